From an optimization exercise on the open Yosys and OpenROAD flow, aimed at small area, a short achievable clock period and few clock cycles; shortcuts taken in it are not production practice. Where RTL was checked, it was by simulation tests only, not by an equivalence proof against the original. Runs are listed by start time; runs that overlapped did not see each other's results, and the first one shown may already differ from the original design. The series may have gaps, and a smaller design here may also do less where the tests do not look. No functional check of the RTL was part of runs 3 to 15.

### flow/config.mk
export PLATFORM = sky130hd
export DESIGN_NAME = word_length_histogram
export DESIGN_NICKNAME = word_length_histogram
export VERILOG_FILES = /design/flow/design.v
export SDC_FILE = /design/flow/constraint.sdc
export NUM_CORES = 4
export LEC_CHECK = 0
export CAP_MARGIN = 20
export CORE_MARGIN = 2
export CORE_UTILIZATION = 40
export SLEW_MARGIN = 20
### flow/constraint.sdc
create_clock -name core_clock -period 7.0 [get_ports {clk}]
set_input_delay 1.4000 -clock core_clock [delete_from_list [all_inputs] [get_ports {clk}]]
set_output_delay 1.4000 -clock core_clock [all_outputs]
set_load 0.01 [all_outputs]
### flow/design.v
package wlh_pkg;
  localparam int NUM_BINS    = 16;
  localparam int COUNT_WIDTH = 20;
  localparam int LEN_W       = 7;
  localparam int BAR_W       = 7;
  localparam int CHAR_W      = 8;
  localparam int BIN_AW      = (NUM_BINS > 1) ? $clog2(NUM_BINS) : 1;
  localparam int NUM_W       = COUNT_WIDTH + BAR_W;
  localparam int STEP_W      = $clog2(BAR_W);
  localparam logic [LEN_W-1:0]       LEN_MAX   = {LEN_W{1'b1}};
  localparam logic [COUNT_WIDTH-1:0] COUNT_MAX = {COUNT_WIDTH{1'b1}};
  localparam logic [CHAR_W-1:0] CHAR_SPACE   = 8'h20;
  localparam logic [CHAR_W-1:0] CHAR_TAB     = 8'h09;
  localparam logic [CHAR_W-1:0] CHAR_NEWLINE = 8'h0A;
  localparam logic ACT_TEXT   = 1'b0;
  localparam logic ACT_REPORT = 1'b1;
  typedef struct packed {
    logic              action;
    logic [CHAR_W-1:0] char_code;
  } in_item_t;
  typedef struct packed {
    logic [LEN_W-1:0]       word_length;
    logic [COUNT_WIDTH-1:0] word_count;
    logic [BAR_W-1:0]       bar_length;
    logic [COUNT_WIDTH-1:0] overflow_words;
    logic                   last_bin;
  } out_item_t;
endpackage
import wlh_pkg::*;
module word_length_histogram (
  input  logic                     clk,
  input  logic                     rst,
  input  logic                     start,
  input  wlh_pkg::in_item_t        cmd,
  output logic                     busy,
  input  logic                     cfg_wr_en,
  input  logic [wlh_pkg::BAR_W-1:0] cfg_wr_data,
  output logic                     result_strobe,
  output wlh_pkg::out_item_t       result
);
  function automatic logic [COUNT_WIDTH-1:0] sat_inc(input logic [COUNT_WIDTH-1:0] v);
    sat_inc = (v == COUNT_MAX) ? COUNT_MAX : v + COUNT_WIDTH'(1);
  endfunction
  typedef enum logic [5:0] {
    S_IDLE   = 6'b000001,
    S_PK_RD  = 6'b000010,
    S_PK_ACC = 6'b000100,
    S_BIN_RD = 6'b001000,
    S_BIN_LD = 6'b010000,
    S_DIV    = 6'b100000
  } state_t;
  state_t state;
  logic [BAR_W-1:0]       max_bar_height;
  logic [COUNT_WIDTH-1:0] overflow_count;
  logic                   inside_word;
  logic [LEN_W-1:0]       current_length;
  logic [COUNT_WIDTH-1:0] mem [NUM_BINS];
  logic [NUM_BINS-1:0]    bin_valid;
  logic [COUNT_WIDTH-1:0] rd_data;
  logic                   rd_valid;
  logic                   rd_en;
  logic [BIN_AW-1:0]      rd_addr;
  logic                   wr_pend;
  logic [BIN_AW-1:0]      wr_addr;
  logic [COUNT_WIDTH-1:0] count_rd;
  logic [BIN_AW-1:0]      idx;
  logic [COUNT_WIDTH-1:0] peak;
  logic [COUNT_WIDTH-1:0] cur_cnt;
  logic [NUM_W-1:0]       num;
  logic [NUM_W-1:0]       dsh;
  logic [BAR_W-1:0]       quot;
  logic [STEP_W-1:0]      step;
  logic             accept;
  logic             is_sep;
  logic             word_end;
  logic             in_range;
  logic             div_ge;
  logic [BAR_W-1:0] quot_next;
  logic [BAR_W-1:0] bar;
  logic             idx_last;
  assign busy     = (state != S_IDLE);
  assign accept   = start && !busy;
  assign is_sep   = (cmd.char_code == CHAR_SPACE) || (cmd.char_code == CHAR_TAB) ||
                    (cmd.char_code == CHAR_NEWLINE);
  assign word_end = accept && (cmd.action == ACT_TEXT) && is_sep && inside_word;
  assign in_range = (current_length >= LEN_W'(1)) &&
                    (current_length <= LEN_W'(NUM_BINS));
  assign count_rd = rd_valid ? rd_data : '0;
  assign idx_last = (idx == BIN_AW'(NUM_BINS - 1));
  assign div_ge    = (num >= dsh);
  assign quot_next = {quot[BAR_W-2:0], div_ge};
  always_comb begin
    if (cur_cnt == '0) begin
      bar = '0;
    end else if (quot_next == '0) begin
      bar = BAR_W'(1);
    end else begin
      bar = quot_next;
    end
  end
  always_comb begin
    if (state == S_IDLE) begin
      rd_en   = word_end && in_range;
      rd_addr = BIN_AW'(current_length - LEN_W'(1));
    end else begin
      rd_en   = (state == S_PK_RD) || (state == S_BIN_RD);
      rd_addr = idx;
    end
  end
  always_ff @(posedge clk) begin
    if (wr_pend) begin
      mem[wr_addr] <= sat_inc(count_rd);
    end
    if (rd_en) begin
      rd_data  <= mem[rd_addr];
      rd_valid <= bin_valid[rd_addr];
    end
  end
  always_ff @(posedge clk) begin
    if (rst) begin
      bin_valid <= '0;
    end else if (state == S_DIV && step == '0 && idx_last) begin
      bin_valid <= '0;
    end else if (wr_pend) begin
      bin_valid[wr_addr] <= 1'b1;
    end
  end
  always_ff @(posedge clk) begin
    if (rst) begin
      max_bar_height <= BAR_W'(16);
    end else if (cfg_wr_en) begin
      max_bar_height <= cfg_wr_data;
    end
  end
  always_ff @(posedge clk) begin
    if (rst) begin
      inside_word    <= 1'b0;
      current_length <= '0;
      wr_pend        <= 1'b0;
      overflow_count <= '0;
    end else begin
      wr_pend <= word_end && in_range;
      if (accept && cmd.action == ACT_REPORT) begin
        inside_word    <= 1'b0;
        current_length <= '0;
      end else if (accept) begin
        if (is_sep) begin
          if (inside_word) begin
            if (!in_range) begin
              overflow_count <= sat_inc(overflow_count);
            end
            inside_word    <= 1'b0;
            current_length <= '0;
          end
        end else begin
          inside_word <= 1'b1;
          if (current_length != LEN_MAX) begin
            current_length <= current_length + LEN_W'(1);
          end
        end
      end
      if (state == S_DIV && step == '0 && idx_last) begin
        overflow_count <= '0;
      end
    end
    if (rd_en && state == S_IDLE) begin
      wr_addr <= rd_addr;
    end
  end
  always_ff @(posedge clk) begin
    if (rst) begin
      state         <= S_IDLE;
      result_strobe <= 1'b0;
    end else begin
      result_strobe <= (state == S_DIV) && (step == '0);
      unique case (state)
        S_IDLE: begin
          if (accept && cmd.action == ACT_REPORT) begin
            state <= S_PK_RD;
          end
        end
        S_PK_RD: begin
          state <= S_PK_ACC;
        end
        S_PK_ACC: begin
          state <= idx_last ? S_BIN_RD : S_PK_RD;
        end
        S_BIN_RD: begin
          state <= S_BIN_LD;
        end
        S_BIN_LD: begin
          state <= S_DIV;
        end
        S_DIV: begin
          if (step == '0) begin
            state <= idx_last ? S_IDLE : S_BIN_RD;
          end
        end
        default: begin
          state <= S_IDLE;
        end
      endcase
    end
  end
  always_ff @(posedge clk) begin
    case (state)
      S_IDLE: begin
        idx  <= '0;
        peak <= '0;
      end
      S_PK_ACC: begin
        if (count_rd > peak) begin
          peak <= count_rd;
        end
        idx <= idx_last ? '0 : idx + BIN_AW'(1);
      end
      S_BIN_LD: begin
        cur_cnt <= count_rd;
        num     <= NUM_W'(count_rd) * NUM_W'(max_bar_height);
        dsh     <= {1'b0, peak, {(BAR_W - 1){1'b0}}};
        quot    <= '0;
        step    <= STEP_W'(BAR_W - 1);
      end
      S_DIV: begin
        if (div_ge) begin
          num <= num - dsh;
        end
        dsh  <= dsh >> 1;
        quot <= quot_next;
        if (step == '0) begin
          result.word_length    <= LEN_W'(idx) + LEN_W'(1);
          result.word_count     <= cur_cnt;
          result.bar_length     <= bar;
          result.overflow_words <= overflow_count;
          result.last_bin       <= idx_last;
          idx                   <= idx + BIN_AW'(1);
        end else begin
          step <= step - STEP_W'(1);
        end
      end
      default: begin
      end
    endcase
  end
endmodule
### flow/run.sh
#!/bin/bash
# synth_recipe.tcl (not shown) runs the flow's synth.tcl, then flattens the netlist and writes it again
# the make line also repeats each setting of config.mk as NAME=value (left out here)
make -C /OpenROAD-flow-scripts/flow DESIGN_CONFIG=/design/flow/config.mk WORK_HOME=/design/flow/orfs CLKGATE_MAP_FILE= SYNTH_SCRIPT=/design/flow/synth_recipe.tcl finish
==> key figures, run 1 <==
Run status
  • Status: no timing/DRC/antenna violations

Routing
  • Wire per inst: 20.2 um
  • DRT antenna net count: 0
  • Number of vias per cell: 5.44
  • Drt pass-1 iters: 7
  • DR vias: 19500
  • DRT Wirelength: 72500 um
  • Drc violations: 0
  • Starting DRT DRC Count: 1697

Critical path
  • Worst EP required: 7370 ps
  • Most used cell, CP: fa_1
  • Critical path's largest stage delay: 550 ps
  • Arrival @ worst endpoint: 6220 ps
  • CP top delay family: adder cells
  • Crit path cell chain: buf_4 -> and2_1 -> nand2_1 -> fa_1 -> fa_1 -> inv_1 -> fa_1 -> inv_1 -> fa_1 -> inv_1 -> ha_1 -> a21oi_1 -> o22ai_1 -> o41ai_1 -> o31a_1 -> o21bai_1 -> a221oi_1 -> xnor2_1 -> mux2i_1
  • CP Class: reg -> reg
  • Setup crit start kind: register
  • Crit path buffers/inverters: 4
  • Worst Setup End Kind: register
  • Crit-path max FO: 19
  • CP max-delay cell: fa_1

Floorplan
  • Core area: 71400 um2
  • Cell Rows: 98
  • Initial core utilization: 40.3%
  • Die width: 272 um
  • Die height: 272 um
  • Full die area: 74100 um2
  • Top Ports: 77

Timing
  • Normalized max-slew margin: 28.1%
  • Setup slack after layout: 1150 ps
  • Min Tclk post-route: 5850 ps
  • Setup violators final: 0
  • RSZ-0062 raised after global routing: false
  • Tightest Pin Transition: 1050 ps
  • Fin crit share: 83.5%
  • Clock Skew: 51.3 ps
  • Slew Limit Fails: 0
  • Setup_tns: 0 ps
  • Fmax: 171 MHz
  • Hold Violations, Final: 0

Min path
  • Hold Path Class: reg -> reg

Finish
  • # fillers: 6491
  • Share of cells above drive strength 1: 6.51%
  • Final Non-Filler Cells: 3591
  • Antenna Cells: 0
  • Finished Core Util: 45.7%
  • Final net count: 2808
  • Layout area overhead: 13.3%

Logic synthesis
  • Sequential share of the synthesized area: 56.6%
  • Unique masters post-synth: 72
  • Post-synth EDFFs: 503
  • Mapped cell area: 28800 um2
  • Synth cell count leaders: 503 x edfxtp_1, 417 x nand2_1, 167 x inv_1
  • Synthesized flop and latch total: 562
  • Adder-cell area share of the yosys netlist: 10.8%
  • Synth top area cells: edfxtp_1 52%, fa_1 6.3%, nand2_1 5.4%
  • YS warnings: 1
  • Post-Synthesis Cells: 2559
  • XOR/XNOR Fraction of Synth Area: 2.25%
  • Complex-gate fraction of the synthesized area: 8.74%
  • Largest area contributor in the netlist: edfxtp_1
  • Dominant cell by count in the synthesized netlist: edfxtp_1
  • Yosys top cell area share: 52.5%
  • Post-synthesis simple-gate area fraction: 16.7%
  • Synthesized area per cell: 11.2 um2
  • Mux contribution to synthesized area: 0.674%
  • Primary flip-flop cell chosen by synthesis mapping: edfxtp_1
  • Async SR Flop Fraction: 0%
  • Main combinational cell family by area after synthesis: simple AND/OR/NAND/NOR gates

Clock network
  • Post-CTS resize count: 0
  • CTS tree: built
  • CTS buffer count: 58
  • CTS Buffer Depth: 3
  • Clk root buf: clkbuf_16
  • Post-CTS Hold Buffers: 0
  • H-tree Lvls: 2
  • Reg clk slew, reported paths: 60 ps
  • Post-CTS Setup Bufs: 0
  • Clk Latency, worst-skew pair: 650 ps
  • CTS sink cnt: 562

Placement
  • Placed cells: 3483
  • GPL Wtd Cong: 0.899
  • Detail Placement HPWL: 47300 um
  • Dpl ws: 1190 ps
  • # port buffers: 74

GRT
  • Total GRT Usage: 19.6%
  • First-pass GRT wire length: 113000 um
  • Number of global-route vias before repair: 19500
  • Largest net degree at the start of global routing: 91
  • Grt total ovfl: 0
  • Initial antenna violation count: 0

Flow run
  • MaxCap Viol Count: 0
[sequential cells by signal (all words and copies together), names as in the netlist, 3 cells and up]
register	flops
mem	320
result	52
num	27
dsh	26
cur_cnt	20
overflow_count	20
peak	20
rd_data	20
bin_valid	16
current_length	7
max_bar_height	7
quot	6
state	6
idx	4
wr_addr	4
step	3
[per-stage QoR]
step | hold slack [ps] | area (um2)
after floorplan | 424 | 28800
after global placement | 442 | 30600
after detailed placement | 443 | 30600
after CTS | 453 | 32600
after global routing | 465 | 32600
final | 451 | 32600
[path summary, 6_finish.rpt]
check                  startpoint                   end  slack, ps  depth (start not counted)
min reg2reg  cur_cnt[9]$_DFFE_PP_  result[37]$_DFFE_PP_        450                          0
max            rd_valid$_DFFE_PP_     num[26]$_DFFE_PP_       1150                         19
min          cur_cnt[9]$_DFFE_PP_  result[37]$_DFFE_PP_        450                          0
max reg2reg    rd_valid$_DFFE_PP_     num[26]$_DFFE_PP_       1150                         19
[worst register-to-register path: stages (launching register included)]
cell and delay (ps):
edfxtp_1 430, buf_4 230, and2_1 370, nand2_1 130, fa_1 510, fa_1 550
inv_1 50, fa_1 520, inv_1 50, fa_1 530, inv_1 40, ha_1 350
a21oi_1 180, o22ai_1 140, o41ai_1 480, o31a_1 270, o21bai_1 150, a221oi_1 330
xnor2_1 170, mux2i_1 90
[cell families after synthesis]
| kind of cell | Yosys count |
|---|---|
| buffers and inverters | 307 |
| adder cells (fa/ha/maj) | 195 |
| AND/OR/NAND/NOR | 1007 |
| flip-flops | 562 |
| AO/OA/AOI/OAI | 395 |
| XOR/XNOR | 74 |
| other | 1 |
| multiplexers | 18 |
[area by class of cell]
cell class | count | area, um2 | area share, %
clock buffers | 68 | 1500 | 4.60
flip-flops and latches | 562 | 16300 | 50.0
inverters | 170 | 642 | 1.97
clock inverters | 40 | 515 | 1.58
well taps | 950 | 1190 | 3.65
multi-input cells | 1691 | 11400 | 35.1
repair buffers | 110 | 1020 | 3.14
[per-layer routing]
| layer | up-vias | part of all wire (%) | global-route usage [%] |
|---|---|---|---|
| li1 | 9164 | - | - |
| met5 | - | 0 | 0 |
| met2 | 579 | 47 | 32.2 |
| met1 | 9680 | 46 | 27.3 |
| met4 | 0 | 2.6 | 5.58 |
| met3 | 112 | 5.1 | 2.53 |
[cells in the final DEF, fill, tap and decap left out, types with 36 or more instances in the layout]
cell | synthesis | final
inv_1 | 167 | 166
a31oi_1 | 54 | 54
fa_1 | 90 | 90
xor2_1 | 36 | 36
clkbuf_16 | 0 | 58
and2_1 | 88 | 88
nand2_1 | 417 | 417
nor2_1 | 141 | 125
and3_1 | 111 | 110
a211oi_1 | 51 | 51
ha_1 | 105 | 105
edfxtp_1 | 503 | 503
nand4_1 | 47 | 47
clkdlybuf4s50_1 | 0 | 74
o21ai_0 | 62 | 60
a21oi_1 | 89 | 89
nand3_1 | 111 | 110
xnor2_1 | 38 | 38
dfxtp_1 | 59 | 59
Testbench counts, summed over its fixed seeds: cycles 68,394.
Power of run 1 is not shown: the default activity estimate is doubtful for this run.
==> inputs of run 2 (changes only) <==
==> flow/design.v (replaced) <==
package wlh_pkg;
  localparam int NUM_BINS    = 16;
  localparam int COUNT_WIDTH = 20;
  localparam int LEN_W       = 7;
  localparam int BAR_W       = 7;
  localparam int CHAR_W      = 8;
  localparam int BIN_AW      = (NUM_BINS > 1) ? $clog2(NUM_BINS) : 1;
  localparam int NUM_W       = COUNT_WIDTH + BAR_W;
  localparam int STEP_W      = $clog2(BAR_W);
  localparam logic [LEN_W-1:0]       LEN_MAX   = {LEN_W{1'b1}};
  localparam logic [COUNT_WIDTH-1:0] COUNT_MAX = {COUNT_WIDTH{1'b1}};
  localparam logic [CHAR_W-1:0] CHAR_SPACE   = 8'h20;
  localparam logic [CHAR_W-1:0] CHAR_TAB     = 8'h09;
  localparam logic [CHAR_W-1:0] CHAR_NEWLINE = 8'h0A;
  localparam logic ACT_TEXT   = 1'b0;
  localparam logic ACT_REPORT = 1'b1;
  typedef struct packed {
    logic              action;
    logic [CHAR_W-1:0] char_code;
  } in_item_t;
  typedef struct packed {
    logic [LEN_W-1:0]       word_length;
    logic [COUNT_WIDTH-1:0] word_count;
    logic [BAR_W-1:0]       bar_length;
    logic [COUNT_WIDTH-1:0] overflow_words;
    logic                   last_bin;
  } out_item_t;
endpackage
import wlh_pkg::*;
module word_length_histogram (
  input  logic                     clk,
  input  logic                     rst,
  input  logic                     start,
  input  wlh_pkg::in_item_t        cmd,
  output logic                     busy,
  input  logic                     cfg_wr_en,
  input  logic [wlh_pkg::BAR_W-1:0] cfg_wr_data,
  output logic                     result_strobe,
  output wlh_pkg::out_item_t       result
);
  localparam int SIDE_W = 3;
  function automatic logic [COUNT_WIDTH-1:0] sat_inc(input logic [COUNT_WIDTH-1:0] v);
    sat_inc = (v == COUNT_MAX) ? COUNT_MAX : v + COUNT_WIDTH'(1);
  endfunction
  logic accept, is_sep;
  logic a_char, a_sep, a_eot;
  assign accept = start && !busy;
  assign is_sep = (cmd.char_code == CHAR_SPACE) || (cmd.char_code == CHAR_TAB) ||
                  (cmd.char_code == CHAR_NEWLINE);
  always_ff @(posedge clk) begin
    if (rst) begin
      a_char <= 1'b0;
      a_sep  <= 1'b0;
      a_eot  <= 1'b0;
    end else begin
      a_char <= accept && cmd.action == ACT_TEXT && !is_sep;
      a_sep  <= accept && cmd.action == ACT_TEXT && is_sep;
      a_eot  <= accept && cmd.action == ACT_REPORT;
    end
  end
  logic [BAR_W-1:0]       max_bar_height;
  logic [4:0]             len;           
  logic [COUNT_WIDTH-1:0] ovf;
  logic [COUNT_WIDTH-1:0] peak_run;
  logic [COUNT_WIDTH-1:0] bin  [NUM_BINS];    
  logic [SIDE_W-1:0]      side [NUM_BINS];
  logic                   wr_pend;
  logic [BIN_AW-1:0]      wr_b;
  logic [COUNT_WIDTH-1:0] rd_data;
  logic                   pend;          
  logic                   rep_on;        
  logic                   clr;           
  logic [4:0]             ld_b;          
  logic                   mg;            
  logic                   mgc;           
  logic [4:0]             out_b;         
  logic                   dv_run;
  logic [2:0]             step;
  logic [COUNT_WIDTH-1:0] c;
  logic                   cz;
  logic [COUNT_WIDTH-1:0] r;
  logic [BAR_W-1:0]       q;
  logic [COUNT_WIDTH-1:0] peak_rep;
  logic [COUNT_WIDTH-1:0] ovf_rep;
  logic we_bin, we_ovf, side_cls, we_main, fwd;
  logic [COUNT_WIDTH-1:0] rmux;
  logic [SIDE_W-1:0]      side_sel;
  assign we_bin   = a_sep && (len != 5'd0) && (len != 5'd17);
  assign we_ovf   = a_sep && (len == 5'd17);
  assign side_cls = rep_on && (len >= ld_b);
  assign we_main  = we_bin && !side_cls;
  assign side_sel = side[out_b[3:0]];
  assign fwd      = mg && (len[3:0] == out_b[3:0]);
  logic [BIN_AW-1:0] raddr;
  logic              load;
  logic              start_rep;
  assign load      = rep_on && (clr || (!dv_run && !we_main));
  assign raddr     = load ? ld_b[3:0] : len[3:0];
  assign rmux      = bin[raddr];
  assign start_rep = pend && !rep_on && !dv_run && !mg;
  logic [COUNT_WIDTH-1:0] wdata;
  logic [COUNT_WIDTH-1:0] inc_val;
  assign inc_val = sat_inc(rd_data);
  assign wdata   = wr_pend ? inc_val : COUNT_WIDTH'(mgc ? '0 : side_sel);
  always_ff @(posedge clk) begin
    for (int b = 0; b < NUM_BINS; b++) begin
      if ((wr_pend && wr_b == BIN_AW'(b)) || (mg && out_b[3:0] == BIN_AW'(b))) begin
        bin[b] <= wdata;
      end
    end
  end
  always_ff @(posedge clk) begin
    for (int b = 0; b < NUM_BINS; b++) begin
      if (mg && out_b[3:0] == BIN_AW'(b)) begin
        side[b] <= '0;
      end else if (we_bin && side_cls && len[3:0] == BIN_AW'(b)) begin
        side[b] <= side[b] + SIDE_W'(1);
      end
    end
  end
  always_ff @(posedge clk) begin
    if (we_main) begin
      rd_data <= fwd ? COUNT_WIDTH'(side_sel) : rmux;
      wr_b    <= len[3:0];
    end
  end
  always_ff @(posedge clk) begin
    if (rst) begin
      max_bar_height <= BAR_W'(16);
    end else if (cfg_wr_en) begin
      max_bar_height <= cfg_wr_data;
    end
  end
  always_ff @(posedge clk) begin
    if (rst) begin
      len      <= '0;
      ovf      <= '0;
      wr_pend  <= 1'b0;
      peak_run <= '0;
    end else begin
      wr_pend <= we_main;
      if (a_char) begin
        if (len != 5'd17) len <= len + 5'd1;
      end else if (a_sep || a_eot) begin
        len <= '0;
      end
      if (start_rep) begin
        ovf <= '0;
      end else if (we_ovf) begin
        ovf <= sat_inc(ovf);
      end
      if (start_rep) begin
        peak_run <= '0;
      end else if (wr_pend) begin
        if (rd_data == peak_run) peak_run <= inc_val;
      end else if (mg && !mgc) begin
        if (COUNT_WIDTH'(side_sel) > peak_run) peak_run <= COUNT_WIDTH'(side_sel);
      end
    end
  end
  logic pend_n, rep_on_n, dv_run_n, mg_n, clr_n;
  always_comb begin
    pend_n   = (pend && !start_rep) || a_eot;
    rep_on_n = start_rep || (rep_on && !(load && ld_b == 5'd16));
    clr_n    = clr && !(load && ld_b == 5'd16);
    mg_n     = load;
    if (load && !clr) dv_run_n = 1'b1;
    else if (dv_run && step == 3'd0) dv_run_n = 1'b0;
    else dv_run_n = dv_run;
  end
  always_ff @(posedge clk) begin
    if (rst) begin
      pend          <= 1'b0;
      rep_on        <= 1'b1;
      clr           <= 1'b1;
      ld_b          <= 5'd1;
      mg            <= 1'b0;
      mgc           <= 1'b0;
      dv_run        <= 1'b0;
      busy          <= 1'b1;
      result_strobe <= 1'b0;
    end else begin
      pend          <= pend_n;
      rep_on        <= rep_on_n;
      clr           <= clr_n;
      mg            <= mg_n;
      mgc           <= load && clr;
      dv_run        <= dv_run_n;
      busy          <= clr_n || ((a_eot_n || pend_n) &&
                                 (rep_on_n || dv_run_n || mg_n || (a_eot_n && pend_n)));
      result_strobe <= dv_run && step == 3'd0;
      if (start_rep) begin
        ld_b <= 5'd1;
      end else if (load) begin
        ld_b <= ld_b + 5'd1;
      end
    end
  end
  logic a_eot_n;
  assign a_eot_n = accept && cmd.action == ACT_REPORT;
  logic [COUNT_WIDTH+1:0] t, t1, t2;
  logic                   hbit;
  logic [1:0]             d;
  logic [BAR_W-1:0]       qn;
  logic [COUNT_WIDTH-1:0] rn;
  always_comb begin
    hbit = max_bar_height[step];
    t  = {1'b0, r, 1'b0} + (hbit ? (COUNT_WIDTH+2)'(c) : '0);
    t1 = t - (COUNT_WIDTH+2)'(peak_rep);
    t2 = t - (COUNT_WIDTH+2)'({peak_rep, 1'b0});
    if (t >= (COUNT_WIDTH+2)'({peak_rep, 1'b0})) begin
      d  = 2'd2;
      rn = t2[COUNT_WIDTH-1:0];
    end else if (t >= (COUNT_WIDTH+2)'(peak_rep)) begin
      d  = 2'd1;
      rn = t1[COUNT_WIDTH-1:0];
    end else begin
      d  = 2'd0;
      rn = t[COUNT_WIDTH-1:0];
    end
    qn = {q[BAR_W-2:0], 1'b0} + BAR_W'(d);
  end
  always_ff @(posedge clk) begin
    if (start_rep) begin
      peak_rep <= peak_run;
      ovf_rep  <= ovf;
    end
    if (load) begin
      c     <= rmux;
      cz    <= (rmux == '0);
      r     <= '0;
      q     <= '0;
      step  <= 3'd6;
      out_b <= ld_b;
    end else if (dv_run) begin
      r    <= rn;
      step <= step - 3'd1;
      if (step != 3'd0) begin
        q <= qn;
      end else if (cz) begin
        q <= '0;
      end else begin
        q <= (qn == '0) ? BAR_W'(1) : qn;
      end
    end
  end
  assign result.word_length    = LEN_W'(out_b);
  assign result.word_count     = c;
  assign result.bar_length     = q;
  assign result.overflow_words = ovf_rep;
  assign result.last_bin       = out_b[4];
endmodule
==> run 2 against run 1 <==
Maximum frequency shrank 9.6%. Utilization grew 1.1 points. Clock-buffer cell count grew 3. Still clean on timing, DRC and antenna. Worst setup slack lost 620 ps. First-iteration DRC count grew 12%. Largest cell class unchanged. Non-clock buffer count grew 39.
==> key figures, run 2 <==
Logic synthesis
  • Primary flip-flop cell chosen by synthesis mapping: edfxtp_1
  • Dominant cell by count in the synthesized netlist: edfxtp_1
  • YS warnings: 3
  • Synth cell count leaders: 410 x edfxtp_1, 203 x nor2_1, 153 x nand2_1
  • Synth top area cells: edfxtp_1 48%, dfxtp_1 11%, ha_1 4.6%
  • Synthesized area per cell: 11.7 um2
  • Yosys top cell area share: 47.6%
  • Unique masters post-synth: 87
  • Mapped cell area: 25800 um2
  • Post-Synthesis Cells: 2200
  • Async SR Flop Fraction: 0%
  • Post-synth EDFFs: 410
  • Largest area contributor in the netlist: edfxtp_1
  • Synthesized flop and latch total: 557
  • Sequential share of the synthesized area: 59.0%

Clock network
  • CTS tree: built
  • H-tree Lvls: 2
  • CTS buffer count: 58
  • Post-CTS Setup Bufs: 0
  • Reg clk slew, reported paths: 60 ps
  • CTS Buffer Depth: 3
  • CTS sink cnt: 557
  • Clk Latency, worst-skew pair: 650 ps
  • Clk root buf: clkbuf_16

Finish
  • Commonest non-fill, non-tap cells in the layout: 410 x edfxtp_1, 202 x nor2_1, 153 x nand2_1, 147 x dfxtp_1, 136 x a21oi_1
  • # fillers: 5819
  • Share of cells above drive strength 1: 9.32%
  • Biggest regs: bin (320), side (48)
  • Antenna Cells: 0
  • Commonest non-fill, non-tap cell in the layout: edfxtp_1
  • Top reg by flops: bin
  • Max FFs per register: 320
  • Finished Core Util: 46.8%
  • Final net count: 2441
  • Layout area overhead: 16.1%

Routing
  • Number of vias per cell: 5.83
  • DRT Wirelength: 75900 um
  • Starting DRT DRC Count: 1906
  • Drt pass-1 iters: 8
  • Wire per inst: 23.5 um
  • Drc violations: 0
  • DRT antenna net count: 0
  • DR vias: 18800

GRT
  • Grt total ovfl: 0
  • First-pass GRT wire length: 114000 um
  • Largest net degree at the start of global routing: 49
  • Total GRT Usage: 22.4%
  • Number of global-route vias before repair: 18500
  • Initial antenna violation count: 0

Floorplan
  • Die height: 258 um
  • Core area: 64100 um2
  • Top Ports: 77
  • Initial core utilization: 40.3%
  • Full die area: 66700 um2
  • Cell Rows: 93
  • Die width: 258 um

Placement
  • GPL Wtd Cong: 0.908
  • # port buffers: 74
  • Detail Placement HPWL: 50900 um

Run status
  • Status: no timing/DRC/antenna violations

Timing
  • Hold Violations, Final: 0
  • Min Tclk post-route: 6470 ps
  • Clock Skew: 68.1 ps
  • Setup violators final: 0
  • Normalized max-slew margin: 26.7%
  • Fin crit share: 92.4%
  • RSZ-0062 raised after global routing: false
  • Setup_tns: 0 ps
  • Fmax: 155 MHz
  • Min Hold Slack: 482 ps
  • Slew Limit Fails: 0
  • Tightest Pin Transition: 1100 ps

Critical path
  • Worst Setup End Kind: register
  • Arrival @ worst endpoint: 6950 ps
  • CP Class: reg -> reg
  • Setup crit start kind: register
  • Crit-path max FO: 35
  • Worst EP required: 7480 ps

Min path
  • Hold Path Class: reg -> reg

Flow run
  • MaxCap Viol Count: 0
[run 2: cell types whose count changed in the layout (fill, tap and decap cells not counted), moves of 87 or more]
cell | previous run | this run
nand2_1 | 417 | 153
edfxtp_1 | 503 | 410
fa_1 | 90 | 3
and3_1 | 110 | 21
inv_1 | 166 | 74
dfxtp_1 | 59 | 147
[run 2: path summary, 6_finish.rpt]
| path | from | to | slack, ps | cells after the start |
|---|---|---|---|---|
| max | step[0]$_SDFFE_PP0P_ | r[19]$_SDFFE_PP0P_ | 530 | 24 |
| min | ovf[13]$_SDFFE_PP0P_ | ovf_rep[13]$_DFFE_PP_ | 480 | 0 |
| max reg2reg | step[0]$_SDFFE_PP0P_ | r[19]$_SDFFE_PP0P_ | 530 | 24 |
| min reg2reg | ovf[13]$_SDFFE_PP0P_ | ovf_rep[13]$_DFFE_PP_ | 480 | 0 |
[run 2: worst max-delay path, cell delays in order, from the launching register on]
cell and delay [ps]:
dfxtp_1 430, mux4_2 540, o21ai_2 220, nor2b_1 80, ha_1 230, fa_1 440, a211oi_1 260, nor2_1 110
o22ai_1 310, o31a_1 320, o21ai_0 130, a21oi_1 240, nor2b_1 70, o41ai_1 450, inv_1 130, ha_1 360
a21o_1 180, a21oi_1 200, o211ai_1 120, buf_4 180, buf_4 240, nor2_1 550, o221a_2 310, o211ai_1 100
o2111a_1 130
[run 2: kinds of logic after synthesis]
group,count (synthesis),synth area share [%]
xor gates and xnor gates,140,4.75
and+or+nand+nor,598,10.9
buffers and inverters,163,2.49
adders and majority gates,98,4.83
AOI/OAI and AO/OA,590,15.8
DFF,557,59.0
other,1,0.0145
muxes,53,2.18
[run 2: routing by layer]
metal | GRT usage [%] | share of wire (%)
met1 | 30.2 | 42
met2 | 35.9 | 46
met3 | 4.42 | 8.6
met4 | 8.65 | 3.6
met5 | 0 | 0
[run 2: area by class of cell]
cell class                      instances  area (um2)  share of cell area [%]
Clock buffer                           71        1500                    5.00
Clock inverter                         38         359                    1.20
Inverter                               76         285                   0.951
Multi-Input combinational cell       1481       10200                    34.0
Sequential cell                       557       15300                    50.9
Tap cell                              855        1070                    3.57
Timing Repair Buffer                  149        1320                    4.39
[run 2: what timing repair did]
item / in CTS / in global routing
hold buffers: 0 / 0
gates resized for setup: 0 / 3
setup endpoints to repair: 0 / 2
[run 2: stage by stage]
step           instances  setup slack [ps]  cell area (um2)
6_report            3227               533            30000
3_3_place_gp        3118               380            28100
5_1_grt             3227              56.9            30000
4_1_cts             3227               255            30000
3_5_place_dp        3118               311            28100
2_1_floorplan       2201               603            25800
Testbench counts for the RTL of run 2, summed over its fixed seeds: cycles 37,689.
Power of run 2 is not shown: the default activity estimate is doubtful for this run.
==> inputs of run 3 (changes only) <==
--- a/flow/design.v
+++ b/flow/design.v
@@ -80,2 +80,3 @@
   logic                   cz;
+  logic                   first;
   logic [COUNT_WIDTH-1:0] r;
@@ -96,4 +97,4 @@
   logic              start_rep;
-  assign load      = rep_on && (clr || (!dv_run && !we_main));
-  assign raddr     = load ? ld_b[3:0] : len[3:0];
+  assign load      = rep_on && (clr || (!dv_run && !we_bin));
+  assign raddr     = we_bin ? len[3:0] : ld_b[3:0];
   assign rmux      = bin[raddr];
@@ -200,4 +201,5 @@
   assign a_eot_n = accept && cmd.action == ACT_REPORT;
-  logic [COUNT_WIDTH+1:0] t, t1, t2;
-  logic                   hbit;
+  logic                   hb;            
+  logic                   ceq;           
+  logic [COUNT_WIDTH+1:0] t0, t1, t2;
   logic [1:0]             d;
@@ -205,11 +207,11 @@
   logic [COUNT_WIDTH-1:0] rn;
+  logic [2:0]             step_n;
   always_comb begin
-    hbit = max_bar_height[step];
-    t  = {1'b0, r, 1'b0} + (hbit ? (COUNT_WIDTH+2)'(c) : '0);
-    t1 = t - (COUNT_WIDTH+2)'(peak_rep);
-    t2 = t - (COUNT_WIDTH+2)'({peak_rep, 1'b0});
-    if (t >= (COUNT_WIDTH+2)'({peak_rep, 1'b0})) begin
+    t0 = {1'b0, r, 1'b0} + (hb ? (COUNT_WIDTH+2)'(c) : '0);
+    t1 = {1'b0, r, 1'b0} + (hb ? (COUNT_WIDTH+2)'(c) : '0) - (COUNT_WIDTH+2)'(peak_rep);
+    t2 = {1'b0, r, 1'b0} + (hb ? (COUNT_WIDTH+2)'(c) : '0) - (COUNT_WIDTH+2)'({peak_rep, 1'b0});
+    if (!t2[COUNT_WIDTH+1]) begin
       d  = 2'd2;
       rn = t2[COUNT_WIDTH-1:0];
-    end else if (t >= (COUNT_WIDTH+2)'(peak_rep)) begin
+    end else if (!t1[COUNT_WIDTH+1]) begin
       d  = 2'd1;
@@ -218,5 +220,6 @@
       d  = 2'd0;
-      rn = t[COUNT_WIDTH-1:0];
+      rn = t0[COUNT_WIDTH-1:0];
     end
     qn = {q[BAR_W-2:0], 1'b0} + BAR_W'(d);
+    step_n = load ? 3'd5 : step - 3'd1;
   end
@@ -227,12 +230,20 @@
     end
+    if (load || dv_run) begin
+      hb <= max_bar_height[step_n];
+    end
     if (load) begin
       c     <= rmux;
-      cz    <= (rmux == '0);
-      r     <= '0;
+      r     <= max_bar_height[6] ? rmux : '0;
       q     <= '0;
-      step  <= 3'd6;
+      step  <= 3'd5;
       out_b <= ld_b;
+      first <= 1'b1;
     end else if (dv_run) begin
-      r    <= rn;
-      step <= step - 3'd1;
+      r     <= rn;
+      step  <= step - 3'd1;
+      first <= 1'b0;
+      if (first) begin
+        cz  <= (c == '0);
+        ceq <= (c == peak_rep);
+      end
       if (step != 3'd0) begin
@@ -241,2 +252,4 @@
         q <= '0;
+      end else if (ceq) begin
+        q <= (max_bar_height == '0) ? BAR_W'(1) : max_bar_height;
       end else begin
==> run 3 against run 2 <==
Clock-buffer cell count down 2. Global-route usage up 0.85 points. Final area up 2.8%. Sequential share of layout area down 0.45 points. Final cell count up 1.3%. Critical path type unchanged. Clock skew up 16 ps. Synthesized cell count up 2.0%. Worst setup slack better by 410 ps.
==> key figures, run 3 <==
Floorplan
  • Cell Rows: 94
  • Die width: 262 um
  • Top Ports: 77
  • Core area: 65700 um2
  • Full die area: 68600 um2
  • Die height: 262 um
  • Initial core utilization: 40.5%

Routing
  • Drc violations: 0
  • Starting DRT DRC Count: 2190
  • DRT Wirelength: 80000 um
  • DRT antenna net count: 0
  • Drt pass-1 iters: 7
  • Wire per inst: 24.5 um
  • Number of vias per cell: 5.94
  • DR vias: 19400

Logic synthesis
  • Synthesized flop and latch total: 560
  • Async SR Flop Fraction: 0%
  • Synth top area cells: edfxtp_1 49%, dfxtp_1 9.6%, ha_1 4.5%
  • Synthesized area per cell: 11.9 um2
  • YS warnings: 3
  • Dominant cell by count in the synthesized netlist: edfxtp_1
  • Primary flip-flop cell chosen by synthesis mapping: edfxtp_1
  • Unique masters post-synth: 88
  • Largest area contributor in the netlist: edfxtp_1
  • Mapped cell area: 26600 um2
  • Yosys top cell area share: 48.8%
  • Synth cell count leaders: 432 x edfxtp_1, 183 x nor2_1, 133 x nand2_1
  • Post-Synthesis Cells: 2243
  • Sequential share of the synthesized area: 58.4%
  • Post-synth EDFFs: 432

Clock network
  • Clk root buf: clkbuf_16
  • CTS Buffer Depth: 3
  • CTS tree: built
  • CTS sink cnt: 560
  • Clk Latency, worst-skew pair: 660 ps
  • Post-CTS resize count: 0
  • Post-CTS Setup Bufs: 0
  • Post-CTS Hold Buffers: 0
  • Reg clk slew, reported paths: 60 ps
  • CTS buffer count: 59
  • H-tree Lvls: 2

Critical path
  • Setup crit start kind: register
  • R2R Setup Slk: 940 ps
  • CP Class: reg -> reg
  • Worst r2r dst: q[3]$_SDFFE_PP0P_
  • Worst EP required: 7500 ps
  • Arrival @ worst endpoint: 6560 ps
  • Worst Setup End Kind: register
  • R2r startpoint: hb$_DFFE_PP_
  • Crit-path max FO: 20
  • R2R cell count: 25

Timing
  • Normalized max-slew margin: 26.2%
  • Fin crit share: 86.6%
  • Clock Skew: 84.1 ps
  • Setup violators final: 0
  • Min Tclk post-route: 6060 ps
  • Setup_tns: 0 ps
  • Slew Limit Fails: 0
  • RSZ-0062 raised after global routing: false
  • Tightest Pin Transition: 1110 ps
  • Fmax: 165 MHz
  • Hold Violations, Final: 0

Finish
  • Top reg by flops: bin
  • Share of cells above drive strength 1: 9.73%
  • Layout area overhead: 15.9%
  • Final net count: 2474
  • Max FFs per register: 320
  • Antenna Cells: 0
  • Commonest non-fill, non-tap cell in the layout: edfxtp_1
  • Biggest regs: bin (320), side (48)
  • Commonest non-fill, non-tap cells in the layout: 432 x edfxtp_1, 183 x nor2_1, 133 x nand2_1, 128 x dfxtp_1, 110 x a21oi_1

GRT
  • Initial antenna violation count: 1
  • Grt total ovfl: 0
  • Total GRT Usage: 23.3%
  • First-pass GRT wire length: 120000 um
  • Number of global-route vias before repair: 18900
  • Largest net degree at the start of global routing: 45

Min path
  • End of the worst hold path: first$_SDFFE_PP1P_
  • Hold path start: first$_SDFFE_PP1P_
  • Worst Hold Path Cells: 1
  • Hold Path Class: reg -> reg

Run status
  • Status: no timing/DRC/antenna violations

Placement
  • # port buffers: 74
  • Detail Placement HPWL: 53200 um
  • GPL Wtd Cong: 0.936

Flow run
  • MaxCap Viol Count: 0
-- run 3: changes by cell type in the layout (fill, tap and decap cells not counted), sizes merged, moves of 12 or more --
cell and change:
dfxtp -19, nand2 -21, nor2 -20, a21oi -22, nor2b -13, edfxtp +22
nand3 +42, and2 +20, xor2 +13, mux2i +14, o31ai +12, nor3 +13
o22ai -12, buf -14
-- run 3: layout make-up --
| cell class | instances | area, um2 |
|---|---|---|
| clock buffers | 69 | 1520 |
| inverters | 71 | 267 |
| clock inverters | 41 | 509 |
| well taps | 864 | 1080 |
| multi-input cells | 1529 | 10700 |
| flip-flops and latches | 560 | 15500 |
| repair buffers | 135 | 1200 |
| fillers | 5855 | 34900 |
-- run 3: cells by family after synthesis --
family,after synthesis,synth area share (%)
muxes,71,2.83
DFF,560,58.4
buffers and inverters,155,2.29
AOI/OAI and AO/OA,540,14.2
xor gates and xnor gates,164,5.40
adders and majority gates,98,4.69
other,1,0.0141
and+or+nand+nor,654,12.2
-- run 3: worst max-delay path by stage --
| stage | from | end | slack [ps] | cells after the start |
|---|---|---|---|---|
| 4_1_cts | hb$_DFFE_PP_ | q[3]$_SDFFE_PP0P_ | 980 | 25 |
| 2_1_floorplan | dv_run$_SDFF_PP0_ | ovf[19]$_SDFFE_PP0P_ | 980 | 5 |
| 3_5_place_dp | hb$_DFFE_PP_ | q[3]$_SDFFE_PP0P_ | 1010 | 25 |
| 6_report | hb$_DFFE_PP_ | q[3]$_SDFFE_PP0P_ | 940 | 25 |
| 3_3_place_gp | hb$_DFFE_PP_ | q[0]$_SDFFE_PP0P_ | 1080 | 26 |
| 5_1_grt | hb$_DFFE_PP_ | q[3]$_SDFFE_PP0P_ | 450 | 25 |
-- run 3: critical path: stages (launching register included) --
cell and delay, ps:
edfxtp_1 640, and2_1 260, ha_1 200, fa_1 440, a211oi_1 240, o21ai_0 190, a21boi_0 320, nor2b_1 120
o21ai_0 160, nand2b_1 80, xor2_1 310, ha_1 260, a21oi_1 120, a21oi_1 200, a211oi_1 120, a211oi_1 390
nor2_1 90, buf_4 200, xnor2_1 260, inv_1 140, ha_1 240, ha_1 240, xnor2_1 200, o21ai_0 110
a221oi_1 300, nor2_1 70
-- run 3: layer usage --
metal  GRT usage [%]  wire (um)  vias to the layer above
li1                -          -                     8809
met1            32.0      34000                     9679
met2            38.3      37700                      776
met3            3.42       6260                      143
met4            6.93       2010                        0
met5               0          0                        -
-- run 3: through the flow --
step                      instance area [um2]  instances  setup WS (ps)  util [%]  hold WS (ps)
after floorplan                         26600       2244            979         -           406
after global placement                  28800       3159           1080      43.7           434
after detailed placement                28800       3159           1010      43.8           439
after CTS                               30800       3269            983      46.8           452
after global routing                    30800       3269            446      46.9           482
final                                   30800       3269            939      46.9           448
Power of run 3 is not shown: the default activity estimate is doubtful for this run.
==> inputs of run 4 (changes only) <==
--- a/flow/config.mk
+++ b/flow/config.mk
@@ -10,2 +10,3 @@
 export CORE_UTILIZATION = 40
+export SETUP_SLACK_MARGIN = 4.2
 export SLEW_MARGIN = 20
==> run 4 against run 3 <==
Non-clock buffer count is 280 higher. Global-route usage up 3.0 points. Sequential share of layout area fell by 6.9 points. Wire length rose by 15%. Final area is 16% higher. Flip-flop and latch count unchanged. Maximum frequency up 23%. Critical path type unchanged. Area after synthesis is the same. Via count grew 9.9%. Worst setup slack better by 1100 ps.
==> key figures, run 4 <==
Logic synthesis
  • Synthesized area per cell: 11.9 um2
  • Largest area contributor in the netlist: edfxtp_1
  • Async SR Flop Fraction: 0%
  • Synth cell count leaders: 432 x edfxtp_1, 183 x nor2_1, 133 x nand2_1
  • Primary flip-flop cell chosen by synthesis mapping: edfxtp_1
  • YS warnings: 3
  • Synth top area cells: edfxtp_1 49%, dfxtp_1 9.6%, ha_1 4.5%
  • Dominant cell by count in the synthesized netlist: edfxtp_1
  • Post-Synthesis Cells: 2243
  • Yosys top cell area share: 48.8%
  • Unique masters post-synth: 88
  • Post-synth EDFFs: 432
  • Synthesized flop and latch total: 560
  • Sequential share of the synthesized area: 58.4%
  • Mapped cell area: 26600 um2

Clock network
  • Clk Latency, worst-skew pair: 670 ps
  • CTS buffer count: 59
  • Clk root buf: clkbuf_16
  • CTS Buffer Depth: 3
  • CTS sink cnt: 560
  • H-tree Lvls: 2
  • Reg clk slew, reported paths: 60 ps
  • Post-CTS Hold Buffers: 0
  • CTS tree: built

Routing
  • Number of vias per cell: 6.00
  • Drc violations: 0
  • DRT Wirelength: 92000 um
  • Starting DRT DRC Count: 2331
  • DRT antenna net count: 0
  • Wire per inst: 25.9 um
  • Drt pass-1 iters: 7
  • DR vias: 21300

Timing
  • Min Tclk post-route: 4920 ps
  • Min Hold Slack: 454 ps
  • Hold Violations, Final: 0
  • Setup_tns: 0 ps
  • Fin crit share: 70.2%
  • Fmax: 203 MHz
  • Normalized max-slew margin: 36.7%
  • Setup violators final: 0
  • Slew Limit Fails: 0
  • Clock Skew: 83.1 ps
  • RSZ-0062 raised after global routing: true
  • Tightest Pin Transition: 948 ps

Critical path
  • Worst EP required: 7330 ps
  • Most used cell, CP: buf_4
  • CP startpoint: hb$_DFFE_PP_
  • Crit path to: r[8]$_DFFE_PP_
  • Critical path's largest stage delay: 450 ps
  • R2R cell count: 28
  • R2R Setup Slk: 2080 ps
  • CP Class: reg -> reg
  • Setup crit start kind: register
  • Worst Setup End Kind: register
  • Crit-path max FO: 8
  • Crit path buffers/inverters: 13
  • Critical path depth: 28
  • R2r startpoint: hb$_DFFE_PP_
  • CP top delay family: buffers and inverters
  • Arrival @ worst endpoint: 5250 ps
  • CP max-delay cell: edfxtp_1
  • Worst r2r dst: r[8]$_DFFE_PP_

Finish
  • Top reg by flops: bin
  • Commonest non-fill, non-tap cells in the layout: 432 x edfxtp_1, 198 x buf_4, 172 x nor2_1, 128 x nand2_1, 115 x dfxtp_1
  • Biggest regs: bin (320), side (48)
  • Layout area overhead: 34.6%
  • Commonest non-fill, non-tap cell in the layout: edfxtp_1
  • Share of cells above drive strength 1: 29.3%
  • Final instance area: 35800 um2
  • Final net count: 2757
  • Max FFs per register: 320
  • Antenna Cells: 0

Placement
  • # port buffers: 74
  • GPL Wtd Cong: 0.926
  • Placement Cell Area: 29100 um2
  • Detail Placement HPWL: 53500 um

Min path
  • Hold Path Class: reg -> reg
  • Hold path start: first$_SDFFE_PP1P_

Floorplan
  • Top Ports: 77
  • Core area: 65700 um2
  • Initial core utilization: 40.5%
  • Cell Rows: 94
  • Full die area: 68600 um2
  • Die width: 262 um
  • Die height: 262 um

GRT
  • Initial antenna violation count: 3
  • Largest net degree at the start of global routing: 45
  • Grt total ovfl: 0
  • Number of global-route vias before repair: 20600
  • First-pass GRT wire length: 133000 um
  • Total GRT Usage: 26.2%

Run status
  • Status: no timing/DRC/antenna violations

Flow run
  • MaxCap Viol Count: 0
[run 4: cell counts after synthesis]
Identical to the previous run, type by type.
[run 4: worst min-delay path by stage]
stage                                        end  slack (ps)  depth (start not counted)
final                         first$_SDFFE_PP1P_         450                          1
after CTS                     first$_SDFFE_PP1P_         460                          1
after global placement        first$_SDFFE_PP1P_         440                          1
after global routing      peak_rep[11]$_DFFE_PP_         480                          0
after detailed placement      first$_SDFFE_PP1P_         440                          1
after floorplan               out_b[2]$_DFFE_PP_         410                          0
[run 4: worst register-to-register path, delay by kind of cell, from the launching register on]
| kind | cells | cell delay, ps |
|---|---|---|
| buf+inv | 13 | 1450 |
| compound gates | 5 | 980 |
| xor+xnor | 1 | 200 |
| flops | 1 | 450 |
| mux | 1 | 100 |
| fa+ha+maj | 2 | 540 |
| simple gates | 6 | 880 |
[run 4: per-stage QoR]
| stage | utilization (%) | setup WS, ps | cells |
|---|---|---|---|
| final | 54.5 | 2080 | 3554 |
| after global routing | 54.5 | 1900 | 3554 |
| after CTS | 52.3 | 2170 | 3476 |
| after detailed placement | 44.3 | 1310 | 3157 |
| after global placement | 44.3 | 1560 | 3156 |
| after floorplan | - | 2480 | 2244 |
[run 4: kinds of logic after synthesis]
logic type      synth area share, %
other cells                  0.0141
xor+xnor                       5.40
fa+ha+maj                      4.69
simple gates                   12.2
compound gates                 14.2
flops                          58.4
mux                            2.83
buf+inv                        2.29
[run 4: layout make-up]
cell class                      instances  area (um2)
Timing Repair Buffer                  415        4320
Clock buffer                           69        1540
Inverter                               71         280
Tap cell                              864        1080
Clock inverter                         43         503
Multi-Input combinational cell       1532       12500
Fill cell                            5308       29900
Sequential cell                       560       15600
[run 4: layer usage]
metal	global-route usage [%]	wire length, um
met2	43.1	43100
met4	8.98	3660
met5	0	11
met3	4.13	8270
met1	35.4	37000
[run 4: repair_timing]
| action | CTS | global route |
|---|---|---|
| resized for setup | 437 | 179 |
| setup buffers | 191 | 75 |
| cloned | 16 | 3 |
| pin swaps | 85 | 128 |
| endpoints found under the setup margin | 540 | 393 |
Power of run 4 is not shown: the default activity estimate is doubtful for this run.
==> inputs of run 5 (changes only) <==
--- a/flow/config.mk
+++ b/flow/config.mk
@@ -7,2 +7,3 @@
 export LEC_CHECK = 0
+export ABC_CLOCK_PERIOD_IN_PS = 2800
 export CAP_MARGIN = 20
==> run 5 against run 4 <==
Die area unchanged. Highest routed layer unchanged. Final cell count unchanged. Non-clock buffer count did not move. Synthesized cell count did not move. Clock skew unchanged. Still clean on timing, DRC and antenna.
==> key figures, run 5 <==
Timing
  • Hold Violations, Final: 0
  • Fmax: 203 MHz
  • Min Tclk post-route: 4920 ps
  • Setup violators final: 0
  • Min Hold Slack: 454 ps
  • Setup_tns: 0 ps
  • Tightest Pin Transition: 948 ps
  • Clock Skew: 83.1 ps
  • RSZ-0062 raised after global routing: true
  • Slew Limit Fails: 0
  • Fin crit share: 70.2%
  • Normalized max-slew margin: 36.7%

Flow run
  • MaxCap Viol Count: 0

Logic synthesis
  • Synth cell count leaders: 432 x edfxtp_1, 183 x nor2_1, 133 x nand2_1
  • Unique masters post-synth: 88
  • Synth top area cells: edfxtp_1 49%, dfxtp_1 9.6%, ha_1 4.5%
  • Post-synth EDFFs: 432
  • Synthesized flop and latch total: 560
  • YS warnings: 3
  • Largest area contributor in the netlist: edfxtp_1
  • Sequential share of the synthesized area: 58.4%
  • Dominant cell by count in the synthesized netlist: edfxtp_1
  • Synthesized area per cell: 11.9 um2
  • Yosys top cell area share: 48.8%
  • Primary flip-flop cell chosen by synthesis mapping: edfxtp_1
  • Mapped cell area: 26600 um2
  • Async SR Flop Fraction: 0%
  • Post-Synthesis Cells: 2243

Routing
  • Drt pass-1 iters: 7
  • Wire per inst: 25.9 um
  • DRT Wirelength: 92000 um
  • Drc violations: 0
  • Number of vias per cell: 6.00
  • DR vias: 21300
  • Starting DRT DRC Count: 2331
  • DRT antenna net count: 0

Clock network
  • Post-CTS Hold Buffers: 0
  • H-tree Lvls: 2
  • CTS tree: built
  • CTS buffer count: 59
  • CTS Buffer Depth: 3
  • Clk Latency, worst-skew pair: 670 ps
  • Clk root buf: clkbuf_16
  • CTS sink cnt: 560
  • Reg clk slew, reported paths: 60 ps

Floorplan
  • Initial core utilization: 40.5%
  • Die height: 262 um
  • Cell Rows: 94
  • Full die area: 68600 um2
  • Die width: 262 um
  • Top Ports: 77
  • Core area: 65700 um2

Min path
  • Hold Path Class: reg -> reg

Critical path
  • Crit path to: r[8]$_DFFE_PP_
  • CP Class: reg -> reg
  • R2R Setup Slk: 2080 ps
  • Most used cell, CP: buf_4
  • R2r startpoint: hb$_DFFE_PP_
  • Crit-path max FO: 8
  • CP startpoint: hb$_DFFE_PP_
  • CP max-delay cell: edfxtp_1
  • R2R cell count: 28
  • Arrival @ worst endpoint: 5250 ps
  • Setup crit start kind: register
  • Worst Setup End Kind: register
  • Worst r2r dst: r[8]$_DFFE_PP_
  • Worst EP required: 7330 ps
  • Critical path's largest stage delay: 450 ps

Placement
  • # port buffers: 74
  • Placement Cell Area: 29100 um2
  • GPL Wtd Cong: 0.926
  • Detail Placement HPWL: 53500 um

GRT
  • Largest net degree at the start of global routing: 45
  • Number of global-route vias before repair: 20600
  • Total GRT Usage: 26.2%
  • Grt total ovfl: 0
  • Initial antenna violation count: 3
  • First-pass GRT wire length: 133000 um

Finish
  • Max FFs per register: 320
  • Antenna Cells: 0
  • Final instance area: 35800 um2
  • Layout area overhead: 34.6%
  • Share of cells above drive strength 1: 29.3%
  • Biggest regs: bin (320), side (48)
  • Top reg by flops: bin
  • Final net count: 2757
  • Commonest non-fill, non-tap cells in the layout: 432 x edfxtp_1, 198 x buf_4, 172 x nor2_1, 128 x nand2_1, 115 x dfxtp_1
  • Commonest non-fill, non-tap cell in the layout: edfxtp_1

Run status
  • Status: no timing/DRC/antenna violations
-- run 5: how the worst min path moves through the flow --
| stage | startpoint | to | cells after the start |
|---|---|---|---|
| after floorplan | ld_b[2]$_SDFFE_PP0P_ | out_b[2]$_DFFE_PP_ | 0 |
| after global placement | first$_SDFFE_PP1P_ | first$_SDFFE_PP1P_ | 1 |
| after detailed placement | first$_SDFFE_PP1P_ | first$_SDFFE_PP1P_ | 1 |
| after CTS | first$_SDFFE_PP1P_ | first$_SDFFE_PP1P_ | 1 |
| after global routing | peak_run[11]$_SDFFE_PP0P_ | peak_rep[11]$_DFFE_PP_ | 0 |
| final | first$_SDFFE_PP1P_ | first$_SDFFE_PP1P_ | 1 |
-- run 5: final cells by class --
cell class              instances  area (um2)
repair buffers                415        4320
flip-flops and latches        560       15600
inverters                      71         280
clock inverters                43         503
multi-input cells            1532       12500
clock buffers                  69        1540
well taps                     864        1080
fillers                      5308       29900
-- run 5: critical path, delay by kind of cell, from the launching register on --
| family | cells | cell delay, ps |
|---|---|---|
| buf+inv | 13 | 1450 |
| mux | 1 | 100 |
| compound gates | 5 | 980 |
| simple gates | 6 | 870 |
| flops | 1 | 450 |
| fa+ha+maj | 2 | 540 |
| xor+xnor | 1 | 200 |
-- run 5: stage by stage --
stage	utilization, %	std cells	setup slack [ps]
5_1_grt	54.5	3554	1900
3_3_place_gp	44.3	3156	1560
4_1_cts	52.3	3476	2170
6_report	54.5	3554	2080
3_5_place_dp	44.3	3157	1310
2_1_floorplan	-	2244	2480
-- run 5: layer usage --
metal	track usage (%)	vias up	share of wire (%)
met3	4.13	207	9.0
met5	0	-	0.012
li1	-	9396	-
met4	8.98	2	4.0
met1	35.4	10700	40
met2	43.1	1075	47
-- run 5: kinds of logic (layout without fill, tap and decap cells) --
family,Yosys count,in the layout,share of synthesized area [%]
other,1,2,0.0141
AOI/OAI and AO/OA,540,542,14.2
adders and majority gates,98,98,4.69
xor gates and xnor gates,164,164,5.40
buffers and inverters,155,598,2.29
and+or+nand+nor,654,655,12.2
muxes,71,71,2.83
DFF,560,560,58.4
-- run 5: repair_timing --
item,in CTS,in global routing
setup buffers,191,75
gates resized for setup,437,179
cloned,16,3
endpoints found under the setup margin,540,393
hold endpoints to repair,0,0
pin swaps,85,128
Power of run 5 is not shown: the default activity estimate is doubtful for this run.
==> inputs of run 6 (changes only) <==
--- a/flow/design.v
+++ b/flow/design.v
@@ -41,2 +41,3 @@
   localparam int SIDE_W = 3;
+  localparam int DW     = 23;    
   function automatic logic [COUNT_WIDTH-1:0] sat_inc(input logic [COUNT_WIDTH-1:0] v);
@@ -44,7 +45,26 @@
   endfunction
+  function automatic logic [22:0] add23(input logic [22:0] a, input logic [22:0] b,
+                                        input logic ci);
+    logic [22:0] g, p, gg, pp;
+    g = a & b;
+    p = a ^ b;
+    gg = g;
+    pp = p;
+    gg[0] = g[0] | (p[0] & ci);
+    for (int l = 0; l < 5; l++) begin
+      for (int i = 0; i < 23; i++) begin
+        if (((i >> l) & 1) == 1) begin
+          gg[i] = gg[i] | (pp[i] & gg[((i >> l) << l) - 1]);
+          pp[i] = pp[i] & pp[((i >> l) << l) - 1];
+        end
+      end
+    end
+    add23 = p ^ {gg[21:0], ci};
+  endfunction
   logic accept, is_sep;
-  logic a_char, a_sep, a_eot;
-  assign accept = start && !busy;
-  assign is_sep = (cmd.char_code == CHAR_SPACE) || (cmd.char_code == CHAR_TAB) ||
-                  (cmd.char_code == CHAR_NEWLINE);
+  logic a_char, a_sep, a_eot, a_eot_n;
+  assign accept  = start && !busy;
+  assign is_sep  = (cmd.char_code == CHAR_SPACE) || (cmd.char_code == CHAR_TAB) ||
+                   (cmd.char_code == CHAR_NEWLINE);
+  assign a_eot_n = accept && cmd.action == ACT_REPORT;
   always_ff @(posedge clk) begin
@@ -57,3 +77,3 @@
       a_sep  <= accept && cmd.action == ACT_TEXT && is_sep;
-      a_eot  <= accept && cmd.action == ACT_REPORT;
+      a_eot  <= a_eot_n;
     end
@@ -62,2 +82,3 @@
   logic [4:0]             len;           
+  logic                   ge;            
   logic [COUNT_WIDTH-1:0] ovf;
@@ -70,2 +91,3 @@
   logic                   pend;          
+  logic                   st;            
   logic                   rep_on;        
@@ -75,2 +97,4 @@
   logic                   mgc;           
+  logic [BIN_AW-1:0]      mg_b;          
+  logic [SIDE_W-1:0]      mg_side;       
   logic [4:0]             out_b;         
@@ -80,3 +104,5 @@
   logic                   cz;
+  logic                   ceq;
   logic                   first;
+  logic [COUNT_WIDTH-1:0] hc;            
   logic [COUNT_WIDTH-1:0] r;
@@ -85,18 +111,13 @@
   logic [COUNT_WIDTH-1:0] ovf_rep;
-  logic we_bin, we_ovf, side_cls, we_main, fwd;
+  logic we_bin, we_ovf, side_cls, we_main, fwd, load;
+  logic [BIN_AW-1:0]      raddr;
   logic [COUNT_WIDTH-1:0] rmux;
-  logic [SIDE_W-1:0]      side_sel;
   assign we_bin   = a_sep && (len != 5'd0) && (len != 5'd17);
   assign we_ovf   = a_sep && (len == 5'd17);
-  assign side_cls = rep_on && (len >= ld_b);
+  assign side_cls = rep_on && ge;
   assign we_main  = we_bin && !side_cls;
-  assign side_sel = side[out_b[3:0]];
-  assign fwd      = mg && (len[3:0] == out_b[3:0]);
-  logic [BIN_AW-1:0] raddr;
-  logic              load;
-  logic              start_rep;
-  assign load      = rep_on && (clr || (!dv_run && !we_bin));
-  assign raddr     = we_bin ? len[3:0] : ld_b[3:0];
-  assign rmux      = bin[raddr];
-  assign start_rep = pend && !rep_on && !dv_run && !mg;
+  assign fwd      = mg && (len[3:0] == mg_b);
+  assign load  = rep_on && (clr || (!dv_run && !a_sep));
+  assign raddr = a_sep ? len[3:0] : ld_b[3:0];
+  assign rmux  = bin[raddr];
   logic [COUNT_WIDTH-1:0] wdata;
@@ -104,6 +125,6 @@
   assign inc_val = sat_inc(rd_data);
-  assign wdata   = wr_pend ? inc_val : COUNT_WIDTH'(mgc ? '0 : side_sel);
+  assign wdata   = wr_pend ? inc_val : COUNT_WIDTH'(mgc ? '0 : mg_side);
   always_ff @(posedge clk) begin
     for (int b = 0; b < NUM_BINS; b++) begin
-      if ((wr_pend && wr_b == BIN_AW'(b)) || (mg && out_b[3:0] == BIN_AW'(b))) begin
+      if ((wr_pend && wr_b == BIN_AW'(b)) || (mg && mg_b == BIN_AW'(b))) begin
         bin[b] <= wdata;
@@ -114,3 +135,3 @@
     for (int b = 0; b < NUM_BINS; b++) begin
-      if (mg && out_b[3:0] == BIN_AW'(b)) begin
+      if (mg && mg_b == BIN_AW'(b)) begin
         side[b] <= '0;
@@ -122,6 +143,4 @@
   always_ff @(posedge clk) begin
-    if (we_main) begin
-      rd_data <= fwd ? COUNT_WIDTH'(side_sel) : rmux;
-      wr_b    <= len[3:0];
-    end
+    rd_data <= fwd ? COUNT_WIDTH'(mg_side) : rmux;
+    wr_b    <= len[3:0];
   end
@@ -134,2 +153,12 @@
   end
+  logic [4:0] len_n;
+  logic [4:0] ld_b_n;
+  always_comb begin
+    len_n = len;
+    if (a_char) begin
+      if (len != 5'd17) len_n = len + 5'd1;
+    end else if (a_sep || a_eot) begin
+      len_n = '0;
+    end
+  end
   always_ff @(posedge clk) begin
@@ -137,2 +166,3 @@
       len      <= '0;
+      ge       <= 1'b0;
       ovf      <= '0;
@@ -141,9 +171,6 @@
     end else begin
+      len     <= len_n;
+      ge      <= (len_n >= ld_b_n);
       wr_pend <= we_main;
-      if (a_char) begin
-        if (len != 5'd17) len <= len + 5'd1;
-      end else if (a_sep || a_eot) begin
-        len <= '0;
-      end
-      if (start_rep) begin
+      if (st) begin
         ovf <= '0;
@@ -152,3 +179,3 @@
       end
-      if (start_rep) begin
+      if (st) begin
         peak_run <= '0;
@@ -157,3 +184,3 @@
       end else if (mg && !mgc) begin
-        if (COUNT_WIDTH'(side_sel) > peak_run) peak_run <= COUNT_WIDTH'(side_sel);
+        if (COUNT_WIDTH'(mg_side) > peak_run) peak_run <= COUNT_WIDTH'(mg_side);
       end
@@ -163,4 +190,4 @@
   always_comb begin
-    pend_n   = (pend && !start_rep) || a_eot;
-    rep_on_n = start_rep || (rep_on && !(load && ld_b == 5'd16));
+    pend_n   = (pend && !st) || a_eot;
+    rep_on_n = st || (rep_on && !(load && ld_b == 5'd16));
     clr_n    = clr && !(load && ld_b == 5'd16);
@@ -170,2 +197,5 @@
     else dv_run_n = dv_run;
+    if (st) ld_b_n = 5'd1;
+    else if (load) ld_b_n = ld_b + 5'd1;
+    else ld_b_n = ld_b;
   end
@@ -174,2 +204,3 @@
       pend          <= 1'b0;
+      st            <= 1'b0;
       rep_on        <= 1'b1;
@@ -184,2 +215,3 @@
       pend          <= pend_n;
+      st            <= pend_n && !rep_on_n && !dv_run_n && !mg_n;
       rep_on        <= rep_on_n;
@@ -192,16 +224,15 @@
       result_strobe <= dv_run && step == 3'd0;
-      if (start_rep) begin
-        ld_b <= 5'd1;
-      end else if (load) begin
-        ld_b <= ld_b + 5'd1;
-      end
-    end
-  end
-  logic a_eot_n;
-  assign a_eot_n = accept && cmd.action == ACT_REPORT;
-  logic                   hb;            
-  logic                   ceq;           
-  logic [COUNT_WIDTH+1:0] t0, t1, t2;
+      ld_b          <= ld_b_n;
+    end
+  end
+  always_ff @(posedge clk) begin
+    if (load) begin
+      mg_b    <= ld_b[3:0];
+      mg_side <= side[ld_b[3:0]];
+    end
+  end
+  logic [DW-1:0]          da, db, np1, np2, s1, k1, s2, k2, t0, t1, t2;
   logic [1:0]             d;
   logic [BAR_W-1:0]       qn;
+  logic [BAR_W-2:0]       q_inc;
   logic [COUNT_WIDTH-1:0] rn;
@@ -209,9 +240,17 @@
   always_comb begin
-    t0 = {1'b0, r, 1'b0} + (hb ? (COUNT_WIDTH+2)'(c) : '0);
-    t1 = {1'b0, r, 1'b0} + (hb ? (COUNT_WIDTH+2)'(c) : '0) - (COUNT_WIDTH+2)'(peak_rep);
-    t2 = {1'b0, r, 1'b0} + (hb ? (COUNT_WIDTH+2)'(c) : '0) - (COUNT_WIDTH+2)'({peak_rep, 1'b0});
-    if (!t2[COUNT_WIDTH+1]) begin
+    da  = {2'b00, r, 1'b0};
+    db  = {3'b000, hc};
+    np1 = ~{3'b000, peak_rep};
+    np2 = ~{2'b00, peak_rep, 1'b0};
+    s1  = da ^ db ^ np1;
+    k1  = {((da[DW-2:0] & db[DW-2:0]) | (da[DW-2:0] & np1[DW-2:0]) | (db[DW-2:0] & np1[DW-2:0])), 1'b0};
+    s2  = da ^ db ^ np2;
+    k2  = {((da[DW-2:0] & db[DW-2:0]) | (da[DW-2:0] & np2[DW-2:0]) | (db[DW-2:0] & np2[DW-2:0])), 1'b0};
+    t0  = add23(da, db, 1'b0);
+    t1  = add23(s1, k1, 1'b1);
+    t2  = add23(s2, k2, 1'b1);
+    if (!t2[DW-1]) begin
       d  = 2'd2;
       rn = t2[COUNT_WIDTH-1:0];
-    end else if (!t1[COUNT_WIDTH+1]) begin
+    end else if (!t1[DW-1]) begin
       d  = 2'd1;
@@ -222,3 +261,4 @@
     end
-    qn = {q[BAR_W-2:0], 1'b0} + BAR_W'(d);
+    q_inc  = q[BAR_W-2:0] + (BAR_W-1)'(1);
+    qn     = d[1] ? {q_inc, 1'b0} : {q[BAR_W-2:0], d[0]};
     step_n = load ? 3'd5 : step - 3'd1;
@@ -226,3 +266,3 @@
   always_ff @(posedge clk) begin
-    if (start_rep) begin
+    if (st) begin
       peak_rep <= peak_run;
@@ -231,3 +271,6 @@
     if (load || dv_run) begin
-      hb <= max_bar_height[step_n];
+      hc <= max_bar_height[step_n] ? (load ? rmux : c) : '0;
+    end
+    if (load && !clr) begin
+      out_b <= ld_b;
     end
@@ -235,9 +278,6 @@
       c     <= rmux;
-      r     <= max_bar_height[6] ? rmux : '0;
       q     <= '0;
       step  <= 3'd5;
-      out_b <= ld_b;
       first <= 1'b1;
     end else if (dv_run) begin
-      r     <= rn;
       step  <= step - 3'd1;
@@ -259,2 +299,5 @@
   end
+  always_ff @(posedge clk) begin
+    r <= load ? (max_bar_height[6] ? rmux : '0) : rn;
+  end
   assign result.word_length    = LEN_W'(out_b);
--- a/flow/config.mk
+++ b/flow/config.mk
@@ -7,3 +7,2 @@
 export LEC_CHECK = 0
-export ABC_CLOCK_PERIOD_IN_PS = 2800
 export CAP_MARGIN = 20
@@ -11,3 +10,3 @@
 export CORE_UTILIZATION = 40
-export SETUP_SLACK_MARGIN = 4.2
+export SETUP_SLACK_MARGIN = 4.5
 export SLEW_MARGIN = 20
==> run 6 against run 5 <==
Still clean. Non-clock buffer count decreased by 37. Final area increased by 1.8%. Maximum frequency up 42%. Critical path depth decreased by 14. Flip-flop and latch count grew 28. Die area rose by 3.5%. Final cell count is 2.6% higher. Via count is essentially flat. Wire length fell by 1.0%. Critical path type unchanged.
==> key figures, run 6 <==
Min path
  • Hold Path Class: reg -> reg

Critical path
  • Crit-path max FO: 6
  • Crit path to: q[5]$_SDFFE_PP0P_
  • CP Class: reg -> reg
  • R2R cell count: 14
  • R2r startpoint: peak_rep[2]$_DFFE_PP_
  • Worst EP required: 7490 ps
  • R2R Setup Slk: 3530 ps
  • Worst Setup End Kind: register
  • CP startpoint: peak_rep[2]$_DFFE_PP_
  • Worst r2r dst: q[5]$_SDFFE_PP0P_
  • Setup crit start kind: register
  • Arrival @ worst endpoint: 3960 ps

Finish
  • Commonest non-fill, non-tap cell in the layout: edfxtp_1
  • # fillers: 5510
  • Max FFs per register: 320
  • Final net count: 2882
  • Share of cells above drive strength 1: 29.0%
  • Finished Core Util: 53.3%
  • Multi-input gate area: 12800 um2
  • Antenna Cells: 0
  • Biggest regs: bin (320), side (48)
  • Sequential cell area: 15900 um2
  • Layout area overhead: 32.3%
  • Commonest non-fill, non-tap cells in the layout: 394 x edfxtp_1, 214 x nand2_1, 181 x buf_4, 168 x nor2_1, 147 x dfxtp_1
  • Top reg by flops: bin

Floorplan
  • Initial core utilization: 40.3%
  • Cell Rows: 96
  • Core area: 68300 um2
  • Die height: 266 um
  • Die width: 266 um
  • Full die area: 71000 um2
  • Top Ports: 77

Clock network
  • CTS buffer count: 66
  • Clk root buf: clkbuf_16
  • Clk Latency, worst-skew pair: 630 ps
  • CTS sink cnt: 588
  • Post-CTS Hold Buffers: 0
  • Reg clk slew, reported paths: 60 ps
  • CTS Buffer Depth: 3
  • CTS tree: built
  • H-tree Lvls: 3

GRT
  • First-pass GRT wire length: 133000 um
  • Grt met1 use: 32.3%
  • Grt total ovfl: 0
  • GR Layer Usage met2: 42.1%
  • Number of global-route vias before repair: 21300
  • Largest net degree at the start of global routing: 49
  • Met3 GRT Util: 4.70%
  • GRT busiest layer: met2
  • Total GRT Usage: 25.3%
  • Initial antenna violation count: 0

Routing
  • Drc violations: 0
  • Starting DRT DRC Count: 2009
  • Number of vias per cell: 5.85
  • DR vias: 21300
  • Drt pass-1 iters: 6
  • DRT antenna net count: 0
  • Wire per inst: 25.0 um
  • DRT Wirelength: 91100 um

Logic synthesis
  • Post-Synthesis Cells: 2359
  • Synthesized area per cell: 11.7 um2
  • Post-synth EDFFs: 394
  • Synthesized flop and latch total: 588
  • Largest area contributor in the netlist: edfxtp_1
  • Primary flip-flop cell chosen by synthesis mapping: edfxtp_1
  • Async SR Flop Fraction: 0%
  • Sequential share of the synthesized area: 57.1%
  • Dominant cell by count in the synthesized netlist: edfxtp_1
  • Synth cell count leaders: 394 x edfxtp_1, 229 x nand2_1, 194 x dfxtp_1
  • Mapped cell area: 27500 um2
  • Unique masters post-synth: 85
  • YS warnings: 3
  • Synth top area cells: edfxtp_1 43%, dfxtp_1 14%, ha_1 4.4%
  • Yosys top cell area share: 43.0%

Timing
  • Min Tclk post-route: 3470 ps
  • Fin crit share: 49.6%
  • Hold Violations, Final: 0
  • Setup violators final: 0
  • Setup_tns: 0 ps
  • Slew Limit Fails: 0
  • Fmax: 288 MHz
  • Clock Skew: 38.7 ps
  • Normalized max-slew margin: 25.6%
  • Tightest Pin Transition: 1120 ps
  • RSZ-0062 raised after global routing: true

Run status
  • Status: no timing/DRC/antenna violations

Placement
  • Detail Placement HPWL: 52700 um
  • # port buffers: 74
  • GPL Wtd Cong: 0.911

Flow run
  • MaxCap Viol Count: 0
==> run 6: cell count changes in the layout (fill, tap and decap cells not counted), sizes merged, moves of 40 or more <==
cell / change
inv: +62
nand2: +96
mux2i: -40
nand3: -48
fa: +49
dfxtp: +66
==> run 6: worst max-delay path, cell delays in order (launching register included) <==
cell      delay, ps
edfxtp_1        440
buf_6           150
fa_1            500
inv_2            50
ha_4            280
o211ai_1        160
a211oi_4        300
o21bai_4        100
a211oi_4        290
buf_12          160
buf_6            90
o211a_4         180
mux2_4          300
a221oi_2        250
nor2_1           60
==> run 6: how the worst min path moves through the flow <==
stage                       start                  to  slack (ps)  depth (start not counted)
6_report       first$_SDFFE_PP1P_  first$_SDFFE_PP1P_         450                          1
5_1_grt        first$_SDFFE_PP1P_  first$_SDFFE_PP1P_         480                          1
4_1_cts        first$_SDFFE_PP1P_  first$_SDFFE_PP1P_         460                          1
3_5_place_dp   first$_SDFFE_PP1P_  first$_SDFFE_PP1P_         440                          1
3_3_place_gp   first$_SDFFE_PP1P_  first$_SDFFE_PP1P_         440                          1
2_1_floorplan   len[3]$_SDFF_PP0_     wr_b[3]$_DFF_P_         350                          0
==> run 6: repair_timing <==
action                     4_1_cts  5_1_grt
gates resized for setup        635      116
pin swaps                      138      100
setup endpoints to repair      653      420
setup buffers                  203       51
hold endpoints to repair         0        0
cloned                          14        0
==> run 6: through the flow <==
stage               worst slack, ps  instances  hold slack, ps  cell area (um2)
global placement               2760       3259             435            29500
CTS                            3610       3595             456            35400
finish                         3530       3646             450            36400
detailed placement             2740       3260             443            29500
floorplan                      3870       2360             354            27700
global route                   3450       3646             476            36400
==> run 6: cell type report <==
type / count / share of cell area [%]
Clock buffer: 87 / 4.92
Multi-Input combinational cell: 1547 / 35.2
Clock inverter: 31 / 1.16
Tap cell: 882 / 3.03
Sequential cell: 588 / 43.5
Timing Repair Buffer: 378 / 10.7
Inverter: 132 / 1.39
Timing Repair inverter: 1 / 0.0206
==> run 6: cell families after synthesis <==
kind of cell	after synthesis	synth area share, %
and+or+nand+nor	683	11.7
DFF	588	57.1
other	1	0.0136
buffers and inverters	231	3.46
xor gates and xnor gates	150	4.77
adders and majority gates	148	8.14
AOI/OAI and AO/OA	530	13.6
muxes	28	1.23
==> run 6: metal layers <==
metal	up-vias	routed length [um]
met2	947	43700
met5	-	0
met3	211	7790
met4	0	3870
li1	9434	-
met1	10700	35700
Power of run 6 is not shown: the default activity estimate is doubtful for this run.
==> inputs of run 7 (changes only) <==
--- a/flow/config.mk
+++ b/flow/config.mk
@@ -12 +12,2 @@
 export SLEW_MARGIN = 20
+export TNS_END_PERCENT = 5
==> run 7 against run 6 <==
Worst setup slack better by 88 ps. Wire length is 8.2% lower. Flip-flop and latch count stayed put. Via count is 4.6% lower. Utilization is 4.0 points lower. Maximum frequency is 2.6% higher. Area after synthesis stayed put.
==> key figures, run 7 <==
Min path
  • End of the worst hold path: peak_rep[2]$_DFFE_PP_
  • Worst Hold Path Cells: 0
  • Hold path start: peak_run[2]$_SDFFE_PP0P_
  • Hold Path Class: reg -> reg

Critical path
  • R2R cell count: 11
  • Crit path cell chain: ha_1 -> and2_1 -> a221oi_2 -> a21oi_1 -> a21oi_1 -> nand2b_1 -> fa_1 -> xor2_1 -> nand2_1 -> o211ai_1 -> a32o_1
  • Worst Setup End Kind: register
  • CP top delay family: compound AO/OA/AOI/OAI gates
  • Critical path's largest stage delay: 500 ps
  • Most used cell, CP: a21oi_1
  • Crit path buffers/inverters: 0
  • Worst EP required: 7500 ps
  • Setup crit start kind: register
  • CP max-delay cell: edfxtp_1
  • R2r startpoint: hc[4]$_SDFFCE_PN0P_
  • Arrival @ worst endpoint: 3880 ps
  • R2R Setup Slk: 3620 ps
  • Worst r2r dst: r[17]$_DFF_P_
  • Crit-path max FO: 4
  • CP Class: reg -> reg

Logic synthesis
  • Synthesized flop and latch total: 588
  • YS warnings: 3
  • Yosys top cell area share: 43.0%
  • Dominant cell by count in the synthesized netlist: edfxtp_1
  • Unique masters post-synth: 85
  • Synth top area cells: edfxtp_1 43%, dfxtp_1 14%, ha_1 4.4%
  • Synth cell count leaders: 394 x edfxtp_1, 229 x nand2_1, 194 x dfxtp_1
  • Post-synth EDFFs: 394
  • Sequential share of the synthesized area: 57.1%
  • Largest area contributor in the netlist: edfxtp_1
  • Synthesized area per cell: 11.7 um2
  • Async SR Flop Fraction: 0%
  • Primary flip-flop cell chosen by synthesis mapping: edfxtp_1
  • Post-Synthesis Cells: 2359
  • Mapped cell area: 27500 um2

GRT
  • First-pass GRT wire length: 124000 um
  • Number of global-route vias before repair: 20100
  • Initial antenna violation count: 1
  • Grt total ovfl: 0
  • Largest net degree at the start of global routing: 49
  • Total GRT Usage: 23.2%

Finish
  • Final Non-Filler Cells: 3499
  • # fillers: 5915
  • Layout area overhead: 22.3%
  • Biggest regs: bin (320), side (48)
  • Commonest non-fill, non-tap cell in the layout: edfxtp_1
  • Commonest non-fill, non-tap cells in the layout: 394 x edfxtp_1, 219 x nand2_1, 179 x dfxtp_1, 176 x nor2_1, 127 x buf_4
  • Finished Core Util: 49.3%
  • Share of cells above drive strength 1: 17.8%
  • Top reg by flops: bin
  • Max FFs per register: 320
  • Final net count: 2734

Timing
  • Normalized max-slew margin: 25.1%
  • Setup_tns: 0 ps
  • Min Tclk post-route: 3380 ps
  • Setup violators final: 0
  • Setup slack after layout: 3620 ps
  • RSZ-0062 raised after global routing: true
  • Fmax: 295 MHz
  • Hold Violations, Final: 0
  • Clock Skew: 78.7 ps
  • Fin crit share: 48.4%
  • Slew Limit Fails: 0
  • Tightest Pin Transition: 1120 ps

Floorplan
  • Die height: 266 um
  • Cell Rows: 96
  • Initial core utilization: 40.3%
  • Die width: 266 um
  • Full die area: 71000 um2
  • Core area: 68300 um2
  • Top Ports: 77

Routing
  • Starting DRT DRC Count: 2020
  • Drc violations: 0
  • Number of vias per cell: 5.81
  • DRT antenna net count: 0
  • Wire per inst: 23.9 um
  • DRT Wirelength: 83600 um
  • Drt pass-1 iters: 7
  • DR vias: 20300

Placement
  • Dpl ws: 2940 ps
  • Detail Placement HPWL: 52700 um
  • Placed cells: 3266
  • GPL Wtd Cong: 0.900
  • # port buffers: 74

Clock network
  • Clk Latency, worst-skew pair: 680 ps
  • H-tree Lvls: 2
  • CTS Buffer Depth: 3
  • CTS buffer count: 60
  • Reg clk slew, reported paths: 70 ps
  • Clk root buf: clkbuf_16
  • CTS tree: built
  • CTS sink cnt: 588
  • Post-CTS Hold Buffers: 0

Run status
  • Status: no timing/DRC/antenna violations

Flow run
  • MaxCap Viol Count: 0
[run 7: changes by cell type in the layout (fill, tap and decap cells not counted), sizes merged, moves of 3 or more]
| cell | before | now |
|---|---|---|
| clkbuf | 87 | 73 |
| clkdlybuf4s50 | 20 | 74 |
| buf | 355 | 164 |
| clkinvlp | 2 | 5 |
| clkinv | 22 | 26 |
[run 7: cells by family (layout without fill, tap and decap cells)]
| logic type | after synthesis | count (layout) | synth area share, % |
|---|---|---|---|
| simple gates | 683 | 685 | 11.7 |
| flops | 588 | 588 | 57.1 |
| compound gates | 530 | 531 | 13.6 |
| buf+inv | 231 | 483 | 3.46 |
| xor+xnor | 150 | 150 | 4.77 |
| fa+ha+maj | 148 | 148 | 8.14 |
| mux | 28 | 28 | 1.23 |
| other cells | 1 | 4 | 0.0136 |
[run 7: timing repair]
item / CTS / global route
gates resized for setup: 184 / 45
setup endpoints to repair: 656 / 622
gates cloned: 6 / 1
pin swaps: 65 / 19
setup buffers: 91 / 22
[run 7: per-layer routing]
layer | share of wire (%) | wire (um) | global-route usage, % | vias to the layer above
li1 | - | - | - | 9137
met1 | 42 | 35000 | 30.9 | 10300
met2 | 49 | 40900 | 39.4 | 788
met3 | 6.4 | 5380 | 2.88 | 155
met4 | 2.8 | 2350 | 7.11 | 0
met5 | 0 | 0 | 0 | -
[run 7: through the flow]
| stage | hold slack [ps] | cell area [um2] |
|---|---|---|
| CTS | 460 | 33300 |
| global route | 470 | 33700 |
| global placement | 434 | 29500 |
| floorplan | 354 | 27600 |
| detailed placement | 446 | 29500 |
| finish | 460 | 33700 |
[run 7: worst max path at each step]
stage	start	to	slack [ps]	depth (start not counted)
2_1_floorplan	hc[2]$_SDFFCE_PN0P_	r[16]$_DFF_P_	3860	12
3_3_place_gp	ld_b[3]$_SDFF_PP0_	hc[0]$_SDFFCE_PN0P_	2950	10
3_5_place_dp	hc[2]$_SDFFCE_PN0P_	q[2]$_SDFFE_PP0P_	2940	12
4_1_cts	peak_rep[12]$_DFFE_PP_	q[0]$_SDFFE_PP0P_	3620	10
5_1_grt	peak_rep[2]$_DFFE_PP_	r[16]$_DFF_P_	3490	13
6_report	hc[4]$_SDFFCE_PN0P_	r[17]$_DFF_P_	3620	11
[run 7: area by class of cell]
type | count | area (um2) | area share, %
Sequential cell | 588 | 15700 | 46.7
Antenna cell | 2 | 5.00 | 0.0149
Timing Repair Buffer | 239 | 2300 | 6.83
Inverter | 132 | 500 | 1.49
Clock buffer | 73 | 1590 | 4.72
Clock inverter | 38 | 472 | 1.40
Timing Repair inverter | 1 | 5.00 | 0.0149
Tap cell | 882 | 1100 | 3.28
Multi-Input combinational cell | 1544 | 12000 | 35.5
Power of run 7 is not shown: the default activity estimate is doubtful for this run.
==> inputs of run 8 (changes only) <==
--- a/flow/design.v
+++ b/flow/design.v
@@ -40,3 +40,4 @@
 );
-  localparam int SIDE_W = 3;
+  localparam int SIDE_W = 2;
+  localparam int OVS_W  = 3;
   localparam int DW     = 23;    
@@ -110,3 +111,4 @@
   logic [COUNT_WIDTH-1:0] peak_rep;
-  logic [COUNT_WIDTH-1:0] ovf_rep;
+  logic [OVS_W-1:0]       ovf_side;      
+  logic                   ovf_mode;      
   logic we_bin, we_ovf, side_cls, we_main, fwd, load;
@@ -133,2 +135,10 @@
   end
+  logic side_full;
+  always_comb begin
+    side_full = 1'b0;
+    for (int b = 0; b < NUM_BINS; b++) begin
+      if (side[b] == '1) side_full = 1'b1;
+      if (we_bin && side_cls && len[3:0] == BIN_AW'(b) && side[b] == SIDE_W'(2)) side_full = 1'b1;
+    end
+  end
   always_ff @(posedge clk) begin
@@ -153,2 +163,4 @@
   end
+  logic ovf_end;
+  assign ovf_end = result_strobe && out_b[4];
   logic [4:0] len_n;
@@ -168,2 +180,4 @@
       ovf      <= '0;
+      ovf_side <= '0;
+      ovf_mode <= 1'b0;
       wr_pend  <= 1'b0;
@@ -174,6 +188,13 @@
       wr_pend <= we_main;
-      if (st) begin
-        ovf <= '0;
+      if (ovf_end) begin
+        ovf      <= COUNT_WIDTH'(ovf_side) + COUNT_WIDTH'(we_ovf);
+        ovf_side <= '0;
       end else if (we_ovf) begin
-        ovf <= sat_inc(ovf);
+        if (ovf_mode) ovf_side <= ovf_side + OVS_W'(1);
+        else          ovf <= sat_inc(ovf);
+      end
+      if (st) begin
+        ovf_mode <= 1'b1;
+      end else if (ovf_end) begin
+        ovf_mode <= 1'b0;
       end
@@ -221,3 +242,3 @@
       dv_run        <= dv_run_n;
-      busy          <= clr_n || ((a_eot_n || pend_n) &&
+      busy          <= clr_n || side_full || ((a_eot_n || pend_n) &&
                                  (rep_on_n || dv_run_n || mg_n || (a_eot_n && pend_n)));
@@ -234,4 +255,4 @@
   logic [DW-1:0]          da, db, np1, np2, s1, k1, s2, k2, t0, t1, t2;
-  logic [1:0]             d;
-  logic [BAR_W-1:0]       qn;
+  logic [BAR_W-1:0]       qn, qd0, qd1, qd2;
+  logic [COUNT_WIDTH-1:0] rd01, rd2, r_init;
   logic [BAR_W-2:0]       q_inc;
@@ -239,2 +260,10 @@
   logic [2:0]             step_n;
+  function automatic logic [BAR_W-1:0] qfix(input logic [BAR_W-1:0] v);
+    if (step != 3'd0)  qfix = v;
+    else if (cz)       qfix = '0;
+    else if (ceq)      qfix = (max_bar_height == '0) ? BAR_W'(1) : max_bar_height;
+    else if (v == '0)  qfix = BAR_W'(1);
+    else               qfix = v;
+  endfunction
+  assign r_init = max_bar_height[6] ? rmux : '0;
   always_comb begin
@@ -251,14 +280,10 @@
     t2  = add23(s2, k2, 1'b1);
-    if (!t2[DW-1]) begin
-      d  = 2'd2;
-      rn = t2[COUNT_WIDTH-1:0];
-    end else if (!t1[DW-1]) begin
-      d  = 2'd1;
-      rn = t1[COUNT_WIDTH-1:0];
-    end else begin
-      d  = 2'd0;
-      rn = t0[COUNT_WIDTH-1:0];
-    end
-    q_inc  = q[BAR_W-2:0] + (BAR_W-1)'(1);
-    qn     = d[1] ? {q_inc, 1'b0} : {q[BAR_W-2:0], d[0]};
+    q_inc = q[BAR_W-2:0] + (BAR_W-1)'(1);
+    qd0   = qfix({q[BAR_W-2:0], 1'b0});
+    qd1   = qfix({q[BAR_W-2:0], 1'b1});
+    qd2   = qfix({q_inc, 1'b0});
+    rd01  = load ? r_init : (t1[DW-1] ? t0[COUNT_WIDTH-1:0] : t1[COUNT_WIDTH-1:0]);
+    rd2   = load ? r_init : t2[COUNT_WIDTH-1:0];
+    rn    = t2[DW-1] ? rd01 : rd2;
+    qn    = t2[DW-1] ? (t1[DW-1] ? qd0 : qd1) : qd2;
     step_n = load ? 3'd5 : step - 3'd1;
@@ -268,3 +293,2 @@
       peak_rep <= peak_run;
-      ovf_rep  <= ovf;
     end
@@ -288,11 +312,3 @@
       end
-      if (step != 3'd0) begin
-        q <= qn;
-      end else if (cz) begin
-        q <= '0;
-      end else if (ceq) begin
-        q <= (max_bar_height == '0) ? BAR_W'(1) : max_bar_height;
-      end else begin
-        q <= (qn == '0) ? BAR_W'(1) : qn;
-      end
+      q <= qn;
     end
@@ -300,3 +316,3 @@
   always_ff @(posedge clk) begin
-    r <= load ? (max_bar_height[6] ? rmux : '0) : rn;
+    r <= rn;
   end
@@ -305,3 +321,3 @@
   assign result.bar_length     = q;
-  assign result.overflow_words = ovf_rep;
+  assign result.overflow_words = ovf;
   assign result.last_bin       = out_b[4];
==> run 8 against run 7 <==
Flip-flop and latch count down 33. Maximum frequency down 2.4%. Sequential share of layout area down 1.3 points. Non-clock buffer count shrank 4. Synthesized cell count down 2.2%. Global-route usage up 0.29 points. Worst hold slack worse by 7.4 ps. Final area down 2.8%. Via count shrank 1.5%. Final cell count down 2.0%. Area after synthesis is 1.8% lower. Critical path type unchanged.
==> key figures, run 8 <==
Logic synthesis
  • Synthesized area per cell: 11.7 um2
  • Post-Synthesis Cells: 2306
  • Largest area contributor in the netlist: edfxtp_1
  • Async SR Flop Fraction: 0%
  • Unique masters post-synth: 99
  • Post-synth EDFFs: 373
  • Mapped cell area: 27000 um2
  • Primary flip-flop cell chosen by synthesis mapping: edfxtp_1
  • Synthesized flop and latch total: 555
  • Sequential share of the synthesized area: 54.9%
  • Dominant cell by count in the synthesized netlist: edfxtp_1
  • YS warnings: 3
  • Synth top area cells: edfxtp_1 41%, dfxtp_1 13%, ha_1 5.3%
  • Synth cell count leaders: 373 x edfxtp_1, 182 x dfxtp_1, 181 x nor2_1
  • Yosys top cell area share: 41.4%

Timing
  • Setup violators final: 0
  • Slew Limit Fails: 0
  • Fin crit share: 49.5%
  • Normalized max-slew margin: 28.4%
  • Hold Violations, Final: 0
  • Min Hold Slack: 453 ps
  • Clock Skew: 23.0 ps
  • Fmax: 288 MHz
  • Tightest Pin Transition: 1070 ps
  • RSZ-0062 raised after global routing: true
  • Min Tclk post-route: 3470 ps
  • Setup_tns: 0 ps
  • Setup slack after layout: 3530 ps

Critical path
  • R2r startpoint: hc[13]$_SDFFCE_PN0P_
  • Worst EP required: 7510 ps
  • Worst Setup End Kind: register
  • Critical path's largest stage delay: 580 ps
  • R2R cell count: 13
  • Crit path cell chain: inv_2 -> fa_1 -> inv_2 -> ha_4 -> a21o_1 -> a211oi_2 -> or3b_4 -> o21ai_4 -> o21bai_2 -> fa_2 -> mux2i_2 -> a21oi_1 -> a21o_1
  • R2R Setup Slk: 3530 ps
  • Crit path to: r[16]$_DFF_P_
  • CP Class: reg -> reg
  • CP max-delay cell: fa_1
  • Setup crit start kind: register
  • Crit-path max FO: 2
  • CP startpoint: hc[13]$_SDFFCE_PN0P_
  • Arrival @ worst endpoint: 3980 ps
  • Worst r2r dst: r[16]$_DFF_P_

Clock network
  • H-tree Lvls: 2
  • CTS sink cnt: 555
  • Post-CTS Hold Buffers: 0
  • CTS Buffer Depth: 3
  • CTS buffer count: 58
  • Clk root buf: clkbuf_16
  • CTS tree: built
  • Clk Latency, worst-skew pair: 630 ps
  • Reg clk slew, reported paths: 60 ps

Floorplan
  • Full die area: 69700 um2
  • Die height: 264 um
  • Cell Rows: 95
  • Top Ports: 77
  • Die width: 264 um
  • Core area: 67000 um2
  • Initial core utilization: 40.3%

GRT
  • Grt total ovfl: 0
  • GR Layer Usage met2: 39.0%
  • Met3 GRT Util: 3.24%
  • Initial antenna violation count: 1
  • GRT busiest layer: met2
  • Grt met1 use: 31.0%
  • Largest net degree at the start of global routing: 50
  • Number of global-route vias before repair: 19900
  • Total GRT Usage: 23.5%
  • First-pass GRT wire length: 125000 um

Placement
  • Detail Placement HPWL: 52800 um
  • GPL Wtd Cong: 0.938
  • # port buffers: 74
  • Dpl ws: 2890 ps

Finish
  • Sequential cell area: 14900 um2
  • # fillers: 5835
  • Commonest non-fill, non-tap cells in the layout: 373 x edfxtp_1, 176 x nor2_1, 171 x dfxtp_1, 151 x inv_1, 145 x nand2_1
  • Max FFs per register: 320
  • Top reg by flops: bin
  • Share of cells above drive strength 1: 17.2%
  • Finished Core Util: 48.9%
  • Multi-input gate area: 12000 um2
  • Antenna Cells: 0
  • Final net count: 2694
  • Layout area overhead: 21.1%
  • Biggest regs: bin (320), side (32)
  • Commonest non-fill, non-tap cell in the layout: edfxtp_1

Routing
  • Drt pass-1 iters: 9
  • DR vias: 20000
  • Wire per inst: 24.3 um
  • DRT Wirelength: 83300 um
  • Drc violations: 0
  • DRT antenna net count: 0
  • Number of vias per cell: 5.84
  • Starting DRT DRC Count: 1994

Run status
  • Status: no timing/DRC/antenna violations

Min path
  • Hold Path Class: reg -> reg

Flow run
  • MaxCap Viol Count: 0
[run 8: how the worst min path moves through the flow]
stage | slack [ps] | startpoint | to | depth (start not counted)
after CTS | 450 | first$_SDFFE_PP1P_ | first$_SDFFE_PP1P_ | 2
after detailed placement | 440 | first$_SDFFE_PP1P_ | first$_SDFFE_PP1P_ | 2
after global placement | 440 | first$_SDFFE_PP1P_ | first$_SDFFE_PP1P_ | 2
final | 450 | first$_SDFFE_PP1P_ | first$_SDFFE_PP1P_ | 2
after floorplan | 330 | len[3]$_SDFF_PP0_ | wr_b[3]$_DFF_P_ | 0
after global routing | 490 | len[0]$_SDFF_PP0_ | wr_b[0]$_DFF_P_ | 0
[run 8: cell families after synthesis]
group,Yosys count,synth area share [%]
buf+inv,262,4.31
simple gates,609,11.3
fa+ha+maj,167,9.17
flops,555,54.9
xor+xnor,122,3.95
other cells,1,0.0139
compound gates,548,14.8
mux,42,1.62
[run 8: critical path: cells and delay by family (launching register included)]
| family | cells | cell delay [ps] |
|---|---|---|
| AOI/OAI and AO/OA | 6 | 970 |
| adders and majority gates | 3 | 1240 |
| buffers and inverters | 2 | 130 |
| DFF | 1 | 380 |
| muxes | 1 | 210 |
| and+or+nand+nor | 1 | 420 |
[run 8: routing by layer]
layer	vias to the layer above	wire (um)
li1	8958	-
met5	-	0
met3	206	6060
met4	0	3670
met1	9979	34000
met2	886	39500
[run 8: through the flow]
step / instances / instance area [um2]
detailed placement: 3210 / 28900
floorplan: 2307 / 27100
finish: 3428 / 32800
CTS: 3409 / 32400
global route: 3428 / 32800
global placement: 3210 / 28900
[run 8: layout make-up]
cell class	count	share of cell area, %
Sequential cell	555	45.4
Multi-Input combinational cell	1492	36.6
Timing Repair Buffer	235	7.04
Clock buffer	75	4.69
Tap cell	873	3.33
Inverter	165	1.91
Clock inverter	33	1.04
[run 8: timing repair]
item,4_1_cts,5_1_grt
gates resized for setup,181,34
endpoints found under the setup margin,620,629
pin swaps,75,31
cloned,5,1
setup buffers,86,18
Power of run 8 is not shown: the default activity estimate is doubtful for this run.
==> inputs of run 9 (changes only) <==
--- a/flow/config.mk
+++ b/flow/config.mk
@@ -10,4 +10,4 @@
 export CORE_UTILIZATION = 40
-export SETUP_SLACK_MARGIN = 4.5
+export SETUP_SLACK_MARGIN = 4.8
 export SLEW_MARGIN = 20
-export TNS_END_PERCENT = 5
+export TNS_END_PERCENT = 1
==> run 9 against run 8 <==
Critical path depth unchanged. Final area increased by 0.22%. Critical path type unchanged. First-iteration DRC count is 4.7% higher. Critical endpoint unchanged. Non-clock buffer count up 7. Wire length fell by 1.4%.
==> key figures, run 9 <==
Logic synthesis
  • Synthesized area per cell: 11.7 um2
  • Post-Synthesis Cells: 2306
  • Yosys top cell area share: 41.4%
  • YS warnings: 3
  • Async SR Flop Fraction: 0%
  • Largest area contributor in the netlist: edfxtp_1
  • Primary flip-flop cell chosen by synthesis mapping: edfxtp_1
  • Dominant cell by count in the synthesized netlist: edfxtp_1
  • Synthesized flop and latch total: 555
  • Sequential share of the synthesized area: 54.9%
  • Unique masters post-synth: 99
  • Synth cell count leaders: 373 x edfxtp_1, 182 x dfxtp_1, 181 x nor2_1
  • Synth top area cells: edfxtp_1 41%, dfxtp_1 13%, ha_1 5.3%
  • Mapped cell area: 27000 um2
  • Post-synth EDFFs: 373

Min path
  • Hold Path Class: reg -> reg

Routing
  • DRT antenna net count: 0
  • DRT Wirelength: 82100 um
  • Number of vias per cell: 5.77
  • DR vias: 19800
  • Starting DRT DRC Count: 2088
  • Drt pass-1 iters: 6
  • Wire per inst: 23.9 um
  • Drc violations: 0

Critical path
  • Worst EP required: 7560 ps
  • Arrival @ worst endpoint: 3980 ps
  • CP Class: reg -> reg
  • Setup crit start kind: register
  • Crit-path max FO: 2
  • Worst Setup End Kind: register
  • R2R Setup Slk: 3570 ps

Finish
  • Layout area overhead: 21.4%
  • Commonest non-fill, non-tap cell in the layout: edfxtp_1
  • Antenna Cells: 0
  • Biggest regs: bin (320), side (32)
  • Top reg by flops: bin
  • Max FFs per register: 320
  • Final Non-Filler Cells: 3429
  • Share of cells above drive strength 1: 17.8%
  • Final net count: 2698
  • Commonest non-fill, non-tap cells in the layout: 373 x edfxtp_1, 177 x nor2_1, 170 x dfxtp_1, 147 x inv_1, 144 x nand2_1
  • Final instance area: 32800 um2

Timing
  • Fin crit share: 48.9%
  • Min Tclk post-route: 3430 ps
  • Setup violators final: 0
  • Normalized max-slew margin: 20.5%
  • Slew Limit Fails: 0
  • Tightest Pin Transition: 1190 ps
  • Clock Skew: 30.2 ps
  • Min Hold Slack: 451 ps
  • Setup_tns: 0 ps
  • Fmax: 292 MHz
  • RSZ-0062 raised after global routing: true
  • Hold Violations, Final: 0

GRT
  • Initial antenna violation count: 2
  • Total GRT Usage: 23.0%
  • Grt total ovfl: 0
  • First-pass GRT wire length: 122000 um
  • Largest net degree at the start of global routing: 35
  • Number of global-route vias before repair: 19800

Floorplan
  • Die width: 264 um
  • Top Ports: 77
  • Full die area: 69700 um2
  • Cell Rows: 95
  • Die height: 264 um
  • Core area: 67000 um2
  • Initial core utilization: 40.3%

Clock network
  • H-tree Lvls: 2
  • Post-CTS Hold Buffers: 0
  • Clk root buf: clkbuf_16
  • CTS Buffer Depth: 3
  • CTS sink cnt: 555
  • Reg clk slew, reported paths: 60 ps
  • Clk Latency, worst-skew pair: 630 ps
  • CTS buffer count: 57
  • CTS tree: built

Placement
  • Placement Cell Area: 29000 um2
  • # port buffers: 74
  • Detail Placement HPWL: 53100 um
  • Placed cells: 3209
  • GPL Wtd Cong: 0.899

Flow run
  • MaxCap Viol Count: 0

Run status
  • Status: no timing/DRC/antenna violations
==> run 9: final cells by class <==
class | count | area (um2)
Clock buffer | 67 | 1480
Clock inverter | 37 | 433
Fill cell | 5860 | 34200
Inverter | 165 | 636
Multi-Input combinational cell | 1490 | 12000
Sequential cell | 555 | 14900
Tap cell | 873 | 1090
Timing Repair Buffer | 242 | 2340
==> run 9: cell families after synthesis <==
family	Yosys count	share of synthesized area (%)
simple gates	609	11.3
buf+inv	262	4.31
other cells	1	0.0139
xor+xnor	122	3.95
flops	555	54.9
compound gates	548	14.8
fa+ha+maj	167	9.17
mux	42	1.62
==> run 9: routing by layer <==
layer,vias to the layer above,track usage (%),wire [um]
met2,737,39.6,40400
met4,0,6.59,2190
met3,144,3.43,5920
met5,-,0,0
met1,9941,30.0,33500
li1,8962,-,-
==> run 9: path summary, 6_finish.rpt <==
| check | end | startpoint | cells after the start |
|---|---|---|---|
| worst min register to register | first$_SDFFE_PP1P_ | first$_SDFFE_PP1P_ | 2 |
| worst max register to register | r[16]$_DFF_P_ | hc[12]$_SDFFCE_PN0P_ | 13 |
| worst min-delay path | first$_SDFFE_PP1P_ | first$_SDFFE_PP1P_ | 2 |
| worst max-delay path | r[16]$_DFF_P_ | hc[12]$_SDFFCE_PN0P_ | 13 |
==> run 9: through the flow <==
| step | util [%] | setup WS [ps] |
|---|---|---|
| after floorplan | - | 3800 |
| after global placement | 43.3 | 2880 |
| after detailed placement | 43.3 | 2920 |
| after CTS | 47.6 | 3530 |
| after global routing | 49.0 | 3480 |
| final | 49.0 | 3570 |
==> run 9: timing repair <==
| item | 4_1_cts | 5_1_grt |
|---|---|---|
| resized for setup | 93 | 94 |
| pin swaps | 29 | 43 |
| setup endpoints to repair | 781 | 757 |
| setup buffers | 61 | 50 |
| gates cloned | 4 | 1 |
==> run 9: critical path: stages, from the launching register on <==
cell      delay, ps
edfxtp_1        350
inv_1            90
fa_2            580
inv_2            50
ha_4            150
a21o_1          190
a211oi_2        260
or3b_4          420
o21ai_4         200
o21bai_1        100
fa_2            560
mux2i_4          80
a21oi_2         200
a21o_1          110
Power of run 9 is not shown: the default activity estimate is doubtful for this run.
==> inputs of run 10 (changes only) <==
--- a/flow/design.v
+++ b/flow/design.v
@@ -46,10 +46,8 @@
   endfunction
-  function automatic logic [22:0] add23(input logic [22:0] a, input logic [22:0] b,
-                                        input logic ci);
+  function automatic logic [22:0] add23(input logic [22:0] a, input logic [22:0] b);
     logic [22:0] g, p, gg, pp;
-    g = a & b;
-    p = a ^ b;
+    g  = a & b;
+    p  = a ^ b;
     gg = g;
     pp = p;
-    gg[0] = g[0] | (p[0] & ci);
     for (int l = 0; l < 5; l++) begin
@@ -62,10 +60,13 @@
     end
-    add23 = p ^ {gg[21:0], ci};
+    add23 = p ^ {gg[21:0], 1'b0};
   endfunction
   logic accept, is_sep;
-  logic a_char, a_sep, a_eot, a_eot_n;
-  assign accept  = start && !busy;
-  assign is_sep  = (cmd.char_code == CHAR_SPACE) || (cmd.char_code == CHAR_TAB) ||
-                   (cmd.char_code == CHAR_NEWLINE);
-  assign a_eot_n = accept && cmd.action == ACT_REPORT;
+  logic a_char, a_sep, a_eot;
+  logic a_char_n, a_sep_n, a_eot_n;
+  assign accept   = start && !busy;
+  assign is_sep   = (cmd.char_code == CHAR_SPACE) || (cmd.char_code == CHAR_TAB) ||
+                    (cmd.char_code == CHAR_NEWLINE);
+  assign a_char_n = accept && cmd.action == ACT_TEXT && !is_sep;
+  assign a_sep_n  = accept && cmd.action == ACT_TEXT && is_sep;
+  assign a_eot_n  = accept && cmd.action == ACT_REPORT;
   always_ff @(posedge clk) begin
@@ -76,4 +77,4 @@
     end else begin
-      a_char <= accept && cmd.action == ACT_TEXT && !is_sep;
-      a_sep  <= accept && cmd.action == ACT_TEXT && is_sep;
+      a_char <= a_char_n;
+      a_sep  <= a_sep_n;
       a_eot  <= a_eot_n;
@@ -85,2 +86,4 @@
   logic [COUNT_WIDTH-1:0] ovf;
+  logic [OVS_W-1:0]       ovf_side;      
+  logic                   ovf_mode;      
   logic [COUNT_WIDTH-1:0] peak_run;
@@ -88,5 +91,6 @@
   logic [SIDE_W-1:0]      side [NUM_BINS];
+  logic [NUM_BINS-1:0]    wen;                
   logic                   wr_pend;
-  logic [BIN_AW-1:0]      wr_b;
   logic [COUNT_WIDTH-1:0] rd_data;
+  logic [BIN_AW-1:0]      raddr;
   logic                   pend;          
@@ -100,3 +104,4 @@
   logic [SIDE_W-1:0]      mg_side;       
-  logic [4:0]             out_b;         
+  logic                   cf;            
+  logic [4:0]             cb;            
   logic                   dv_run;
@@ -104,22 +109,24 @@
   logic [COUNT_WIDTH-1:0] c;
-  logic                   cz;
-  logic                   ceq;
-  logic                   first;
-  logic [COUNT_WIDTH-1:0] hc;            
-  logic [COUNT_WIDTH-1:0] r;
+  logic                   cz;            
+  logic                   ceq;           
+  logic                   cfast;         
+  logic [COUNT_WIDTH-1:0] r;             
   logic [BAR_W-1:0]       q;
+  logic [4:0]             out_b;         
   logic [COUNT_WIDTH-1:0] peak_rep;
-  logic [OVS_W-1:0]       ovf_side;      
-  logic                   ovf_mode;      
-  logic we_bin, we_ovf, side_cls, we_main, fwd, load;
-  logic [BIN_AW-1:0]      raddr;
+  logic [COUNT_WIDTH-1:0] w0;            
+  logic [COUNT_WIDTH:0]   w1;            
+  logic [COUNT_WIDTH+1:0] w2;            
+  logic we_bin, we_ovf, side_cls, we_main, fwd, pf, last, start_div, fast;
   logic [COUNT_WIDTH-1:0] rmux;
-  assign we_bin   = a_sep && (len != 5'd0) && (len != 5'd17);
-  assign we_ovf   = a_sep && (len == 5'd17);
-  assign side_cls = rep_on && ge;
-  assign we_main  = we_bin && !side_cls;
-  assign fwd      = mg && (len[3:0] == mg_b);
-  assign load  = rep_on && (clr || (!dv_run && !a_sep));
-  assign raddr = a_sep ? len[3:0] : ld_b[3:0];
-  assign rmux  = bin[raddr];
+  assign we_bin    = a_sep && (len != 5'd0) && (len != 5'd17);
+  assign we_ovf    = a_sep && (len == 5'd17);
+  assign side_cls  = rep_on && ge;
+  assign we_main   = we_bin && !side_cls;
+  assign fwd       = mg && (len[3:0] == mg_b);
+  assign last      = dv_run && (step == 3'd0);
+  assign start_div = cf && !dv_run && !cfast;
+  assign fast      = cf && !dv_run && cfast;
+  assign pf   = rep_on && (clr || (!a_sep && ((!cf && (!dv_run || last)) || fast)));
+  assign rmux = bin[raddr];
   logic [COUNT_WIDTH-1:0] wdata;
@@ -130,3 +137,3 @@
     for (int b = 0; b < NUM_BINS; b++) begin
-      if ((wr_pend && wr_b == BIN_AW'(b)) || (mg && mg_b == BIN_AW'(b))) begin
+      if (wen[b]) begin
         bin[b] <= wdata;
@@ -154,3 +161,2 @@
     rd_data <= fwd ? COUNT_WIDTH'(mg_side) : rmux;
-    wr_b    <= len[3:0];
   end
@@ -163,6 +169,6 @@
   end
-  logic ovf_end;
-  assign ovf_end = result_strobe && out_b[4];
   logic [4:0] len_n;
   logic [4:0] ld_b_n;
+  logic       ovf_end;
+  assign ovf_end = result_strobe && out_b[4];
   always_comb begin
@@ -183,2 +189,4 @@
       wr_pend  <= 1'b0;
+      wen      <= '0;
+      raddr    <= BIN_AW'(1);
       peak_run <= '0;
@@ -188,2 +196,6 @@
       wr_pend <= we_main;
+      for (int b = 0; b < NUM_BINS; b++) begin
+        wen[b] <= (we_main && len[3:0] == BIN_AW'(b)) || (pf && ld_b[3:0] == BIN_AW'(b));
+      end
+      raddr   <= a_sep_n ? len_n[3:0] : ld_b_n[3:0];
       if (ovf_end) begin
@@ -209,13 +221,12 @@
   end
-  logic pend_n, rep_on_n, dv_run_n, mg_n, clr_n;
+  logic pend_n, rep_on_n, dv_run_n, mg_n, clr_n, cf_n;
   always_comb begin
     pend_n   = (pend && !st) || a_eot;
-    rep_on_n = st || (rep_on && !(load && ld_b == 5'd16));
-    clr_n    = clr && !(load && ld_b == 5'd16);
-    mg_n     = load;
-    if (load && !clr) dv_run_n = 1'b1;
-    else if (dv_run && step == 3'd0) dv_run_n = 1'b0;
-    else dv_run_n = dv_run;
+    rep_on_n = st || (rep_on && !(pf && ld_b == 5'd16));
+    clr_n    = clr && !(pf && ld_b == 5'd16);
+    mg_n     = pf;
+    cf_n     = (pf && !clr) || (cf && !start_div && !fast);
+    dv_run_n = start_div || (dv_run && !last);
     if (st) ld_b_n = 5'd1;
-    else if (load) ld_b_n = ld_b + 5'd1;
+    else if (pf) ld_b_n = ld_b + 5'd1;
     else ld_b_n = ld_b;
@@ -231,2 +242,3 @@
       mgc           <= 1'b0;
+      cf            <= 1'b0;
       dv_run        <= 1'b0;
@@ -236,3 +248,3 @@
       pend          <= pend_n;
-      st            <= pend_n && !rep_on_n && !dv_run_n && !mg_n;
+      st            <= pend_n && !rep_on_n && !cf_n && !dv_run_n && !mg_n;
       rep_on        <= rep_on_n;
@@ -240,7 +252,8 @@
       mg            <= mg_n;
-      mgc           <= load && clr;
+      mgc           <= pf && clr;
+      cf            <= cf_n;
       dv_run        <= dv_run_n;
       busy          <= clr_n || side_full || ((a_eot_n || pend_n) &&
-                                 (rep_on_n || dv_run_n || mg_n || (a_eot_n && pend_n)));
-      result_strobe <= dv_run && step == 3'd0;
+                         (rep_on_n || cf_n || dv_run_n || mg_n || (a_eot_n && pend_n)));
+      result_strobe <= last || fast;
       ld_b          <= ld_b_n;
@@ -249,3 +262,3 @@
   always_ff @(posedge clk) begin
-    if (load) begin
+    if (pf) begin
       mg_b    <= ld_b[3:0];
@@ -253,69 +266,68 @@
     end
+    if (pf && !clr) begin
+      c     <= rmux;
+      cb    <= ld_b;
+      cz    <= (rmux == '0);
+      ceq   <= (rmux == peak_rep);
+      cfast <= (rmux == '0) || (rmux == peak_rep);
+    end
+    if (st) begin
+      peak_rep <= peak_run;
+    end
   end
-  logic [DW-1:0]          da, db, np1, np2, s1, k1, s2, k2, t0, t1, t2;
+  logic [DW-1:0]          da, t0, t1, t2;
   logic [BAR_W-1:0]       qn, qd0, qd1, qd2;
-  logic [COUNT_WIDTH-1:0] rd01, rd2, r_init;
   logic [BAR_W-2:0]       q_inc;
-  logic [COUNT_WIDTH-1:0] rn;
-  logic [2:0]             step_n;
+  logic [COUNT_WIDTH-1:0] r01, r2, r_early;
+  logic                   hb;            
+  logic [COUNT_WIDTH:0]   e1;
+  logic [COUNT_WIDTH+1:0] e2;
   function automatic logic [BAR_W-1:0] qfix(input logic [BAR_W-1:0] v);
-    if (step != 3'd0)  qfix = v;
-    else if (cz)       qfix = '0;
-    else if (ceq)      qfix = (max_bar_height == '0) ? BAR_W'(1) : max_bar_height;
-    else if (v == '0)  qfix = BAR_W'(1);
-    else               qfix = v;
+    if (step == 3'd0 && v == '0) qfix = BAR_W'(1);
+    else                         qfix = v;
   endfunction
-  assign r_init = max_bar_height[6] ? rmux : '0;
   always_comb begin
-    da  = {2'b00, r, 1'b0};
-    db  = {3'b000, hc};
-    np1 = ~{3'b000, peak_rep};
-    np2 = ~{2'b00, peak_rep, 1'b0};
-    s1  = da ^ db ^ np1;
-    k1  = {((da[DW-2:0] & db[DW-2:0]) | (da[DW-2:0] & np1[DW-2:0]) | (db[DW-2:0] & np1[DW-2:0])), 1'b0};
-    s2  = da ^ db ^ np2;
-    k2  = {((da[DW-2:0] & db[DW-2:0]) | (da[DW-2:0] & np2[DW-2:0]) | (db[DW-2:0] & np2[DW-2:0])), 1'b0};
-    t0  = add23(da, db, 1'b0);
-    t1  = add23(s1, k1, 1'b1);
-    t2  = add23(s2, k2, 1'b1);
-    q_inc = q[BAR_W-2:0] + (BAR_W-1)'(1);
-    qd0   = qfix({q[BAR_W-2:0], 1'b0});
-    qd1   = qfix({q[BAR_W-2:0], 1'b1});
-    qd2   = qfix({q_inc, 1'b0});
-    rd01  = load ? r_init : (t1[DW-1] ? t0[COUNT_WIDTH-1:0] : t1[COUNT_WIDTH-1:0]);
-    rd2   = load ? r_init : t2[COUNT_WIDTH-1:0];
-    rn    = t2[DW-1] ? rd01 : rd2;
-    qn    = t2[DW-1] ? (t1[DW-1] ? qd0 : qd1) : qd2;
-    step_n = load ? 3'd5 : step - 3'd1;
+    da = {2'b00, r, 1'b0};
+    t0 = add23(da, {3'b000, w0});
+    t1 = add23(da, {{2{w1[COUNT_WIDTH]}}, w1});
+    t2 = add23(da, {w2[COUNT_WIDTH+1], w2});
+    q_inc   = q[BAR_W-2:0] + (BAR_W-1)'(1);
+    qd0     = qfix({q[BAR_W-2:0], 1'b0});
+    qd1     = qfix({q[BAR_W-2:0], 1'b1});
+    qd2     = qfix({q_inc, 1'b0});
+    qn      = t2[DW-1] ? (t1[DW-1] ? qd0 : qd1) : qd2;
+    r_early = start_div ? (max_bar_height[6] ? c : '0) : c;
+    r01     = (start_div || last || fast) ? r_early :
+              (t1[DW-1] ? t0[COUNT_WIDTH-1:0] : t1[COUNT_WIDTH-1:0]);
+    r2      = (start_div || last || fast) ? r_early : t2[COUNT_WIDTH-1:0];
+    e1    = {1'b0, c} - {1'b0, peak_rep};
+    e2    = {2'b00, c} - {1'b0, peak_rep, 1'b0};
+  end
+  logic [2:0] step_nx, hb_idx;
+  always_comb begin
+    if (start_div)   step_nx = 3'd5;
+    else if (dv_run) step_nx = step - 3'd1;
+    else             step_nx = step;
+    hb_idx = (cf_n && !dv_run_n) ? 3'd5 : step_nx - 3'd1;
   end
   always_ff @(posedge clk) begin
-    if (st) begin
-      peak_rep <= peak_run;
-    end
-    if (load || dv_run) begin
-      hc <= max_bar_height[step_n] ? (load ? rmux : c) : '0;
-    end
-    if (load && !clr) begin
-      out_b <= ld_b;
-    end
-    if (load) begin
-      c     <= rmux;
+    r  <= t2[DW-1] ? r01 : r2;
+    w0 <= hb ? c : '0;
+    w1 <= hb ? e1 : -{1'b0, peak_rep};
+    w2 <= hb ? e2 : -{1'b0, peak_rep, 1'b0};
+    hb <= max_bar_height[hb_idx];
+    if (fast) begin
+      q     <= cz ? '0 : (max_bar_height == '0) ? BAR_W'(1) : max_bar_height;
+      out_b <= cb;
+    end else if (start_div) begin
       q     <= '0;
       step  <= 3'd5;
-      first <= 1'b1;
+      out_b <= cb;
     end else if (dv_run) begin
+      q     <= qn;
       step  <= step - 3'd1;
-      first <= 1'b0;
-      if (first) begin
-        cz  <= (c == '0);
-        ceq <= (c == peak_rep);
-      end
-      q <= qn;
     end
   end
-  always_ff @(posedge clk) begin
-    r <= rn;
-  end
   assign result.word_length    = LEN_W'(out_b);
-  assign result.word_count     = c;
+  assign result.word_count     = r;
   assign result.bar_length     = q;
--- a/flow/config.mk
+++ b/flow/config.mk
@@ -10,4 +10,4 @@
 export CORE_UTILIZATION = 40
-export SETUP_SLACK_MARGIN = 4.8
+export SETUP_SLACK_MARGIN = 4.5
 export SLEW_MARGIN = 20
-export TNS_END_PERCENT = 1
+export TNS_END_PERCENT = 5
==> run 10 against run 9 <==
Worst setup slack gained 430 ps. Area after synthesis grew 10%. Die area is 9.8% higher. Register-to-register slack gained 430 ps. Maximum frequency up 14%. First-iteration DRC count rose by 13%. Sequential share of layout area is 1.2 points lower. Wire length rose by 15%. Clock skew is 7.8 ps higher. Critical endpoint is now w2[21]$_DFF_P_.
==> key figures, run 10 <==
Placement
  • # port buffers: 74
  • Detail Placement HPWL: 60100 um
  • GPL Wtd Cong: 0.918
  • Dpl ws: 3070 ps

Routing
  • Drc violations: 0
  • Wire per inst: 24.2 um
  • Number of vias per cell: 5.90
  • DRT antenna net count: 0
  • DR vias: 23000
  • Drt pass-1 iters: 8
  • Starting DRT DRC Count: 2366
  • DRT Wirelength: 94500 um

Floorplan
  • Initial core utilization: 40.6%
  • Die width: 277 um
  • Core area: 73300 um2
  • Die height: 277 um
  • Top Ports: 77
  • Full die area: 76500 um2
  • Cell Rows: 99

Logic synthesis
  • Primary flip-flop cell chosen by synthesis mapping: edfxtp_1
  • Synthesized area per cell: 11.4 um2
  • Post-Synthesis Cells: 2617
  • Yosys top cell area share: 39.2%
  • Mapped cell area: 29700 um2
  • Synthesized flop and latch total: 620
  • Async SR Flop Fraction: 0%
  • YS warnings: 3
  • Synth cell count leaders: 388 x edfxtp_1, 239 x nor2_1, 232 x dfxtp_1
  • Post-synth EDFFs: 388
  • Unique masters post-synth: 95
  • Dominant cell by count in the synthesized netlist: edfxtp_1
  • Sequential share of the synthesized area: 54.8%
  • Synth top area cells: edfxtp_1 39%, dfxtp_1 16%, ha_1 6.5%
  • Largest area contributor in the netlist: edfxtp_1

GRT
  • First-pass GRT wire length: 138000 um
  • Initial antenna violation count: 0
  • Number of global-route vias before repair: 22500
  • Total GRT Usage: 23.6%
  • Largest net degree at the start of global routing: 43
  • Grt total ovfl: 0

Critical path
  • Crit-path max FO: 3
  • R2R cell count: 12
  • Arrival @ worst endpoint: 3470 ps
  • R2r startpoint: peak_rep[0]$_DFFE_PP_
  • CP Class: reg -> reg
  • Worst EP required: 7480 ps
  • Worst Setup End Kind: register
  • Setup crit start kind: register
  • R2R Setup Slk: 4010 ps
  • Worst r2r dst: w2[21]$_DFF_P_

Timing
  • Hold Violations, Final: 0
  • Setup violators final: 0
  • Setup_tns: 0 ps
  • RSZ-0062 raised after global routing: true
  • Clock Skew: 38.0 ps
  • Setup slack after layout: 4010 ps
  • Fin crit share: 42.8%
  • Fmax: 334 MHz
  • Normalized max-slew margin: 28.0%
  • Tightest Pin Transition: 1080 ps
  • Min Tclk post-route: 2990 ps
  • Slew Limit Fails: 0

Flow run
  • MaxCap Viol Count: 0

Finish
  • Commonest non-fill, non-tap cell in the layout: edfxtp_1
  • Max FFs per register: 320
  • Multi-input gate area: 13900 um2
  • Sequential cell area: 16400 um2
  • # fillers: 6329
  • Share of cells above drive strength 1: 21.3%
  • Top reg by flops: bin
  • Final net count: 3075
  • Layout area overhead: 24.8%
  • Commonest non-fill, non-tap cells in the layout: 388 x edfxtp_1, 228 x nor2_1, 195 x dfxtp_1, 176 x buf_4, 148 x nand2_1
  • Antenna Cells: 0
  • Biggest regs: bin (320), side (32), w2 (22)

Clock network
  • Reg clk slew, reported paths: 60 ps
  • Clk root buf: clkbuf_16
  • CTS buffer count: 69
  • Clk Latency, worst-skew pair: 620 ps
  • CTS Buffer Depth: 3
  • Post-CTS Hold Buffers: 0
  • CTS sink cnt: 620
  • CTS tree: built
  • H-tree Lvls: 3

Min path
  • End of the worst hold path: out_b[3]$_DFFE_PP_
  • Hold path start: cb[3]$_DFFE_PP_
  • Hold Path Class: reg -> reg
  • Worst Hold Path Cells: 0

Run status
  • Status: no timing/DRC/antenna violations
## run 10: worst max-delay path, stage by stage (launching register included)
cell and delay, ps:
edfxtp_1 450, buf_6 170, ha_4 150, fa_2 340, nor2b_2 140, o21a_1 180
o21ai_4 80, a211oi_2 300, nor3_2 100, nand4b_1 290, a31oi_4 240, o21ai_2 70
a221o_1 340
## run 10: worst max-delay path by stage
stage | startpoint | to | slack (ps)
6_report | peak_rep[0]$_DFFE_PP_ | w2[21]$_DFF_P_ | 4010
5_1_grt | peak_rep[0]$_DFFE_PP_ | w2[21]$_DFF_P_ | 3940
4_1_cts | peak_rep[0]$_DFFE_PP_ | w2[21]$_DFF_P_ | 4020
3_5_place_dp | raddr[0]$_SDFF_PP1_ | cfast$_DFFE_PP_ | 3070
3_3_place_gp | raddr[2]$_SDFF_PP0_ | cfast$_DFFE_PP_ | 2970
2_1_floorplan | hb$_DFF_P_ | w1[14]$_DFF_P_ | 4000
## run 10: stage by stage
step,util [%],hold slack (ps),cell area (um2),std cells
after CTS,48.9,425,35800,3829
after floorplan,-,400,29800,2618
after global placement,43.0,413,31600,3587
final,50.6,423,37100,3897
after detailed placement,43.0,411,31600,3587
after global routing,50.6,428,37100,3897
## run 10: timing repair
| item | CTS | global route |
|---|---|---|
| cloned | 8 | 5 |
| resized for setup | 228 | 187 |
| setup endpoints to repair | 539 | 474 |
| endpoints found under the hold margin | 0 | 0 |
| setup buffers | 111 | 62 |
| pin swaps | 63 | 77 |
## run 10: cell families (layout without fill, tap and decap cells)
logic type | after synthesis | count (layout) | share of synthesized area, %
AO/OA/AOI/OAI | 600 | 602 | 13.9
XOR/XNOR | 164 | 164 | 4.83
adder cells (fa/ha/maj) | 169 | 169 | 7.46
buffers and inverters | 207 | 524 | 3.00
flip-flops | 620 | 620 | 54.8
multiplexers | 89 | 89 | 3.27
other | 1 | 2 | 0.0126
AND/OR/NAND/NOR | 767 | 768 | 12.8
## run 10: routing by layer
metal,vias up,track usage [%],wire (um)
met5,-,0,0
met4,0,10.4,4840
met3,307,4.52,7570
met2,1169,39.4,45000
met1,11200,29.7,37000
li1,10300,-,-
## run 10: cell type report
type                            instances  area share, %
Inverter                              103           1.09
Clock buffer                           84           5.05
Sequential cell                       620           44.1
Clock inverter                         39          0.985
Tap cell                              959           3.23
Timing Repair Buffer                  298           7.99
Multi-Input combinational cell       1794           37.5
Power of run 10 is not shown: the default activity estimate is doubtful for this run.
==> inputs of run 11 (changes only) <==
==> flow/flow/run.sh (new file) <==
#!/bin/bash
# Standard layout, with two changes to how it is made: the port buffers are
# buf_4 cells instead of the default pick, and timing repair may resize a
# cell into any footprint. Everything else is standard.sh.
set -euo pipefail
bash standard.sh MATCH_CELL_FOOTPRINT=0 "BUFFER_PORTS_ARGS=-buffer_cell sky130_fd_sc_hd__buf_4" finish > standard_flow.log 2>&1
==> flow/standard.sh (new file) <==
#!/bin/bash
# synth_recipe.tcl (not shown) runs the flow's synth.tcl, then flattens the netlist and writes it again
# the make line also repeats each setting of config.mk as NAME=value (left out here)
make -C /OpenROAD-flow-scripts/flow DESIGN_CONFIG=/design/flow/config.mk WORK_HOME=/design/flow/orfs CLKGATE_MAP_FILE= SYNTH_SCRIPT=/design/flow/synth_recipe.tcl "${@:-finish}"
removed: flow/run.sh
==> run 11 against run 10 <==
Die area unchanged. Sequential share of layout area increased by 0.31 points. Worst hold slack barely moved. Synthesized cell count is the same. Worst setup slack gained 55 ps. Final cell count decreased by 0.54%. Via count down 1.1%. Non-clock buffer count is 21 lower. Clock-buffer cell count is 3 higher. Maximum frequency grew 1.9%. Utilization fell by 0.44 points. First-iteration DRC count decreased by 1.8%.
==> key figures, run 11 <==
Floorplan
  • Die width: 277 um
  • Cell Rows: 99
  • Initial core utilization: 40.6%
  • Core area: 73300 um2
  • Die height: 277 um
  • Top Ports: 77
  • Full die area: 76500 um2

Timing
  • Setup_tns: 0 ps
  • Tightest Pin Transition: 1020 ps
  • Fmax: 340 MHz
  • Setup violators final: 0
  • Fin crit share: 42.0%
  • Clock Skew: 30.7 ps
  • Min Tclk post-route: 2940 ps
  • Normalized max-slew margin: 32.0%
  • RSZ-0062 raised after global routing: true
  • Hold Violations, Final: 0
  • Slew Limit Fails: 0

Finish
  • Layout area overhead: 23.7%
  • Multi-input gate area: 14100 um2
  • Share of cells above drive strength 1: 23.0%
  • # fillers: 6345
  • Sequential cell area: 16400 um2
  • Final net count: 3054
  • Max FFs per register: 320
  • Commonest non-fill, non-tap cells in the layout: 388 x edfxtp_1, 225 x buf_4, 224 x nor2_1, 208 x dfxtp_1, 149 x nand2_1
  • Antenna Cells: 0
  • Top reg by flops: bin
  • Biggest regs: bin (320), side (32), w2 (22)
  • Commonest non-fill, non-tap cell in the layout: edfxtp_1

Min path
  • Hold path start: cb[2]$_DFFE_PP_
  • Hold Path Class: reg -> reg
  • Worst Hold Path Cells: 0
  • End of the worst hold path: out_b[2]$_DFFE_PP_

Logic synthesis
  • Unique masters post-synth: 95
  • YS warnings: 3
  • Yosys top cell area share: 39.2%
  • Sequential share of the synthesized area: 54.8%
  • Post-Synthesis Cells: 2617
  • Largest area contributor in the netlist: edfxtp_1
  • Mapped cell area: 29700 um2
  • Async SR Flop Fraction: 0%
  • Synthesized area per cell: 11.4 um2
  • Primary flip-flop cell chosen by synthesis mapping: edfxtp_1
  • Synth top area cells: edfxtp_1 39%, dfxtp_1 16%, ha_1 6.5%
  • Post-synth EDFFs: 388
  • Synthesized flop and latch total: 620
  • Synth cell count leaders: 388 x edfxtp_1, 239 x nor2_1, 232 x dfxtp_1
  • Dominant cell by count in the synthesized netlist: edfxtp_1

Clock network
  • H-tree Lvls: 3
  • Clk root buf: clkbuf_16
  • CTS Buffer Depth: 3
  • CTS sink cnt: 620
  • Reg clk slew, reported paths: 60 ps
  • Clk Latency, worst-skew pair: 630 ps
  • CTS tree: built
  • CTS buffer count: 68

Routing
  • DRT antenna net count: 0
  • Starting DRT DRC Count: 2323
  • Drc violations: 0
  • Drt pass-1 iters: 9
  • Number of vias per cell: 5.87
  • DRT Wirelength: 92000 um
  • DR vias: 22700
  • Wire per inst: 23.7 um

Placement
  • GPL Wtd Cong: 0.955
  • # port buffers: 74
  • Detail Placement HPWL: 59400 um

GRT
  • Number of global-route vias before repair: 22500
  • First-pass GRT wire length: 137000 um
  • Initial antenna violation count: 0
  • Largest net degree at the start of global routing: 43
  • Total GRT Usage: 23.0%
  • Grt total ovfl: 0

Run status
  • Status: no timing/DRC/antenna violations

Critical path
  • Worst EP required: 7500 ps
  • CP Class: reg -> reg
  • CP max-delay cell: edfxtp_1
  • Worst Setup End Kind: register
  • Most used cell, CP: o21ai_2
  • R2r startpoint: peak_rep[0]$_DFFE_PP_
  • R2R Setup Slk: 4060 ps
  • Worst r2r dst: w2[21]$_DFF_P_
  • Arrival @ worst endpoint: 3440 ps
  • Crit path cell chain: ha_4 -> fa_2 -> nor2b_1 -> o21a_1 -> o21ai_2 -> a211oi_2 -> nor3_2 -> nand4b_1 -> a31oi_4 -> o21ai_2 -> a221o_1
  • R2R cell count: 11
  • Crit-path max FO: 3
  • Critical path's largest stage delay: 500 ps
  • Setup crit start kind: register

Flow run
  • MaxCap Viol Count: 0
==> run 11: cell types whose count changed in the layout (fill, tap and decap cells not counted), sizes merged <==
cell and change:
dlygate4sd2 -21, buf +49, bufbuf -3, or3 +1
clkinvlp +1, nand2 -1, clkdlybuf4s50 -40, clkbuf +1
clkinv -3, dlymetal6s2s -4, bufinv -1
==> run 11: metrics by stage <==
step	hold slack, ps	instances	utilization, %	area (um2)	setup WS (ps)
after detailed placement	413	3587	42.8	31400	3040
after global routing	437	3876	50.2	36800	3990
after global placement	415	3587	42.8	31400	3140
after CTS	427	3813	48.2	35300	4070
final	423	3876	50.2	36800	4060
after floorplan	400	2618	-	29800	4000
==> run 11: area by class of cell <==
type,instances,area share (%)
repair buffers,277,6.87
multi-input cells,1794,38.3
flip-flops and latches,620,44.5
clock inverters,35,0.956
inverters,103,1.11
repair inverters,1,0.0136
well taps,959,3.26
clock buffers,87,5.04
==> run 11: kinds of logic (layout without fill, tap and decap cells) <==
logic type	count (synthesis)	after routing	synth area share (%)
adders and majority gates	169	169	7.46
xor gates and xnor gates	164	164	4.83
DFF	620	620	54.8
muxes	89	89	3.27
buffers and inverters	207	503	3.00
and+or+nand+nor	767	768	12.8
other	1	2	0.0126
AOI/OAI and AO/OA	600	602	13.9
==> run 11: critical path: cells and delay by family, from the launching register on <==
family	cells	cell delay (ps)
DFF	1	500
adders and majority gates	2	580
AOI/OAI and AO/OA	6	1240
and+or+nand+nor	3	510
==> run 11: worst max-delay path by stage <==
stage                                from         endpoint  slack [ps]  depth (start not counted)
finish              peak_rep[0]$_DFFE_PP_   w2[21]$_DFF_P_        4060                         11
global route        peak_rep[0]$_DFFE_PP_   w1[14]$_DFF_P_        3990                         12
CTS                 peak_rep[0]$_DFFE_PP_   w2[21]$_DFF_P_        4070                         11
detailed placement    raddr[0]$_SDFF_PP1_  cfast$_DFFE_PP_        3040                         10
global placement      raddr[0]$_SDFF_PP1_  cfast$_DFFE_PP_        3140                         10
floorplan                      hb$_DFF_P_   w1[14]$_DFF_P_        4000                         14
==> run 11: layer usage <==
layer,up-vias,global-route usage (%),wire (um)
met5,-,0,0
met1,11100,29.5,37200
li1,10300,-,-
met2,1136,38.1,43400
met3,270,4.42,7270
met4,0,10.0,4180
==> run 11: timing repair <==
| action | 4_1_cts | 5_1_grt |
|---|---|---|
| pin swaps | 53 | 87 |
| resized for setup | 177 | 208 |
| gates cloned | 7 | 1 |
| setup endpoints to repair | 539 | 503 |
| setup buffers | 97 | 62 |
| hold endpoints to repair | 0 | 0 |
| hold buffers | 0 | 0 |
Power of run 11 is not shown: the default activity estimate is doubtful for this run.
==> inputs of run 12 (changes only) <==
--- a/flow/config.mk
+++ b/flow/config.mk
@@ -10,3 +10,3 @@
 export CORE_UTILIZATION = 40
-export SETUP_SLACK_MARGIN = 4.5
+export SETUP_SLACK_MARGIN = 3.8
 export SLEW_MARGIN = 20
==> run 12 against run 11 <==
Area after synthesis unchanged. Wire length decreased by 3.8%. Highest routed layer unchanged. Die area unchanged. Still clean. Critical path type unchanged.
==> key figures, run 12 <==
Routing
  • Starting DRT DRC Count: 2365
  • Met2 WL: 42300 um
  • DRT Wirelength: 88600 um
  • WL met1: 36500 um
  • DRT antenna net count: 0
  • Drt pass-1 iters: 9
  • Met3 WL: 6840 um
  • Drc violations: 0
  • Wire per inst: 23.6 um
  • DR vias: 22000
  • Top layer reached by signal wires: met4
  • Number of vias per cell: 5.87

Timing
  • RSZ-0062 raised after global routing: true
  • Fmax: 304 MHz
  • Slew Limit Fails: 0
  • Clock Skew: 31.0 ps
  • Normalized max-slew margin: 21.7%
  • Setup violators final: 0
  • Fin crit share: 47.0%
  • Min Tclk post-route: 3290 ps
  • Hold Violations, Final: 0
  • Tightest Pin Transition: 1170 ps
  • Setup slack after layout: 3710 ps
  • Setup_tns: 0 ps

Critical path
  • Worst EP required: 7540 ps
  • Worst Setup End Kind: register
  • Arrival @ worst endpoint: 3830 ps
  • R2r startpoint: rd_data[0]$_DFF_P_
  • Setup crit start kind: register
  • Worst r2r dst: peak_run[2]$_SDFFE_PP0P_
  • R2R Setup Slk: 3710 ps
  • Crit-path max FO: 18
  • R2R cell count: 9
  • CP Class: reg -> reg

Floorplan
  • Initial core utilization: 40.6%
  • Full die area: 76500 um2
  • Die width: 277 um
  • Cell Rows: 99
  • Top Ports: 77
  • Die height: 277 um
  • Core area: 73300 um2

Logic synthesis
  • Dominant cell by count in the synthesized netlist: edfxtp_1
  • Largest area contributor in the netlist: edfxtp_1
  • Post-Synthesis Cells: 2617
  • Synthesized flop and latch total: 620
  • YS warnings: 3
  • Primary flip-flop cell chosen by synthesis mapping: edfxtp_1
  • Synthesized area per cell: 11.4 um2
  • Mapped cell area: 29700 um2
  • Yosys top cell area share: 39.2%
  • Sequential share of the synthesized area: 54.8%
  • Post-synth EDFFs: 388
  • Unique masters post-synth: 95
  • Synth cell count leaders: 388 x edfxtp_1, 239 x nor2_1, 232 x dfxtp_1
  • Async SR Flop Fraction: 0%
  • Synth top area cells: edfxtp_1 39%, dfxtp_1 16%, ha_1 6.5%

Finish
  • Layout area overhead: 15.7%
  • Share of cells above drive strength 1: 13.7%
  • Final net count: 2923
  • Antenna Cells: 0
  • Commonest non-fill, non-tap cells in the layout: 388 x edfxtp_1, 236 x nor2_1, 222 x dfxtp_1, 154 x nand2_1, 154 x ha_1
  • Top reg by flops: bin
  • Max FFs per register: 320
  • Commonest non-fill, non-tap cell in the layout: edfxtp_1
  • Biggest regs: bin (320), side (32), w2 (22)

Clock network
  • H-tree Lvls: 3
  • CTS tree: built
  • Clk root buf: clkbuf_16
  • CTS Buffer Depth: 3
  • CTS sink cnt: 620
  • Reg clk slew, reported paths: 60 ps
  • CTS buffer count: 68
  • Clk Latency, worst-skew pair: 630 ps

Min path
  • Hold Path Class: reg -> reg
  • Worst Hold Path Cells: 0
  • End of the worst hold path: out_b[4]$_DFFE_PP_
  • Hold path start: cb[4]$_DFFE_PP_

Placement
  • Dpl ws: 3050 ps
  • # port buffers: 74
  • GPL Wtd Cong: 0.934
  • Detail Placement HPWL: 60200 um

GRT
  • Initial antenna violation count: 0
  • Grt total ovfl: 0
  • Number of global-route vias before repair: 21400
  • Largest net degree at the start of global routing: 72
  • Total GRT Usage: 22.1%
  • First-pass GRT wire length: 131000 um

Run status
  • Status: no timing/DRC/antenna violations

Flow run
  • MaxCap Viol Count: 0
==> run 12: cell counts after synthesis <==
Identical to the previous run, type by type.
==> run 12: layer usage <==
| layer | global-route usage (%) | up-vias |
|---|---|---|
| met5 | 0 | - |
| met1 | 29.1 | 10800 |
| met3 | 3.56 | 202 |
| met2 | 37.2 | 1006 |
| met4 | 7.20 | 0 |
| li1 | - | 9990 |
==> run 12: layout make-up <==
type                    count  area [um2]
clock inverters            33         347
well taps                 959        1200
clock buffers              90        1880
flip-flops and latches    620       16300
repair buffers            149        1280
multi-input cells        1792       13000
inverters                 103         398
fillers                  6678       38900
==> run 12: through the flow <==
stage                     area, um2  utilization, %  hold slack, ps  cells
after floorplan               29800               -             400   2618
after global placement        31400            42.8             412   3585
after detailed placement      31400            42.8             408   3586
after CTS                     33800            46.1             419   3716
after global routing          34400            46.9             433   3746
final                         34400            46.9             412   3746
==> run 12: worst max-delay path by stage <==
stage / start / endpoint / slack, ps / cells after the start
floorplan: hb$_DFF_P_ / w1[14]$_DFF_P_ / 3770 / 14
global placement: raddr[2]$_SDFF_PP0_ / cfast$_DFFE_PP_ / 3120 / 10
detailed placement: raddr[1]$_SDFF_PP0_ / cfast$_DFFE_PP_ / 3050 / 10
CTS: hb$_DFF_P_ / w1[14]$_DFF_P_ / 3560 / 12
global route: rd_data[0]$_DFF_P_ / peak_run[2]$_SDFFE_PP0P_ / 3560 / 9
finish: rd_data[0]$_DFF_P_ / peak_run[2]$_SDFFE_PP0P_ / 3710 / 9
==> run 12: worst max-delay path, cell delays in order (launching register included) <==
cell and delay (ps):
dfxtp_1 450, ha_1 220, and3_1 200, nand3_1 160, nor2b_1 240, nand3_1 230, or3_2 790, a21oi_4 670
mux2i_1 150, nor2_1 110
==> run 12: repair_timing <==
item,in CTS,in global routing
pin swaps,2,12
hold buffers,0,0
gates resized for setup,23,70
endpoints found under the setup margin,205,246
gates cloned,0,3
setup buffers,7,26
==> run 12: logic make-up after synthesis <==
kind of cell / synth area share, %
simple gates: 12.8
fa+ha+maj: 7.46
xor+xnor: 4.83
flops: 54.8
compound gates: 13.9
buf+inv: 3.00
mux: 3.27
other cells: 0.0126
Power of run 12 is not shown: the default activity estimate is doubtful for this run.
==> inputs of run 13 (changes only) <==
--- a/flow/config.mk
+++ b/flow/config.mk
@@ -10,3 +10,3 @@
 export CORE_UTILIZATION = 40
-export SETUP_SLACK_MARGIN = 3.8
+export SETUP_SLACK_MARGIN = 4.2
 export SLEW_MARGIN = 20
==> run 13 against run 12 <==
Final cell count increased by 2.8%. Synthesized cell count is the same. Critical endpoint is now w2[21]$_DFF_P_. Clock skew is 8.7 ps lower. Wire length grew 3.1%. Critical path type unchanged.
==> key figures, run 13 <==
Critical path
  • Setup crit start kind: register
  • Critical path's largest stage delay: 480 ps
  • Crit-path max FO: 3
  • Arrival @ worst endpoint: 3500 ps
  • Worst Setup End Kind: register
  • Crit path cell chain: ha_2 -> fa_2 -> nor2b_1 -> o21a_1 -> o21ai_2 -> a211oi_2 -> nor3_2 -> nand4b_1 -> a31oi_4 -> o21ai_1 -> a221o_1
  • CP Class: reg -> reg
  • Worst EP required: 7500 ps
  • CP max-delay cell: edfxtp_1

GRT
  • First-pass GRT wire length: 136000 um
  • Number of global-route vias before repair: 22200
  • Grt total ovfl: 0
  • Total GRT Usage: 22.9%
  • Initial antenna violation count: 0
  • Largest net degree at the start of global routing: 43

Floorplan
  • Top Ports: 77
  • Core area: 73300 um2
  • Initial core utilization: 40.6%
  • Full die area: 76500 um2
  • Cell Rows: 99
  • Die height: 277 um
  • Die width: 277 um

Clock network
  • Clk Latency, worst-skew pair: 630 ps
  • Reg clk slew, reported paths: 60 ps
  • CTS tree: built
  • CTS sink cnt: 620
  • CTS buffer count: 68
  • Post-CTS Hold Buffers: 0
  • CTS Buffer Depth: 3
  • Clk root buf: clkbuf_16
  • H-tree Lvls: 3

Routing
  • Number of vias per cell: 5.85
  • Drc violations: 0
  • DR vias: 22500
  • DRT antenna net count: 0
  • Wire per inst: 23.7 um
  • Starting DRT DRC Count: 2327
  • DRT Wirelength: 91300 um
  • Drt pass-1 iters: 6

Placement
  • Detail Placement HPWL: 59400 um
  • GPL Wtd Cong: 0.955
  • # port buffers: 74

Logic synthesis
  • Mapped cell area: 29700 um2
  • Post-Synthesis Cells: 2617
  • Synthesized area per cell: 11.4 um2
  • Async SR Flop Fraction: 0%
  • Post-synth EDFFs: 388
  • Unique masters post-synth: 95
  • Dominant cell by count in the synthesized netlist: edfxtp_1
  • Largest area contributor in the netlist: edfxtp_1
  • Synthesized flop and latch total: 620
  • YS warnings: 3
  • Yosys top cell area share: 39.2%
  • Synth cell count leaders: 388 x edfxtp_1, 239 x nor2_1, 232 x dfxtp_1
  • Synth top area cells: edfxtp_1 39%, dfxtp_1 16%, ha_1 6.5%
  • Primary flip-flop cell chosen by synthesis mapping: edfxtp_1
  • Sequential share of the synthesized area: 54.8%

Timing
  • Slew Limit Fails: 0
  • Setup_tns: 0 ps
  • Tightest Pin Transition: 1040 ps
  • Clock Skew: 22.3 ps
  • Setup violators final: 0
  • Min Tclk post-route: 3000 ps
  • Hold Violations, Final: 0
  • Fmax: 333 MHz
  • Fin crit share: 42.9%
  • RSZ-0062 raised after global routing: true
  • Normalized max-slew margin: 30.4%

Finish
  • Commonest non-fill, non-tap cells in the layout: 388 x edfxtp_1, 231 x nor2_1, 211 x dfxtp_1, 211 x buf_4, 148 x nand2_1
  • Biggest regs: bin (320), side (32), w2 (22)
  • Commonest non-fill, non-tap cell in the layout: edfxtp_1
  • Max FFs per register: 320
  • Share of cells above drive strength 1: 20.9%
  • Layout area overhead: 21.7%
  • Final net count: 3030
  • Top reg by flops: bin
  • Antenna Cells: 0

Run status
  • Status: no timing/DRC/antenna violations

Min path
  • Hold Path Class: reg -> reg

Flow run
  • MaxCap Viol Count: 0
## run 13: cell count changes in the layout (fill, tap and decap cells not counted), moves of 8 or more
cell | before | now
a22oi_2 | 1 | 10
dfxtp_1 | 222 | 211
o21ai_0 | 93 | 74
a22oi_1 | 64 | 55
buf_6 | 3 | 20
ha_1 | 154 | 143
buf_4 | 135 | 211
nor2b_1 | 44 | 36
buf_12 | 4 | 16
o21ai_1 | 4 | 13
## run 13: per-stage QoR
stage | cells | cell area [um2] | util (%) | hold WS, ps | setup slack, ps
floorplan | 2618 | 29800 | - | 400 | 4000
CTS | 3789 | 34900 | 47.6 | 427 | 4070
detailed placement | 3587 | 31400 | 42.8 | 413 | 3040
global route | 3852 | 36200 | 49.4 | 437 | 3920
finish | 3852 | 36200 | 49.4 | 424 | 4000
global placement | 3587 | 31400 | 42.8 | 415 | 3140
## run 13: logic make-up (layout without fill, tap and decap cells)
group | Yosys count | after routing | synth area share, %
AOI/OAI and AO/OA | 600 | 602 | 13.9
xor gates and xnor gates | 164 | 164 | 4.83
adders and majority gates | 169 | 169 | 7.46
buffers and inverters | 207 | 479 | 3.00
DFF | 620 | 620 | 54.8
muxes | 89 | 89 | 3.27
other | 1 | 2 | 0.0126
and+or+nand+nor | 767 | 768 | 12.8
## run 13: path summary, 6_finish.rpt
check,start,endpoint,slack (ps),depth (start not counted)
max,peak_rep[0]$_DFFE_PP_,w2[21]$_DFF_P_,4000,11
min,cb[2]$_DFFE_PP_,out_b[2]$_DFFE_PP_,420,0
max reg2reg,peak_rep[0]$_DFFE_PP_,w2[21]$_DFF_P_,4000,11
min reg2reg,cb[2]$_DFFE_PP_,out_b[2]$_DFFE_PP_,420,0
## run 13: area by class of cell
type,count,area [um2]
flip-flops and latches,620,16300
clock buffers,87,1850
well taps,959,1200
inverters,103,400
multi-input cells,1794,13800
clock inverters,35,352
repair buffers,254,2290
fillers,6410,37100
## run 13: per-layer routing
metal / vias to the layer above / global-route usage (%) / wire [um]
li1: 10200 / - / -
met1: 11000 / 29.2 / 37000
met2: 1057 / 38.3 / 43200
met3: 261 / 4.39 / 7130
met4: 0 / 8.85 / 3980
met5: - / 0 / 0
## run 13: worst max-delay path, delay by kind of cell (launching register included)
family / cells / cell delay [ps]
adder cells (fa/ha/maj): 2 / 670
AO/OA/AOI/OAI: 6 / 1270
AND/OR/NAND/NOR: 3 / 490
flip-flops: 1 / 480
## run 13: timing repair
| item | in CTS | in global routing |
|---|---|---|
| pin swaps | 37 | 63 |
| setup endpoints to repair | 397 | 390 |
| setup buffers | 75 | 59 |
| gates resized for setup | 125 | 178 |
| gates cloned | 5 | 4 |
Power of run 13 is not shown: the default activity estimate is doubtful for this run.
==> inputs of run 14 (changes only) <==
--- a/flow/design.v
+++ b/flow/design.v
@@ -42,2 +42,3 @@
   localparam int OVS_W  = 3;
+  localparam int PKS_W  = 7;
   localparam int DW     = 23;    
@@ -46,3 +47,4 @@
   endfunction
-  function automatic logic [22:0] add23(input logic [22:0] a, input logic [22:0] b);
+  function automatic logic [22:0] add23(input logic [22:0] a, input logic [22:0] b,
+                                        input logic ci);
     logic [22:0] g, p, gg, pp;
@@ -52,2 +54,3 @@
     pp = p;
+    gg[0] = g[0] | (p[0] & ci);
     for (int l = 0; l < 5; l++) begin
@@ -60,3 +63,3 @@
     end
-    add23 = p ^ {gg[21:0], 1'b0};
+    add23 = p ^ {gg[21:0], ci};
   endfunction
@@ -84,3 +87,2 @@
   logic [4:0]             len;           
-  logic                   ge;            
   logic [COUNT_WIDTH-1:0] ovf;
@@ -88,7 +90,8 @@
   logic                   ovf_mode;      
-  logic [COUNT_WIDTH-1:0] peak_run;
+  logic [COUNT_WIDTH-1:0] peak;          
+  logic [PKS_W-1:0]       pk_side;       
   logic [COUNT_WIDTH-1:0] bin  [NUM_BINS];    
   logic [SIDE_W-1:0]      side [NUM_BINS];
-  logic [NUM_BINS-1:0]    wen;                
   logic                   wr_pend;
+  logic [BIN_AW-1:0]      wr_b;
   logic [COUNT_WIDTH-1:0] rd_data;
@@ -115,3 +118,2 @@
   logic [4:0]             out_b;         
-  logic [COUNT_WIDTH-1:0] peak_rep;
   logic [COUNT_WIDTH-1:0] w0;            
@@ -123,3 +125,3 @@
   assign we_ovf    = a_sep && (len == 5'd17);
-  assign side_cls  = rep_on && ge;
+  assign side_cls  = rep_on && (len >= ld_b);
   assign we_main   = we_bin && !side_cls;
@@ -137,3 +139,3 @@
     for (int b = 0; b < NUM_BINS; b++) begin
-      if (wen[b]) begin
+      if ((wr_pend && wr_b == BIN_AW'(b)) || (mg && mg_b == BIN_AW'(b))) begin
         bin[b] <= wdata;
@@ -161,2 +163,3 @@
     rd_data <= fwd ? COUNT_WIDTH'(mg_side) : rmux;
+    wr_b    <= len[3:0];
   end
@@ -181,2 +184,11 @@
   end
+  logic [PKS_W-1:0] pk_side_n;
+  always_comb begin
+    pk_side_n = pk_side;
+    if (ovf_mode && wr_pend && rd_data == COUNT_WIDTH'(pk_side)) begin
+      pk_side_n = inc_val[PKS_W-1:0];
+    end else if (mg && !mgc && PKS_W'(mg_side) > pk_side) begin
+      pk_side_n = PKS_W'(mg_side);
+    end
+  end
   always_ff @(posedge clk) begin
@@ -184,3 +196,2 @@
       len      <= '0;
-      ge       <= 1'b0;
       ovf      <= '0;
@@ -189,12 +200,8 @@
       wr_pend  <= 1'b0;
-      wen      <= '0;
       raddr    <= BIN_AW'(1);
-      peak_run <= '0;
+      peak     <= '0;
+      pk_side  <= '0;
     end else begin
       len     <= len_n;
-      ge      <= (len_n >= ld_b_n);
       wr_pend <= we_main;
-      for (int b = 0; b < NUM_BINS; b++) begin
-        wen[b] <= (we_main && len[3:0] == BIN_AW'(b)) || (pf && ld_b[3:0] == BIN_AW'(b));
-      end
       raddr   <= a_sep_n ? len_n[3:0] : ld_b_n[3:0];
@@ -212,8 +219,8 @@
       end
-      if (st) begin
-        peak_run <= '0;
-      end else if (wr_pend) begin
-        if (rd_data == peak_run) peak_run <= inc_val;
-      end else if (mg && !mgc) begin
-        if (COUNT_WIDTH'(mg_side) > peak_run) peak_run <= COUNT_WIDTH'(mg_side);
+      if (ovf_end) begin
+        peak    <= COUNT_WIDTH'(pk_side_n);
+        pk_side <= '0;
+      end else begin
+        pk_side <= pk_side_n;
+        if (!ovf_mode && wr_pend && rd_data == peak) peak <= inc_val;
       end
@@ -270,7 +277,4 @@
       cz    <= (rmux == '0);
-      ceq   <= (rmux == peak_rep);
-      cfast <= (rmux == '0) || (rmux == peak_rep);
-    end
-    if (st) begin
-      peak_rep <= peak_run;
+      ceq   <= (rmux == peak);
+      cfast <= (rmux == '0) || (rmux == peak);
     end
@@ -282,2 +286,3 @@
   logic                   hb;            
+  logic [DW-1:0]          e1x, e2x;
   logic [COUNT_WIDTH:0]   e1;
@@ -290,5 +295,5 @@
     da = {2'b00, r, 1'b0};
-    t0 = add23(da, {3'b000, w0});
-    t1 = add23(da, {{2{w1[COUNT_WIDTH]}}, w1});
-    t2 = add23(da, {w2[COUNT_WIDTH+1], w2});
+    t0 = add23(da, {3'b000, w0}, 1'b0);
+    t1 = add23(da, {{2{w1[COUNT_WIDTH]}}, w1}, 1'b0);
+    t2 = add23(da, {w2[COUNT_WIDTH+1], w2}, 1'b0);
     q_inc   = q[BAR_W-2:0] + (BAR_W-1)'(1);
@@ -302,4 +307,6 @@
     r2      = (start_div || last || fast) ? r_early : t2[COUNT_WIDTH-1:0];
-    e1    = {1'b0, c} - {1'b0, peak_rep};
-    e2    = {2'b00, c} - {1'b0, peak_rep, 1'b0};
+    e1x   = add23({3'b000, c}, ~{3'b000, peak}, 1'b1);
+    e2x   = add23({3'b000, c}, ~{2'b00, peak, 1'b0}, 1'b1);
+    e1    = e1x[COUNT_WIDTH:0];
+    e2    = e2x[COUNT_WIDTH+1:0];
   end
@@ -315,4 +322,4 @@
     w0 <= hb ? c : '0;
-    w1 <= hb ? e1 : -{1'b0, peak_rep};
-    w2 <= hb ? e2 : -{1'b0, peak_rep, 1'b0};
+    w1 <= hb ? e1 : -{1'b0, peak};
+    w2 <= hb ? e2 : -{1'b0, peak, 1'b0};
     hb <= max_bar_height[hb_idx];
--- a/flow/config.mk
+++ b/flow/config.mk
@@ -10,3 +10,3 @@
 export CORE_UTILIZATION = 40
-export SETUP_SLACK_MARGIN = 4.2
+export SETUP_SLACK_MARGIN = 4.5
 export SLEW_MARGIN = 20
==> run 14 against run 13 <==
Still clean on timing, DRC and antenna. Final cell count decreased by 2.1%. Final area decreased by 2.1%. Non-clock buffer count decreased by 8. Flip-flop and latch count decreased by 27. First-iteration DRC count decreased by 4.6%. Synthesized cell count decreased by 1.8%. Global-route usage increased by 0.80 points. Maximum frequency decreased by 1.1%. Wire length increased by 1.0%. Clock-buffer cell count increased by 9. Sequential share of layout area decreased by 0.97 points.
==> key figures, run 14 <==
Timing
  • Clock Skew: 15.7 ps
  • Min Hold Slack: 424 ps
  • Fin crit share: 43.4%
  • Tightest Pin Transition: 1130 ps
  • RSZ-0062 raised after global routing: true
  • Slew Limit Fails: 0
  • Min Tclk post-route: 3030 ps
  • Fmax: 330 MHz
  • Normalized max-slew margin: 24.4%
  • Hold Violations, Final: 0
  • Setup_tns: 0 ps
  • Setup violators final: 0

Logic synthesis
  • Async SR Flop Fraction: 0%
  • Sequential share of the synthesized area: 53.1%
  • Unique masters post-synth: 102
  • Synth cell count leaders: 368 x edfxtp_1, 225 x dfxtp_1, 215 x nor2_1
  • Primary flip-flop cell chosen by synthesis mapping: edfxtp_1
  • YS warnings: 3
  • Dominant cell by count in the synthesized netlist: edfxtp_1
  • Synthesized flop and latch total: 593
  • Synth top area cells: edfxtp_1 38%, dfxtp_1 15%, ha_1 6.6%
  • Largest area contributor in the netlist: edfxtp_1
  • Post-synth EDFFs: 368
  • Synthesized area per cell: 11.4 um2
  • Yosys top cell area share: 37.8%
  • Mapped cell area: 29300 um2
  • Post-Synthesis Cells: 2569

Finish
  • Top reg by flops: bin
  • Biggest regs: bin (320), side (32), w2 (22)
  • Final net count: 2960
  • Final Non-Filler Cells: 3773
  • Commonest non-fill, non-tap cells in the layout: 368 x edfxtp_1, 211 x buf_4, 205 x nor2_1, 184 x dfxtp_1, 132 x ha_1
  • Layout area overhead: 21.1%
  • Max FFs per register: 320
  • Final instance area: 35400 um2
  • Antenna Cells: 0
  • Share of cells above drive strength 1: 22.1%
  • # fillers: 6334
  • Commonest non-fill, non-tap cell in the layout: edfxtp_1

GRT
  • Number of global-route vias before repair: 21600
  • First-pass GRT wire length: 135000 um
  • Initial antenna violation count: 1
  • Total GRT Usage: 23.7%
  • Grt total ovfl: 0
  • Largest net degree at the start of global routing: 54

Critical path
  • Worst EP required: 7480 ps
  • CP Class: reg -> reg
  • Arrival @ worst endpoint: 3520 ps
  • Crit-path max FO: 3
  • Setup crit start kind: register
  • Worst Setup End Kind: register

Floorplan
  • Full die area: 75400 um2
  • Cell Rows: 99
  • Die width: 275 um
  • Die height: 275 um
  • Initial core utilization: 40.3%
  • Core area: 72700 um2
  • Top Ports: 77

Placement
  • Detail Placement HPWL: 59400 um
  • Placed cells: 3523
  • Placement Cell Area: 31000 um2
  • GPL Wtd Cong: 0.915
  • # port buffers: 74

Run status
  • Status: no timing/DRC/antenna violations

Routing
  • Starting DRT DRC Count: 2219
  • DRT Wirelength: 92200 um
  • Drt pass-1 iters: 6
  • Drc violations: 0
  • Number of vias per cell: 5.87
  • DR vias: 22100
  • DRT antenna net count: 0
  • Wire per inst: 24.4 um

Clock network
  • CTS Buffer Depth: 3
  • Clk root buf: clkbuf_16
  • CTS sink cnt: 593
  • CTS tree: built
  • Reg clk slew, reported paths: 60 ps
  • CTS buffer count: 68
  • Clk Latency, worst-skew pair: 610 ps
  • H-tree Lvls: 3

Flow run
  • MaxCap Viol Count: 0

Min path
  • Hold Path Class: reg -> reg
## run 14: repair_timing
item,4_1_cts,5_1_grt
setup endpoints to repair,631,622
hold buffers,0,0
pin swaps,40,67
setup buffers,56,65
resized for setup,152,127
cloned,6,4
## run 14: logic make-up (layout without fill, tap and decap cells)
| logic type | Yosys count | count (layout) | share of synthesized area [%] |
|---|---|---|---|
| buffers and inverters | 220 | 463 | 3.34 |
| adder cells (fa/ha/maj) | 175 | 175 | 8.02 |
| flip-flops | 593 | 593 | 53.1 |
| other | 1 | 2 | 0.0128 |
| AO/OA/AOI/OAI | 606 | 607 | 14.3 |
| AND/OR/NAND/NOR | 706 | 706 | 12.4 |
| XOR/XNOR | 169 | 169 | 5.06 |
| multiplexers | 99 | 99 | 3.72 |
## run 14: worst paths after layout
kind                                 startpoint                 end  slack, ps  cells after the start
worst max-delay path             c[0]$_DFFE_PP_      w1[17]$_DFF_P_       3970                     13
worst min-delay path            cb[4]$_DFFE_PP_  out_b[4]$_DFFE_PP_        420                      0
worst max register to register   c[0]$_DFFE_PP_      w1[17]$_DFF_P_       3970                     13
worst min register to register  cb[4]$_DFFE_PP_  out_b[4]$_DFFE_PP_        420                      0
## run 14: per-layer routing
metal  vias up  routed length (um)  track usage, %
met2       946               43800            39.2
met5         -                   0               0
met3       200                6680            3.59
met1     11000               38400            31.4
met4         0                3300            8.47
li1      10000                   -               -
## run 14: critical path, cell delays in order (launching register included)
cell and delay [ps]:
edfxtp_1 440, inv_2 80, ha_4 170, fa_2 340
nand2b_4 160, a21oi_4 210, o21bai_4 100, a21oi_4 190
o211ai_1 160, a31oi_2 230, inv_1 100, fa_2 340
xnor2_1 130, mux2_2 260
## run 14: cell type report
| class | instances | area, um2 | share of cell area (%) |
|---|---|---|---|
| clock inverters | 23 | 233 | 0.657 |
| flip-flops and latches | 593 | 15700 | 44.2 |
| clock buffers | 96 | 1880 | 5.30 |
| inverters | 97 | 384 | 1.08 |
| repair inverters | 1 | 5.00 | 0.0141 |
| multi-input cells | 1758 | 13800 | 39.1 |
| well taps | 959 | 1200 | 3.39 |
| repair buffers | 246 | 2230 | 6.30 |
## run 14: metrics by stage
| stage | setup slack [ps] | util (%) |
|---|---|---|
| floorplan | 4090 | - |
| global route | 3880 | 48.7 |
| CTS | 3930 | 47.2 |
| finish | 3970 | 48.7 |
| detailed placement | 2770 | 42.6 |
| global placement | 2820 | 42.6 |
Power of run 14 is not shown: the default activity estimate is doubtful for this run.
==> inputs of run 15 (changes only) <==
--- a/flow/config.mk
+++ b/flow/config.mk
@@ -7,7 +7,9 @@
 export LEC_CHECK = 0
-export CAP_MARGIN = 20
+export CAP_MARGIN = 10
 export CORE_MARGIN = 2
 export CORE_UTILIZATION = 40
+export CTS_BUF_LIST = sky130_fd_sc_hd__clkbuf_8
+export CTS_CLUSTER_SIZE = 30
 export SETUP_SLACK_MARGIN = 4.5
-export SLEW_MARGIN = 20
+export SLEW_MARGIN = 10
 export TNS_END_PERCENT = 5
==> run 15 against run 14 <==
Critical path type unchanged. Still clean on timing, DRC and antenna. Global-route usage grew 0.40 points. Utilization grew 0.15 points. Non-clock buffer count grew 33. Clock skew grew 54 ps.
==> key figures, run 15 <==
Critical path
  • Setup crit start kind: register
  • Worst Setup End Kind: register
  • Worst EP required: 7670 ps
  • Arrival @ worst endpoint: 3760 ps
  • CP Class: reg -> reg
  • Crit-path max FO: 2
  • R2R cell count: 23

Logic synthesis
  • Yosys top cell area share: 37.8%
  • Async SR Flop Fraction: 0%
  • Main combinational cell family by area after synthesis: compound AO/OA/AOI/OAI gates
  • Dominant cell by count in the synthesized netlist: edfxtp_1
  • Unique masters post-synth: 102
  • Post-synthesis simple-gate area fraction: 12.4%
  • Mux contribution to synthesized area: 3.72%
  • Adder-cell area share of the yosys netlist: 8.02%
  • Synthesized area per cell: 11.4 um2
  • Post-synth EDFFs: 368
  • Post-Synthesis Cells: 2569
  • YS warnings: 3
  • Mapped cell area: 29300 um2
  • Sequential share of the synthesized area: 53.1%
  • XOR/XNOR Fraction of Synth Area: 5.06%
  • Largest area contributor in the netlist: edfxtp_1
  • Synth cell count leaders: 368 x edfxtp_1, 225 x dfxtp_1, 215 x nor2_1
  • Complex-gate fraction of the synthesized area: 14.3%
  • Synthesized flop and latch total: 593
  • Primary flip-flop cell chosen by synthesis mapping: edfxtp_1
  • Synth top area cells: edfxtp_1 38%, dfxtp_1 15%, ha_1 6.6%

GRT
  • Grt total ovfl: 0
  • Largest net degree at the start of global routing: 54
  • Total GRT Usage: 24.1%
  • Initial antenna violation count: 1
  • First-pass GRT wire length: 137000 um
  • Number of global-route vias before repair: 22100

Floorplan
  • Die height: 275 um
  • Initial core utilization: 40.3%
  • Core area: 72700 um2
  • Full die area: 75400 um2
  • Die width: 275 um
  • Top Ports: 77
  • Cell Rows: 99

Timing
  • Tightest Pin Transition: 1110 ps
  • RSZ-0062 raised after global routing: true
  • Fin crit share: 44.1%
  • Normalized max-slew margin: 26.2%
  • Min Tclk post-route: 3090 ps
  • Clock Skew: 69.4 ps
  • Hold Violations, Final: 0
  • Slew Limit Fails: 0
  • Fmax: 324 MHz
  • Setup violators final: 0
  • Setup_tns: 0 ps

Clock network
  • CTS sink cnt: 593
  • Clk root buf: clkbuf_8
  • H-tree Lvls: 3
  • Post-CTS Hold Buffers: 0
  • Clk Latency, worst-skew pair: 760 ps
  • CTS tree: built
  • CTS Buffer Depth: 3
  • Reg clk slew, reported paths: 60 ps
  • CTS buffer count: 101

Routing
  • DR vias: 22400
  • Drc violations: 0
  • Starting DRT DRC Count: 2164
  • Drt pass-1 iters: 8
  • DRT antenna net count: 0
  • Number of vias per cell: 5.79
  • DRT Wirelength: 92800 um
  • Wire per inst: 24.0 um

Finish
  • Max FFs per register: 320
  • Finished Core Util: 48.9%
  • Top reg by flops: bin
  • Biggest regs: bin (320), side (32), w2 (22)
  • Final net count: 3027
  • Commonest non-fill, non-tap cell in the layout: edfxtp_1
  • Layout area overhead: 21.4%
  • Share of cells above drive strength 1: 24.2%
  • Commonest non-fill, non-tap cells in the layout: 368 x edfxtp_1, 246 x buf_4, 203 x nor2_1, 192 x dfxtp_1, 133 x ha_1
  • # fillers: 6347

Placement
  • GPL Wtd Cong: 0.915
  • # port buffers: 74
  • Detail Placement HPWL: 59400 um

Min path
  • Hold Path Class: reg -> reg
  • Worst Hold Path Cells: 0

Flow run
  • MaxCap Viol Count: 0

Run status
  • Status: no timing/DRC/antenna violations
-- run 15: logic make-up (layout without fill, tap and decap cells) --
family / count (synthesis) / after routing
adders and majority gates: 175 / 175
buffers and inverters: 220 / 561
DFF: 593 / 593
and+or+nand+nor: 706 / 708
AOI/OAI and AO/OA: 606 / 607
other: 1 / 3
xor gates and xnor gates: 169 / 169
muxes: 99 / 99
-- run 15: layout make-up --
| type | instances | area, um2 | share of cell area, % |
|---|---|---|---|
| clock inverters | 71 | 402 | 1.13 |
| inverters | 97 | 387 | 1.09 |
| flip-flops and latches | 593 | 15600 | 44.0 |
| well taps | 959 | 1200 | 3.38 |
| multi-input cells | 1760 | 13900 | 39.2 |
| repair buffers | 279 | 2420 | 6.80 |
| clock buffers | 114 | 1570 | 4.41 |
| diodes | 1 | 2.50 | 0.00704 |
-- run 15: metrics by stage --
stage          worst slack [ps]  hold slack [ps]  std cells  instance area, um2
2_1_floorplan              4090              400       2570               29300
3_3_place_gp               2820              403       3523               31000
3_5_place_dp               2780              411       3523               31000
4_1_cts                    3920              423       3803               34500
5_1_grt                    3860              429       3873               35500
6_report                   3910              422       3874               35500
-- run 15: final timing paths --
check | end | slack, ps | start
hold reg to reg | out_b[3]$_DFFE_PP_ | 420 | cb[3]$_DFFE_PP_
setup / recovery | w2[0]$_SDFF_PN0_ | 3910 | c[0]$_DFFE_PP_
hold / removal | out_b[3]$_DFFE_PP_ | 420 | cb[3]$_DFFE_PP_
setup reg to reg | w2[0]$_SDFF_PN0_ | 3910 | c[0]$_DFFE_PP_
-- run 15: metal layers --
layer  track usage (%)  vias up  wire length (um)
li1                  -    10100                 -
met1              31.5    11000             37900
met5                 0        -                 9
met3              4.41      240              7240
met2              39.3     1029             43800
met4              9.93        2              3880
-- run 15: repair_timing --
| item | in CTS | in global routing |
|---|---|---|
| gates cloned | 8 | 2 |
| resized for setup | 174 | 120 |
| pin swaps | 56 | 55 |
| setup buffers | 87 | 68 |
| setup endpoints to repair | 633 | 619 |
-- run 15: worst max-delay path: stages (launching register included) --
cell	delay [ps]
edfxtp_1	440
inv_2	70
buf_6	110
buf_4	120
buf_4	120
buf_4	130
buf_4	130
buf_4	130
buf_4	130
buf_4	130
buf_4	130
buf_6	110
buf_6	100
buf_4	120
buf_6	100
buf_6	110
buf_6	110
buf_4	120
buf_4	120
buf_4	120
buf_4	130
buf_6	110
buf_6	110
nor2_4	60
Power of run 15 is not shown: the default activity estimate is doubtful for this run.
==> inputs of run 16 (changes only) <==
--- a/flow/design.v
+++ b/flow/design.v
@@ -148,3 +148,3 @@
     for (int b = 0; b < NUM_BINS; b++) begin
-      if (side[b] == '1) side_full = 1'b1;
+      if (side[b] == '1 && !(mg && mg_b == BIN_AW'(b))) side_full = 1'b1;
       if (we_bin && side_cls && len[3:0] == BIN_AW'(b) && side[b] == SIDE_W'(2)) side_full = 1'b1;
@@ -262,3 +262,3 @@
       dv_run        <= dv_run_n;
-      busy          <= clr_n || side_full || ((a_eot_n || pend_n) &&
+      busy          <= clr_n || (pf && clr) || side_full || ((a_eot_n || pend_n) &&
                          (rep_on_n || cf_n || dv_run_n || mg_n || (a_eot_n && pend_n)));
@@ -287,2 +287,3 @@
   logic [DW-1:0]          e1x, e2x;
+  logic [COUNT_WIDTH-1:0] hcv;
   logic [COUNT_WIDTH:0]   e1;
@@ -307,4 +308,5 @@
     r2      = (start_div || last || fast) ? r_early : t2[COUNT_WIDTH-1:0];
-    e1x   = add23({3'b000, c}, ~{3'b000, peak}, 1'b1);
-    e2x   = add23({3'b000, c}, ~{2'b00, peak, 1'b0}, 1'b1);
+    hcv   = hb ? c : '0;
+    e1x   = add23({3'b000, hcv}, ~{3'b000, peak}, 1'b1);
+    e2x   = add23({3'b000, hcv}, ~{2'b00, peak, 1'b0}, 1'b1);
     e1    = e1x[COUNT_WIDTH:0];
@@ -321,5 +323,5 @@
     r  <= t2[DW-1] ? r01 : r2;
-    w0 <= hb ? c : '0;
-    w1 <= hb ? e1 : -{1'b0, peak};
-    w2 <= hb ? e2 : -{1'b0, peak, 1'b0};
+    w0 <= hcv;
+    w1 <= e1;
+    w2 <= e2;
     hb <= max_bar_height[hb_idx];
--- a/flow/config.mk
+++ b/flow/config.mk
@@ -7,9 +7,7 @@
 export LEC_CHECK = 0
-export CAP_MARGIN = 10
+export CAP_MARGIN = 20
 export CORE_MARGIN = 2
 export CORE_UTILIZATION = 40
-export CTS_BUF_LIST = sky130_fd_sc_hd__clkbuf_8
-export CTS_CLUSTER_SIZE = 30
 export SETUP_SLACK_MARGIN = 4.5
-export SLEW_MARGIN = 10
+export SLEW_MARGIN = 20
 export TNS_END_PERCENT = 5
==> run 16 against run 15 <==
Still clean. Worst setup slack better by 130 ps. Die area down 2.3%. Area after synthesis down 2.3%. Highest routed layer is now met4.
==> key figures, run 16 <==
Min path
  • Hold Path Class: reg -> reg
  • End of the worst hold path: out_b[1]$_DFFE_PP_
  • Worst Hold Path Cells: 0
  • Hold path start: cb[1]$_DFFE_PP_

GRT
  • Total GRT Usage: 23.9%
  • Initial antenna violation count: 0
  • Number of global-route vias before repair: 21200
  • Largest net degree at the start of global routing: 46
  • Grt total ovfl: 0
  • First-pass GRT wire length: 134000 um

Routing
  • Drt pass-1 iters: 6
  • WL met1: 37600 um
  • DRT antenna net count: 0
  • Starting DRT DRC Count: 2509
  • Wire per inst: 24.5 um
  • Number of vias per cell: 5.89
  • DR vias: 22000
  • Drc violations: 0
  • DRT Wirelength: 91600 um
  • Met3 WL: 7920 um
  • Met2 WL: 43000 um
  • Top layer reached by signal wires: met4

Clock network
  • H-tree Lvls: 2
  • Clk Latency, worst-skew pair: 640 ps
  • CTS buffer count: 61
  • Clk root buf: clkbuf_16
  • CTS sink cnt: 593
  • CTS Buffer Depth: 3
  • Reg clk slew, reported paths: 70 ps
  • CTS tree: built

Logic synthesis
  • Sequential share of the synthesized area: 54.4%
  • Primary flip-flop cell chosen by synthesis mapping: edfxtp_1
  • Synthesized flop and latch total: 593
  • Async SR Flop Fraction: 0%
  • YS warnings: 3
  • Dominant cell by count in the synthesized netlist: edfxtp_1
  • Post-Synthesis Cells: 2527
  • Synth cell count leaders: 368 x edfxtp_1, 253 x nor2_1, 225 x dfxtp_1
  • Synth top area cells: edfxtp_1 39%, dfxtp_1 16%, ha_1 6.7%
  • Unique masters post-synth: 89
  • Post-synth EDFFs: 368
  • Mapped cell area: 28600 um2
  • Synthesized area per cell: 11.3 um2
  • Yosys top cell area share: 38.6%
  • Largest area contributor in the netlist: edfxtp_1

Critical path
  • CP max-delay cell: nor2_1
  • R2r startpoint: raddr[3]$_SDFF_PP0_
  • Worst r2r dst: cfast$_DFFE_PP_
  • Crit path cell chain: buf_4 -> nand2b_1 -> nor2_1 -> a221o_1 -> nand2_1 -> a41o_1 -> inv_1 -> xnor2_1 -> nor3_1 -> a41o_1
  • Crit-path max FO: 15
  • Worst Setup End Kind: register
  • Worst EP required: 7390 ps
  • CP Class: reg -> reg
  • Most used cell, CP: a41o_1
  • Setup crit start kind: register
  • Critical path's largest stage delay: 460 ps
  • Arrival @ worst endpoint: 3350 ps
  • R2R cell count: 10
  • R2R Setup Slk: 4040 ps
  • Crit path buffers/inverters: 2
  • CP top delay family: simple AND/OR/NAND/NOR gates

Finish
  • Final instance area: 34900 um2
  • Finished Core Util: 49.0%
  • Sequential cell area: 15600 um2
  • Share of cells above drive strength 1: 21.8%
  • Commonest non-fill, non-tap cell in the layout: edfxtp_1
  • Max FFs per register: 320
  • # fillers: 6284
  • Multi-input gate area: 13300 um2
  • Layout area overhead: 21.9%
  • Top reg by flops: bin
  • Commonest non-fill, non-tap cells in the layout: 368 x edfxtp_1, 236 x nor2_1, 202 x buf_4, 191 x dfxtp_1, 136 x nand2_1
  • Final net count: 2937
  • Biggest regs: bin (320), side (32), w2 (22)

Timing
  • Min Tclk post-route: 2960 ps
  • Setup_tns: 0 ps
  • Fmax: 338 MHz
  • Clock Skew: 15.1 ps
  • Setup violators final: 0
  • Normalized max-slew margin: 21.9%
  • Hold Violations, Final: 0
  • Fin crit share: 42.3%
  • Tightest Pin Transition: 1170 ps
  • Slew Limit Fails: 0
  • RSZ-0062 raised after global routing: true

Placement
  • Placement Cell Area: 30400 um2
  • GPL Wtd Cong: 0.935
  • Detail Placement HPWL: 58800 um
  • # port buffers: 74

Floorplan
  • Full die area: 73600 um2
  • Initial core utilization: 40.2%
  • Die width: 271 um
  • Core area: 71100 um2
  • Top Ports: 77
  • Die height: 271 um
  • Cell Rows: 98

Run status
  • Status: no timing/DRC/antenna violations

Flow run
  • MaxCap Viol Count: 0
-- run 16: cell count changes after synthesis, sizes merged, moves of 9 or more --
| cell | before | now |
|---|---|---|
| o22ai | 23 | 12 |
| mux2i | 63 | 53 |
| inv | 94 | 109 |
| nand2 | 126 | 144 |
| xnor2 | 106 | 91 |
| nand3 | 63 | 53 |
| a21o | 42 | 29 |
| a22oi | 46 | 59 |
| o21ai | 126 | 99 |
| a211oi | 44 | 28 |
| o31ai | 11 | 2 |
| nor2 | 217 | 254 |
| clkbuf | 72 | 57 |
-- run 16: area by class of cell --
cell class | instances | area share, %
clock buffers | 73 | 4.69
inverters | 111 | 1.26
diodes | 1 | 0.00718
clock inverters | 41 | 1.12
flip-flops and latches | 593 | 44.9
well taps | 950 | 3.41
repair buffers | 250 | 6.59
multi-input cells | 1726 | 38.1
-- run 16: cells by family (layout without fill, tap and decap cells) --
group,after synthesis,count (layout),synth area share [%]
and+or+nand+nor,740,744,12.5
DFF,593,593,54.4
AOI/OAI and AO/OA,569,569,13.9
buffers and inverters,213,475,3.14
adders and majority gates,175,175,8.20
xor gates and xnor gates,155,155,4.75
muxes,81,81,3.05
other,1,3,0.0131
-- run 16: worst register-to-register path, delay by kind of cell (launching register included) --
family	cells	cell delay, ps
AND/OR/NAND/NOR	4	880
XOR/XNOR	1	170
AO/OA/AOI/OAI	3	870
flip-flops	1	430
buffers and inverters	2	370
-- run 16: per-stage QoR --
stage / cells / hold slack [ps] / setup WS, ps
6_report: 3745 / 420 / 4040
4_1_cts: 3689 / 421 / 4020
2_1_floorplan: 2528 / 354 / 4080
3_3_place_gp: 3490 / 400 / 3100
3_5_place_dp: 3490 / 406 / 2990
5_1_grt: 3744 / 433 / 3980
-- run 16: worst max path at each step --
stage / startpoint / end / slack, ps / cells after the start
floorplan: wr_pend$_SDFF_PP0_ / bin[0][0]$_DFFE_PP_ / 4080 / 3
global placement: raddr[3]$_SDFF_PP0_ / cfast$_DFFE_PP_ / 3100 / 8
detailed placement: raddr[3]$_SDFF_PP0_ / cfast$_DFFE_PP_ / 2990 / 7
CTS: mg_b[1]$_DFFE_PP_ / busy$_SDFF_PP1_ / 4020 / 9
global route: c[0]$_DFFE_PP_ / w1[16]$_DFF_P_ / 3980 / 13
finish: raddr[3]$_SDFF_PP0_ / cfast$_DFFE_PP_ / 4040 / 10
-- run 16: per-layer routing --
metal	track usage, %	vias up
li1	-	9816
met1	32.4	10900
met2	39.0	1130
met3	3.85	203
met4	8.01	0
met5	0	-
-- run 16: repair_timing --
item	in CTS	in global routing
setup buffers	72	54
resized for setup	193	120
gates cloned	13	1
pin swaps	49	49
setup endpoints to repair	559	537
hold buffers	0	0
Testbench counts for the RTL of run 16, summed over its fixed seeds: cycles 35,346.
Power of run 16 is not shown: the default activity estimate is doubtful for this run.
==> inputs of run 17 (changes only) <==
--- a/flow/config.mk
+++ b/flow/config.mk
@@ -7,2 +7,3 @@
 export LEC_CHECK = 0
+export ABC_AREA = 1
 export CAP_MARGIN = 20
==> run 17 against run 16 <==
Utilization decreased by 0.51 points. Synthesized cell count up 40%. Flip-flop and latch count did not move. Register-to-register slack improved by 250 ps. Critical endpoint is now peak[19]$_SDFFE_PP0P_.
==> key figures, run 17 <==
Run status
  • Status: no timing/DRC/antenna violations

Clock network
  • Clk root buf: clkbuf_16
  • Post-CTS Hold Buffers: 0
  • CTS buffer count: 68
  • Reg clk slew, reported paths: 60 ps
  • CTS Buffer Depth: 3
  • Clk Latency, worst-skew pair: 610 ps
  • H-tree Lvls: 3
  • CTS tree: built
  • CTS sink cnt: 593

Timing
  • Min Tclk post-route: 2710 ps
  • RSZ-0062 raised after global routing: true
  • Tightest Pin Transition: 643 ps
  • Slew Limit Fails: 0
  • Setup violators final: 0
  • Setup_tns: 0 ps
  • Normalized max-slew margin: 56.7%
  • Fmax: 369 MHz
  • Clock Skew: 22.6 ps
  • Hold Violations, Final: 0
  • Fin crit share: 38.8%

Floorplan
  • Die height: 279 um
  • Die width: 279 um
  • Full die area: 78000 um2
  • Cell Rows: 100
  • Core area: 74700 um2
  • Top Ports: 77
  • Initial core utilization: 40.6%

Routing
  • Wire per inst: 19.3 um
  • Number of vias per cell: 5.20
  • DRT Wirelength: 92700 um
  • Starting DRT DRC Count: 2013
  • DRT antenna net count: 0
  • Drt pass-1 iters: 6
  • DR vias: 24900
  • Drc violations: 0

Critical path
  • Crit-path max FO: 25
  • Worst Setup End Kind: register
  • Critical path's largest stage delay: 500 ps
  • Arrival @ worst endpoint: 3260 ps
  • Setup crit start kind: register
  • CP max-delay cell: dfxtp_1
  • Crit path cell chain: inv_1 -> nand2_1 -> o21ai_0 -> nor2_1 -> nand2_1 -> nor4_1 -> nand3_1 -> buf_4 -> a21oi_1 -> o21a_1
  • Worst EP required: 7550 ps
  • CP Class: reg -> reg
  • Most used cell, CP: nand2_1

Logic synthesis
  • Largest area contributor in the netlist: edfxtp_1
  • YS warnings: 3
  • Post-synth EDFFs: 368
  • Primary flip-flop cell chosen by synthesis mapping: edfxtp_1
  • Dominant cell by count in the synthesized netlist: nand2_1
  • Sequential share of the synthesized area: 51.3%
  • Unique masters post-synth: 55
  • Synthesized flop and latch total: 593
  • Mapped cell area: 30300 um2
  • Yosys top cell area share: 36.5%
  • Post-Synthesis Cells: 3544
  • Synth top area cells: edfxtp_1 36%, dfxtp_1 15%, nand2_1 13%
  • Async SR Flop Fraction: 0%
  • Synthesized area per cell: 8.55 um2
  • Synth cell count leaders: 1060 x nand2_1, 414 x inv_1, 368 x edfxtp_1

GRT
  • Number of global-route vias before repair: 23500
  • Initial antenna violation count: 0
  • Grt total ovfl: 0
  • Total GRT Usage: 23.3%
  • Largest net degree at the start of global routing: 42
  • First-pass GRT wire length: 139000 um

Finish
  • Max FFs per register: 320
  • Multi-input gate area: 13600 um2
  • Commonest non-fill, non-tap cells in the layout: 1035 x nand2_1, 393 x inv_1, 368 x edfxtp_1, 295 x nor2_1, 251 x nand3_1
  • Final net count: 3968
  • Biggest regs: bin (320), side (32), w2 (22)
  • Commonest non-fill, non-tap cell in the layout: nand2_1
  • Sequential cell area: 15600 um2
  • Antenna Cells: 0
  • Layout area overhead: 19.6%
  • Top reg by flops: bin
  • # fillers: 6960
  • Share of cells above drive strength 1: 14.3%

Min path
  • Hold Path Class: reg -> reg

Placement
  • Detail Placement HPWL: 62300 um
  • # port buffers: 74
  • GPL Wtd Cong: 0.926

Flow run
  • MaxCap Viol Count: 0
-- run 17: cells by family (layout without fill, tap and decap cells) --
kind of cell	count (synthesis)	in the layout	synth area share (%)
AND/OR/NAND/NOR	1799	1800	24.5
flip-flops	593	593	51.3
buffers and inverters	489	771	6.29
AO/OA/AOI/OAI	393	393	7.42
adder cells (fa/ha/maj)	174	174	7.71
XOR/XNOR	95	95	2.75
other	1	2	0.0124
-- run 17: path summary, 6_finish.rpt --
check,cells after the start,from,slack [ps],end
max reg2reg,10,peak[16]$_SDFFE_PP0P_,4290,peak[19]$_SDFFE_PP0P_
min,0,len[0]$_SDFF_PP0_,420,wr_b[0]$_DFF_P_
max,10,peak[16]$_SDFFE_PP0P_,4290,peak[19]$_SDFFE_PP0P_
min reg2reg,0,len[0]$_SDFF_PP0_,420,wr_b[0]$_DFF_P_
-- run 17: layout make-up --
cell class	instances	share of cell area, %
sequential	593	43.0
timing repair inverter	4	0.0829
clock inverter	41	1.09
inverter	416	4.49
tap	969	3.35
timing repair buffer	227	5.24
multi-input combinational	2464	37.6
clock buffer	83	5.17
-- run 17: per-layer routing --
metal / vias to the layer above / share of wire [%] / GRT usage (%)
met4: 0 / 3.3 / 7.98
met2: 801 / 47 / 38.5
met5: - / 0 / 0
li1: 12200 / - / -
met3: 175 / 6.1 / 3.52
met1: 11800 / 44 / 31.2
-- run 17: stage by stage --
step / instances / util, % / setup slack, ps / hold WS (ps) / instance area, um2
after global placement: 4557 / 43.1 / 3600 / 407 / 32200
final: 4797 / 48.5 / 4290 / 417 / 36200
after detailed placement: 4559 / 43.1 / 3510 / 406 / 32200
after CTS: 4751 / 47.6 / 4330 / 416 / 35600
after floorplan: 3545 / - / 4330 / 398 / 30300
after global routing: 4797 / 48.5 / 4200 / 417 / 36200
-- run 17: timing repair --
action,4_1_cts,5_1_grt
setup endpoints to repair,575,541
pin swaps,18,11
endpoints found under the hold margin,0,0
cloned,2,4
setup buffers,66,41
resized for setup,155,68
-- run 17: critical path, delay by kind of cell (launching register included) --
kind | cells | cell delay [ps]
flops | 1 | 500
compound gates | 3 | 410
buf+inv | 2 | 650
simple gates | 5 | 1080
Power of run 17 is not shown: the default activity estimate is doubtful for this run.
==> inputs of run 18 (changes only) <==
--- a/flow/design.v
+++ b/flow/design.v
@@ -92,2 +92,3 @@
   logic [PKS_W-1:0]       pk_side;       
+  logic                   pk_up;         
   logic [COUNT_WIDTH-1:0] bin  [NUM_BINS];    
@@ -203,2 +204,3 @@
       pk_side  <= '0;
+      pk_up    <= 1'b0;
     end else begin
@@ -219,2 +221,3 @@
       end
+      pk_up <= !ovf_mode && wr_pend && rd_data == peak;
       if (ovf_end) begin
@@ -224,3 +227,3 @@
         pk_side <= pk_side_n;
-        if (!ovf_mode && wr_pend && rd_data == peak) peak <= inc_val;
+        if (pk_up) peak <= sat_inc(peak);
       end
--- a/flow/config.mk
+++ b/flow/config.mk
@@ -11,2 +11,3 @@
 export CORE_UTILIZATION = 40
+export PLACE_DENSITY = 0.8
 export SETUP_SLACK_MARGIN = 4.5
==> run 18 against run 17 <==
First-iteration DRC count increased by 58%. Wire length shrank 4.3%. Final cell count is 0.29% lower. Final area down 1.8%. Clock skew hardly changed. Area after synthesis rose by 1.0%. Highest routed layer is now met5.
==> key figures, run 18 <==
Finish
  • Final net count: 3949
  • Finished Core Util: 46.9%
  • Commonest non-fill, non-tap cells in the layout: 1041 x nand2_1, 409 x inv_1, 368 x edfxtp_1, 319 x nor2_1, 262 x nand3_1
  • Share of cells above drive strength 1: 11.3%
  • Max FFs per register: 320
  • Antenna Cells: 0
  • Layout area overhead: 16.2%
  • Top reg by flops: bin
  • Biggest regs: bin (320), side (32), w2 (22)
  • Commonest non-fill, non-tap cell in the layout: nand2_1

Critical path
  • Worst Setup End Kind: register
  • Crit-path max FO: 15
  • Critical path depth: 15
  • CP top delay family: simple AND/OR/NAND/NOR gates
  • Worst EP required: 7390 ps
  • Setup crit start kind: register
  • Crit path to: cfast$_DFFE_PP_
  • Crit path cell chain: inv_2 -> nand2_2 -> nor2_2 -> buf_4 -> nand2_1 -> nand2_1 -> nor2_1 -> nand4_1 -> nand2_1 -> nand2_1 -> nand2_1 -> nand2_1 -> nor2_1 -> nand3_1 -> nand2_1
  • R2R cell count: 15
  • R2r startpoint: raddr[1]$_SDFF_PP0_
  • R2R Setup Slk: 4230 ps
  • Critical path's largest stage delay: 380 ps
  • Worst r2r dst: cfast$_DFFE_PP_
  • Most used cell, CP: nand2_1
  • CP Class: reg -> reg
  • Arrival @ worst endpoint: 3170 ps
  • CP max-delay cell: dfxtp_2
  • CP startpoint: raddr[1]$_SDFF_PP0_
  • Crit path buffers/inverters: 2

Routing
  • DRT Wirelength: 88700 um
  • Drt pass-1 iters: 5
  • DRT antenna net count: 0
  • Starting DRT DRC Count: 3190
  • Number of vias per cell: 5.43
  • DR vias: 26000
  • Wire per inst: 18.5 um
  • Drc violations: 0

GRT
  • First-pass GRT wire length: 134000 um
  • Largest net degree at the start of global routing: 50
  • Total GRT Usage: 21.7%
  • Grt total ovfl: 0
  • Initial antenna violation count: 2
  • Number of global-route vias before repair: 24400

Timing
  • Min Tclk post-route: 2770 ps
  • Normalized max-slew margin: 22.9%
  • Slew Limit Fails: 0
  • Clock Skew: 22.4 ps
  • Setup slack after layout: 4230 ps
  • RSZ-0062 raised after global routing: true
  • Setup_tns: 0 ps
  • Setup violators final: 0
  • Tightest Pin Transition: 1150 ps
  • Min Hold Slack: 432 ps
  • Fmax: 361 MHz
  • Fin crit share: 39.6%
  • Hold Violations, Final: 0

Floorplan
  • Initial core utilization: 40.4%
  • Die width: 281 um
  • Core area: 75800 um2
  • Full die area: 78700 um2
  • Die height: 281 um
  • Top Ports: 77
  • Cell Rows: 101

Clock network
  • Post-CTS Hold Buffers: 0
  • Clk Latency, worst-skew pair: 650 ps
  • H-tree Lvls: 2
  • CTS buffer count: 59
  • CTS sink cnt: 594
  • CTS tree: built
  • Reg clk slew, reported paths: 60 ps
  • CTS Buffer Depth: 3
  • Clk root buf: clkbuf_16

Logic synthesis
  • Sequential share of the synthesized area: 50.9%
  • Post-synth EDFFs: 368
  • Post-Synthesis Cells: 3601
  • Dominant cell by count in the synthesized netlist: nand2_1
  • YS warnings: 3
  • Mapped cell area: 30600 um2
  • Largest area contributor in the netlist: edfxtp_1
  • Synth top area cells: edfxtp_1 36%, dfxtp_1 15%, nand2_1 13%
  • Async SR Flop Fraction: 0%
  • Primary flip-flop cell chosen by synthesis mapping: edfxtp_1
  • Yosys top cell area share: 36.1%
  • Unique masters post-synth: 56
  • Synthesized area per cell: 8.50 um2
  • Synthesized flop and latch total: 594
  • Synth cell count leaders: 1064 x nand2_1, 418 x inv_1, 368 x edfxtp_1

Placement
  • # port buffers: 74
  • Dpl ws: 3520 ps
  • Detail Placement HPWL: 59200 um
  • GPL Wtd Cong: 0.929

Flow run
  • MaxCap Viol Count: 0

Run status
  • Status: no timing/DRC/antenna violations

Min path
  • Hold Path Class: reg -> reg
  • Hold path start: cb[2]$_DFFE_PP_
[run 18: worst reg2reg max path, stage by stage (launching register included)]
cell	delay, ps
dfxtp_2	380
inv_2	190
nand2_2	170
nor2_2	310
buf_4	350
nand2_1	100
nand2_1	90
nor2_1	50
nand4_1	280
nand2_1	180
nand2_1	100
nand2_1	50
nand2_1	60
nor2_1	40
nand3_1	90
nand2_1	60
[run 18: stage by stage]
| stage | instance area, um2 | cells |
|---|---|---|
| 2_1_floorplan | 30600 | 3602 |
| 3_3_place_gp | 32500 | 4609 |
| 3_5_place_dp | 32500 | 4609 |
| 4_1_cts | 34800 | 4740 |
| 5_1_grt | 35600 | 4783 |
| 6_report | 35600 | 4783 |
[run 18: final cells by class]
class | instances | area, um2
fill | 6824 | 40200
clock inverter | 38 | 293
tap | 978 | 1220
inverter | 428 | 1640
clock buffer | 74 | 1560
timing repair inverter | 2 | 12.5
timing repair buffer | 163 | 1400
multi-input combinational | 2506 | 13800
sequential | 594 | 15600
[run 18: repair_timing]
action,CTS,global route
cloned,1,4
gates resized for setup,80,106
setup buffers,18,38
pin swaps,4,19
endpoints found under the setup margin,552,611
[run 18: kinds of logic after synthesis]
family                     Yosys count  share of synthesized area (%)
and+or+nand+nor                   1839                           24.9
DFF                                594                           50.9
buffers and inverters              503                           6.32
AOI/OAI and AO/OA                  378                           7.06
adders and majority gates          175                           7.67
xor gates and xnor gates           111                           3.18
other                                1                         0.0123
[run 18: worst min path at each step]
stage | cells after the start | end
after CTS | 0 | out_b[2]$_DFFE_PP_
after detailed placement | 0 | out_b[2]$_DFFE_PP_
final | 0 | out_b[2]$_DFFE_PP_
after global routing | 0 | out_b[4]$_DFFE_PP_
after floorplan | 0 | out_b[0]$_DFFE_PP_
after global placement | 0 | out_b[4]$_DFFE_PP_
[run 18: per-layer routing]
| layer | share of wire [%] | global-route usage [%] | vias up |
|---|---|---|---|
| met2 | 47 | 35.6 | 1317 |
| met1 | 39 | 28.6 | 12200 |
| met3 | 10 | 3.74 | 248 |
| li1 | - | - | 12200 |
| met5 | 0.0090 | 0 | - |
| met4 | 3.5 | 8.35 | 2 |
Testbench counts for the RTL of run 18, summed over its fixed seeds: cycles 35,346.
Power of run 18 is not shown: the default activity estimate is doubtful for this run.
==> inputs of run 19 (changes only) <==
--- a/flow/config.mk
+++ b/flow/config.mk
@@ -10,3 +10,3 @@
 export CORE_MARGIN = 2
-export CORE_UTILIZATION = 40
+export CORE_UTILIZATION = 55
 export PLACE_DENSITY = 0.8
==> run 19 against run 18 <==
Global-route usage increased by 7.5 points. Via count up 1.7%. Flip-flop and latch count did not move. Critical path depth down 14. Critical path type is now reg -> out. Critical endpoint is now result[52].
==> key figures, run 19 <==
Routing
  • DRT antenna net count: 0
  • DRT Wirelength: 90000 um
  • Drt pass-1 iters: 6
  • Number of vias per cell: 5.75
  • Drc violations: 0
  • Wire per inst: 19.6 um
  • DR vias: 26400
  • Starting DRT DRC Count: 3037

Logic synthesis
  • Sequential share of the synthesized area: 50.9%
  • Synth cell count leaders: 1064 x nand2_1, 418 x inv_1, 368 x edfxtp_1
  • Mapped cell area: 30600 um2
  • YS warnings: 3
  • Post-Synthesis Cells: 3601
  • Unique masters post-synth: 56
  • Dominant cell by count in the synthesized netlist: nand2_1
  • Post-synth EDFFs: 368
  • Synthesized area per cell: 8.50 um2
  • Largest area contributor in the netlist: edfxtp_1
  • Yosys top cell area share: 36.1%
  • Primary flip-flop cell chosen by synthesis mapping: edfxtp_1
  • Async SR Flop Fraction: 0%
  • Synth top area cells: edfxtp_1 36%, dfxtp_1 15%, nand2_1 13%
  • Synthesized flop and latch total: 594

GRT
  • Largest net degree at the start of global routing: 50
  • Total GRT Usage: 29.2%
  • Number of global-route vias before repair: 24000
  • First-pass GRT wire length: 130000 um
  • Grt total ovfl: 0
  • Initial antenna violation count: 0

Critical path
  • Crit path buffers/inverters: 1
  • Setup crit start kind: register
  • R2R Setup Slk: 4360 ps
  • Worst Setup End Kind: primary output
  • CP max-delay cell: edfxtp_1
  • Worst EP required: 5600 ps
  • Critical path depth: 1
  • CP Class: reg -> out
  • Arrival @ worst endpoint: 1300 ps
  • R2R cell count: 12
  • Crit-path max FO: 3
  • CP top delay family: flip-flops
  • Crit path cell chain: buf_4
  • Critical path's largest stage delay: 460 ps

Floorplan
  • Die height: 240 um
  • Die width: 240 um
  • Full die area: 57500 um2
  • Initial core utilization: 55.5%
  • Cell Rows: 86
  • Core area: 55100 um2
  • Top Ports: 77

Placement
  • Detail Placement HPWL: 57000 um
  • # port buffers: 74
  • GPL Wtd Cong: 0.932
  • Placement Cell Area: 32200 um2

Finish
  • Commonest non-fill, non-tap cells in the layout: 1025 x nand2_1, 402 x inv_1, 368 x edfxtp_1, 312 x nor2_1, 258 x nand3_1
  • Commonest non-fill, non-tap cell in the layout: nand2_1
  • Layout area overhead: 17.9%
  • Final net count: 3986
  • Top reg by flops: bin
  • Share of cells above drive strength 1: 13.8%
  • Max FFs per register: 320
  • Finished Core Util: 65.5%
  • Antenna Cells: 0
  • Biggest regs: bin (320), side (32), w2 (22)
  • Final instance area: 36100 um2

Timing
  • Fin crit share: 38.6%
  • Clock Skew: 31.7 ps
  • Fmax: 370 MHz
  • Setup violators final: 0
  • Tightest Pin Transition: 1110 ps
  • Hold Violations, Final: 0
  • Min Tclk post-route: 2700 ps
  • RSZ-0062 raised after global routing: true
  • Setup_tns: 0 ps
  • Slew Limit Fails: 0
  • Normalized max-slew margin: 25.9%

Clock network
  • CTS Buffer Depth: 3
  • Clk Latency, worst-skew pair: 670 ps
  • CTS buffer count: 60
  • H-tree Lvls: 2
  • Post-CTS Hold Buffers: 0
  • Reg clk slew, reported paths: 70 ps
  • Clk root buf: clkbuf_16
  • CTS tree: built
  • CTS sink cnt: 594

Min path
  • Hold Path Class: reg -> reg
  • Worst Hold Path Cells: 0

Flow run
  • MaxCap Viol Count: 0

Run status
  • Status: no timing/DRC/antenna violations
run 19: cell counts after synthesis:
No cell type changed its count.
run 19: worst reg2reg max path, cell delays in order, from the launching register on:
cell and delay [ps]:
dfxtp_1 410, nand3_1 180, nor2_1 160, nand2_1 120, nor2_2 200, nand4_1 160, inv_1 120, nand2_1 80
inv_1 90, nand3_1 100, and2_1 190, o21ai_4 250, clkinvlp_4 280
run 19: path summary, 6_finish.rpt:
path	from	endpoint
hold / removal	len[0]$_SDFF_PP0_	wr_b[0]$_DFF_P_
hold reg to reg	len[0]$_SDFF_PP0_	wr_b[0]$_DFF_P_
setup reg to reg	rd_data[1]$_DFF_P_	bin[12][19]$_DFFE_PP_
setup / recovery	out_b[4]$_DFFE_PP_	result[52]
run 19: cell type report:
type,count,area [um2]
fillers,4154,19000
repair inverters,3,17.5
clock buffers,77,1630
clock inverters,36,337
repair buffers,197,1850
well taps,748,936
inverters,428,1650
flip-flops and latches,594,15600
multi-input cells,2507,14000
run 19: through the flow:
| step | worst slack (ps) | instances | hold slack, ps |
|---|---|---|---|
| 3_5_place_dp | 3640 | 4383 | 405 |
| 6_report | 4300 | 4590 | 416 |
| 3_3_place_gp | 3680 | 4382 | 401 |
| 5_1_grt | 4230 | 4590 | 421 |
| 4_1_cts | 4270 | 4516 | 420 |
| 2_1_floorplan | 4250 | 3602 | 400 |
run 19: per-layer routing:
metal / vias to the layer above / part of all wire, % / track usage (%)
met4: 0 / 4.8 / 13.7
li1: 12300 / - / -
met2: 1508 / 46 / 47.4
met5: - / 0 / 0
met1: 12300 / 38 / 38.2
met3: 301 / 11 / 5.10
run 19: cell families after synthesis:
group           count (synthesis)  share of synthesized area (%)
compound gates                378                           7.06
xor+xnor                      111                           3.18
fa+ha+maj                     175                           7.67
buf+inv                       503                           6.32
flops                         594                           50.9
other cells                     1                         0.0123
simple gates                 1839                           24.9
run 19: timing repair:
| item | 4_1_cts | 5_1_grt |
|---|---|---|
| setup buffers | 19 | 66 |
| setup endpoints to repair | 553 | 617 |
| gates resized for setup | 64 | 204 |
| cloned | 1 | 8 |
| pin swaps | 6 | 50 |
Power of run 19 is not shown: the default activity estimate is doubtful for this run.
==> inputs of run 20 (changes only) <==
--- a/flow/design.v
+++ b/flow/design.v
@@ -92,3 +92,2 @@
   logic [PKS_W-1:0]       pk_side;       
-  logic                   pk_up;         
   logic [COUNT_WIDTH-1:0] bin  [NUM_BINS];    
@@ -204,3 +203,2 @@
       pk_side  <= '0;
-      pk_up    <= 1'b0;
     end else begin
@@ -221,3 +219,2 @@
       end
-      pk_up <= !ovf_mode && wr_pend && rd_data == peak;
       if (ovf_end) begin
@@ -227,3 +224,3 @@
         pk_side <= pk_side_n;
-        if (pk_up) peak <= sat_inc(peak);
+        if (!ovf_mode && wr_pend && rd_data == peak) peak <= inc_val;
       end
--- a/flow/config.mk
+++ b/flow/config.mk
@@ -10,3 +10,3 @@
 export CORE_MARGIN = 2
-export CORE_UTILIZATION = 55
+export CORE_UTILIZATION = 40
 export PLACE_DENSITY = 0.8
==> run 20 against run 19 <==
Critical path depth did not move. Via count fell by 1.1%. Register-to-register slack got worse by 50 ps. Area after synthesis fell by 0.99%. Clock-buffer cell count rose by 15. Worst hold slack improved by 6.4 ps. Final cell count rose by 3.6%. Maximum frequency fell by 0.62%. Largest cell class unchanged. Global-route usage fell by 6.1 points. Non-clock buffer count rose by 1.
==> key figures, run 20 <==
Run status
  • Status: no timing/DRC/antenna violations

Placement
  • # port buffers: 74
  • GPL Wtd Cong: 0.985
  • Detail Placement HPWL: 61500 um

Critical path
  • CP Class: reg -> out
  • Worst Setup End Kind: primary output
  • Crit path buffers/inverters: 1
  • Worst EP required: 5600 ps
  • CP max-delay cell: edfxtp_1
  • Arrival @ worst endpoint: 1320 ps
  • CP top delay family: flip-flops
  • Crit path cell chain: buf_6
  • Critical path's largest stage delay: 510 ps
  • Setup crit start kind: register
  • Crit-path max FO: 3

Min path
  • Hold Path Class: reg -> reg

Clock network
  • CTS sink cnt: 593
  • H-tree Lvls: 2
  • Reg clk slew, reported paths: 60 ps
  • Clk root buf: clkbuf_16
  • Clk Latency, worst-skew pair: 650 ps
  • CTS Buffer Depth: 3
  • CTS buffer count: 60
  • CTS tree: built

Timing
  • Setup violators final: 0
  • RSZ-0062 raised after global routing: true
  • Setup_tns: 0 ps
  • Normalized max-slew margin: 26.5%
  • Tightest Pin Transition: 1100 ps
  • Clock Skew: 35.9 ps
  • Min Tclk post-route: 2720 ps
  • Hold Violations, Final: 0
  • Fin crit share: 38.8%
  • Slew Limit Fails: 0
  • Fmax: 368 MHz

Routing
  • Number of vias per cell: 5.49
  • Drt pass-1 iters: 6
  • DRT Wirelength: 92600 um
  • Wire per inst: 19.5 um
  • DRT antenna net count: 0
  • Drc violations: 0
  • DR vias: 26100
  • Starting DRT DRC Count: 2794

Logic synthesis
  • Primary flip-flop cell chosen by synthesis mapping: edfxtp_1
  • Complex-gate fraction of the synthesized area: 7.42%
  • XOR/XNOR Fraction of Synth Area: 2.75%
  • Post-Synthesis Cells: 3544
  • Synthesized area per cell: 8.55 um2
  • Post-synth EDFFs: 368
  • Mux contribution to synthesized area: 0%
  • YS warnings: 3
  • Yosys top cell area share: 36.5%
  • Dominant cell by count in the synthesized netlist: nand2_1
  • Post-synthesis simple-gate area fraction: 24.5%
  • Async SR Flop Fraction: 0%
  • Mapped cell area: 30300 um2
  • Synthesized flop and latch total: 593
  • Sequential share of the synthesized area: 51.3%
  • Main combinational cell family by area after synthesis: simple AND/OR/NAND/NOR gates
  • Unique masters post-synth: 55
  • Synth top area cells: edfxtp_1 36%, dfxtp_1 15%, nand2_1 13%
  • Synth cell count leaders: 1060 x nand2_1, 414 x inv_1, 368 x edfxtp_1
  • Largest area contributor in the netlist: edfxtp_1
  • Adder-cell area share of the yosys netlist: 7.71%

Finish
  • Biggest regs: bin (320), side (32), w2 (22)
  • Share of cells above drive strength 1: 13.7%
  • Max FFs per register: 320
  • Layout area overhead: 18.7%
  • Final net count: 3930
  • Antenna Cells: 0
  • Commonest non-fill, non-tap cell in the layout: nand2_1
  • Top reg by flops: bin
  • Commonest non-fill, non-tap cells in the layout: 1031 x nand2_1, 396 x inv_1, 368 x edfxtp_1, 287 x nor2_1, 249 x nand3_1
  • # fillers: 6582

GRT
  • Number of global-route vias before repair: 25300
  • Total GRT Usage: 23.1%
  • Largest net degree at the start of global routing: 42
  • Grt total ovfl: 0
  • First-pass GRT wire length: 140000 um
  • Initial antenna violation count: 0

Floorplan
  • Core area: 74700 um2
  • Die width: 279 um
  • Die height: 279 um
  • Full die area: 78000 um2
  • Initial core utilization: 40.6%
  • Cell Rows: 100
  • Top Ports: 77

Flow run
  • MaxCap Viol Count: 0
## run 20: path summary, 6_finish.rpt
path | cells after the start | endpoint | slack (ps) | start
max | 1 | result[52] | 4280 | out_b[4]$_DFFE_PP_
min | 0 | out_b[2]$_DFFE_PP_ | 420 | cb[2]$_DFFE_PP_
max reg2reg | 17 | cfast$_DFFE_PP_ | 4310 | raddr[2]$_SDFF_PP0_
min reg2reg | 0 | out_b[2]$_DFFE_PP_ | 420 | cb[2]$_DFFE_PP_
## run 20: per-stage QoR
stage / hold slack (ps) / cell area (um2) / instances / setup WS [ps] / utilization (%)
4_1_cts: 429 / 35300 / 4724 / 4280 / 47.3
2_1_floorplan: 398 / 30300 / 3545 / 4330 / -
3_3_place_gp: 404 / 32100 / 4547 / 3570 / 43.0
3_5_place_dp: 406 / 32100 / 4547 / 3530 / 43.0
5_1_grt: 434 / 36000 / 4757 / 4210 / 48.2
6_report: 422 / 36000 / 4757 / 4280 / 48.2
## run 20: per-layer routing
layer | vias to the layer above | global-route usage [%] | share of wire (%) | wire length (um)
met3 | 350 | 4.67 | 9.7 | 9020
met4 | 0 | 12.2 | 5.3 | 4890
met1 | 12300 | 28.2 | 38 | 35300
met5 | - | 0 | 0 | 0
met2 | 1408 | 38.3 | 47 | 43300
li1 | 12100 | - | - | -
## run 20: timing repair
item | in CTS | in global routing
pin swaps | 18 | 22
cloned | 1 | 4
hold buffers | 0 | 0
setup buffers | 62 | 29
resized for setup | 145 | 100
setup endpoints to repair | 594 | 540
## run 20: logic make-up (layout without fill, tap and decap cells)
group / after synthesis / count (layout)
compound gates: 393 / 393
xor+xnor: 95 / 95
fa+ha+maj: 174 / 174
buf+inv: 489 / 731
flops: 593 / 593
other cells: 1 / 2
simple gates: 1799 / 1800
## run 20: area by class of cell
type / instances / area (um2) / share of cell area (%)
tap: 969 / 1210 / 3.37
timing repair buffer: 198 / 1770 / 4.93
clock inverter: 22 / 238 / 0.661
clock buffer: 92 / 1830 / 5.08
multi-input combinational: 2464 / 13700 / 38.0
timing repair inverter: 3 / 22.5 / 0.0626
inverter: 416 / 1630 / 4.52
sequential: 593 / 15600 / 43.4
Testbench counts for the RTL of run 20, summed over its fixed seeds: cycles 35,346.
Power of run 20 is not shown: the default activity estimate is doubtful for this run.
==> inputs of run 21 (changes only) <==
--- a/flow/design.v
+++ b/flow/design.v
@@ -92,2 +92,3 @@
   logic [PKS_W-1:0]       pk_side;       
+  logic                   pk_up;         
   logic [COUNT_WIDTH-1:0] bin  [NUM_BINS];    
@@ -203,2 +204,3 @@
       pk_side  <= '0;
+      pk_up    <= 1'b0;
     end else begin
@@ -219,2 +221,3 @@
       end
+      pk_up <= !ovf_mode && wr_pend && rd_data == peak;
       if (ovf_end) begin
@@ -224,3 +227,3 @@
         pk_side <= pk_side_n;
-        if (!ovf_mode && wr_pend && rd_data == peak) peak <= inc_val;
+        if (pk_up) peak <= sat_inc(peak);
       end
--- a/flow/config.mk
+++ b/flow/config.mk
@@ -10,5 +10,5 @@
 export CORE_MARGIN = 2
-export CORE_UTILIZATION = 40
+export CORE_UTILIZATION = 55
 export PLACE_DENSITY = 0.8
-export SETUP_SLACK_MARGIN = 4.5
+export SETUP_SLACK_MARGIN = 4.8
 export SLEW_MARGIN = 20
==> run 21 against run 20 <==
Highest routed layer unchanged. Flip-flop and latch count grew 1. Largest cell class unchanged. Synthesized cell count increased by 1.6%. Still clean on timing, DRC and antenna. Die area is 26% lower. Worst hold slack got worse by 5.5 ps.
==> key figures, run 21 <==
Finish
  • # fillers: 4002
  • Finished Core Util: 67.0%
  • Antenna Cells: 0
  • Max FFs per register: 320
  • Share of cells above drive strength 1: 17.7%
  • Biggest regs: bin (320), side (32), w2 (22)
  • Final net count: 4041
  • Commonest non-fill, non-tap cells in the layout: 991 x nand2_1, 382 x inv_1, 368 x edfxtp_1, 294 x nor2_1, 247 x nand3_1
  • Layout area overhead: 20.6%
  • Final Non-Filler Cells: 4644
  • Commonest non-fill, non-tap cell in the layout: nand2_1
  • Top reg by flops: bin

Run status
  • Status: no timing/DRC/antenna violations

Floorplan
  • Die height: 240 um
  • Initial core utilization: 55.5%
  • Die width: 240 um
  • Top Ports: 77
  • Full die area: 57500 um2
  • Cell Rows: 86
  • Core area: 55100 um2

Logic synthesis
  • Sequential share of the synthesized area: 50.9%
  • YS warnings: 3
  • Synth cell count leaders: 1064 x nand2_1, 418 x inv_1, 368 x edfxtp_1
  • Post-synth EDFFs: 368
  • Synth top area cells: edfxtp_1 36%, dfxtp_1 15%, nand2_1 13%
  • Async SR Flop Fraction: 0%
  • Synthesized flop and latch total: 594
  • Primary flip-flop cell chosen by synthesis mapping: edfxtp_1
  • Post-Synthesis Cells: 3601
  • Yosys top cell area share: 36.1%
  • Synthesized area per cell: 8.50 um2
  • Largest area contributor in the netlist: edfxtp_1
  • Mapped cell area: 30600 um2
  • Unique masters post-synth: 56
  • Dominant cell by count in the synthesized netlist: nand2_1

Clock network
  • CTS buffer count: 59
  • H-tree Lvls: 2
  • Clk Latency, worst-skew pair: 630 ps
  • CTS sink cnt: 594
  • CTS Buffer Depth: 3
  • Reg clk slew, reported paths: 60 ps
  • Clk root buf: clkbuf_16
  • CTS tree: built

Timing
  • Setup_tns: 0 ps
  • Setup slack after layout: 4280 ps
  • Setup violators final: 0
  • Normalized max-slew margin: 20.9%
  • Min Tclk post-route: 2720 ps
  • Fin crit share: 38.8%
  • Clock Skew: 13.8 ps
  • Hold Violations, Final: 0
  • Slew Limit Fails: 0
  • Fmax: 368 MHz
  • RSZ-0062 raised after global routing: true
  • Tightest Pin Transition: 1180 ps

Routing
  • DR vias: 26800
  • Drt pass-1 iters: 9
  • Wire per inst: 19.9 um
  • Number of vias per cell: 5.77
  • Starting DRT DRC Count: 3233
  • Drc violations: 0
  • DRT Wirelength: 92300 um
  • DRT antenna net count: 0

GRT
  • Total GRT Usage: 29.6%
  • Number of global-route vias before repair: 24400
  • Grt total ovfl: 0
  • Initial antenna violation count: 0
  • Largest net degree at the start of global routing: 50
  • First-pass GRT wire length: 132000 um

Critical path
  • Crit-path max FO: 4
  • CP Class: reg -> reg
  • Worst EP required: 7520 ps
  • Arrival @ worst endpoint: 3240 ps
  • Setup crit start kind: register
  • Worst Setup End Kind: register

Min path
  • Hold Path Class: reg -> reg

Flow run
  • MaxCap Viol Count: 0

Placement
  • Detail Placement HPWL: 56800 um
  • Placed cells: 4381
  • GPL Wtd Cong: 0.948
  • Dpl ws: 3600 ps
  • # port buffers: 74
==> run 21: cell families after synthesis <==
logic type | synth area share (%)
buffers and inverters | 6.32
and+or+nand+nor | 24.9
adders and majority gates | 7.67
xor gates and xnor gates | 3.18
AOI/OAI and AO/OA | 7.06
DFF | 50.9
other | 0.0123
==> run 21: worst paths after layout <==
path	startpoint	end	cells past startpoint	slack [ps]
setup / recovery	hb$_DFF_P_	w1[16]$_DFF_P_	18	4280
hold / removal	cb[4]$_DFFE_PP_	out_b[4]$_DFFE_PP_	0	420
setup reg to reg	hb$_DFF_P_	w1[16]$_DFF_P_	18	4280
hold reg to reg	cb[4]$_DFFE_PP_	out_b[4]$_DFFE_PP_	0	420
==> run 21: metrics by stage <==
step / area, um2 / hold slack [ps]
2_1_floorplan: 30600 / 400
3_3_place_gp: 32200 / 402
3_5_place_dp: 32200 / 410
4_1_cts: 35000 / 425
5_1_grt: 36900 / 423
6_report: 36900 / 417
==> run 21: timing repair <==
item,CTS,global route
setup buffers,51,93
gates resized for setup,127,308
pin swaps,16,113
cloned,2,6
hold buffers,0,0
endpoints found under the setup margin,750,813
==> run 21: cell type report <==
cell class,instances,area [um2],area share (%)
clock buffer,88,1730,4.69
clock inverter,23,249,0.675
inverter,428,1670,4.52
multi-input combinational,2507,14500,39.1
sequential,594,15700,42.5
tap,748,936,2.54
timing repair buffer,252,2170,5.87
timing repair inverter,4,27.5,0.0746
==> run 21: layer usage <==
metal | global-route usage, % | share of wire [%]
met5 | 0 | 0
met2 | 49.2 | 47
met4 | 14.2 | 5.5
met3 | 4.97 | 11
met1 | 37.6 | 36
==> run 21: critical path, cell delays in order (launching register included) <==
cell,delay (ps)
dfxtp_4,380
buf_4,110
nand2_2,80
ha_4,180
fa_2,350
inv_2,80
nand3_2,80
nand2_2,110
nand3_2,80
nand2_2,100
nand2_2,50
nand2_2,80
nand2_2,70
nand2_4,90
nand3_2,70
nand2_2,80
inv_2,50
fa_2,520
inv_1,40
Testbench counts for the RTL of run 21, summed over its fixed seeds: cycles 35,346.
Power of run 21 is not shown: the default activity estimate is doubtful for this run.
==> inputs of run 22 (changes only) <==
--- a/flow/config.mk
+++ b/flow/config.mk
@@ -11,4 +11,6 @@
 export CORE_UTILIZATION = 55
+export CTS_CLUSTER_DIAMETER = 100
+export CTS_CLUSTER_SIZE = 20
 export PLACE_DENSITY = 0.8
-export SETUP_SLACK_MARGIN = 4.8
+export SETUP_SLACK_MARGIN = 4.5
 export SLEW_MARGIN = 20
==> run 22 against run 21 <==
First-iteration DRC count is 13% lower. Area after synthesis unchanged. Final cell count decreased by 2.2%. Utilization shrank 3.2 points. Maximum frequency is 2.2% higher.
==> key figures, run 22 <==
Critical path
  • Crit path buffers/inverters: 1
  • Critical path's largest stage delay: 480 ps
  • CP Class: reg -> out
  • Crit path cell chain: buf_4
  • Worst EP required: 5600 ps
  • R2R cell count: 2
  • CP max-delay cell: dfxtp_1
  • Crit-path max FO: 4
  • Setup crit start kind: register
  • R2r startpoint: wr_pend$_SDFF_PP0_
  • R2R Setup Slk: 4420 ps
  • Arrival @ worst endpoint: 1260 ps
  • Worst Setup End Kind: primary output
  • Worst r2r dst: bin[0][1]$_DFFE_PP_
  • CP top delay family: flip-flops

Min path
  • Hold path start: len[0]$_SDFF_PP0_
  • End of the worst hold path: wr_b[0]$_DFF_P_
  • Worst Hold Path Cells: 0
  • Hold Path Class: reg -> reg

Floorplan
  • Cell Rows: 86
  • Die height: 240 um
  • Initial core utilization: 55.5%
  • Die width: 240 um
  • Core area: 55100 um2
  • Full die area: 57500 um2
  • Top Ports: 77

Finish
  • Layout area overhead: 14.8%
  • Biggest regs: bin (320), side (32), w2 (22)
  • Final net count: 3964
  • Share of cells above drive strength 1: 12.6%
  • Max FFs per register: 320
  • Commonest non-fill, non-tap cell in the layout: nand2_1
  • Commonest non-fill, non-tap cells in the layout: 1026 x nand2_1, 404 x inv_1, 368 x edfxtp_1, 313 x nor2_1, 257 x nand3_1
  • Antenna Cells: 0
  • Top reg by flops: bin
  • # fillers: 4309

Logic synthesis
  • Sequential share of the synthesized area: 50.9%
  • Unique masters post-synth: 56
  • Synthesized area per cell: 8.50 um2
  • Post-Synthesis Cells: 3601
  • Async SR Flop Fraction: 0%
  • Synth top area cells: edfxtp_1 36%, dfxtp_1 15%, nand2_1 13%
  • Mapped cell area: 30600 um2
  • Primary flip-flop cell chosen by synthesis mapping: edfxtp_1
  • Post-synth EDFFs: 368
  • YS warnings: 3
  • Largest area contributor in the netlist: edfxtp_1
  • Dominant cell by count in the synthesized netlist: nand2_1
  • Synthesized flop and latch total: 594
  • Synth cell count leaders: 1064 x nand2_1, 418 x inv_1, 368 x edfxtp_1
  • Yosys top cell area share: 36.1%

Clock network
  • Clk root buf: clkbuf_16
  • CTS tree: built
  • CTS sink cnt: 594
  • CTS Buffer Depth: 3
  • Clk Latency, worst-skew pair: 610 ps
  • H-tree Lvls: 2
  • Reg clk slew, reported paths: 100 ps
  • CTS buffer count: 35

Timing
  • Hold Violations, Final: 0
  • Normalized max-slew margin: 25.8%
  • Setup_tns: 0 ps
  • RSZ-0062 raised after global routing: true
  • Fin crit share: 38.0%
  • Fmax: 376 MHz
  • Clock Skew: 34.2 ps
  • Slew Limit Fails: 0
  • Setup violators final: 0
  • Tightest Pin Transition: 1110 ps
  • Min Tclk post-route: 2660 ps

Routing
  • DR vias: 26000
  • Drt pass-1 iters: 9
  • Drc violations: 0
  • DRT Wirelength: 87200 um
  • Starting DRT DRC Count: 2817
  • Number of vias per cell: 5.73
  • Wire per inst: 19.2 um
  • DRT antenna net count: 0

GRT
  • Initial antenna violation count: 0
  • Grt total ovfl: 0
  • Largest net degree at the start of global routing: 50
  • First-pass GRT wire length: 127000 um
  • GRT busiest layer: met2
  • GR Layer Usage met2: 46.5%
  • Met3 GRT Util: 4.66%
  • Grt met1 use: 38.1%
  • Total GRT Usage: 28.6%
  • Number of global-route vias before repair: 23400

Placement
  • GPL Wtd Cong: 0.932
  • Detail Placement HPWL: 57000 um
  • # port buffers: 74

Run status
  • Status: no timing/DRC/antenna violations

Flow run
  • MaxCap Viol Count: 0
## run 22: cell types whose count changed in the layout (fill, tap and decap cells not counted), sizes merged
cell and change:
buf -54, bufinv -5, inv -1, nor2 -1, clkbuf -23, clkinv -10
clkinvlp -6
## run 22: routing by layer
layer	share of wire, %	vias to the layer above
met3	11	257
met1	39	12100
met2	46	1495
met5	0	-
met4	4.2	0
li1	-	12200
## run 22: final cells by class
type	count	area, um2	area share, %
clock buffer	61	1000	2.86
clock inverter	3	52.6	0.150
tap	748	936	2.66
inverter	428	1650	4.69
multi-input combinational	2506	14000	39.9
sequential	594	15600	44.5
timing repair inverter	2	12.5	0.0356
timing repair buffer	202	1830	5.22
## run 22: worst max path at each step
stage	to	slack (ps)	from	cells past startpoint
2_1_floorplan	bin[0][0]$_DFFE_PP_	4250	wr_pend$_SDFF_PP0_	3
3_3_place_gp	peak[16]$_SDFFE_PP0P_	3680	rst	4
3_5_place_dp	c[12]$_DFFE_PP_	3640	dv_run$_SDFF_PP0_	7
4_1_cts	result[31]	4280	r[3]$_DFF_P_	1
5_1_grt	w1[16]$_DFF_P_	4300	c[0]$_DFFE_PP_	17
6_report	result[47]	4340	r[19]$_DFF_P_	1
## run 22: through the flow
step	setup WS, ps	cell area (um2)	std cells	hold slack, ps	util [%]
after floorplan	4250	30600	3602	400	-
after global placement	3680	32200	4382	401	58.4
after detailed placement	3640	32200	4383	405	58.5
after CTS	4280	33700	4463	425	61.1
after global routing	4300	35100	4544	414	63.8
final	4340	35100	4544	403	63.8
## run 22: what timing repair did
item                       in CTS  in global routing
hold buffers                    0                  0
pin swaps                       6                 64
gates resized for setup        64                200
setup buffers                  15                 75
setup endpoints to repair     547                615
gates cloned                    1                  6
## run 22: cell families after synthesis
group	share of synthesized area [%]
flip-flops	50.9
buffers and inverters	6.32
AO/OA/AOI/OAI	7.06
other	0.0123
AND/OR/NAND/NOR	24.9
XOR/XNOR	3.18
adder cells (fa/ha/maj)	7.67
Power of run 22 is not shown: the default activity estimate is doubtful for this run.
==> inputs of run 23 (changes only) <==
--- a/flow/config.mk
+++ b/flow/config.mk
@@ -11,4 +11,4 @@
 export CORE_UTILIZATION = 55
-export CTS_CLUSTER_DIAMETER = 100
-export CTS_CLUSTER_SIZE = 20
+export CTS_CLUSTER_DIAMETER = 120
+export CTS_CLUSTER_SIZE = 26
 export PLACE_DENSITY = 0.8
==> run 23 against run 22 <==
Worst hold slack improved by 26 ps. Highest routed layer is now met5. Final cell count decreased by 0.29%. Largest cell class unchanged. Synthesized cell count unchanged.
==> key figures, run 23 <==
Run status
  • Status: no timing/DRC/antenna violations

Logic synthesis
  • Async SR Flop Fraction: 0%
  • Unique masters post-synth: 56
  • Primary flip-flop cell chosen by synthesis mapping: edfxtp_1
  • Synth top area cells: edfxtp_1 36%, dfxtp_1 15%, nand2_1 13%
  • Synthesized flop and latch total: 594
  • Post-Synthesis Cells: 3601
  • Yosys top cell area share: 36.1%
  • Post-synth EDFFs: 368
  • Mapped cell area: 30600 um2
  • Largest area contributor in the netlist: edfxtp_1
  • Dominant cell by count in the synthesized netlist: nand2_1
  • Synth cell count leaders: 1064 x nand2_1, 418 x inv_1, 368 x edfxtp_1
  • YS warnings: 3
  • Synthesized area per cell: 8.50 um2
  • Sequential share of the synthesized area: 50.9%

Critical path
  • CP top delay family: flip-flops
  • Worst EP required: 5600 ps
  • Setup crit start kind: register
  • Critical path's largest stage delay: 490 ps
  • CP max-delay cell: edfxtp_1
  • CP Class: reg -> out
  • Arrival @ worst endpoint: 1290 ps
  • Crit path cell chain: buf_4
  • Crit path buffers/inverters: 1
  • Crit-path max FO: 3
  • Worst Setup End Kind: primary output

Floorplan
  • Die width: 240 um
  • Die height: 240 um
  • Top Ports: 77
  • Core area: 55100 um2
  • Initial core utilization: 55.5%
  • Full die area: 57500 um2
  • Cell Rows: 86

Timing
  • Clock Skew: 24.3 ps
  • Setup_tns: 0 ps
  • Hold Violations, Final: 0
  • RSZ-0062 raised after global routing: true
  • Normalized max-slew margin: 24.2%
  • Setup violators final: 0
  • Min Tclk post-route: 2690 ps
  • Fin crit share: 38.4%
  • Fmax: 372 MHz
  • Slew Limit Fails: 0
  • Tightest Pin Transition: 1130 ps

Routing
  • DRT Wirelength: 88200 um
  • Number of vias per cell: 5.72
  • Drc violations: 0
  • DRT antenna net count: 0
  • Starting DRT DRC Count: 2820
  • DR vias: 25900
  • Drt pass-1 iters: 6
  • Wire per inst: 19.5 um

Min path
  • Hold Path Class: reg -> reg

Finish
  • Max FFs per register: 320
  • Final net count: 3958
  • Biggest regs: bin (320), side (32), w2 (22)
  • Share of cells above drive strength 1: 12.7%
  • Top reg by flops: bin
  • Layout area overhead: 14.5%
  • Final Non-Filler Cells: 4531
  • Antenna Cells: 0
  • Commonest non-fill, non-tap cells in the layout: 1027 x nand2_1, 401 x inv_1, 368 x edfxtp_1, 313 x nor2_1, 256 x nand3_1
  • Commonest non-fill, non-tap cell in the layout: nand2_1

GRT
  • Number of global-route vias before repair: 23300
  • Grt total ovfl: 0
  • First-pass GRT wire length: 127000 um
  • Initial antenna violation count: 3
  • Largest net degree at the start of global routing: 50
  • Total GRT Usage: 28.3%

Clock network
  • CTS tree: built
  • CTS sink cnt: 594
  • Reg clk slew, reported paths: 110 ps
  • Clk root buf: clkbuf_16
  • Clk Latency, worst-skew pair: 620 ps
  • CTS Buffer Depth: 3
  • CTS buffer count: 26
  • H-tree Lvls: 1

Placement
  • Placed cells: 4383
  • GPL Wtd Cong: 0.932
  • # port buffers: 74
  • Detail Placement HPWL: 57000 um

Flow run
  • MaxCap Viol Count: 0
-- run 23: cell count changes in the layout (fill, tap and decap cells not counted), moves of 4 or more --
| cell | delta |
|---|---|
| a21oi_2 | +6 |
| clkbuf_1 | -5 |
| buf_4 | -5 |
| nand2_2 | -4 |
| clkbuf_16 | -8 |
| a21oi_1 | -6 |
-- run 23: kinds of logic (layout without fill, tap and decap cells) --
group,count (synthesis),in the layout,share of synthesized area [%]
AOI/OAI and AO/OA,378,378,7.06
other,1,2,0.0123
adders and majority gates,175,175,7.67
DFF,594,594,50.9
xor gates and xnor gates,111,111,3.18
buffers and inverters,503,682,6.32
and+or+nand+nor,1839,1841,24.9
-- run 23: layout make-up --
class                   instances  area (um2)
fillers                      4314       20100
multi-input cells            2507       14100
well taps                     748         936
repair inverters                3        20.0
clock inverters                 1        30.0
repair buffers                203        1920
inverters                     428        1650
clock buffers                  47         752
flip-flops and latches        594       15700
-- run 23: routing by layer --
layer | up-vias | global-route usage, % | share of wire [%]
met1 | 12100 | 38.0 | 39
met3 | 268 | 4.59 | 11
li1 | 12200 | - | -
met4 | 2 | 9.98 | 4.3
met2 | 1423 | 46.7 | 46
met5 | - | 0 | 0.012
-- run 23: worst paths after layout --
| path | from | to | slack (ps) | cells after the start |
|---|---|---|---|---|
| min reg2reg | len[0]$_SDFF_PP0_ | wr_b[0]$_DFF_P_ | 430 | 0 |
| min | len[0]$_SDFF_PP0_ | wr_b[0]$_DFF_P_ | 430 | 0 |
| max | out_b[4]$_DFFE_PP_ | result[52] | 4310 | 1 |
| max reg2reg | peak[0]$_SDFFE_PP0P_ | w1[16]$_DFF_P_ | 4390 | 16 |
-- run 23: timing repair --
item	CTS	global route
gates cloned	1	9
setup buffers	13	77
setup endpoints to repair	550	627
pin swaps	5	67
hold buffers	0	0
resized for setup	64	226
-- run 23: through the flow --
stage / cell area, um2 / util [%] / setup WS, ps / hold slack [ps]
after detailed placement: 32200 / 58.5 / 3640 / 405
after global placement: 32200 / 58.4 / 3680 / 401
final: 35000 / 63.6 / 4310 / 428
after CTS: 33400 / 60.6 / 4270 / 430
after floorplan: 30600 / - / 4250 / 400
after global routing: 35000 / 63.6 / 4270 / 430
Power of run 23 is not shown: the default activity estimate is doubtful for this run.
==> inputs of run 24 (changes only) <==
--- a/flow/config.mk
+++ b/flow/config.mk
@@ -11,6 +11,6 @@
 export CORE_UTILIZATION = 55
-export CTS_CLUSTER_DIAMETER = 120
-export CTS_CLUSTER_SIZE = 26
+export CTS_CLUSTER_DIAMETER = 100
+export CTS_CLUSTER_SIZE = 20
 export PLACE_DENSITY = 0.8
-export SETUP_SLACK_MARGIN = 4.5
+export SETUP_SLACK_MARGIN = 4.3
 export SLEW_MARGIN = 20
==> run 24 against run 23 <==
Register-to-register slack lost 120 ps. Clock-buffer cell count rose by 14. Non-clock buffer count shrank 69. Die area unchanged. First-iteration DRC count is 5.9% lower. Sequential share of layout area rose by 1.3 points. Final cell count down 1.2%.
==> key figures, run 24 <==
Critical path
  • R2R cell count: 11
  • Crit path buffers/inverters: 1
  • Setup crit start kind: register
  • Worst EP required: 5600 ps
  • Crit-path max FO: 7
  • CP Class: reg -> out
  • Worst Setup End Kind: primary output
  • Critical path's largest stage delay: 610 ps
  • CP max-delay cell: dfxtp_1
  • Crit path cell chain: buf_4
  • Critical path depth: 1
  • CP top delay family: flip-flops
  • Arrival @ worst endpoint: 1410 ps

Timing
  • Clock Skew: 33.6 ps
  • Normalized max-slew margin: 25.5%
  • Setup violators final: 0
  • Tightest Pin Transition: 1120 ps
  • Slew Limit Fails: 0
  • RSZ-0062 raised after global routing: true
  • Hold Violations, Final: 0
  • Min Tclk post-route: 2810 ps
  • Fmax: 356 MHz
  • Setup_tns: 0 ps
  • Fin crit share: 40.1%

Placement
  • # port buffers: 74
  • Detail Placement HPWL: 57000 um
  • GPL Wtd Cong: 0.932

Clock network
  • CTS Buffer Depth: 3
  • CTS tree: built
  • Clk root buf: clkbuf_16
  • CTS buffer count: 35
  • Reg clk slew, reported paths: 90 ps
  • Clk Latency, worst-skew pair: 600 ps
  • H-tree Lvls: 2
  • Post-CTS Hold Buffers: 0
  • CTS sink cnt: 594

Flow run
  • MaxCap Viol Count: 0

Floorplan
  • Die width: 240 um
  • Cell Rows: 86
  • Top Ports: 77
  • Initial core utilization: 55.5%
  • Core area: 55100 um2
  • Full die area: 57500 um2
  • Die height: 240 um

Logic synthesis
  • Dominant cell by count in the synthesized netlist: nand2_1
  • Yosys top cell area share: 36.1%
  • Async SR Flop Fraction: 0%
  • YS warnings: 3
  • Mapped cell area: 30600 um2
  • Primary flip-flop cell chosen by synthesis mapping: edfxtp_1
  • Synth cell count leaders: 1064 x nand2_1, 418 x inv_1, 368 x edfxtp_1
  • Post-Synthesis Cells: 3601
  • Largest area contributor in the netlist: edfxtp_1
  • Synthesized flop and latch total: 594
  • Synth top area cells: edfxtp_1 36%, dfxtp_1 15%, nand2_1 13%
  • Unique masters post-synth: 56
  • Sequential share of the synthesized area: 50.9%
  • Synthesized area per cell: 8.50 um2
  • Post-synth EDFFs: 368

GRT
  • Number of global-route vias before repair: 23200
  • Largest net degree at the start of global routing: 50
  • Grt total ovfl: 0
  • First-pass GRT wire length: 126000 um
  • Initial antenna violation count: 0
  • Total GRT Usage: 28.4%

Routing
  • Starting DRT DRC Count: 2653
  • DR vias: 25300
  • Wire per inst: 18.7 um
  • DRT Wirelength: 83600 um
  • Drt pass-1 iters: 6
  • Drc violations: 0
  • Number of vias per cell: 5.65
  • DRT antenna net count: 0

Min path
  • Worst Hold Path Cells: 0
  • Hold Path Class: reg -> reg

Finish
  • Antenna Cells: 0
  • Commonest non-fill, non-tap cells in the layout: 1050 x nand2_1, 409 x inv_1, 368 x edfxtp_1, 325 x nor2_1, 264 x nand3_1
  • Top reg by flops: bin
  • Max FFs per register: 320
  • # fillers: 4522
  • Final net count: 3895
  • Layout area overhead: 11.0%
  • Share of cells above drive strength 1: 8.53%
  • Biggest regs: bin (320), side (32), w2 (22)
  • Commonest non-fill, non-tap cell in the layout: nand2_1

Run status
  • Status: no timing/DRC/antenna violations
-- run 24: stage by stage --
step | cell area (um2) | setup WS (ps) | hold slack (ps) | util [%] | instances
2_1_floorplan | 30600 | 4250 | 400 | - | 3602
3_3_place_gp | 32200 | 3680 | 401 | 58.4 | 4382
3_5_place_dp | 32200 | 3640 | 405 | 58.5 | 4383
4_1_cts | 33400 | 4050 | 425 | 60.7 | 4452
5_1_grt | 34000 | 4030 | 442 | 61.7 | 4475
6_report | 34000 | 4190 | 423 | 61.7 | 4475
-- run 24: final timing paths --
path | startpoint | endpoint | slack [ps]
max | r[15]$_DFF_P_ | result[43] | 4190
min | cb[3]$_DFFE_PP_ | out_b[3]$_DFFE_PP_ | 420
max reg2reg | rd_data[0]$_DFF_P_ | bin[14][3]$_DFFE_PP_ | 4270
min reg2reg | cb[3]$_DFFE_PP_ | out_b[3]$_DFFE_PP_ | 420
-- run 24: final cells by class --
class / count / area [um2] / share of cell area (%)
Timing Repair Buffer: 134 / 1100 / 3.23
Clock buffer: 61 / 1000 / 2.96
Multi-Input combinational cell: 2505 / 13600 / 40.1
Sequential cell: 594 / 15600 / 45.9
Timing Repair inverter: 2 / 12.5 / 0.0368
Tap cell: 748 / 936 / 2.75
Inverter: 428 / 1630 / 4.81
Clock inverter: 3 / 52.6 / 0.155
-- run 24: logic make-up (layout without fill, tap and decap cells) --
kind of cell,after synthesis,in the layout,share of synthesized area [%]
buffers and inverters,503,628,6.32
other,1,2,0.0123
adders and majority gates,175,175,7.67
xor gates and xnor gates,111,111,3.18
AOI/OAI and AO/OA,378,378,7.06
DFF,594,594,50.9
and+or+nand+nor,1839,1839,24.9
-- run 24: what timing repair did --
item / 4_1_cts / 5_1_grt
hold endpoints to repair: 0 / 0
gates cloned: 1 / 1
setup endpoints to repair: 273 / 444
pin swaps: 3 / 11
gates resized for setup: 24 / 105
setup buffers: 4 / 22
-- run 24: layer usage --
layer	GRT usage, %	up-vias	wire length (um)
li1	-	12100	-
met1	38.2	11700	33400
met2	46.2	1269	38400
met3	4.29	217	8480
met4	11.5	0	3330
met5	0	-	0
Power of run 24 is not shown: the default activity estimate is doubtful for this run.
==> inputs of run 25 (changes only) <==
--- a/flow/config.mk
+++ b/flow/config.mk
@@ -10,7 +10,7 @@
 export CORE_MARGIN = 2
-export CORE_UTILIZATION = 55
+export CORE_UTILIZATION = 60
 export CTS_CLUSTER_DIAMETER = 100
 export CTS_CLUSTER_SIZE = 20
-export PLACE_DENSITY = 0.8
-export SETUP_SLACK_MARGIN = 4.3
+export PLACE_DENSITY = 0.85
+export SETUP_SLACK_MARGIN = 4.5
 export SLEW_MARGIN = 20
==> run 25 against run 24 <==
Worst hold slack improved by 1.5 ps. Clock-buffer cell count fell by 9. Flip-flop and latch count did not move. First-iteration DRC count rose by 36%. Global-route usage rose by 3.3 points. Via count rose by 5.5%. Utilization rose by 8.1 points. Area after synthesis did not move. Final cell count fell by 0.22%. Non-clock buffer count rose by 73. Clock skew rose by 2.8 ps.
==> key figures, run 25 <==
Critical path
  • Crit-path max FO: 5
  • R2r startpoint: raddr[0]$_SDFF_PP1_
  • CP startpoint: raddr[0]$_SDFF_PP1_
  • Most used cell, CP: nand2_1
  • Crit path cell chain: clkinvlp_4 -> buf_4 -> o211ai_1 -> nand3_1 -> nor2_1 -> nand2_1 -> nand3_1 -> nand2_1 -> nor2_1 -> nand2_1 -> nor2_1 -> nand3_1 -> nand2_1
  • Arrival @ worst endpoint: 3240 ps
  • Worst EP required: 7470 ps
  • CP Class: reg -> reg
  • Worst Setup End Kind: register
  • Setup crit start kind: register
  • Critical path's largest stage delay: 450 ps
  • CP max-delay cell: dfxtp_4

Timing
  • Setup violators final: 0
  • Clock Skew: 36.4 ps
  • Min Tclk post-route: 2770 ps
  • Tightest Pin Transition: 1190 ps
  • Hold Violations, Final: 0
  • Normalized max-slew margin: 20.5%
  • Fmax: 362 MHz
  • Fin crit share: 39.5%
  • RSZ-0062 raised after global routing: true
  • Slew Limit Fails: 0
  • Setup_tns: 0 ps

Finish
  • Top reg by flops: bin
  • Max FFs per register: 320
  • # fillers: 3542
  • Sequential cell area: 15600 um2
  • Layout area overhead: 14.5%
  • Multi-input gate area: 14000 um2
  • Commonest non-fill, non-tap cells in the layout: 1035 x nand2_1, 403 x inv_1, 368 x edfxtp_1, 305 x nor2_1, 260 x nand3_1
  • Share of cells above drive strength 1: 12.2%
  • Biggest regs: bin (320), side (32), w2 (22)
  • Antenna Cells: 0
  • Final net count: 3970
  • Commonest non-fill, non-tap cell in the layout: nand2_1

Logic synthesis
  • XOR/XNOR Fraction of Synth Area: 3.18%
  • Largest area contributor in the netlist: edfxtp_1
  • Primary flip-flop cell chosen by synthesis mapping: edfxtp_1
  • Adder-cell area share of the yosys netlist: 7.67%
  • Post-synth EDFFs: 368
  • Dominant cell by count in the synthesized netlist: nand2_1
  • Post-synthesis simple-gate area fraction: 24.9%
  • YS warnings: 3
  • Synth cell count leaders: 1064 x nand2_1, 418 x inv_1, 368 x edfxtp_1
  • Complex-gate fraction of the synthesized area: 7.06%
  • Unique masters post-synth: 56
  • Sequential share of the synthesized area: 50.9%
  • Synth top area cells: edfxtp_1 36%, dfxtp_1 15%, nand2_1 13%
  • Async SR Flop Fraction: 0%
  • Synthesized area per cell: 8.50 um2
  • Mapped cell area: 30600 um2
  • Synthesized flop and latch total: 594
  • Main combinational cell family by area after synthesis: simple AND/OR/NAND/NOR gates
  • Yosys top cell area share: 36.1%
  • Mux contribution to synthesized area: 0%
  • Post-Synthesis Cells: 3601

Routing
  • Number of vias per cell: 5.97
  • Met2 WL: 42400 um
  • Top layer reached by signal wires: met5
  • Wire per inst: 20.4 um
  • DRT Wirelength: 91100 um
  • Drt pass-1 iters: 8
  • Starting DRT DRC Count: 3606
  • WL met1: 32300 um
  • DRT antenna net count: 0
  • Met3 WL: 10400 um
  • DR vias: 26700
  • Drc violations: 0

GRT
  • Largest net degree at the start of global routing: 50
  • Grt total ovfl: 0
  • First-pass GRT wire length: 131000 um
  • Total GRT Usage: 31.7%
  • Number of global-route vias before repair: 24500
  • Initial antenna violation count: 2

Clock network
  • Reg clk slew, reported paths: 90 ps
  • CTS tree: built
  • CTS buffer count: 35
  • Clk root buf: clkbuf_16
  • CTS Buffer Depth: 3
  • Clk Latency, worst-skew pair: 620 ps
  • H-tree Lvls: 2
  • CTS sink cnt: 594

Min path
  • Hold path start: cb[4]$_DFFE_PP_
  • Hold Path Class: reg -> reg

Floorplan
  • Full die area: 52800 um2
  • Top Ports: 77
  • Cell Rows: 82
  • Die height: 230 um
  • Initial core utilization: 60.9%
  • Core area: 50300 um2
  • Die width: 230 um

Placement
  • Detail Placement HPWL: 57400 um
  • GPL Wtd Cong: 0.984
  • # port buffers: 74

Flow run
  • MaxCap Viol Count: 0

Run status
  • Status: no timing/DRC/antenna violations
-- run 25: changes by cell type in the layout (fill, tap and decap cells not counted), sizes merged --
cell,before,now
clkinvlp,9,13
clkinv,8,6
buf,134,206
nor2,364,366
clkbuf,61,53
inv,416,414
-- run 25: repair_timing --
item,4_1_cts,5_1_grt
hold buffers,0,0
endpoints found under the setup margin,627,650
setup buffers,40,66
hold endpoints to repair,0,0
pin swaps,15,42
cloned,2,4
gates resized for setup,117,128
-- run 25: layer usage --
layer	GRT usage (%)	up-vias
li1	-	12200
met1	40.0	12200
met2	52.8	1792
met3	5.47	457
met4	15.8	2
met5	0	-
-- run 25: stage by stage --
stage	utilization, %	hold slack, ps	area, um2	cells	worst slack, ps
after global placement	63.7	401	32000	4296	3720
after detailed placement	63.8	405	32100	4297	3640
after floorplan	-	400	30600	3602	4250
after global routing	69.7	443	35100	4465	4200
final	69.7	425	35100	4465	4230
after CTS	67.4	425	33900	4394	4360
-- run 25: critical path: cells and delay by family (launching register included) --
family	cells	cell delay [ps]
AO/OA/AOI/OAI	1	410
buffers and inverters	2	390
flip-flops	1	450
AND/OR/NAND/NOR	10	1380
-- run 25: cell families (layout without fill, tap and decap cells) --
family / Yosys count / after routing
other: 1 / 2
AND/OR/NAND/NOR: 1839 / 1841
flip-flops: 594 / 594
buffers and inverters: 503 / 692
XOR/XNOR: 111 / 111
adder cells (fa/ha/maj): 175 / 175
AO/OA/AOI/OAI: 378 / 378
-- run 25: layout make-up --
class / count / share of cell area [%]
clock buffer: 52 / 2.74
clock inverter: 3 / 0.0964
inverter: 428 / 4.71
multi-input combinational: 2507 / 40.0
sequential: 594 / 44.6
tap: 672 / 2.40
timing repair buffer: 207 / 5.44
timing repair inverter: 2 / 0.0357
-- run 25: path summary, 6_finish.rpt --
| kind | endpoint | slack (ps) | depth (start not counted) |
|---|---|---|---|
| hold / removal | out_b[4]$_DFFE_PP_ | 420 | 0 |
| setup reg to reg | cfast$_DFFE_PP_ | 4230 | 13 |
| hold reg to reg | out_b[4]$_DFFE_PP_ | 420 | 0 |
| setup / recovery | cfast$_DFFE_PP_ | 4230 | 13 |
Power of run 25 is not shown: the default activity estimate is doubtful for this run.

[static timing again, ports no longer ideal]
In the flow no input, the clock included, has a driving cell. The finished layouts below were timed again as built, in two steps.
Step 1 (the two cells are an assumption about what drives the block):
set clk [get_ports {clk}]
set_driving_cell -lib_cell sky130_fd_sc_hd__clkbuf_16 $clk
set_driving_cell -lib_cell sky130_fd_sc_hd__buf_2 [delete_from_list [all_inputs] $clk]
Step 2 also shifts input and output timing later by t, the mid clock arrival at the registers, as if the neighbouring blocks saw the same clock.
a / b / c = ideal ports / drivers / drivers and shift; a / b = the first two.
run	t (ns)	setup slack, ns	hold slack, ns	worst setup path after step 2	cell pins on the clock port's net
run 1	0.685	1.152 / 1.152 / 1.152	0.451 / 0.451 / 0.451	register to register	1
run 2	0.673	0.533 / 0.533 / 0.533	0.482 / 0.482 / 0.482	register to register	1
run 3	0.680	0.939 / 0.939 / 0.939	0.448 / 0.448 / 0.448	register to register	1
run 4	0.694	2.083 / 2.083 / 2.083	0.454 / 0.454 / 0.454	register to register	1
run 5	0.694	2.083 / 2.083 / 2.083	0.454 / 0.454 / 0.454	register to register	1
run 6	0.669	3.527 / 3.527 / 3.527	0.450 / 0.450 / 0.450	register to register	1
run 7	0.701	3.615 / 3.615 / 3.615	0.460 / 0.460 / 0.460	register to register	1
run 8	0.674	3.532 / 3.532 / 3.532	0.453 / 0.453 / 0.453	register to register	1
run 9	0.676	3.574 / 3.574 / 3.574	0.451 / 0.451 / 0.451	register to register	1
run 10	0.665	4.006 / 3.973 / 3.936	0.423 / 0.423 / 0.423	input to register	1
run 11	0.686	4.062 / 4.062 / 3.907	0.423 / 0.423 / 0.423	input to register	1
run 12	0.675	3.708 / 3.708 / 3.708	0.412 / 0.412 / 0.412	register to register	1
run 13	0.679	3.997 / 3.997 / 3.678	0.424 / 0.424 / 0.424	input to register	1
run 14	0.670	3.965 / 3.965 / 3.623	0.424 / 0.424 / 0.424	input to register	1
run 15	0.784	3.911 / 3.911 / 3.625	0.422 / 0.422 / 0.422	input to register	1
run 16	0.695	4.039 / 4.039 / 3.938	0.420 / 0.420 / 0.420	input to register	1
run 17	0.664	4.287 / 4.270 / 3.774	0.417 / 0.417 / 0.417	input to register	1
run 18	0.712	4.228 / 4.198 / 3.825	0.432 / 0.432 / 0.432	input to register	1
run 19	0.709	4.298 / 4.239 / 3.757	0.416 / 0.416 / 0.416	input to register	1
run 20	0.700	4.281 / 4.218 / 3.807	0.422 / 0.422 / 0.422	input to register	1
run 21	0.680	4.281 / 4.281 / 3.665	0.417 / 0.417 / 0.417	input to register	1
run 22	0.649	4.339 / 4.278 / 3.902	0.403 / 0.403 / 0.403	input to register	1
run 23	0.666	4.315 / 4.257 / 3.800	0.428 / 0.428 / 0.428	input to register	1
run 24	0.645	4.192 / 4.132 / 3.782	0.423 / 0.423 / 0.423	input to register	1
run 25	0.660	4.234 / 4.234 / 3.728	0.425 / 0.425 / 0.425	input to register	1
After both steps every run listed still meets setup and hold. The setup slack of run 21, which loses most, moves by 0.000 ns with the drivers and by -0.616 ns with both steps.
